Background: an optimization exercise with open tools, aiming at small area and a short achievable clock period. Do not read the settings as production practice. RTL that was checked went through simulation tests only; none was proved equivalent to the original. Runs are listed by start time; runs that overlapped did not see each other's results, and the first one shown may already differ from the original design. Some runs may be left out. An edit can pass the tests and still lose a function that they never use. Only the layout flow was run in runs 2 to 7, 13 to 15, 19, 24, 33, 34 and 36; the RTL was not checked for function there. Power and IR drop assume default switching activity.

--- flow/run.sh ---
#!/bin/bash
# synth_recipe.tcl (not shown) runs the flow's synth.tcl, then flattens the netlist and writes it again
# the make line also repeats each setting of config.mk as NAME=value (left out here)
make -C /OpenROAD-flow-scripts/flow DESIGN_CONFIG=/design/flow/config.mk WORK_HOME=/design/flow/orfs CLKGATE_MAP_FILE= SYNTH_SCRIPT=/design/flow/synth_recipe.tcl finish
--- flow/config.mk ---
export PLATFORM = sky130hd
export DESIGN_NAME = ex_top
export DESIGN_NICKNAME = ex_top
export VERILOG_FILES = /design/flow/design.v
export SDC_FILE = /design/flow/constraint.sdc
export NUM_CORES = 4
export LEC_CHECK = 0
export CAP_MARGIN = 20
export CORE_MARGIN = 2
export CORE_UTILIZATION = 40
export SLEW_MARGIN = 20
--- flow/constraint.sdc ---
create_clock -name core_clock -period 5.5 [get_ports {clk}]
set_input_delay 1.1000 -clock core_clock [delete_from_list [all_inputs] [get_ports {clk}]]
set_output_delay 1.1000 -clock core_clock [all_outputs]
set_load 0.01 [all_outputs]
--- flow/design.v ---
package ex_pkg;
	typedef enum logic [2:0] {
		ALU_PASS_B = 3'b000,
		ALU_ADD    = 3'b010,
		ALU_SUB    = 3'b011,
		ALU_AND    = 3'b100,
		ALU_OR     = 3'b101,
		ALU_XOR    = 3'b110
	} alu_op_t;
	typedef enum logic [2:0] {
		BR_NONE   = 3'd0,
		BR_UNCOND = 3'd1,
		BR_CBZ    = 3'd2,
		BR_CBNZ   = 3'd3,
		BR_COND   = 3'd4
	} br_kind_t;
	typedef enum logic [3:0] {
		COND_EQ = 4'b0000,
		COND_NE = 4'b0001,
		COND_MI = 4'b0100,
		COND_GE = 4'b1010,
		COND_LT = 4'b1011,
		COND_AL = 4'b1110
	} cond_t;
endpackage
`timescale 1ns/1ps
module ex_operand_stage #(
	parameter int DATA_WIDTH = 64
) (
	input  logic                  clk,
	input  logic                  reset,
	input  logic                  issue,
	input  logic [DATA_WIDTH-1:0] read_data1,
	input  logic [DATA_WIDTH-1:0] read_data2,
	input  logic [DATA_WIDTH-1:0] imm,
	input  logic [DATA_WIDTH-1:0] pc,
	input  logic [DATA_WIDTH-1:0] br_offset,
	input  ex_pkg::alu_op_t               alu_op,
	input  logic                  alu_src,
	input  logic                  set_flags,
	input  ex_pkg::br_kind_t              br_kind,
	input  ex_pkg::cond_t                 cond,
	output logic                  op_valid,
	output logic [DATA_WIDTH-1:0] operand_a,
	output logic [DATA_WIDTH-1:0] operand_b,
	output logic [DATA_WIDTH-1:0] store_operand,
	output logic [DATA_WIDTH-1:0] pc_q,
	output logic [DATA_WIDTH-1:0] br_offset_q,
	output ex_pkg::alu_op_t               alu_op_q,
	output logic                  set_flags_q,
	output ex_pkg::br_kind_t              br_kind_q,
	output ex_pkg::cond_t                 cond_q
);
	always_ff @(posedge clk) begin
		if (reset)
			op_valid <= 1'b0;
		else
			op_valid <= issue;
	end
	always_ff @(posedge clk) begin
		if (issue) begin
			operand_a     <= read_data1;
			operand_b     <= alu_src ? imm : read_data2;
			store_operand <= read_data2;
			pc_q          <= pc;
			br_offset_q   <= br_offset;
			alu_op_q      <= alu_op;
			set_flags_q   <= set_flags;
			br_kind_q     <= br_kind;
			cond_q        <= cond;
		end
	end
endmodule
`timescale 1ns/1ps
module ex_alu #(
	parameter int DATA_WIDTH = 64
) (
	input  logic [DATA_WIDTH-1:0] a,
	input  logic [DATA_WIDTH-1:0] b,
	input  ex_pkg::alu_op_t               op,
	output logic [DATA_WIDTH-1:0] result,
	output logic                  negative,
	output logic                  zero,
	output logic                  overflow,
	output logic                  carry_out
);
	localparam int MSB = DATA_WIDTH - 1;
	logic                  is_sub;
	logic [DATA_WIDTH-1:0] b_adj;
	logic [DATA_WIDTH:0]   sum_ext;
	logic [DATA_WIDTH-1:0] sum;
	logic                  sum_carry;
	logic                  sum_ovf;
	assign is_sub = (op == ex_pkg::ALU_SUB);
	assign b_adj   = is_sub ? ~b : b;
	assign sum_ext = {1'b0, a} + {1'b0, b_adj} + {{DATA_WIDTH{1'b0}}, is_sub};
	assign sum       = sum_ext[MSB:0];
	assign sum_carry = sum_ext[DATA_WIDTH];
	assign sum_ovf = (a[MSB] == b_adj[MSB]) && (sum[MSB] != a[MSB]);
	always_comb begin
		result    = b;
		carry_out = 1'b0;
		overflow  = 1'b0;
		case (op)
			ex_pkg::ALU_ADD,
			ex_pkg::ALU_SUB: begin
				result    = sum;
				carry_out = sum_carry;
				overflow  = sum_ovf;
			end
			ex_pkg::ALU_AND: begin
				result = a & b;
			end
			ex_pkg::ALU_OR: begin
				result = a | b;
			end
			ex_pkg::ALU_XOR: begin
				result = a ^ b;
			end
			default: begin
				result = b;
			end
		endcase
	end
	assign negative = result[MSB];
	assign zero     = (result == '0);
endmodule
`timescale 1ns/1ps
module ex_branch_unit #(
	parameter int DATA_WIDTH = 64
) (
	input  logic [DATA_WIDTH-1:0] pc,
	input  logic [DATA_WIDTH-1:0] br_offset,
	input  logic [DATA_WIDTH-1:0] store_operand,
	input  ex_pkg::br_kind_t              kind,
	input  ex_pkg::cond_t                 cond,
	input  logic                  negative,
	input  logic                  zero,
	input  logic                  overflow,
	output logic [DATA_WIDTH-1:0] target,
	output logic                  taken
);
	logic [DATA_WIDTH-1:0] byte_offset;
	logic                  rt_zero;
	logic                  cond_true;
	assign byte_offset = {br_offset[DATA_WIDTH-3:0], 2'b00};
	assign target      = pc + byte_offset;
	assign rt_zero = (store_operand == '0);
	always_comb begin
		case (cond)
			ex_pkg::COND_EQ: cond_true = zero;
			ex_pkg::COND_NE: cond_true = ~zero;
			ex_pkg::COND_LT: cond_true = (negative != overflow);
			ex_pkg::COND_GE: cond_true = (negative == overflow);
			ex_pkg::COND_MI: cond_true = negative;
			ex_pkg::COND_AL: cond_true = 1'b1;
			default: cond_true = 1'b0;
		endcase
	end
	always_comb begin
		case (kind)
			ex_pkg::BR_UNCOND: begin
				taken = 1'b1;
			end
			ex_pkg::BR_CBZ: begin
				taken = rt_zero;
			end
			ex_pkg::BR_CBNZ: begin
				taken = ~rt_zero;
			end
			ex_pkg::BR_COND: begin
				taken = cond_true;
			end
			default: begin
				taken = 1'b0;
			end
		endcase
	end
endmodule
`timescale 1ns/1ps
module ex_result_stage #(
	parameter int DATA_WIDTH = 64
) (
	input  logic                  clk,
	input  logic                  reset,
	input  logic                  op_valid,
	input  logic                  set_flags,
	input  logic [DATA_WIDTH-1:0] alu_result_in,
	input  logic [3:0]            alu_flags_in,
	input  logic [DATA_WIDTH-1:0] store_operand,
	input  logic [DATA_WIDTH-1:0] target_in,
	input  logic                  taken_in,
	output logic                  result_valid,
	output logic [DATA_WIDTH-1:0] alu_result,
	output logic [DATA_WIDTH-1:0] store_data,
	output logic [DATA_WIDTH-1:0] br_target,
	output logic                  br_taken,
	output logic                  negative,
	output logic                  zero,
	output logic                  overflow,
	output logic                  carry_out
);
	always_ff @(posedge clk) begin
		if (reset) begin
			result_valid <= 1'b0;
			br_taken     <= 1'b0;
		end else begin
			result_valid <= op_valid;
			br_taken     <= op_valid & taken_in;
		end
	end
	always_ff @(posedge clk) begin
		if (op_valid) begin
			alu_result <= alu_result_in;
			store_data <= store_operand;
			br_target  <= target_in;
		end
	end
	always_ff @(posedge clk) begin
		if (reset) begin
			negative  <= 1'b0;
			zero      <= 1'b0;
			overflow  <= 1'b0;
			carry_out <= 1'b0;
		end else if (op_valid && set_flags) begin
			negative  <= alu_flags_in[3];
			zero      <= alu_flags_in[2];
			overflow  <= alu_flags_in[1];
			carry_out <= alu_flags_in[0];
		end
	end
endmodule
`timescale 1ns/1ps
module ex_top #(
	parameter int DATA_WIDTH = 64
) (
	input  logic                  clk,
	input  logic                  reset,
	input  logic                  issue,
	input  logic [DATA_WIDTH-1:0] read_data1,
	input  logic [DATA_WIDTH-1:0] read_data2,
	input  logic [DATA_WIDTH-1:0] pc,
	input  logic [DATA_WIDTH-1:0] imm,
	input  logic [DATA_WIDTH-1:0] br_offset,
	input  ex_pkg::alu_op_t               alu_op,
	input  logic                  alu_src,
	input  logic                  set_flags,
	input  ex_pkg::br_kind_t              br_kind,
	input  ex_pkg::cond_t                 cond,
	output logic                  result_valid,
	output logic [DATA_WIDTH-1:0] alu_result,
	output logic [DATA_WIDTH-1:0] store_data,
	output logic [DATA_WIDTH-1:0] br_target,
	output logic                  br_taken,
	output logic                  negative,
	output logic                  zero,
	output logic                  overflow,
	output logic                  carry_out
);
	logic                  op_valid;
	logic [DATA_WIDTH-1:0] operand_a;
	logic [DATA_WIDTH-1:0] operand_b;
	logic [DATA_WIDTH-1:0] store_operand;
	logic [DATA_WIDTH-1:0] pc_q;
	logic [DATA_WIDTH-1:0] br_offset_q;
	ex_pkg::alu_op_t               alu_op_q;
	logic                  set_flags_q;
	ex_pkg::br_kind_t              br_kind_q;
	ex_pkg::cond_t                 cond_q;
	logic [DATA_WIDTH-1:0] alu_out;
	logic                  alu_n;
	logic                  alu_z;
	logic                  alu_v;
	logic                  alu_c;
	logic [DATA_WIDTH-1:0] target;
	logic                  taken;
	ex_operand_stage #(.DATA_WIDTH(DATA_WIDTH)) u_operand (
		.clk(clk), .reset(reset), .issue(issue),
		.read_data1(read_data1), .read_data2(read_data2), .imm(imm),
		.pc(pc), .br_offset(br_offset), .alu_op(alu_op), .alu_src(alu_src),
		.set_flags(set_flags), .br_kind(br_kind), .cond(cond),
		.op_valid(op_valid), .operand_a(operand_a), .operand_b(operand_b),
		.store_operand(store_operand), .pc_q(pc_q), .br_offset_q(br_offset_q),
		.alu_op_q(alu_op_q), .set_flags_q(set_flags_q), .br_kind_q(br_kind_q),
		.cond_q(cond_q)
	);
	ex_alu #(.DATA_WIDTH(DATA_WIDTH)) u_alu (
		.a(operand_a), .b(operand_b), .op(alu_op_q), .result(alu_out),
		.negative(alu_n), .zero(alu_z), .overflow(alu_v), .carry_out(alu_c)
	);
	ex_branch_unit #(.DATA_WIDTH(DATA_WIDTH)) u_branch (
		.pc(pc_q), .br_offset(br_offset_q), .store_operand(store_operand),
		.kind(br_kind_q), .cond(cond_q), .negative(negative), .zero(zero),
		.overflow(overflow), .target(target), .taken(taken)
	);
	ex_result_stage #(.DATA_WIDTH(DATA_WIDTH)) u_result (
		.clk(clk), .reset(reset), .op_valid(op_valid), .set_flags(set_flags_q),
		.alu_result_in(alu_out), .alu_flags_in({alu_n, alu_z, alu_v, alu_c}),
		.store_operand(store_operand), .target_in(target), .taken_in(taken),
		.result_valid(result_valid), .alu_result(alu_result),
		.store_data(store_data), .br_target(br_target), .br_taken(br_taken),
		.negative(negative), .zero(zero), .overflow(overflow),
		.carry_out(carry_out)
	);
endmodule
==> results of run 1 <==
[power by group through the flow]
stage / registers [W] / logic, W / clock network (W)
global route: 0.00520 / 0.00385 / 0.00422
floorplan: 0.00524 / 0.00193 / 0
global placement: 0.00524 / 0.00344 / 0
CTS: 0.00517 / 0.00350 / 0.00407
detailed placement: 0.00525 / 0.00347 / 0
finish: 0.00517 / 0.00352 / 0.00397
[cells in the mapped netlist, drive strengths merged (15+ instances only)]
| master | count |
|---|---|
| nor2 | 123 |
| o22ai | 15 |
| nand4 | 34 |
| nand2 | 163 |
| o21ai | 181 |
| ha | 267 |
| and2 | 15 |
| a21o | 66 |
| o211ai | 19 |
| nor4 | 24 |
| a22oi | 46 |
| nand3 | 56 |
| a21oi | 161 |
| nor2b | 29 |
| xnor2 | 114 |
| o21a | 19 |
| xor2 | 29 |
| a211oi | 36 |
| buf | 24 |
| edfxtp | 521 |
| nand2b | 25 |
| inv | 193 |
| or3 | 16 |
| mux2 | 66 |
| and3 | 15 |
| clkbuf | 78 |
| nor3 | 28 |
[logic make-up after synthesis]
| logic type | Yosys count | share of synthesized area [%] |
|---|---|---|
| fa+ha+maj | 269 | 11.22 |
| xor+xnor | 143 | 4.155 |
| simple gates | 573 | 9.457 |
| mux | 93 | 3.902 |
| flops | 528 | 52.37 |
| buf+inv | 295 | 3.782 |
| compound gates | 696 | 15.11 |
[path summary, 6_finish.rpt]
| check | to | startpoint | slack, ns | cells past startpoint |
|---|---|---|---|---|
| min | u_result.br_target[1] | u_operand.pc_q[1] | 0.42 | 0 |
| max | u_result.zero | u_operand.alu_op_q[2] | 0.18 | 18 |
| max reg2reg | u_result.zero | u_operand.alu_op_q[2] | 0.18 | 18 |
| min reg2reg | u_result.br_target[1] | u_operand.pc_q[1] | 0.42 | 0 |
[state kept, by name, summed over array words and instances (netlist names)]
register	flops
u_operand.set_flags_q	1
u_operand.br_offset_q	62
u_result.br_taken	1
u_operand.alu_op_q	3
u_result.alu_result	64
u_operand.operand_a	64
u_operand.store_operand	64
u_result.result_valid	1
u_operand.br_kind_q	3
u_result.carry_out	1
u_result.store_data	64
u_result.zero	1
u_operand.operand_b	64
u_operand.pc_q	64
u_result.overflow	1
u_result.negative	1
u_result.br_target	64
u_operand.cond_q	4
u_operand.op_valid	1
[layer usage]
| layer | global-route usage [%] | vias up |
|---|---|---|
| li1 | - | 10950 |
| met1 | 33.45 | 11380 |
| met2 | 42.98 | 783 |
| met3 | 6.254 | 177 |
| met4 | 5.707 | 52 |
| met5 | 0 | - |
[stage by stage]
stage               cell area, µm²  hold slack, ns
floorplan                    30260          0.4003
global placement             36990          0.4168
detailed placement           36990          0.4197
CTS                          38920          0.4225
global route                 38980          0.4315
finish                       38990          0.4187
[worst max-delay path, stage by stage, from the launching register on]
cell	delay, ns
edfxtp_1	0.44
nor2b_4	0.20
nand2_8	0.08
buf_12	0.18
xnor2_1	0.15
ha_1	0.40
a21o_1	0.27
o21bai_1	0.16
a31o_2	0.27
a2111oi_4	0.66
o21ai_0	0.26
xor2_1	0.19
a21oi_1	0.24
o2111ai_1	0.28
or4_1	0.67
nor4_2	0.24
buf_4	0.15
nand4_1	0.22
nand2_1	0.14
[cell type report]
class	count	area share, %
antenna	3	0.01926
clock buffer	67	3.809
clock inverter	42	1.146
multi-input combinational	1774	34.10
sequential	528	40.50
tap	969	3.110
inverter	193	1.858
timing repair buffer	617	15.46
[what timing repair did]
action,4_1_cts,5_1_grt
gates resized for setup,0,7
endpoints found under the setup margin,0,1
setup buffers,0,2
==> flow_summary.toml, run 1 <==
[worst_setup_path]
worstPathMaxFanout = 23
crit_type = "flip-flop to flip-flop"
worstSetupStartpointType = "flip-flop"
cp.arrival_ns = 5.87
end_kind = "flip-flop"
cp.required_ns = 6.06

[cells_and_area]
layout_common_cells = "clkdlybuf4s50_1, edfxtp_1, ha_1"
final_common_cell = "clkdlybuf4s50_1"
nFillCells = 6483
drive_gt1_share_pct = 9.066
multi_input_area_um2 = 13290
area_growth_syn_to_layout_pct = 29.35
regArea_um2 = 15790
fin_nets = 3776
utilization_pct = 52.28
layoutNonFillerInstCount = 4193

[sta]
period_needed_ns = 5.319
fin_crit_sh_pct = 96.72
hold_viol_final = 0
setup_viol = 0
rsz0062_at_grt = "false"
drv_slew = 0
relSlewSlack_pct = 33.90
fin_skew_ns = 0.04173
worst_slack_ns = 0.1806
setup_tns_ns = 0
worst_pin_slew_ns = 0.9791
fmax_ghz = 0.1880

[global_routing]
grt_use_total_pct = 25.59
grt_pass1_vias = 23390
overflow = 0
grt_start_max_net_pins = 164
grt_pass1_wl_mm = 148.8
antenna_found_initial = 32

[synth]
synth_edf_count = 521
yosysUniqueCellTypes = 87
synth_top_area_share_pct = 51.91
synth_area_um2 = 30140
avgSynthCellArea_um2 = 11.61
syn_inst = 2597
synth_top_area_cell = "edfxtp_1"
ys_warn_count = 4
ys.flop_type = "edfxtp_1"
ys_seq_area_share_pct = 52.37
synthArstFlopShare_pct = 0
synth-seq-cells = 528
synth_area_leaders = "edfxtp_1, ha_1, xnor2_1"

[detailed_routing]
met1_length_mm = 43.31
vias_per_cell = 5.566
wire_per_inst_um = 24.26
drc = 0
top_layer = "met5"
dr.pass1.iters = 6
route.met3.wl_mm = 7.311
met2_length_mm = 48.65
ant_nets = 0
drtIter0Drc = 1680
wl_mm = 101.7
vias = 23340

[die]
die_h_um = 278.5
fp-row-count = 100
pin_count = 533
die_area_um2 = 77560
start_util_pct = 40.42
core-area_um2 = 74570
die_w_um = 278.5

[clocking]
path_clk_slew_ns = 0.06
clock_latency_ns = 0.64
ctsHtreeMaxLevel = 2
clockBufferDepth = 3
hold_buffers = 0
clockRootBuffer = "clkbuf_16"
cts_tree = "built"
cts_buffers = 58
cts.sinks = 528

[power]
powerDensity_nw_per_um2 = 324.7
internal_power_w = 0.008752
power_w = 0.01266
power_frac_comb_pct = 27.8
power_frac_seq_pct = 40.8
leakage_nw = 15.04
p_switching_w = 0.003907
peakVddDrop_v = 0.0002851
switching_share_pct = 30.86
pwr-share-clk_pct = 31.4

[worst_hold_path]
hold_class = "flip-flop to flip-flop"

[run]
maxCapViolations = 0

[placement]
dpl.hpwl_mm = 78.65
placed_cells = 4079
io_buffers = 530
gp_congestion = 0.9242
post-place-ws_ns = 0.1694

[status]
outcome = "finished clean"
==> run 2: changes to the inputs <==
==> flow/design.v (replaced) <==
package ex_pkg;
	typedef enum logic [2:0] {
		ALU_PASS_B = 3'b000,
		ALU_ADD    = 3'b010,
		ALU_SUB    = 3'b011,
		ALU_AND    = 3'b100,
		ALU_OR     = 3'b101,
		ALU_XOR    = 3'b110
	} alu_op_t;
	typedef enum logic [2:0] {
		BR_NONE   = 3'd0,
		BR_UNCOND = 3'd1,
		BR_CBZ    = 3'd2,
		BR_CBNZ   = 3'd3,
		BR_COND   = 3'd4
	} br_kind_t;
	typedef enum logic [3:0] {
		COND_EQ = 4'b0000,
		COND_NE = 4'b0001,
		COND_MI = 4'b0100,
		COND_GE = 4'b1010,
		COND_LT = 4'b1011,
		COND_AL = 4'b1110
	} cond_t;
endpackage
`timescale 1ns/1ps
module ex_operand_stage #(
	parameter int DATA_WIDTH = 64
) (
	input  logic                  clk,
	input  logic                  reset,
	input  logic                  issue,
	input  logic [DATA_WIDTH-1:0] read_data1,
	input  logic [DATA_WIDTH-1:0] read_data2,
	input  logic [DATA_WIDTH-1:0] imm,
	input  logic [DATA_WIDTH-1:0] pc,
	input  logic [DATA_WIDTH-1:0] br_offset,
	input  logic [2:0]            alu_op,
	input  logic                  alu_src,
	input  logic                  set_flags,
	input  logic [2:0]            br_kind,
	input  logic [3:0]            cond,
	output logic                  op_valid,
	output logic [DATA_WIDTH-1:0] alu_g,
	output logic [DATA_WIDTH-1:0] alu_p,
	output logic                  alu_cin,
	output logic [DATA_WIDTH-1:0] store_operand,
	output logic [DATA_WIDTH-1:0] br_g,
	output logic [DATA_WIDTH-1:0] br_p,
	output logic                  set_flags_q,
	output logic [3:0]            test_q
);
	logic [DATA_WIDTH-1:0] a, b, g_d, p_d;
	logic                  cin_d;
	logic [3:0]            test_d;
	assign a = read_data1;
	assign b = alu_src ? imm : read_data2;
	always_comb begin
		g_d   = '0;
		cin_d = 1'b0;
		case (alu_op)
			3'b010: begin
				p_d = a ^ b;
				g_d = a & b;
			end
			3'b011: begin
				p_d   = ~(a ^ b);
				g_d   = a & ~b;
				cin_d = 1'b1;
			end
			3'b100:  p_d = a & b;
			3'b101:  p_d = a | b;
			3'b110:  p_d = a ^ b;
			default: p_d = b;
		endcase
	end
	always_comb begin
		test_d = 4'b0000;
		case (br_kind)
			3'd1: test_d = 4'b1000;
			3'd2: test_d = 4'b0100;
			3'd3: test_d = 4'b1100;
			3'd4: begin
				case (cond)
					4'b0000: test_d = 4'b0001;
					4'b0001: test_d = 4'b1001;
					4'b0100: test_d = 4'b0010;
					4'b1010: test_d = 4'b1011;
					4'b1011: test_d = 4'b0011;
					4'b1110: test_d = 4'b1000;
					default: test_d = 4'b0000;
				endcase
			end
			default: test_d = 4'b0000;
		endcase
	end
	always_ff @(posedge clk) begin
		if (reset)
			op_valid <= 1'b0;
		else
			op_valid <= issue;
	end
	always_ff @(posedge clk) begin
		alu_g         <= g_d;
		alu_p         <= p_d;
		alu_cin       <= cin_d;
		store_operand <= read_data2;
		br_g          <= {pc[DATA_WIDTH-1:2] & br_offset[DATA_WIDTH-3:0], 2'b00};
		br_p          <= {pc[DATA_WIDTH-1:2] ^ br_offset[DATA_WIDTH-3:0], pc[1:0]};
		set_flags_q   <= set_flags;
		test_q        <= test_d;
	end
endmodule
`timescale 1ns/1ps
module ex_prefix #(
	parameter int W    = 64,
	parameter int KIND = 0
) (
	input  logic [W-1:0] g,
	input  logic [W-1:0] p,
	input  logic         cin,
	output logic [W:0]   c
);
	localparam int L = $clog2(W);
	logic [2*L+1:0][W-1:0] gg;
	logic [2*L+1:0][W-1:0] pp;
	assign gg[0] = {g[W-1:1], g[0] | (p[0] & cin)};
	assign pp[0] = p;
	generate
		if (KIND == 0) begin : g_ks
			for (genvar l = 0; l < L; l++) begin : g_lvl
				for (genvar i = 0; i < W; i++) begin : g_bit
					if (i >= (1 << l)) begin : g_node
						assign gg[l+1][i] = gg[l][i] | (pp[l][i] & gg[l][i-(1<<l)]);
						assign pp[l+1][i] = pp[l][i] & pp[l][i-(1<<l)];
					end else begin : g_pass
						assign gg[l+1][i] = gg[l][i];
						assign pp[l+1][i] = pp[l][i];
					end
				end
			end
			assign c = {gg[L], cin};
		end else if (KIND == 1) begin : g_sk
			for (genvar l = 0; l < L; l++) begin : g_lvl
				for (genvar i = 0; i < W; i++) begin : g_bit
					if ((i >> l) % 2 == 1) begin : g_node
						localparam int J = ((i >> l) << l) - 1;
						assign gg[l+1][i] = gg[l][i] | (pp[l][i] & gg[l][J]);
						assign pp[l+1][i] = pp[l][i] & pp[l][J];
					end else begin : g_pass
						assign gg[l+1][i] = gg[l][i];
						assign pp[l+1][i] = pp[l][i];
					end
				end
			end
			assign c = {gg[L], cin};
		end else if (KIND == 2) begin : g_bk
			for (genvar l = 0; l < L; l++) begin : g_up
				for (genvar i = 0; i < W; i++) begin : g_bit
					if ((i % (2 << l)) == (2 << l) - 1) begin : g_node
						assign gg[l+1][i] = gg[l][i] | (pp[l][i] & gg[l][i-(1<<l)]);
						assign pp[l+1][i] = pp[l][i] & pp[l][i-(1<<l)];
					end else begin : g_pass
						assign gg[l+1][i] = gg[l][i];
						assign pp[l+1][i] = pp[l][i];
					end
				end
			end
			for (genvar l = L - 2; l >= 0; l--) begin : g_dn
				for (genvar i = 0; i < W; i++) begin : g_bit
					if ((i % (2 << l)) == (1 << l) - 1 && i >= (2 << l)) begin : g_node
						assign gg[2*L-1-l][i] = gg[2*L-2-l][i] | (pp[2*L-2-l][i] & gg[2*L-2-l][i-(1<<l)]);
						assign pp[2*L-1-l][i] = pp[2*L-2-l][i] & pp[2*L-2-l][i-(1<<l)];
					end else begin : g_pass
						assign gg[2*L-1-l][i] = gg[2*L-2-l][i];
						assign pp[2*L-1-l][i] = pp[2*L-2-l][i];
					end
				end
			end
			assign c = {gg[2*L-1], cin};
		end else begin : g_hc
			assign gg[1] = gg[0];
			assign pp[1] = pp[0];
			for (genvar l = 0; l < L; l++) begin : g_lvl
				for (genvar i = 0; i < W; i++) begin : g_bit
					if (l == 0 && i % 2 == 1) begin : g_n0
						assign gg[l+2][i] = gg[l+1][i] | (pp[l+1][i] & gg[l+1][i-1]);
						assign pp[l+2][i] = pp[l+1][i] & pp[l+1][i-1];
					end else if (l > 0 && i % 2 == 1 && i >= (1 << l)) begin : g_nl
						assign gg[l+2][i] = gg[l+1][i] | (pp[l+1][i] & gg[l+1][i-(1<<l)]);
						assign pp[l+2][i] = pp[l+1][i] & pp[l+1][i-(1<<l)];
					end else begin : g_pass
						assign gg[l+2][i] = gg[l+1][i];
						assign pp[l+2][i] = pp[l+1][i];
					end
				end
			end
			for (genvar i = 0; i < W; i++) begin : g_fix
				if (i % 2 == 0 && i > 0) begin : g_node
					assign gg[L+2][i] = gg[L+1][i] | (pp[L+1][i] & gg[L+1][i-1]);
				end else begin : g_pass
					assign gg[L+2][i] = gg[L+1][i];
				end
			end
			assign pp[L+2] = pp[L+1];
			assign c = {gg[L+2], cin};
		end
	endgenerate
endmodule
`timescale 1ns/1ps
module ex_branch_unit (
	input  logic [3:0] test,
	input  logic       rt_zero,
	input  logic       negative,
	input  logic       zero,
	input  logic       overflow,
	output logic       taken
);
	logic t;
	always_comb begin
		case (test[2:0])
			3'd1:    t = zero;
			3'd2:    t = negative;
			3'd3:    t = negative ^ overflow;
			3'd4:    t = rt_zero;
			default: t = 1'b0;
		endcase
	end
	assign taken = t ^ test[3];
endmodule
`timescale 1ns/1ps
module ex_result_stage #(
	parameter int DATA_WIDTH = 64
) (
	input  logic                  clk,
	input  logic                  reset,
	input  logic                  op_valid,
	input  logic                  set_flags,
	input  logic [DATA_WIDTH-1:0] alu_result_in,
	input  logic [3:0]            alu_flags_in,
	input  logic [DATA_WIDTH-1:0] store_operand,
	input  logic [DATA_WIDTH-1:0] target_in,
	input  logic                  taken_in,
	output logic                  result_valid,
	output logic [DATA_WIDTH-1:0] alu_result,
	output logic [DATA_WIDTH-1:0] store_data,
	output logic [DATA_WIDTH-1:0] br_target,
	output logic                  br_taken,
	output logic                  negative,
	output logic                  zero,
	output logic                  overflow,
	output logic                  carry_out
);
	always_ff @(posedge clk) begin
		if (reset) begin
			result_valid <= 1'b0;
			br_taken     <= 1'b0;
		end else begin
			result_valid <= op_valid;
			br_taken     <= op_valid & taken_in;
		end
	end
	always_ff @(posedge clk) begin
		if (op_valid) begin
			alu_result <= alu_result_in;
			store_data <= store_operand;
			br_target  <= target_in;
		end
	end
	always_ff @(posedge clk) begin
		if (reset) begin
			negative  <= 1'b0;
			zero      <= 1'b0;
			overflow  <= 1'b0;
			carry_out <= 1'b0;
		end else if (op_valid && set_flags) begin
			negative  <= alu_flags_in[3];
			zero      <= alu_flags_in[2];
			overflow  <= alu_flags_in[1];
			carry_out <= alu_flags_in[0];
		end
	end
endmodule
`timescale 1ns/1ps
module ex_top #(
	parameter int DATA_WIDTH = 64,
	parameter int ALU_KIND   = 0,
	parameter int BR_KIND    = 0
) (
	input  logic                  clk,
	input  logic                  reset,
	input  logic                  issue,
	input  logic [DATA_WIDTH-1:0] read_data1,
	input  logic [DATA_WIDTH-1:0] read_data2,
	input  logic [DATA_WIDTH-1:0] pc,
	input  logic [DATA_WIDTH-1:0] imm,
	input  logic [DATA_WIDTH-1:0] br_offset,
	input  ex_pkg::alu_op_t       alu_op,
	input  logic                  alu_src,
	input  logic                  set_flags,
	input  ex_pkg::br_kind_t      br_kind,
	input  ex_pkg::cond_t         cond,
	output logic                  result_valid,
	output logic [DATA_WIDTH-1:0] alu_result,
	output logic [DATA_WIDTH-1:0] store_data,
	output logic [DATA_WIDTH-1:0] br_target,
	output logic                  br_taken,
	output logic                  negative,
	output logic                  zero,
	output logic                  overflow,
	output logic                  carry_out
);
	localparam int MSB = DATA_WIDTH - 1;
	logic                  op_valid;
	logic [DATA_WIDTH-1:0] alu_g, alu_p, br_g, br_p, store_operand;
	logic                  alu_cin, set_flags_q;
	logic [3:0]            test_q;
	ex_operand_stage #(.DATA_WIDTH(DATA_WIDTH)) u_operand (
		.clk(clk), .reset(reset), .issue(issue),
		.read_data1(read_data1), .read_data2(read_data2), .imm(imm),
		.pc(pc), .br_offset(br_offset), .alu_op(alu_op), .alu_src(alu_src),
		.set_flags(set_flags), .br_kind(br_kind), .cond(cond),
		.op_valid(op_valid), .alu_g(alu_g), .alu_p(alu_p), .alu_cin(alu_cin),
		.store_operand(store_operand), .br_g(br_g), .br_p(br_p),
		.set_flags_q(set_flags_q), .test_q(test_q)
	);
	logic [DATA_WIDTH:0]   ac;
	logic [DATA_WIDTH-1:0] alu_out;
	logic                  alu_n, alu_z, alu_v, alu_c;
	ex_prefix #(.W(DATA_WIDTH), .KIND(ALU_KIND)) u_alu_carry (
		.g(alu_g), .p(alu_p), .cin(alu_cin), .c(ac)
	);
	assign alu_out = alu_p ^ ac[MSB:0];
	assign alu_n   = alu_out[MSB];
	assign alu_c   = ac[DATA_WIDTH];
	assign alu_v   = ac[DATA_WIDTH] ^ ac[MSB];
	assign alu_z   = &(alu_p ~^ {alu_g[MSB-1:0] | alu_p[MSB-1:0], alu_cin});
	logic [DATA_WIDTH:0]   bc;
	logic [DATA_WIDTH-1:0] target;
	ex_prefix #(.W(DATA_WIDTH), .KIND(BR_KIND)) u_br_carry (
		.g(br_g), .p(br_p), .cin(1'b0), .c(bc)
	);
	assign target = br_p ^ bc[MSB:0];
	logic taken;
	ex_branch_unit u_branch (
		.test(test_q), .rt_zero(store_operand == '0),
		.negative(negative), .zero(zero), .overflow(overflow), .taken(taken)
	);
	ex_result_stage #(.DATA_WIDTH(DATA_WIDTH)) u_result (
		.clk(clk), .reset(reset), .op_valid(op_valid), .set_flags(set_flags_q),
		.alu_result_in(alu_out), .alu_flags_in({alu_n, alu_z, alu_v, alu_c}),
		.store_operand(store_operand), .target_in(target), .taken_in(taken),
		.result_valid(result_valid), .alu_result(alu_result),
		.store_data(store_data), .br_target(br_target), .br_taken(br_taken),
		.negative(negative), .zero(zero), .overflow(overflow),
		.carry_out(carry_out)
	);
endmodule
==> run 2 against run 1 <==
Compared with the run above:
- still clean on timing, DRC and antenna
- clock skew is 0.024 ns lower
- worst setup slack better by 1.5 ns
- sequential power is 7.4% lower
- final area is 9.2% lower
- maximum frequency is 41% higher
- worst hold slack worse by 0.015 ns
- total power is 14% lower
- sequential share of layout area is 5.5 points lower
- wire length is 12% lower
- critical path type unchanged
- critical endpoint is now u_result.alu_result[62]
==> flow_summary.toml, run 2 <==
[status]
outcome = "finished clean"

[worst_setup_path]
worstSetupStartpointType = "flip-flop"
crit_buf_inv = 1
crit_slowest_cell = "o2111ai_1"
rr_endpoint = "u_result.alu_result[62]"
crit_type = "flip-flop to flip-flop"
end_kind = "flip-flop"
r2r_start = "u_operand.alu_p[0]"
crit_chain = "ha_1 -> or2_2 -> ha_1 -> o211ai_1 -> a21oi_1 -> o2111ai_1 -> nand3_1 -> a31oi_1 -> buf_4 -> o311ai_1 -> a31oi_1 -> o21ai_1 -> nand4_1 -> and3b_1 -> xnor2_1"
rr_worst_depth = 15
cp.required_ns = 5.84
reg2reg_slack_ns = 1.72
critical_path.top_delay_family = "compound AO/OA/AOI/OAI gates"
cp.arrival_ns = 4.13
max_stage_delay_ns = 0.37
worstPathMaxFanout = 6

[power]
leakage_nw = 14.90
powerDensity_nw_per_um2 = 307.5
internal_power_w = 0.007778
peakVddDrop_v = 0.0002121
switching_share_pct = 28.56
p_switching_w = 0.003110
pwr-share-clk_pct = 36.4
power_frac_comb_pct = 19.6
power_w = 0.01089
power_frac_seq_pct = 44.0

[synth]
synth_area_leaders = "dfxtp_1, edfxtp_1, ha_1"
synthArstFlopShare_pct = 0
synth-seq-cells = 522
ys_seq_area_share_pct = 45.00
ys_warn_count = 3
yosysMostFrequentCell = "dfxtp_1"
syn_inst = 2822
synth_edf_count = 192
avgSynthCellArea_um2 = 9.742
synth_top_area_share_pct = 24.03
ys.flop_type = "dfxtp_1"
synth_area_um2 = 27490
synth_top_area_cell = "dfxtp_1"
yosysUniqueCellTypes = 73
netlist_top_cells_count = "dfxtp_1, a21oi_1, ha_1"

[sta]
worst_pin_slew_ns = 1.013
hold_viol_final = 0
fin_crit_sh_pct = 68.76
setup_tns_ns = 0
setup_viol = 0
drv_slew = 0
fin_skew_ns = 0.01766
fmax_ghz = 0.2644
relSlewSlack_pct = 32.46
rsz0062_at_grt = "false"
period_needed_ns = 3.782

[worst_hold_path]
min_from = "u_operand.br_p[2]"
hold_path_end = "u_result.br_target[2]"
hold_depth = 0
hold_class = "flip-flop to flip-flop"

[global_routing]
grt_pass1_wl_mm = 134.5
grt_start_max_net_pins = 140
antenna_found_initial = 14
grt_pass1_vias = 23080
overflow = 0
grt_use_total_pct = 24.55

[die]
die_area_um2 = 70840
pin_count = 533
die_h_um = 266.2
core-area_um2 = 68350
start_util_pct = 40.22
die_w_um = 266.2
fp-row-count = 96

[detailed_routing]
vias_per_cell = 5.430
wl_mm = 89.02
top_layer = "met5"
vias = 22840
met1_length_mm = 37.07
route.met3.wl_mm = 5.596
dr.pass1.iters = 6
drc = 0
ant_nets = 0
met2_length_mm = 43.74
drtIter0Drc = 1705
wire_per_inst_um = 21.17

[clocking]
cts.sinks = 522
post-cts-setup-buffers = 0
clock_latency_ns = 0.62
hold_buffers = 0
cts_buffers = 59
ctsHtreeMaxLevel = 2
cts_tree = "built"
clockBufferDepth = 3
clockRootBuffer = "clkbuf_16"
path_clk_slew_ns = 0.06
cts_resized = 0

[cells_and_area]
final_common_cell = "clkdlybuf4s50_1"
nFillCells = 6051
fin_nets = 3859
layout_common_cells = "clkdlybuf4s50_1, dfxtp_1, a21oi_1"
drive_gt1_share_pct = 4.581
area_growth_syn_to_layout_pct = 28.80

[placement]
gp_congestion = 0.9093
dpl.hpwl_mm = 68.56
io_buffers = 530

[run]
maxCapViolations = 0
-- run 2: cell types whose count changed after synthesis, moves of 24 or more --
cell,previous run,this run
clkbuf_1,78,139
edfxtp_1,521,192
nor2_1,123,240
o21ai_0,179,133
mux2i_1,14,145
nand3_1,56,23
a22o_1,4,64
a22oi_1,46,1
a21oi_1,161,296
xnor2_1,114,90
mux2_2,66,16
dfxtp_1,7,330
-- run 2: logic make-up (layout without fill, tap and decap cells) --
kind of cell / Yosys count / after routing / share of synthesized area, %
other: 0 / 6 / 0
buffers and inverters: 338 / 834 / 4.651
DFF: 522 / 522 / 45.00
xor gates and xnor gates: 135 / 135 / 4.301
and+or+nand+nor: 621 / 621 / 10.36
adders and majority gates: 256 / 256 / 11.65
AOI/OAI and AO/OA: 789 / 789 / 18.10
muxes: 161 / 161 / 5.935
-- run 2: how the worst max path moves through the flow --
stage / start / to / slack [ns] / cells after the start
3_3_place_gp: u_operand.alu_p[0] / u_result.carry_out / 1.79 / 13
2_1_floorplan: u_operand.op_valid / u_result.zero / 1.75 / 8
6_report: u_operand.alu_p[0] / u_result.alu_result[62] / 1.72 / 15
5_1_grt: u_operand.alu_p[0] / u_result.carry_out / 1.51 / 13
4_1_cts: u_operand.alu_p[0] / u_result.overflow / 1.70 / 13
3_5_place_dp: alu_src / u_operand.alu_p[49] / 1.72 / 9
-- run 2: worst register-to-register path, stage by stage (launching register included) --
cell and delay [ns]:
dfxtp_1 0.31, ha_1 0.20, or2_2 0.30, ha_1 0.21
o211ai_1 0.24, a21oi_1 0.16, o2111ai_1 0.37, nand3_1 0.27
a31oi_1 0.22, buf_4 0.19, o311ai_1 0.14, a31oi_1 0.35
o21ai_1 0.20, nand4_1 0.13, and3b_1 0.17, xnor2_1 0.06
-- run 2: metrics by stage --
stage	area (µm²)	cells	setup WS, ns	util [%]	hold slack [ns]
after floorplan	27490	2822	1.746	-	0.3855
after global placement	33420	4089	1.787	48.91	0.3871
after detailed placement	33420	4089	1.718	48.91	0.3919
after CTS	35390	4200	1.700	51.78	0.4060
after global routing	35410	4205	1.511	51.80	0.4075
final	35410	4206	1.718	51.81	0.4036
-- run 2: power by group through the flow --
stage / combinational, W / sequential, W / clock, W
2_1_floorplan: 0.00124 / 0.00471 / 0
3_3_place_gp: 0.00208 / 0.00486 / 0
3_5_place_dp: 0.00213 / 0.00486 / 0
4_1_cts: 0.00215 / 0.00479 / 0.00406
5_1_grt: 0.00235 / 0.00484 / 0.00421
6_report: 0.00214 / 0.00479 / 0.00396
-- run 2: per-layer routing --
layer  track usage (%)  vias up
met4             7.835       10
met1             30.20    10940
met3             5.009      160
met5                 0        -
li1                  -    10990
met2             42.94      740
-- run 2: layout make-up --
class	instances	area [µm²]	area share [%]
Inverter	178	668.1	1.887
Antenna cell	6	15.01	0.04240
Sequential cell	522	12380	34.95
Clock inverter	22	162.7	0.4594
Multi-Input combinational cell	1962	13850	39.11
Timing Repair Buffer	545	5428	15.33
Tap cell	882	1104	3.117
Clock buffer	89	1805	5.099
==> run 3: changes to the inputs <==
--- a/flow/design.v
+++ b/flow/design.v
@@ -286,4 +286,4 @@
 	parameter int DATA_WIDTH = 64,
-	parameter int ALU_KIND   = 0,
-	parameter int BR_KIND    = 0
+	parameter int ALU_KIND   = 2,
+	parameter int BR_KIND    = 2
 ) (
==> run 3 against run 2 <==
Compared with the run above:
- still clean on timing, DRC and antenna
- critical path depth increased by 2
- worst setup slack worse by 0.36 ns
- die area down 12%
- sequential share of layout area grew 3.3 points
- cell count decreased by 15%
- clock skew up 0.0022 ns
- via count fell by 18%
- final area is 8.5% lower
- synthesized cell count is 21% lower
- flip-flop and latch count stayed put
- largest cell class is now flip-flops and latches
- highest routed layer unchanged
==> flow_summary.toml, run 3 <==
[sta]
rsz0062_at_grt = "false"
whs_ns = 0.4052
period_needed_ns = 4.143
worst_slack_ns = 1.357
setup_tns_ns = 0
drv_slew = 0
worst_pin_slew_ns = 1.078
fin_crit_sh_pct = 75.32
relSlewSlack_pct = 27.50
hold_viol_final = 0
setup_viol = 0
fin_skew_ns = 0.01982
fmax_ghz = 0.2414

[placement]
io_buffers = 530
post-place-ws_ns = 1.305
dpl.hpwl_mm = 56.09
placed_cells = 3470
gp_congestion = 0.8760

[worst_setup_path]
end_kind = "flip-flop"
max_stage_delay_ns = 0.40
crit_top_cell = "ha_1"
worstSetupStartpointType = "flip-flop"
cp.required_ns = 6.06
crit_buf_inv = 0
critical_path.top_delay_family = "compound AO/OA/AOI/OAI gates"
worstPathMaxFanout = 6
crit_chain = "ha_1 -> or2_2 -> ha_1 -> o21ai_0 -> a211oi_1 -> o21ai_1 -> a21oi_1 -> o21ai_2 -> a31oi_2 -> a211o_1 -> nand2b_1 -> o21ai_1 -> ha_1 -> nor2_1 -> nor2_1 -> a2111oi_0 -> and3_1"
crit_type = "flip-flop to flip-flop"
cp.arrival_ns = 4.71
crit_slowest_cell = "a211o_1"

[detailed_routing]
ant_nets = 0
wire_per_inst_um = 20.90
drtIter0Drc = 1079
vias_per_cell = 5.226
drc = 0
vias = 18740
wl_mm = 74.93
dr.pass1.iters = 5

[synth]
yosysUniqueCellTypes = 59
ys_seq_area_share_pct = 50.98
synth.area.mux_share_pct = 5.280
ys.flop_type = "dfxtp_1"
avgSynthCellArea_um2 = 10.91
synthArstFlopShare_pct = 0
yosysMostFrequentCell = "dfxtp_1"
synth_top_area_cell = "dfxtp_1"
syn_inst = 2224
synth_edf_count = 192
synth-seq-cells = 522
synth_xor_area_share_pct = 2.490
synth_comb_area_leader = "adder cells"
netlist_top_cells_count = "dfxtp_1, ha_1, nor2_1"
yosys.area_share.simple_pct = 7.956
synth_area_um2 = 24270
synth_fa_ha_area_share_pct = 16.35
synth_area_leaders = "dfxtp_1, edfxtp_1, ha_1"
synth_top_area_share_pct = 27.22
synth_compound_area_share_pct = 13.11
ys_warn_count = 3

[cells_and_area]
area_growth_syn_to_layout_pct = 33.44
layout_common_cells = "clkdlybuf4s50_1, dfxtp_1, ha_1"
final_common_cell = "clkdlybuf4s50_1"
layoutNonFillerInstCount = 3585
fin_nets = 3401
drive_gt1_share_pct = 4.502

[clocking]
cts_tree = "built"
hold_buffers = 0
post-cts-setup-buffers = 0
clockBufferDepth = 3
cts.sinks = 522
clockRootBuffer = "clkbuf_16"
ctsHtreeMaxLevel = 2
path_clk_slew_ns = 0.06
cts_resized = 0
clock_latency_ns = 0.62
cts_buffers = 59

[global_routing]
grt_busiest_layer = "met2"
grt_start_max_net_pins = 82
grt_pass1_wl_mm = 112.1
overflow = 0
grt_pass1_vias = 19020
grt_use_total_pct = 23.27
met2_usage_pct = 39.51
use_met1_pct = 29.67
grtUsageMet3_pct = 5.102
antenna_found_initial = 9

[power]
internal_power_w = 0.007591
leakage_nw = 13.81
power_w = 0.01035
p_switching_w = 0.002757
power_frac_comb_pct = 17.0
power_frac_seq_pct = 45.0
powerDensity_nw_per_um2 = 319.6
peakVddDrop_v = 0.0002169
pwr-share-clk_pct = 38.0
switching_share_pct = 26.64

[run]
maxCapViolations = 0

[die]
die_w_um = 250.3
die_h_um = 250.3
fp-row-count = 90
die_area_um2 = 62650
start_util_pct = 40.35
pin_count = 533
core-area_um2 = 60130

[worst_hold_path]
hold_class = "flip-flop to flip-flop"

[status]
outcome = "finished clean"
run 3: worst paths after layout:
check,endpoint,start,slack [ns],cells after the start
hold reg to reg,u_result.br_target[2],u_operand.br_p[2],0.41,0
setup reg to reg,u_result.overflow,u_operand.alu_p[0],1.36,17
setup / recovery,u_result.overflow,u_operand.alu_p[0],1.36,17
hold / removal,u_result.br_target[2],u_operand.br_p[2],0.41,0
run 3: final cells by class:
class                   instances  area (µm²)
diodes                          4       10.01
clock buffers                  93        1823
clock inverters                18       123.9
fillers                      5277       27750
inverters                     167       628.1
multi-input cells            1455       11000
flip-flops and latches        522       12380
well taps                     782       978.4
repair buffers                544        5441
run 3: per-layer routing:
layer | vias to the layer above | share of wire [%]
li1 | 9001 | -
met1 | 8981 | 43
met2 | 625 | 48
met3 | 122 | 6.6
met4 | 6 | 2.7
met5 | - | 0.061
run 3: cell families after synthesis:
family | after synthesis
AOI/OAI and AO/OA | 512
xor gates and xnor gates | 69
adders and majority gates | 317
buffers and inverters | 247
DFF | 522
muxes | 128
and+or+nand+nor | 429
run 3: metrics by stage:
stage | instance area, µm² | util, %
5_1_grt | 32380 | 53.84
2_1_floorplan | 24270 | -
4_1_cts | 32370 | 53.83
3_5_place_dp | 30420 | 50.60
3_3_place_gp | 30400 | 50.55
6_report | 32380 | 53.85
run 3: power by group through the flow:
stage          Sequential (W)  Clock, W  Combinational [W]
3_5_place_dp          0.00473         0            0.00176
5_1_grt               0.00469   0.00416            0.00193
2_1_floorplan         0.00473         0           0.000803
3_3_place_gp          0.00473         0            0.00171
6_report              0.00466   0.00393            0.00176
4_1_cts               0.00465   0.00400            0.00177
==> run 4: changes to the inputs <==
--- a/flow/design.v
+++ b/flow/design.v
@@ -286,4 +286,4 @@
 	parameter int DATA_WIDTH = 64,
-	parameter int ALU_KIND   = 2,
-	parameter int BR_KIND    = 2
+	parameter int ALU_KIND   = 0,
+	parameter int BR_KIND    = 0
 ) (
--- a/flow/config.mk
+++ b/flow/config.mk
@@ -7,2 +7,3 @@
 export LEC_CHECK = 0
+export ABC_CLOCK_PERIOD_IN_PS = 2500
 export CAP_MARGIN = 20
@@ -10,2 +11,3 @@
 export CORE_UTILIZATION = 40
+export SETUP_SLACK_MARGIN = 2.5
 export SLEW_MARGIN = 20
==> run 4 against run 3 <==
Compared with the run above:
- still clean on timing, DRC and antenna
- sequential share of layout area shrank 4.2 points
- area after synthesis rose by 13%
- final area up 13%
- critical endpoint is now u_result.alu_result[62]
- largest cell class is now multi-input combinational cells
- largest power group unchanged
- highest routed layer unchanged
==> flow_summary.toml, run 4 <==
[detailed_routing]
drtIter0Drc = 1426
vias_per_cell = 5.440
ant_nets = 0
vias = 23080
dr.pass1.iters = 7
wire_per_inst_um = 21.33
drc = 0
wl_mm = 90.48

[sta]
fmax_ghz = 0.3248
worst_pin_slew_ns = 0.9201
rsz0062_at_grt = "true"
drv_slew = 0
hold_viol_final = 0
relSlewSlack_pct = 36.91
period_needed_ns = 3.079
setup_viol = 0
fin_crit_sh_pct = 55.98
setup_tns_ns = 0
whs_ns = 0.4111
fin_skew_ns = 0.01905

[worst_setup_path]
cp.arrival_ns = 3.44
cp.required_ns = 5.86
worstPathMaxFanout = 3
rr_endpoint = "u_result.alu_result[62]"
worstSetupStartpointType = "flip-flop"
r2r_start = "u_operand.alu_p[0]"
rr_worst_depth = 14
end_kind = "flip-flop"
reg2reg_slack_ns = 2.42
crit_type = "flip-flop to flip-flop"

[clocking]
cts.sinks = 522
clock_latency_ns = 0.63
cts_tree = "built"
cts_buffers = 61
path_clk_slew_ns = 0.06
clockRootBuffer = "clkbuf_16"
clockBufferDepth = 3
ctsHtreeMaxLevel = 2
hold_buffers = 0

[synth]
synth_edf_count = 192
ys_seq_area_share_pct = 45.00
synthArstFlopShare_pct = 0
synth_area_leaders = "dfxtp_1, edfxtp_1, ha_1"
yosysUniqueCellTypes = 73
avgSynthCellArea_um2 = 9.742
synth_area_um2 = 27490
syn_inst = 2822
synth_top_area_share_pct = 24.03
ys.flop_type = "dfxtp_1"
netlist_top_cells_count = "dfxtp_1, a21oi_1, ha_1"
yosysMostFrequentCell = "dfxtp_1"
ys_warn_count = 3
synth-seq-cells = 522
synth_top_area_cell = "dfxtp_1"

[die]
die_w_um = 266.2
die_h_um = 266.2
pin_count = 533
start_util_pct = 40.22
core-area_um2 = 68350
fp-row-count = 96
die_area_um2 = 70840

[global_routing]
grt_start_max_net_pins = 79
grt_use_total_pct = 24.65
overflow = 0
grt_pass1_vias = 23040
antenna_found_initial = 11
grt_pass1_wl_mm = 135.2

[power]
leakage_nw = 15.30
p_switching_w = 0.003318
switching_share_pct = 29.21
power_frac_comb_pct = 19.9
internal_power_w = 0.008040
powerDensity_nw_per_um2 = 311.3
power_frac_seq_pct = 42.3
pwr-share-clk_pct = 37.9
peakVddDrop_v = 0.0002942

[worst_hold_path]
hold_class = "flip-flop to flip-flop"
hold_path_end = "u_result.br_target[2]"
min_from = "u_operand.br_p[2]"
hold_depth = 0

[cells_and_area]
layout_common_cells = "clkdlybuf4s50_1, dfxtp_1, a21oi_1"
final_common_cell = "clkdlybuf4s50_1"
fin_nets = 3897
area_growth_syn_to_layout_pct = 32.71
drive_gt1_share_pct = 8.788

[run]
maxCapViolations = 0

[placement]
gp_congestion = 0.9101
io_buffers = 530
dpl.hpwl_mm = 68.14

[status]
outcome = "finished clean"
==> run 4: final cells by class <==
| type | instances | area (µm²) |
|---|---|---|
| Clock buffer | 71 | 1638 |
| Tap cell | 882 | 1104 |
| Fill cell | 6027 | 31860 |
| Multi-Input combinational cell | 1962 | 14440 |
| Sequential cell | 522 | 12420 |
| Timing Repair Buffer | 581 | 5705 |
| Antenna cell | 3 | 7.507 |
| Inverter | 178 | 668.1 |
| Clock inverter | 43 | 501.7 |
==> run 4: kinds of logic (layout without fill, tap and decap cells) <==
kind of cell / after synthesis / in the layout / share of synthesized area, %
DFF: 522 / 522 / 45.00
muxes: 161 / 161 / 5.935
other: 0 / 3 / 0
and+or+nand+nor: 621 / 621 / 10.36
AOI/OAI and AO/OA: 789 / 789 / 18.10
adders and majority gates: 256 / 256 / 11.65
buffers and inverters: 338 / 873 / 4.651
xor gates and xnor gates: 135 / 135 / 4.301
==> run 4: through the flow <==
stage                     utilization, %  cell area, µm²  std cells  power [W]  worst slack, ns
after floorplan                        -           27500       2822   0.005942            2.357
after global placement             48.93           33440       4090   0.006933            1.640
after detailed placement           48.93           33440       4090   0.006979            1.580
after CTS                          52.92           36170       4227    0.01141            2.382
after global routing               53.38           36480       4242    0.01185            2.263
final                              53.38           36480       4242    0.01136            2.421
==> run 4: worst max-delay path by stage <==
stage,slack (ns),from,to,cells past startpoint
6_report,2.42,u_operand.alu_p[0],u_result.alu_result[62],14
5_1_grt,2.26,u_operand.alu_p[0],u_result.alu_result[55],13
4_1_cts,2.38,u_operand.alu_p[0],u_result.alu_result[62],14
3_5_place_dp,1.58,u_operand.alu_p[0],u_result.alu_result[62],14
3_3_place_gp,1.64,u_operand.alu_p[0],u_result.alu_result[62],14
2_1_floorplan,2.36,alu_src,u_operand.alu_p[4],8
==> run 4: critical path, cell delays in order (launching register included) <==
cell       delay [ns]
dfxtp_2          0.33
ha_4             0.15
or2_4            0.23
ha_4             0.16
o211ai_1         0.27
a21oi_2          0.13
o2111ai_2        0.27
nand3_2          0.18
a31oi_4          0.28
o311ai_4         0.13
a31oi_4          0.22
o21ai_2          0.11
nand4_1          0.10
and3b_1          0.17
xnor2_1          0.08
==> run 4: routing by layer <==
| metal | GRT usage, % | vias up | part of all wire (%) |
|---|---|---|---|
| li1 | - | 11060 | - |
| met1 | 30.36 | 11100 | 41 |
| met2 | 44.07 | 765 | 50 |
| met3 | 4.335 | 134 | 6.1 |
| met4 | 6.848 | 14 | 2.5 |
| met5 | 0 | - | 0.087 |
==> run 4: what timing repair did <==
action,in CTS,in global routing
setup buffers,23,12
endpoints found under the setup margin,45,42
resized for setup,90,52
pin swaps,44,39
endpoints found under the hold margin,0,0
==> run 4: power groups by stage <==
stage / combinational, W / clock (W) / sequential (W)
2_1_floorplan: 0.00124 / 0 / 0.00470
3_3_place_gp: 0.00208 / 0 / 0.00486
3_5_place_dp: 0.00212 / 0 / 0.00486
4_1_cts: 0.00222 / 0.00441 / 0.00479
5_1_grt: 0.00246 / 0.00454 / 0.00484
6_report: 0.00226 / 0.00430 / 0.00480
==> run 5: changes to the inputs <==
==> flow/flow/run.sh (new file) <==
#!/bin/bash
# Standard layout, with plain buf_1 cells as the port buffers instead of the
# buffer_ports default (clkdlybuf4s50_1). Each tool's output goes to its own log.
set -euo pipefail
export BUFFER_PORTS_ARGS="-buffer_cell sky130_fd_sc_hd__buf_1"
bash standard.sh synth > synth.log 2>&1
bash standard.sh > layout.log 2>&1
==> flow/standard.sh (new file) <==
#!/bin/bash
# synth_recipe.tcl (not shown) runs the flow's synth.tcl, then flattens the netlist and writes it again
# the make line also repeats each setting of config.mk as NAME=value (left out here)
make -C /OpenROAD-flow-scripts/flow DESIGN_CONFIG=/design/flow/config.mk WORK_HOME=/design/flow/orfs CLKGATE_MAP_FILE= SYNTH_SCRIPT=/design/flow/synth_recipe.tcl "${@:-finish}"
--- a/flow/config.mk
+++ b/flow/config.mk
@@ -11,2 +11,3 @@
 export CORE_UTILIZATION = 40
+export CTS_BUF_LIST = sky130_fd_sc_hd__clkbuf_8
 export SETUP_SLACK_MARGIN = 2.5
removed: flow/run.sh
==> run 5 against run 4 <==
Compared with the run above:
- still clean
- die area unchanged
- worst setup slack got worse by 0.080 ns
- flip-flop and latch count unchanged
- cell count increased by 1.4%
- worst hold slack got worse by 0.0078 ns
==> flow_summary.toml, run 5 <==
[cells_and_area]
nFillCells = 6620
fin_nets = 3926
area_growth_syn_to_layout_pct = 20.27
utilization_pct = 48.38
drive_gt1_share_pct = 9.488
post-route-cell-area_um2 = 33060
final_common_cell = "buf_1"
layout_common_cells = "buf_1, dfxtp_1, a21oi_1"

[global_routing]
grt_use_total_pct = 22.95
antenna_found_initial = 8
grt_start_max_net_pins = 92
overflow = 0
grt_pass1_wl_mm = 124.8
grt_pass1_vias = 21470

[detailed_routing]
wl_mm = 84.32
vias_per_cell = 5.236
drtIter0Drc = 1388
vias = 22520
wire_per_inst_um = 19.61
ant_nets = 0
drc = 0
dr.pass1.iters = 5

[synth]
synth_compound_area_share_pct = 18.10
synth.area.mux_share_pct = 5.935
synth_top_area_share_pct = 24.03
synth_xor_area_share_pct = 4.301
avgSynthCellArea_um2 = 9.742
synth_area_leaders = "dfxtp_1, edfxtp_1, ha_1"
synth-seq-cells = 522
synth_comb_area_leader = "compound AO/OA/AOI/OAI gates"
synth_area_um2 = 27490
synthArstFlopShare_pct = 0
ys.flop_type = "dfxtp_1"
synth_top_area_cell = "dfxtp_1"
syn_inst = 2822
netlist_top_cells_count = "dfxtp_1, a21oi_1, ha_1"
synth_fa_ha_area_share_pct = 11.65
synth_edf_count = 192
ys_seq_area_share_pct = 45.00
yosysUniqueCellTypes = 73
yosysMostFrequentCell = "dfxtp_1"
ys_warn_count = 3
yosys.area_share.simple_pct = 10.36

[placement]
postPlaceCellArea_um2 = 30120
post-place-ws_ns = 1.648
dpl.hpwl_mm = 62.94
io_buffers = 530
gp_congestion = 0.9241

[worst_setup_path]
cp.required_ns = 5.95
rr_worst_depth = 13
crit_chain = "ha_4 -> or2_4 -> ha_4 -> o211ai_1 -> a21oi_2 -> o2111ai_2 -> a211o_4 -> a2111oi_4 -> a211o_1 -> o31ai_4 -> buf_4 -> buf_6 -> xnor2_2"
worstSetupStartpointType = "flip-flop"
end_kind = "flip-flop"
crit_type = "flip-flop to flip-flop"
worstPathMaxFanout = 3
reg2reg_slack_ns = 2.34
rr_endpoint = "u_result.alu_result[60]"
max_stage_delay_ns = 0.40
cp.arrival_ns = 3.61
crit_slowest_cell = "a211o_1"
crit_top_cell = "ha_4"
r2r_start = "u_operand.alu_p[0]"

[die]
core-area_um2 = 68350
pin_count = 533
die_area_um2 = 70840
fp-row-count = 96
start_util_pct = 40.22
die_h_um = 266.2
die_w_um = 266.2

[power]
powerDensity_nw_per_um2 = 316.0
p_switching_w = 0.003255
leakage_nw = 13.92
switching_share_pct = 31.15
pwr-share-clk_pct = 35.8
power_frac_seq_pct = 45.9
power_frac_comb_pct = 18.2
internal_power_w = 0.007193
peakVddDrop_v = 0.0002175

[clocking]
clockRootBuffer = "clkbuf_8"
cts.sinks = 522
clock_latency_ns = 0.72
path_clk_slew_ns = 0.06
hold_buffers = 0
cts_tree = "built"
cts_buffers = 93
ctsHtreeMaxLevel = 3
clockBufferDepth = 3

[sta]
worst_pin_slew_ns = 1.038
period_needed_ns = 3.159
drv_slew = 0
fin_crit_sh_pct = 57.43
hold_viol_final = 0
setup_tns_ns = 0
rsz0062_at_grt = "true"
whs_ns = 0.4034
worst_slack_ns = 2.341
setup_viol = 0
fmax_ghz = 0.3166
fin_skew_ns = 0.04692
relSlewSlack_pct = 30.78

[status]
outcome = "finished clean"

[worst_hold_path]
hold_path_end = "u_result.br_target[2]"
min_from = "u_operand.br_p[2]"
hold_depth = 0
hold_class = "flip-flop to flip-flop"

[run]
maxCapViolations = 0
## run 5: area by class of cell
class | count | area, µm² | share of cell area [%]
Timing Repair Buffer | 578 | 2425 | 7.334
Clock inverter | 70 | 483.0 | 1.461
Inverter | 178 | 668.1 | 2.021
Tap cell | 882 | 1104 | 3.338
Sequential cell | 522 | 12410 | 37.54
Multi-Input combinational cell | 1962 | 14520 | 43.91
Antenna cell | 3 | 7.507 | 0.02271
Clock buffer | 105 | 1445 | 4.371
## run 5: cell families after synthesis
family                   after synthesis
AO/OA/AOI/OAI                        789
AND/OR/NAND/NOR                      621
buffers and inverters                338
multiplexers                         161
flip-flops                           522
adder cells (fa/ha/maj)              256
XOR/XNOR                             135
## run 5: what timing repair did
action,4_1_cts,5_1_grt
gates resized for setup,81,73
setup endpoints to repair,48,42
setup buffers,18,17
pin swaps,39,46
gates cloned,0,0
## run 5: stage by stage
| step | power (W) | cells |
|---|---|---|
| 3_3_place_gp | 0.006613 | 4086 |
| 2_1_floorplan | 0.005942 | 2822 |
| 6_report | 0.01045 | 4300 |
| 4_1_cts | 0.01049 | 4279 |
| 3_5_place_dp | 0.006620 | 4086 |
| 5_1_grt | 0.01097 | 4299 |
## run 5: layer usage
layer  routed length (µm)  vias to the layer above  GRT usage (%)
li1                     -                    11160              -
met1                35920                    10570          28.38
met2                41420                      672          40.19
met3                 5188                      111          4.852
met4                 1743                        6          6.499
met5                   45                        -              0
## run 5: worst max path at each step
stage                                         end  cells past startpoint               start
after floorplan                u_operand.alu_p[4]                      8             alu_src
after global placement    u_result.alu_result[62]                     14  u_operand.alu_p[0]
after detailed placement  u_result.alu_result[62]                     14  u_operand.alu_p[0]
after CTS                      u_result.carry_out                     13  u_operand.alu_p[0]
after global routing      u_result.alu_result[60]                     13  u_operand.alu_p[0]
final                     u_result.alu_result[60]                     13  u_operand.alu_p[0]
## run 5: worst max-delay path: cells and delay by family, from the launching register on
| family | cells | cell delay [ns] |
|---|---|---|
| AND/OR/NAND/NOR | 1 | 0.23 |
| adder cells (fa/ha/maj) | 2 | 0.31 |
| flip-flops | 1 | 0.33 |
| AO/OA/AOI/OAI | 7 | 1.70 |
| buffers and inverters | 2 | 0.26 |
| XOR/XNOR | 1 | 0.05 |
## run 5: power by group through the flow
stage          sequential (W)  combinational, W  clock, W
5_1_grt               0.00484           0.00212   0.00401
3_3_place_gp          0.00486           0.00175         0
2_1_floorplan         0.00470           0.00124         0
6_report              0.00480           0.00190   0.00374
3_5_place_dp          0.00485           0.00177         0
4_1_cts               0.00478           0.00185   0.00385
==> run 6: changes to the inputs <==
--- a/flow/design.v
+++ b/flow/design.v
@@ -27,51 +27,66 @@
 module ex_operand_stage #(
-	parameter int DATA_WIDTH = 64
+	parameter int DATA_WIDTH = 64,
+	parameter int ALU_K      = 4,
+	parameter int BR_K       = 4
 ) (
-	input  logic                  clk,
-	input  logic                  reset,
-	input  logic                  issue,
-	input  logic [DATA_WIDTH-1:0] read_data1,
-	input  logic [DATA_WIDTH-1:0] read_data2,
-	input  logic [DATA_WIDTH-1:0] imm,
-	input  logic [DATA_WIDTH-1:0] pc,
-	input  logic [DATA_WIDTH-1:0] br_offset,
-	input  logic [2:0]            alu_op,
-	input  logic                  alu_src,
-	input  logic                  set_flags,
-	input  logic [2:0]            br_kind,
-	input  logic [3:0]            cond,
-	output logic                  op_valid,
-	output logic [DATA_WIDTH-1:0] alu_g,
-	output logic [DATA_WIDTH-1:0] alu_p,
-	output logic                  alu_cin,
-	output logic [DATA_WIDTH-1:0] store_operand,
-	output logic [DATA_WIDTH-1:0] br_g,
-	output logic [DATA_WIDTH-1:0] br_p,
-	output logic                  set_flags_q,
-	output logic [3:0]            test_q
+	input  logic                        clk,
+	input  logic                        reset,
+	input  logic                        issue,
+	input  logic [DATA_WIDTH-1:0]       read_data1,
+	input  logic [DATA_WIDTH-1:0]       read_data2,
+	input  logic [DATA_WIDTH-1:0]       imm,
+	input  logic [DATA_WIDTH-1:0]       pc,
+	input  logic [DATA_WIDTH-1:0]       br_offset,
+	input  logic [2:0]                  alu_op,
+	input  logic                        alu_src,
+	input  logic                        set_flags,
+	input  logic [2:0]                  br_kind,
+	input  logic [3:0]                  cond,
+	output logic                        op_valid,
+	output logic [DATA_WIDTH-1:0]       alu_s,
+	output logic [DATA_WIDTH/ALU_K-1:0] alu_g,
+	output logic                        alu_same_sign,
+	output logic                        alu_a_sign,
+	output logic [DATA_WIDTH-1:0]       store_operand,
+	output logic [DATA_WIDTH-1:0]       br_s,
+	output logic [DATA_WIDTH/BR_K-1:0]  br_g,
+	output logic                        set_flags_q,
+	output logic [3:0]                  test_q
 );
-	logic [DATA_WIDTH-1:0] a, b, g_d, p_d;
-	logic                  cin_d;
-	logic [3:0]            test_d;
-	assign a = read_data1;
-	assign b = alu_src ? imm : read_data2;
+	localparam int MSB = DATA_WIDTH - 1;
+	logic [DATA_WIDTH-1:0]       a, b, ap, at, ag_bit, as, bs;
+	logic [DATA_WIDTH/ALU_K-1:0] ag, bg;
+	logic                        is_arith, is_sub, b_top;
+	logic [3:0]                  tp, tt, tg;
+	logic [3:0]                  test_d;
+	assign a        = read_data1;
+	assign b        = alu_src ? imm : read_data2;
+	assign is_arith = (alu_op[2:1] == 2'b01);
+	assign is_sub   = (alu_op == 3'b011);
 	always_comb begin
-		g_d   = '0;
-		cin_d = 1'b0;
+		tt = 4'b0000;
+		tg = 4'b0000;
 		case (alu_op)
-			3'b010: begin
-				p_d = a ^ b;
-				g_d = a & b;
-			end
-			3'b011: begin
-				p_d   = ~(a ^ b);
-				g_d   = a & ~b;
-				cin_d = 1'b1;
-			end
-			3'b100:  p_d = a & b;
-			3'b101:  p_d = a | b;
-			3'b110:  p_d = a ^ b;
-			default: p_d = b;
+			3'b010:  begin tp = 4'b0110; tt = 4'b1110; tg = 4'b1000; end
+			3'b011:  begin tp = 4'b1001; tt = 4'b1101; tg = 4'b0100; end
+			3'b100:  tp = 4'b1000;
+			3'b101:  tp = 4'b1110;
+			3'b110:  tp = 4'b0110;
+			default: tp = 4'b1010;
 		endcase
 	end
+	for (genvar i = 0; i < DATA_WIDTH; i++) begin : g_bit
+		assign ap[i]     = tp[{a[i], b[i]}];
+		assign at[i]     = tt[{a[i], b[i]}];
+		assign ag_bit[i] = tg[{a[i], b[i]}];
+	end
+	ex_blk_sum #(.W(DATA_WIDTH), .K(ALU_K)) u_alu_blk (
+		.p(ap), .t(at), .g(ag_bit), .cin(is_sub), .s(as), .co(ag)
+	);
+	logic [DATA_WIDTH-1:0] off4;
+	assign off4 = {br_offset[DATA_WIDTH-3:0], 2'b00};
+	ex_blk_sum #(.W(DATA_WIDTH), .K(BR_K)) u_br_blk (
+		.p(pc ^ off4), .t(pc | off4), .g(pc & off4), .cin(1'b0), .s(bs), .co(bg)
+	);
+	assign b_top = b[MSB] ^ is_sub;
 	always_comb begin
@@ -103,8 +118,9 @@
 	always_ff @(posedge clk) begin
-		alu_g         <= g_d;
-		alu_p         <= p_d;
-		alu_cin       <= cin_d;
+		alu_s         <= as;
+		alu_g         <= ag;
+		alu_same_sign <= is_arith & (a[MSB] == b_top);
+		alu_a_sign    <= a[MSB];
 		store_operand <= read_data2;
-		br_g          <= {pc[DATA_WIDTH-1:2] & br_offset[DATA_WIDTH-3:0], 2'b00};
-		br_p          <= {pc[DATA_WIDTH-1:2] ^ br_offset[DATA_WIDTH-3:0], pc[1:0]};
+		br_s          <= bs;
+		br_g          <= bg;
 		set_flags_q   <= set_flags;
@@ -209,2 +225,69 @@
 endmodule
+module ex_blk_sum #(
+	parameter int W = 64,
+	parameter int K = 4
+) (
+	input  logic [W-1:0]   p,
+	input  logic [W-1:0]   t,
+	input  logic [W-1:0]   g,
+	input  logic           cin,
+	output logic [W-1:0]   s,
+	output logic [W/K-1:0] co
+);
+	for (genvar j = 0; j < W / K; j++) begin : g_blk
+		logic [K:0] c;
+		always_comb begin
+			for (int i = 0; i <= K; i++) begin
+				logic run;
+				c[i] = 1'b0;
+				for (int m = 0; m < i; m++) begin
+					run = g[K*j+m];
+					for (int n = m + 1; n < i; n++)
+						run = run & t[K*j+n];
+					c[i] = c[i] | run;
+				end
+				if (j == 0) begin
+					run = cin;
+					for (int n = 0; n < i; n++)
+						run = run & t[K*j+n];
+					c[i] = c[i] | run;
+				end
+			end
+		end
+		assign s[K*j +: K] = p[K*j +: K] ^ c[K-1:0];
+		assign co[j]       = c[K];
+	end
+endmodule
+module ex_blk_fin #(
+	parameter int W    = 64,
+	parameter int K    = 4,
+	parameter int KIND = 0
+) (
+	input  logic [W-1:0]   s,
+	input  logic [W/K-1:0] g,
+	output logic [W-1:0]   sum,
+	output logic           cout,
+	output logic           zero
+);
+	localparam int NB = W / K;
+	logic [NB-1:0] bp, bz, bzero;
+	logic [NB:0]   bc;
+	for (genvar j = 0; j < NB; j++) begin : g_blk
+		assign bp[j] = &s[K*j +: K];
+		assign bz[j] = ~|s[K*j +: K];
+		for (genvar t = 0; t < K; t++) begin : g_bit
+			if (t == 0) begin : g_lo
+				assign sum[K*j] = s[K*j] ^ bc[j];
+			end else begin : g_hi
+				assign sum[K*j+t] = s[K*j+t] ^ (bc[j] & (&s[K*j +: t]));
+			end
+		end
+		assign bzero[j] = bc[j] ? bp[j] : bz[j];
+	end
+	ex_prefix #(.W(NB), .KIND(KIND)) u_carry (
+		.g(g), .p(bp), .cin(1'b0), .c(bc)
+	);
+	assign cout = bc[NB];
+	assign zero = &bzero;
+endmodule
 `timescale 1ns/1ps
@@ -286,2 +369,4 @@
 	parameter int DATA_WIDTH = 64,
+	parameter int ALU_K      = 4,
+	parameter int BR_K       = 4,
 	parameter int ALU_KIND   = 0,
@@ -313,7 +398,9 @@
 	localparam int MSB = DATA_WIDTH - 1;
-	logic                  op_valid;
-	logic [DATA_WIDTH-1:0] alu_g, alu_p, br_g, br_p, store_operand;
-	logic                  alu_cin, set_flags_q;
-	logic [3:0]            test_q;
-	ex_operand_stage #(.DATA_WIDTH(DATA_WIDTH)) u_operand (
+	logic                        op_valid;
+	logic [DATA_WIDTH-1:0]       alu_s, br_s, store_operand;
+	logic [DATA_WIDTH/ALU_K-1:0] alu_g;
+	logic [DATA_WIDTH/BR_K-1:0]  br_g;
+	logic                        alu_same_sign, alu_a_sign, set_flags_q;
+	logic [3:0]                  test_q;
+	ex_operand_stage #(.DATA_WIDTH(DATA_WIDTH), .ALU_K(ALU_K), .BR_K(BR_K)) u_operand (
 		.clk(clk), .reset(reset), .issue(issue),
@@ -322,23 +409,18 @@
 		.set_flags(set_flags), .br_kind(br_kind), .cond(cond),
-		.op_valid(op_valid), .alu_g(alu_g), .alu_p(alu_p), .alu_cin(alu_cin),
-		.store_operand(store_operand), .br_g(br_g), .br_p(br_p),
+		.op_valid(op_valid), .alu_s(alu_s), .alu_g(alu_g),
+		.alu_same_sign(alu_same_sign), .alu_a_sign(alu_a_sign),
+		.store_operand(store_operand), .br_s(br_s), .br_g(br_g),
 		.set_flags_q(set_flags_q), .test_q(test_q)
 	);
-	logic [DATA_WIDTH:0]   ac;
-	logic [DATA_WIDTH-1:0] alu_out;
+	logic [DATA_WIDTH-1:0] alu_out, target;
 	logic                  alu_n, alu_z, alu_v, alu_c;
-	ex_prefix #(.W(DATA_WIDTH), .KIND(ALU_KIND)) u_alu_carry (
-		.g(alu_g), .p(alu_p), .cin(alu_cin), .c(ac)
+	logic                  br_cout, br_zero;
+	ex_blk_fin #(.W(DATA_WIDTH), .K(ALU_K), .KIND(ALU_KIND)) u_alu_fin (
+		.s(alu_s), .g(alu_g), .sum(alu_out), .cout(alu_c), .zero(alu_z)
 	);
-	assign alu_out = alu_p ^ ac[MSB:0];
-	assign alu_n   = alu_out[MSB];
-	assign alu_c   = ac[DATA_WIDTH];
-	assign alu_v   = ac[DATA_WIDTH] ^ ac[MSB];
-	assign alu_z   = &(alu_p ~^ {alu_g[MSB-1:0] | alu_p[MSB-1:0], alu_cin});
-	logic [DATA_WIDTH:0]   bc;
-	logic [DATA_WIDTH-1:0] target;
-	ex_prefix #(.W(DATA_WIDTH), .KIND(BR_KIND)) u_br_carry (
-		.g(br_g), .p(br_p), .cin(1'b0), .c(bc)
+	assign alu_n = alu_out[MSB];
+	assign alu_v = alu_same_sign & (alu_out[MSB] ^ alu_a_sign);
+	ex_blk_fin #(.W(DATA_WIDTH), .K(BR_K), .KIND(BR_KIND)) u_br_fin (
+		.s(br_s), .g(br_g), .sum(target), .cout(br_cout), .zero(br_zero)
 	);
-	assign target = br_p ^ bc[MSB:0];
 	logic taken;
==> run 6 against run 5 <==
Compared with the run above:
- still clean on timing, DRC and antenna
- critical path depth down 3
- sequential share of layout area about the same
- clock power decreased by 17%
- non-clock buffer count is 10 lower
- register-to-register slack improved by 0.35 ns
- worst hold slack gained 0.0015 ns
- critical path type is now input pin to flip-flop
- critical endpoint is now u_operand.alu_g[2]
- largest cell class unchanged
==> flow_summary.toml, run 6 <==
[power]
switching_share_pct = 30.14
pwr-share-clk_pct = 35.6
peakVddDrop_v = 0.0001837
power_frac_seq_pct = 46.1
leakage_nw = 11.15
p_switching_w = 0.002635
power_frac_comb_pct = 18.3
internal_power_w = 0.006106
powerDensity_nw_per_um2 = 312.3

[synth]
synth_fa_ha_area_share_pct = 9.774
synth_edf_count = 192
yosys.area_share.simple_pct = 11.53
yosysMostFrequentCell = "a21oi_1"
ys_seq_area_share_pct = 45.14
synth_top_area_cell = "edfxtp_1"
synth_area_um2 = 23280
synth_comb_area_leader = "compound AO/OA/AOI/OAI gates"
syn_inst = 2355
synth_compound_area_share_pct = 14.18
netlist_top_cells_count = "a21oi_1, dfxtp_1, edfxtp_1"
yosysUniqueCellTypes = 70
synth-seq-cells = 429
synth.area.mux_share_pct = 6.948
synth_top_area_share_pct = 24.76
synth_area_leaders = "edfxtp_1, dfxtp_1, ha_1"
synth_xor_area_share_pct = 7.711
synthArstFlopShare_pct = 0
ys_warn_count = 4
avgSynthCellArea_um2 = 9.887
ys.flop_type = "dfxtp_1"

[sta]
setup_viol = 0
fmax_ghz = 0.3330
fin_skew_ns = 0.02809
whs_ns = 0.4048
worst_pin_slew_ns = 1.169
fin_crit_sh_pct = 54.61
drv_slew = 0
relSlewSlack_pct = 22.08
period_needed_ns = 3.003
rsz0062_at_grt = "true"
hold_viol_final = 0
setup_tns_ns = 0

[worst_setup_path]
cp.depth = 10
worstPathMaxFanout = 30
worstSetupStartpointType = "input pin"
cp.arrival_ns = 3.55
end_kind = "flip-flop"
rr_worst_depth = 9
cp-endpoint = "u_operand.alu_g[2]"
crit_start = "alu_src"
crit_type = "input pin to flip-flop"
rr_endpoint = "u_result.zero"
r2r_start = "u_operand.alu_s[32]"
crit_slowest_cell = "mux2i_4"
crit_buf_inv = 2
reg2reg_slack_ns = 2.69
cp.required_ns = 6.05
critical_path.top_delay_family = "compound AO/OA/AOI/OAI gates"
max_stage_delay_ns = 0.37
crit_chain = "clkbuf_8 -> buf_12 -> mux2i_4 -> mux2i_1 -> a221oi_1 -> o22ai_1 -> o21ai_1 -> a21oi_1 -> maj3_1 -> and2_1"

[detailed_routing]
wire_per_inst_um = 20.77
wl_mm = 77.72
vias = 19830
drtIter0Drc = 1304
vias_per_cell = 5.300
drc = 0
ant_nets = 0
dr.pass1.iters = 8

[clocking]
clockRootBuffer = "clkbuf_8"
cts_buffers = 75
clock_latency_ns = 0.68
ctsHtreeMaxLevel = 3
cts.sinks = 429
clockBufferDepth = 3
path_clk_slew_ns = 0.06
cts_tree = "built"

[global_routing]
overflow = 0
grt_pass1_wl_mm = 113.2
grt_start_max_net_pins = 113
grt_use_total_pct = 24.98
grt_pass1_vias = 19750
antenna_found_initial = 26

[die]
fp-row-count = 88
die_w_um = 245.3
die_h_um = 245.3
core-area_um2 = 57590
start_util_pct = 40.44
die_area_um2 = 60160
pin_count = 533

[placement]
postPlaceCellArea_um2 = 26070
gp_congestion = 0.8960
io_buffers = 530
dpl.hpwl_mm = 58.52

[worst_hold_path]
hold_class = "flip-flop to flip-flop"
min_from = "u_operand.br_s[2]"

[status]
outcome = "finished clean"

[cells_and_area]
area_growth_syn_to_layout_pct = 20.21
fin_nets = 3384
post-route-cell-area_um2 = 27990
final_common_cell = "buf_1"
drive_gt1_share_pct = 9.524
layout_common_cells = "buf_1, a21oi_1, dfxtp_1"

[run]
maxCapViolations = 0
## run 6: changes by cell type in the layout (fill, tap and decap cells not counted), moves of 59 or more
cell | previous run | this run
a21o_1 | 68 | 9
dfxtp_1 | 306 | 236
nor2_1 | 236 | 149
mux2i_1 | 145 | 78
xor2_1 | 44 | 115
a22o_1 | 64 | 0
ha_1 | 253 | 134
## run 6: layout make-up
cell class / instances / area, µm²
diodes: 15 / 37.54
flip-flops and latches: 429 / 10510
fillers: 5412 / 29590
well taps: 765 / 957.2
clock buffers: 96 / 1321
inverters: 174 / 656.9
repair buffers: 568 / 2376
clock inverters: 43 / 299.0
multi-input cells: 1651 / 11830
## run 6: per-layer routing
layer | part of all wire (%) | GRT usage, %
met1 | 38 | 27.09
met2 | 50 | 43.70
met3 | 7.7 | 7.118
met4 | 4.9 | 13.88
met5 | 0.21 | 0
## run 6: power by group through the flow
stage               sequential, W  combinational, W  clock [W]
CTS                       0.00403           0.00158    0.00319
global placement          0.00409           0.00151          0
detailed placement        0.00410           0.00156          0
floorplan                 0.00409          0.000916          0
finish                    0.00403           0.00160    0.00311
global route              0.00406           0.00177    0.00333
## run 6: stage by stage
stage                     setup slack, ns  total power [W]  std cells  utilization (%)
after floorplan                     2.442         0.005004       2355                -
after detailed placement            1.398         0.005654       3577            45.28
after global placement              1.471         0.005594       3577            45.28
final                               2.497         0.008741       3741            48.61
after global routing                2.437         0.009164       3736            48.59
after CTS                           2.504         0.008799       3719            48.23
## run 6: how the worst min path moves through the flow
| stage | cells past startpoint | slack [ns] | endpoint |
|---|---|---|---|
| after detailed placement | 0 | 0.39 | u_result.br_target[0] |
| after global placement | 0 | 0.39 | u_result.br_target[2] |
| after floorplan | 0 | 0.39 | u_result.br_target[0] |
| final | 0 | 0.40 | u_result.br_target[2] |
| after global routing | 0 | 0.42 | u_result.store_data[20] |
| after CTS | 0 | 0.41 | u_result.br_target[2] |
## run 6: timing repair
| item | in CTS | in global routing |
|---|---|---|
| hold buffers | 0 | 0 |
| endpoints found under the hold margin | 0 | 0 |
| setup buffers | 3 | 7 |
| resized for setup | 12 | 22 |
| cloned | 0 | 0 |
| endpoints found under the setup margin | 47 | 29 |
## run 6: cell families after synthesis
group           Yosys count
compound gates          576
xor+xnor                205
fa+ha+maj               176
buf+inv                 275
flops                   429
mux                     142
simple gates            552
==> run 7: changes to the inputs <==
--- a/flow/config.mk
+++ b/flow/config.mk
@@ -7,3 +7,3 @@
 export LEC_CHECK = 0
-export ABC_CLOCK_PERIOD_IN_PS = 2500
+export ABC_CLOCK_PERIOD_IN_PS = 1500
 export CAP_MARGIN = 20
@@ -12,3 +12,3 @@
 export CTS_BUF_LIST = sky130_fd_sc_hd__clkbuf_8
-export SETUP_SLACK_MARGIN = 2.5
+export SETUP_SLACK_MARGIN = 3.5
 export SLEW_MARGIN = 20
==> run 7 against run 6 <==
Compared with the run above:
- non-clock buffer count rose by 246
- total power grew 11%
- combinational power increased by about 40%
- area after synthesis unchanged
- clock skew is 0.015 ns higher
- final area up 20%
- wire length up 18%
- worst hold slack got worse by 0.0013 ns
- worst setup slack better by 0.41 ns
- maximum frequency grew 16%
- core utilization grew 10 points
- critical path type is now flip-flop to flip-flop
- critical endpoint is now u_result.overflow
- highest routed layer unchanged
==> flow_summary.toml, run 7 <==
[cells_and_area]
regArea_um2 = 10580
fin_nets = 3642
drive_gt1_share_pct = 31.19
multi_input_area_um2 = 13980
area_growth_syn_to_layout_pct = 44.86
nFillCells = 4915
layout_common_cells = "buf_1, a21oi_1, dfxtp_1"
final_common_cell = "buf_1"

[clocking]
cts_buffers = 81
hold_buffers = 0
path_clk_slew_ns = 0.06
clockRootBuffer = "clkbuf_8"
clock_latency_ns = 0.68
cts_tree = "built"
cts.sinks = 429
ctsHtreeMaxLevel = 3
clockBufferDepth = 3

[synth]
synth_area_um2 = 23280
ys_seq_area_share_pct = 45.14
avgSynthCellArea_um2 = 9.887
synth_top_area_share_pct = 24.76
netlist_top_cells_count = "a21oi_1, dfxtp_1, edfxtp_1"
synthArstFlopShare_pct = 0
synth_edf_count = 192
ys_warn_count = 4
yosysUniqueCellTypes = 70
synth_area_leaders = "edfxtp_1, dfxtp_1, ha_1"
yosysMostFrequentCell = "a21oi_1"
syn_inst = 2355
synth_top_area_cell = "edfxtp_1"
ys.flop_type = "dfxtp_1"
synth-seq-cells = 429

[die]
fp-row-count = 88
die_h_um = 245.3
start_util_pct = 40.44
die_w_um = 245.3
core-area_um2 = 57590
pin_count = 533
die_area_um2 = 60160

[status]
outcome = "finished clean"

[worst_setup_path]
crit_start = "u_operand.alu_s[21]"
cp.arrival_ns = 3.14
rr_endpoint = "u_result.overflow"
cp.required_ns = 6.04
worstPathMaxFanout = 6
r2r_start = "u_operand.alu_s[21]"
reg2reg_slack_ns = 2.90
crit_type = "flip-flop to flip-flop"
rr_worst_depth = 9
end_kind = "flip-flop"
cp-endpoint = "u_result.overflow"
worstSetupStartpointType = "flip-flop"

[power]
powerDensity_nw_per_um2 = 287.1
power_frac_comb_pct = 23.1
pwr-share-clk_pct = 34.7
leakage_nw = 13.79
power_w = 0.009684
internal_power_w = 0.006678
switching_share_pct = 31.04
p_switching_w = 0.003006
power_frac_seq_pct = 42.1
peakVddDrop_v = 0.0001707

[sta]
fmax_ghz = 0.3849
rsz0062_at_grt = "true"
worst_slack_ns = 2.902
fin_crit_sh_pct = 47.24
relSlewSlack_pct = 34.81
drv_slew = 0
fin_skew_ns = 0.04315
setup_viol = 0
setup_tns_ns = 0
hold_viol_final = 0
worst_pin_slew_ns = 0.9689
period_needed_ns = 2.598

[placement]
gp_congestion = 0.9124
dpl.hpwl_mm = 59.30
post-place-ws_ns = 1.471
io_buffers = 530

[detailed_routing]
drtIter0Drc = 1563
ant_nets = 0
drc = 0
wire_per_inst_um = 22.84
dr.pass1.iters = 6
vias_per_cell = 5.478
wl_mm = 91.65
vias = 21980

[worst_hold_path]
hold_class = "flip-flop to flip-flop"

[global_routing]
grt_pass1_vias = 21450
grt_start_max_net_pins = 70
grt_use_total_pct = 28.59
overflow = 0
grt_pass1_wl_mm = 128.3
antenna_found_initial = 29

[run]
maxCapViolations = 0
run 7: power groups by stage:
stage / clock [W] / sequential (W) / combinational (W)
global route: 0.00358 / 0.00411 / 0.00241
finish: 0.00336 / 0.00408 / 0.00224
CTS: 0.00343 / 0.00406 / 0.00203
floorplan: 0 / 0.00410 / 0.00102
detailed placement: 0 / 0.00411 / 0.00166
global placement: 0 / 0.00410 / 0.00161
run 7: area by class of cell:
| type | instances | area share, % |
|---|---|---|
| inverters | 174 | 2.003 |
| repair buffers | 814 | 17.01 |
| clock buffers | 92 | 3.754 |
| well taps | 765 | 2.838 |
| diodes | 22 | 0.1632 |
| multi-input cells | 1657 | 41.45 |
| clock inverters | 59 | 1.417 |
| flip-flops and latches | 429 | 31.36 |
run 7: layer usage:
metal | vias up | global-route usage, % | part of all wire [%]
met5 | - | 0 | 0.17
met4 | 22 | 14.37 | 5.4
met3 | 293 | 7.665 | 8.7
met2 | 993 | 50.05 | 49
met1 | 10630 | 31.90 | 37
li1 | 10040 | - | -
run 7: repair_timing:
action / CTS / global route
cloned: 25 / 7
setup buffers: 162 / 70
gates resized for setup: 368 / 333
endpoints found under the setup margin: 501 / 369
pin swaps: 99 / 149
run 7: how the worst min path moves through the flow:
stage               depth (start not counted)              start               endpoint
global placement                            0  u_operand.br_s[1]  u_result.br_target[1]
CTS                                         0  u_operand.br_s[1]  u_result.br_target[1]
finish                                      0  u_operand.br_s[1]  u_result.br_target[1]
global route                                0  u_operand.br_s[1]  u_result.br_target[1]
floorplan                                   0  u_operand.br_s[0]  u_result.br_target[0]
detailed placement                          0  u_operand.br_s[1]  u_result.br_target[1]
run 7: logic make-up after synthesis:
logic type	share of synthesized area (%)
AO/OA/AOI/OAI	14.18
AND/OR/NAND/NOR	11.53
flip-flops	45.14
buffers and inverters	4.723
XOR/XNOR	7.711
adder cells (fa/ha/maj)	9.774
multiplexers	6.948
run 7: stage by stage:
stage	utilization, %	cell area, µm²	hold WS, ns	cells
final	58.57	33730	0.4035	4012
after global routing	58.52	33700	0.4069	4000
after CTS	55.66	32050	0.4051	3913
after detailed placement	46.85	26980	0.3914	3575
after global placement	46.85	26980	0.3867	3575
after floorplan	-	24530	0.3855	2355
run 7: worst max-delay path, stage by stage (launching register included):
cell and delay [ns]:
dfxtp_1 0.56, nand4_1 0.32, a211oi_2 0.28, a31o_4 0.20, a221oi_4 0.09, buf_12 0.14
o21bai_4 0.26, a21oi_4 0.11, nand2b_4 0.16, a221o_1 0.31
==> run 8: changes to the inputs <==
--- a/flow/design.v
+++ b/flow/design.v
@@ -139,3 +139,3 @@
 );
-	localparam int L = $clog2(W);
+	localparam int L = (W <= 2) ? 1 : (W <= 4) ? 2 : (W <= 8) ? 3 : (W <= 16) ? 4 : (W <= 32) ? 5 : (W <= 64) ? 6 : 7;
 	logic [2*L+1:0][W-1:0] gg;
--- a/flow/config.mk
+++ b/flow/config.mk
@@ -7,3 +7,3 @@
 export LEC_CHECK = 0
-export ABC_CLOCK_PERIOD_IN_PS = 1500
+export ABC_CLOCK_PERIOD_IN_PS = 2500
 export CAP_MARGIN = 20
@@ -12,3 +12,3 @@
 export CTS_BUF_LIST = sky130_fd_sc_hd__clkbuf_8
-export SETUP_SLACK_MARGIN = 3.5
+export SETUP_SLACK_MARGIN = 2.5
 export SLEW_MARGIN = 20
==> run 8 against run 7 <==
Compared with the run above:
- still clean
- die area unchanged
- total power is 9.7% lower
- clock-buffer cell count is 4 higher
- sequential power decreased by 1%
==> flow_summary.toml, run 8 <==
[worst_setup_path]
max_stage_delay_ns = 0.37
crit_type = "input pin to flip-flop"
rr_worst_depth = 9
worstSetupStartpointType = "input pin"
cp.arrival_ns = 3.55
cp.required_ns = 6.05
worstPathMaxFanout = 30
crit_chain = "clkbuf_8 -> buf_12 -> mux2i_4 -> mux2i_1 -> a221oi_1 -> o22ai_1 -> o21ai_1 -> a21oi_1 -> maj3_1 -> and2_1"
crit_slowest_cell = "mux2i_4"
end_kind = "flip-flop"

[die]
start_util_pct = 40.44
pin_count = 533
die_w_um = 245.3
die_area_um2 = 60160
die_h_um = 245.3
fp-row-count = 88
core-area_um2 = 57590

[synth]
synth_edf_count = 192
yosys.area_share.simple_pct = 11.53
synth_xor_area_share_pct = 7.711
avgSynthCellArea_um2 = 9.887
synth.area.mux_share_pct = 6.948
syn_inst = 2355
ys_warn_count = 4
yosysMostFrequentCell = "a21oi_1"
synth-seq-cells = 429
yosysUniqueCellTypes = 70
synth_area_leaders = "edfxtp_1, dfxtp_1, ha_1"
ys.flop_type = "dfxtp_1"
ys_seq_area_share_pct = 45.14
synthArstFlopShare_pct = 0
synth_compound_area_share_pct = 14.18
netlist_top_cells_count = "a21oi_1, dfxtp_1, edfxtp_1"
synth_fa_ha_area_share_pct = 9.774
synth_area_um2 = 23280
synth_comb_area_leader = "compound AO/OA/AOI/OAI gates"
synth_top_area_cell = "edfxtp_1"
synth_top_area_share_pct = 24.76

[global_routing]
grt_pass1_wl_mm = 113.2
use_met1_pct = 27.09
grt_busiest_layer = "met2"
met2_usage_pct = 43.70
overflow = 0
grt_pass1_vias = 19750
grt_start_max_net_pins = 113
grt_use_total_pct = 24.98
grtUsageMet3_pct = 7.118
antenna_found_initial = 26

[sta]
fin_skew_ns = 0.02809
rsz0062_at_grt = "true"
worst_pin_slew_ns = 1.169
period_needed_ns = 3.003
setup_viol = 0
fin_crit_sh_pct = 54.61
fmax_ghz = 0.3330
hold_viol_final = 0
setup_tns_ns = 0
drv_slew = 0
relSlewSlack_pct = 22.08

[placement]
dpl.hpwl_mm = 58.52
io_buffers = 530
gp_congestion = 0.8960

[detailed_routing]
ant_nets = 0
drtIter0Drc = 1304
dr.pass1.iters = 8
drc = 0
vias = 19830
vias_per_cell = 5.300
wire_per_inst_um = 20.77
wl_mm = 77.72

[clocking]
hold_buffers = 0
cts.sinks = 429
clockRootBuffer = "clkbuf_8"
clockBufferDepth = 3
path_clk_slew_ns = 0.06
cts_tree = "built"
clock_latency_ns = 0.68
cts_buffers = 75
ctsHtreeMaxLevel = 3

[cells_and_area]
layout_common_cells = "buf_1, a21oi_1, dfxtp_1"
fin_nets = 3384
final_common_cell = "buf_1"
area_growth_syn_to_layout_pct = 20.21
utilization_pct = 48.61
drive_gt1_share_pct = 9.524

[run]
maxCapViolations = 0

[power]
peakVddDrop_v = 0.0001837
leakage_nw = 11.15
switching_share_pct = 30.14
p_switching_w = 0.002635
powerDensity_nw_per_um2 = 312.3
pwr-share-clk_pct = 35.6
power_frac_comb_pct = 18.3
power_frac_seq_pct = 46.1
internal_power_w = 0.006106

[status]
outcome = "finished clean"

[worst_hold_path]
hold_class = "flip-flop to flip-flop"
hold_depth = 0
==> run 8: changes by cell type in the layout (fill, tap and decap cells not counted), moves of 30 or more <==
cell | previous run | this run
buf_2 | 46 | 0
clkbuf_2 | 119 | 0
mux2i_4 | 58 | 9
buf_6 | 107 | 4
buf_4 | 136 | 30
o21ai_0 | 51 | 120
o21ai_1 | 70 | 12
buf_1 | 343 | 526
dfxtp_1 | 198 | 236
a21oi_2 | 40 | 2
a21oi_1 | 247 | 300
dfxtp_2 | 31 | 0
mux2i_1 | 48 | 78
==> run 8: cells by family (layout without fill, tap and decap cells) <==
| group | Yosys count | in the layout |
|---|---|---|
| adder cells (fa/ha/maj) | 176 | 176 |
| buffers and inverters | 275 | 881 |
| AND/OR/NAND/NOR | 552 | 552 |
| other | 0 | 15 |
| XOR/XNOR | 205 | 205 |
| multiplexers | 142 | 142 |
| AO/OA/AOI/OAI | 576 | 576 |
| flip-flops | 429 | 429 |
==> run 8: worst paths after layout <==
kind	startpoint	to	slack, ns
max reg2reg	u_operand.alu_s[32]	u_result.zero	2.69
max	alu_src	u_operand.alu_g[2]	2.50
min reg2reg	u_operand.br_s[2]	u_result.br_target[2]	0.40
min	u_operand.br_s[2]	u_result.br_target[2]	0.40
==> run 8: power groups by stage <==
stage	Combinational, W	Clock, W	Sequential, W
floorplan	0.000916	0	0.00409
global placement	0.00151	0	0.00409
detailed placement	0.00156	0	0.00410
CTS	0.00158	0.00319	0.00403
global route	0.00177	0.00333	0.00406
finish	0.00160	0.00311	0.00403
==> run 8: area by class of cell <==
class,instances,area [µm²]
inverters,174,656.9
clock inverters,43,299.0
well taps,765,957.2
repair buffers,568,2376
flip-flops and latches,429,10510
diodes,15,37.54
clock buffers,96,1321
fillers,5412,29590
multi-input cells,1651,11830
==> run 8: per-layer routing <==
metal | vias to the layer above | wire [µm]
li1 | 9480 | -
met1 | 9391 | 29160
met2 | 749 | 38610
met3 | 182 | 6014
met4 | 24 | 3772
met5 | - | 161
==> run 8: critical path, delay by kind of cell <==
kind,cells,cell delay [ns]
compound gates,4,0.84
simple gates,1,0.15
fa+ha+maj,1,0.33
mux,2,0.50
buf+inv,2,0.58
==> run 8: metrics by stage <==
stage	instance area, µm²	hold slack [ns]	instances	setup slack (ns)	power [W]
2_1_floorplan	23360	0.3855	2355	2.442	0.005004
3_3_place_gp	26070	0.3865	3577	1.471	0.005594
3_5_place_dp	26070	0.3897	3577	1.398	0.005654
4_1_cts	27770	0.4076	3719	2.504	0.008799
5_1_grt	27980	0.4180	3736	2.437	0.009164
6_report	27990	0.4048	3741	2.497	0.008741
==> run 8: timing repair <==
action / in CTS / in global routing
setup buffers: 3 / 7
endpoints found under the setup margin: 47 / 29
resized for setup: 12 / 22
==> run 9: changes to the inputs <==
--- a/flow/design.v
+++ b/flow/design.v
@@ -47,2 +47,3 @@
 	output logic [DATA_WIDTH/ALU_K-1:0] alu_g,
+	output logic [DATA_WIDTH/ALU_K-1:0] alu_p,
 	output logic                        alu_same_sign,
@@ -52,2 +53,3 @@
 	output logic [DATA_WIDTH/BR_K-1:0]  br_g,
+	output logic [DATA_WIDTH/BR_K-1:0]  br_p,
 	output logic                        set_flags_q,
@@ -56,6 +58,7 @@
 	localparam int MSB = DATA_WIDTH - 1;
-	logic [DATA_WIDTH-1:0]       a, b, ap, at, ag_bit, as, bs;
-	logic [DATA_WIDTH/ALU_K-1:0] ag, bg;
+	logic [DATA_WIDTH-1:0]       a, b, ap, ag_bit, as, bs;
+	logic [DATA_WIDTH/ALU_K-1:0] ag, abp;
+	logic [DATA_WIDTH/BR_K-1:0]  bg, bbp;
 	logic                        is_arith, is_sub, b_top;
-	logic [3:0]                  tp, tt, tg;
+	logic [3:0]                  tp, tg;
 	logic [3:0]                  test_d;
@@ -66,7 +69,6 @@
 	always_comb begin
-		tt = 4'b0000;
 		tg = 4'b0000;
 		case (alu_op)
-			3'b010:  begin tp = 4'b0110; tt = 4'b1110; tg = 4'b1000; end
-			3'b011:  begin tp = 4'b1001; tt = 4'b1101; tg = 4'b0100; end
+			3'b010:  begin tp = 4'b0110; tg = 4'b1000; end
+			3'b011:  begin tp = 4'b1001; tg = 4'b0100; end
 			3'b100:  tp = 4'b1000;
@@ -79,3 +81,2 @@
 		assign ap[i]     = tp[{a[i], b[i]}];
-		assign at[i]     = tt[{a[i], b[i]}];
 		assign ag_bit[i] = tg[{a[i], b[i]}];
@@ -83,3 +84,3 @@
 	ex_blk_sum #(.W(DATA_WIDTH), .K(ALU_K)) u_alu_blk (
-		.p(ap), .t(at), .g(ag_bit), .cin(is_sub), .s(as), .co(ag)
+		.p(ap), .g(ag_bit), .cin(is_sub), .s(as), .co(ag), .bp(abp)
 	);
@@ -88,3 +89,3 @@
 	ex_blk_sum #(.W(DATA_WIDTH), .K(BR_K)) u_br_blk (
-		.p(pc ^ off4), .t(pc | off4), .g(pc & off4), .cin(1'b0), .s(bs), .co(bg)
+		.p(pc ^ off4), .g(pc & off4), .cin(1'b0), .s(bs), .co(bg), .bp(bbp)
 	);
@@ -120,2 +121,3 @@
 		alu_g         <= ag;
+		alu_p         <= abp;
 		alu_same_sign <= is_arith & (a[MSB] == b_top);
@@ -125,2 +127,3 @@
 		br_g          <= bg;
+		br_p          <= bbp;
 		set_flags_q   <= set_flags;
@@ -230,3 +233,2 @@
 	input  logic [W-1:0]   p,
-	input  logic [W-1:0]   t,
 	input  logic [W-1:0]   g,
@@ -234,3 +236,4 @@
 	output logic [W-1:0]   s,
-	output logic [W/K-1:0] co
+	output logic [W/K-1:0] co,
+	output logic [W/K-1:0] bp
 );
@@ -245,3 +248,3 @@
 					for (int n = m + 1; n < i; n++)
-						run = run & t[K*j+n];
+						run = run & p[K*j+n];
 					c[i] = c[i] | run;
@@ -251,3 +254,3 @@
 					for (int n = 0; n < i; n++)
-						run = run & t[K*j+n];
+						run = run & p[K*j+n];
 					c[i] = c[i] | run;
@@ -258,2 +261,3 @@
 		assign co[j]       = c[K];
+		assign bp[j]       = &p[K*j +: K];
 	end
@@ -267,2 +271,3 @@
 	input  logic [W/K-1:0] g,
+	input  logic [W/K-1:0] bp,
 	output logic [W-1:0]   sum,
@@ -272,6 +277,5 @@
 	localparam int NB = W / K;
-	logic [NB-1:0] bp, bz, bzero;
+	logic [NB-1:0] bz, bzero;
 	logic [NB:0]   bc;
 	for (genvar j = 0; j < NB; j++) begin : g_blk
-		assign bp[j] = &s[K*j +: K];
 		assign bz[j] = ~|s[K*j +: K];
@@ -370,3 +374,3 @@
 	parameter int ALU_K      = 4,
-	parameter int BR_K       = 4,
+	parameter int BR_K       = 8,
 	parameter int ALU_KIND   = 0,
@@ -400,4 +404,4 @@
 	logic [DATA_WIDTH-1:0]       alu_s, br_s, store_operand;
-	logic [DATA_WIDTH/ALU_K-1:0] alu_g;
-	logic [DATA_WIDTH/BR_K-1:0]  br_g;
+	logic [DATA_WIDTH/ALU_K-1:0] alu_g, alu_p;
+	logic [DATA_WIDTH/BR_K-1:0]  br_g, br_p;
 	logic                        alu_same_sign, alu_a_sign, set_flags_q;
@@ -409,5 +413,5 @@
 		.set_flags(set_flags), .br_kind(br_kind), .cond(cond),
-		.op_valid(op_valid), .alu_s(alu_s), .alu_g(alu_g),
+		.op_valid(op_valid), .alu_s(alu_s), .alu_g(alu_g), .alu_p(alu_p),
 		.alu_same_sign(alu_same_sign), .alu_a_sign(alu_a_sign),
-		.store_operand(store_operand), .br_s(br_s), .br_g(br_g),
+		.store_operand(store_operand), .br_s(br_s), .br_g(br_g), .br_p(br_p),
 		.set_flags_q(set_flags_q), .test_q(test_q)
@@ -418,3 +422,3 @@
 	ex_blk_fin #(.W(DATA_WIDTH), .K(ALU_K), .KIND(ALU_KIND)) u_alu_fin (
-		.s(alu_s), .g(alu_g), .sum(alu_out), .cout(alu_c), .zero(alu_z)
+		.s(alu_s), .g(alu_g), .bp(alu_p), .sum(alu_out), .cout(alu_c), .zero(alu_z)
 	);
@@ -423,3 +427,3 @@
 	ex_blk_fin #(.W(DATA_WIDTH), .K(BR_K), .KIND(BR_KIND)) u_br_fin (
-		.s(br_s), .g(br_g), .sum(target), .cout(br_cout), .zero(br_zero)
+		.s(br_s), .g(br_g), .bp(br_p), .sum(target), .cout(br_cout), .zero(br_zero)
 	);
--- a/flow/config.mk
+++ b/flow/config.mk
@@ -7,3 +7,2 @@
 export LEC_CHECK = 0
-export ABC_CLOCK_PERIOD_IN_PS = 2500
 export CAP_MARGIN = 20
@@ -12,2 +11,4 @@
 export CTS_BUF_LIST = sky130_fd_sc_hd__clkbuf_8
+export CTS_CLUSTER_DIAMETER = 60
+export CTS_CLUSTER_SIZE = 20
 export SETUP_SLACK_MARGIN = 2.5
==> run 9 against run 8 <==
Compared with the run above:
- area after synthesis fell by 5.8%
- sequential power barely moved
- non-clock buffer count fell by 10
==> flow_summary.toml, run 9 <==
[synth]
synth_area_um2 = 21940
synth_area_leaders = "edfxtp_1, dfxtp_1, xnor2_1"
yosysUniqueCellTypes = 68
ys.flop_type = "dfxtp_1"
netlist_top_cells_count = "dfxtp_1, xnor2_1, edfxtp_1"
synth_top_area_cell = "edfxtp_1"
synthArstFlopShare_pct = 0
syn_inst = 2020
yosysMostFrequentCell = "dfxtp_1"
synth-seq-cells = 442
synth_top_area_share_pct = 26.28
avgSynthCellArea_um2 = 10.86
ys_seq_area_share_pct = 49.09
ys_warn_count = 5
synth_edf_count = 192

[detailed_routing]
vias_per_cell = 5.481
drc = 0
wire_per_inst_um = 21.65
vias = 17950
ant_nets = 0
drtIter0Drc = 1228
wl_mm = 70.92
dr.pass1.iters = 8

[power]
leakage_nw = 9.506
peakVddDrop_v = 0.0002293
powerDensity_nw_per_um2 = 298.8

[sta]
fin_skew_ns = 0.04389
whs_ns = 0.4025
fin_crit_sh_pct = 53.62
rsz0062_at_grt = "true"
relSlewSlack_pct = 34.72
worst_pin_slew_ns = 0.9792
fmax_ghz = 0.3391
hold_viol_final = 0
setup_viol = 0
period_needed_ns = 2.949
worst_slack_ns = 2.551
drv_slew = 0
setup_tns_ns = 0

[cells_and_area]
layout_common_cells = "buf_1, dfxtp_1, xnor2_1"
drive_gt1_share_pct = 9.797
area_growth_syn_to_layout_pct = 20.20
final_common_cell = "buf_1"
utilization_pct = 48.82
fin_nets = 2982

[die]
pin_count = 533
start_util_pct = 40.61
fp-row-count = 85
core-area_um2 = 54030
die_h_um = 238.2
die_area_um2 = 56740
die_w_um = 238.2

[placement]
post-place-ws_ns = 1.375
io_buffers = 530
gp_congestion = 0.9319
dpl.hpwl_mm = 53.37

[clocking]
cts_tree = "built"
clockRootBuffer = "clkbuf_8"
hold_buffers = 0
path_clk_slew_ns = 0.12
ctsHtreeMaxLevel = 2
clock_latency_ns = 0.65
cts.sinks = 442
clockBufferDepth = 3
cts_buffers = 39

[worst_setup_path]
end_kind = "flip-flop"
cp.arrival_ns = 3.44
rr_worst_depth = 8
reg2reg_slack_ns = 2.60
worstPathMaxFanout = 72
rr_endpoint = "u_result.zero"
worstSetupStartpointType = "input pin"
r2r_start = "u_operand.alu_g[0]"
crit_start = "alu_op[2]"
crit_type = "input pin to flip-flop"
cp.required_ns = 5.99
cp-endpoint = "u_operand.alu_g[5]"

[global_routing]
grt_pass1_wl_mm = 102.4
grt_start_max_net_pins = 102
antenna_found_initial = 31
grt_pass1_vias = 17060
overflow = 0
grt_use_total_pct = 23.81

[status]
outcome = "finished clean"

[run]
maxCapViolations = 0

[worst_hold_path]
hold_class = "flip-flop to flip-flop"
## run 9: worst min path at each step
| stage | start | endpoint | depth (start not counted) |
|---|---|---|---|
| after global routing | u_operand.br_s[6] | u_result.br_target[6] | 0 |
| after detailed placement | u_operand.br_s[1] | u_result.br_target[1] | 0 |
| after global placement | u_operand.br_s[7] | u_result.br_target[7] | 0 |
| after floorplan | u_operand.br_s[0] | u_result.br_target[0] | 0 |
| after CTS | u_operand.br_s[6] | u_result.br_target[6] | 0 |
| final | u_operand.br_s[6] | u_result.br_target[6] | 0 |
## run 9: critical path, cell delays in order
cell and delay (ns):
buf_2 0.35, clkbuf_8 0.58, nor2b_4 0.15, buf_4 0.23
and3_1 0.18, ha_1 0.20, a31oi_2 0.31, o32ai_2 0.15
inv_1 0.08, o32ai_1 0.08
## run 9: what timing repair did
item / CTS / global route
setup buffers: 0 / 9
setup endpoints to repair: 54 / 33
gates cloned: 2 / 4
pin swaps: 1 / 6
resized for setup: 16 / 13
## run 9: kinds of logic after synthesis
group	after synthesis	share of synthesized area, %
multiplexers	119	5.811
AND/OR/NAND/NOR	472	10.97
flip-flops	442	49.09
buffers and inverters	150	2.714
adder cells (fa/ha/maj)	115	6.832
AO/OA/AOI/OAI	446	13.57
XOR/XNOR	276	11.02
## run 9: per-layer routing
layer  part of all wire [%]  global-route usage (%)  vias to the layer above
li1                       -                       -                     8531
met1                     43                   31.53                     8627
met2                     46                   37.54                      667
met3                    8.6                   6.791                      108
met4                    2.7                   7.727                       18
met5                   0.16                       0                        -
## run 9: final cells by class
class / count / area [µm²]
antenna: 17 / 42.54
clock buffer: 41 / 564.3
clock inverter: 30 / 355.3
fill: 5032 / 27650
inverter: 59 / 237.7
multi-input combinational: 1430 / 11160
sequential: 442 / 10770
tap: 696 / 870.8
timing repair buffer: 558 / 2356
timing repair inverter: 2 / 17.52
## run 9: report_power, final
group          internal, W  leakage, nW  switching, W
combinational     0.000665         5.13      0.000931
sequential         0.00384         3.90      0.000217
clock             0.000928        0.474       0.00130
total              0.00543         9.51       0.00245
## run 9: metrics by stage
step / instances / total power, W / area, µm²
global placement: 3172 / 0.005620 / 25100
detailed placement: 3172 / 0.005677 / 25100
finish: 3275 / 0.007882 / 26370
CTS: 3245 / 0.007912 / 26120
global route: 3267 / 0.008253 / 26350
floorplan: 2020 / 0.005104 / 22600
==> run 10: changes to the inputs <==
--- a/flow/config.mk
+++ b/flow/config.mk
@@ -9,6 +9,7 @@
 export CORE_MARGIN = 2
-export CORE_UTILIZATION = 40
-export CTS_BUF_LIST = sky130_fd_sc_hd__clkbuf_8
-export CTS_CLUSTER_DIAMETER = 60
-export CTS_CLUSTER_SIZE = 20
+export CORE_UTILIZATION = 55
+export CTS_BUF_LIST = sky130_fd_sc_hd__clkbuf_16
+export CTS_CLUSTER_DIAMETER = 80
+export CTS_CLUSTER_SIZE = 30
+export PLACE_DENSITY = 0.75
 export SETUP_SLACK_MARGIN = 2.5
==> run 10 against run 9 <==
Compared with the run above:
- worst hold slack better by 0.016 ns
- final area is 1.0% lower
- maximum frequency is 3.2% lower
- combinational power hardly changed
- via count is 1.7% higher
- flip-flop and latch count stayed put
- total power is 0.35% lower
- critical path type unchanged
- largest cell class unchanged
- largest power group unchanged
- highest routed layer unchanged
==> flow_summary.toml, run 10 <==
[die]
core-area_um2 = 39550
pin_count = 533
die_area_um2 = 41510
die_w_um = 203.7
die_h_um = 203.7
fp-row-count = 73
start_util_pct = 55.48

[synth]
ys.flop_type = "dfxtp_1"
synth_top_area_cell = "edfxtp_1"
netlist_top_cells_count = "dfxtp_1, xnor2_1, edfxtp_1"
ys_warn_count = 5
synth-seq-cells = 442
synthArstFlopShare_pct = 0
syn_inst = 2020
synth_area_um2 = 21940
ys_seq_area_share_pct = 49.09
yosysUniqueCellTypes = 68
synth_area_leaders = "edfxtp_1, dfxtp_1, xnor2_1"
synth_edf_count = 192
synth_top_area_share_pct = 26.28
avgSynthCellArea_um2 = 10.86
yosysMostFrequentCell = "dfxtp_1"

[detailed_routing]
dr.pass1.iters = 6
drc = 0
wire_per_inst_um = 22.05
drtIter0Drc = 1617
vias_per_cell = 5.954
vias = 18260
ant_nets = 0
wl_mm = 67.62

[sta]
rsz0062_at_grt = "false"
setup_tns_ns = 0
relSlewSlack_pct = 37.09
fmax_ghz = 0.3283
drv_slew = 0
worst_pin_slew_ns = 0.9436
period_needed_ns = 3.046
hold_viol_final = 0
fin_skew_ns = 0.02288
setup_viol = 0
fin_crit_sh_pct = 55.38
whs_ns = 0.4188

[placement]
gp_congestion = 0.9360
dpl.hpwl_mm = 50.18
postPlaceCellArea_um2 = 24840
io_buffers = 530

[power]
leakage_nw = 9.438
peakVddDrop_v = 0.0003329
powerDensity_nw_per_um2 = 300.9

[clocking]
cts.sinks = 442
cts_tree = "built"
clockRootBuffer = "clkbuf_16"
hold_buffers = 0
cts_buffers = 25
clock_latency_ns = 0.60
ctsHtreeMaxLevel = 1
path_clk_slew_ns = 0.12
clockBufferDepth = 3

[cells_and_area]
layout_common_cells = "buf_1, dfxtp_1, xnor2_1"
post-route-cell-area_um2 = 26100
area_growth_syn_to_layout_pct = 18.96
drive_gt1_share_pct = 8.307
fin_nets = 2959
final_common_cell = "buf_1"

[worst_hold_path]
hold_path_end = "u_result.br_target[1]"
min_from = "u_operand.br_s[1]"
hold_depth = 0
hold_class = "flip-flop to flip-flop"

[worst_setup_path]
cp.arrival_ns = 3.48
cp.required_ns = 5.94
worstPathMaxFanout = 25
crit_type = "input pin to flip-flop"
rr_worst_depth = 7
crit_start = "alu_op[2]"
reg2reg_slack_ns = 2.65
r2r_start = "u_operand.alu_s[4]"
rr_endpoint = "u_result.zero"
end_kind = "flip-flop"
worstSetupStartpointType = "input pin"

[status]
outcome = "finished clean"

[global_routing]
grt_start_max_net_pins = 101
grt_pass1_wl_mm = 99.04
grt_use_total_pct = 31.25
overflow = 0
grt_pass1_vias = 17610
antenna_found_initial = 19

[run]
maxCapViolations = 0
-- run 10: cell counts after synthesis --
Identical to the previous run, type by type.
-- run 10: worst max-delay path, cell delays in order --
cell and delay (ns):
clkbuf_4 0.24, inv_16 0.18, nor2_4 0.14, buf_6 0.23, o21ai_0 0.20, o21ai_0 0.12
a221o_1 0.36, ha_1 0.21, a31oi_2 0.33, o32ai_2 0.16, inv_1 0.08, o32ai_1 0.10
-- run 10: layer usage --
metal / track usage (%) / vias to the layer above / part of all wire, %
met1: 40.52 / 8717 / 39
met3: 7.143 / 167 / 10
met5: 0 / - / 0.095
met2: 50.41 / 887 / 46
met4: 13.09 / 10 / 4.3
li1: - / 8481 / -
-- run 10: cell type report --
| cell class | count | area, µm² |
|---|---|---|
| inverters | 59 | 237.7 |
| repair buffers | 550 | 2369 |
| clock inverters | 20 | 267.8 |
| clock buffers | 26 | 650.6 |
| repair inverters | 2 | 17.52 |
| multi-input cells | 1429 | 11090 |
| well taps | 525 | 656.9 |
| fillers | 3172 | 13450 |
| diodes | 14 | 35.03 |
| flip-flops and latches | 442 | 10770 |
-- run 10: metrics by stage --
stage               worst slack (ns)  util, %  cells  total power (W)
floorplan                      2.216        -   2020         0.005104
global placement               1.701    62.80   2997         0.005568
detailed placement             1.596    62.80   2997         0.005646
CTS                            2.487    65.58   3050         0.007846
global route                   2.466    65.98   3065         0.008182
finish                         2.454    66.00   3067         0.007854
-- run 10: how the worst max path moves through the flow --
stage / cells past startpoint / endpoint / slack, ns
detailed placement: 11 / u_operand.alu_g[12] / 1.60
CTS: 11 / u_operand.alu_g[12] / 2.49
finish: 12 / u_operand.alu_g[12] / 2.45
floorplan: 7 / u_result.zero / 2.22
global route: 12 / u_operand.alu_g[12] / 2.47
global placement: 11 / u_operand.alu_g[7] / 1.70
-- run 10: cell families (layout without fill, tap and decap cells) --
logic type,count (synthesis),after routing,synth area share (%)
muxes,119,119,5.811
other,0,14,0
buffers and inverters,150,657,2.714
AOI/OAI and AO/OA,446,446,13.57
DFF,442,442,49.09
and+or+nand+nor,472,473,10.97
xor gates and xnor gates,276,276,11.02
adders and majority gates,115,115,6.832
-- run 10: timing repair --
item	4_1_cts	5_1_grt
setup buffers	2	1
cloned	5	2
endpoints found under the setup margin	40	33
pin swaps	1	0
gates resized for setup	12	11
-- run 10: report_power, final --
| part | internal [W] | switching (W) |
|---|---|---|
| Clock | 0.000956 | 0.00126 |
| Combinational | 0.000661 | 0.000914 |
| Sequential | 0.00384 | 0.000229 |
==> run 11: changes to the inputs <==
--- a/flow/config.mk
+++ b/flow/config.mk
@@ -9,3 +9,3 @@
 export CORE_MARGIN = 2
-export CORE_UTILIZATION = 55
+export CORE_UTILIZATION = 40
 export CTS_BUF_LIST = sky130_fd_sc_hd__clkbuf_16
@@ -13,4 +13,3 @@
 export CTS_CLUSTER_SIZE = 30
-export PLACE_DENSITY = 0.75
-export SETUP_SLACK_MARGIN = 2.5
+export SETUP_SLACK_MARGIN = 2.8
 export SLEW_MARGIN = 20
==> run 11 against run 10 <==
Compared with the run above:
- still clean
- sequential share of layout area decreased by 1.5 points
- maximum frequency increased by 13%
- flip-flop and latch count unchanged
- critical endpoint is now u_operand.alu_g[0]
- highest routed layer unchanged
==> flow_summary.toml, run 11 <==
[status]
outcome = "finished clean"

[die]
start_util_pct = 40.61
die_area_um2 = 56740
die_h_um = 238.2
pin_count = 533
fp-row-count = 85
core-area_um2 = 54030
die_w_um = 238.2

[worst_setup_path]
critical_path.top_delay_family = "compound AO/OA/AOI/OAI gates"
worstPathMaxFanout = 5
cp.arrival_ns = 3.16
end_kind = "flip-flop"
max_stage_delay_ns = 0.32
crit_buf_inv = 2
crit_top_cell = "o21ai_2"
crit_chain = "clkbuf_16 -> mux2i_4 -> inv_2 -> o21ai_2 -> o21ai_1 -> a221o_1 -> ha_2 -> a31oi_4 -> a31oi_1 -> a31oi_2 -> o21ai_2 -> a32o_1"
crit_slowest_cell = "mux2i_4"
cp.required_ns = 5.96
crit_type = "input pin to flip-flop"
worstSetupStartpointType = "input pin"

[cells_and_area]
area_growth_syn_to_layout_pct = 23.49
fin_nets = 2982
utilization_pct = 50.15
nFillCells = 4931
multi_input_area_um2 = 11730
regArea_um2 = 10780
post-route-cell-area_um2 = 27090
layoutNonFillerInstCount = 3252
drive_gt1_share_pct = 12.51
layout_common_cells = "buf_1, dfxtp_1, xnor2_1"
final_common_cell = "buf_1"

[clocking]
ctsHtreeMaxLevel = 1
cts_tree = "built"
clockBufferDepth = 3
cts_buffers = 25
path_clk_slew_ns = 0.10
clockRootBuffer = "clkbuf_16"
cts.sinks = 442
clock_latency_ns = 0.59

[run]
maxCapViolations = 0

[synth]
synth_comb_area_leader = "compound AO/OA/AOI/OAI gates"
avgSynthCellArea_um2 = 10.86
yosysUniqueCellTypes = 68
synth_fa_ha_area_share_pct = 6.832
synth_area_um2 = 21940
synth_top_area_cell = "edfxtp_1"
synth_top_area_share_pct = 26.28
synth-seq-cells = 442
synth_compound_area_share_pct = 13.57
synthArstFlopShare_pct = 0
netlist_top_cells_count = "dfxtp_1, xnor2_1, edfxtp_1"
syn_inst = 2020
synth.area.mux_share_pct = 5.811
yosysMostFrequentCell = "dfxtp_1"
ys.flop_type = "dfxtp_1"
ys_warn_count = 5
synth_xor_area_share_pct = 11.02
synth_area_leaders = "edfxtp_1, dfxtp_1, xnor2_1"
synth_edf_count = 192
yosys.area_share.simple_pct = 10.97
ys_seq_area_share_pct = 49.09

[power]
peakVddDrop_v = 0.0002342
powerDensity_nw_per_um2 = 295.8
leakage_nw = 9.549

[sta]
relSlewSlack_pct = 36.86
drv_slew = 0
setup_tns_ns = 0
worst_pin_slew_ns = 0.9471
rsz0062_at_grt = "true"
whs_ns = 0.4196
fin_skew_ns = 0.02603
period_needed_ns = 2.701
fin_crit_sh_pct = 49.10
hold_viol_final = 0
fmax_ghz = 0.3703
setup_viol = 0

[global_routing]
overflow = 0
grt_start_max_net_pins = 71
grt_pass1_vias = 17600
grt_pass1_wl_mm = 108.8
grt_use_total_pct = 25.40
antenna_found_initial = 13

[detailed_routing]
wire_per_inst_um = 23.01
vias = 18070
drtIter0Drc = 1172
ant_nets = 0
dr.pass1.iters = 5
vias_per_cell = 5.557
wl_mm = 74.84
drc = 0

[placement]
io_buffers = 530
postPlaceCellArea_um2 = 25560
dpl.hpwl_mm = 56.08
placed_cells = 3171
gp_congestion = 0.9192

[worst_hold_path]
hold_class = "flip-flop to flip-flop"
## run 11: timing repair
| item | 4_1_cts | 5_1_grt |
|---|---|---|
| gates resized for setup | 38 | 29 |
| endpoints found under the setup margin | 101 | 36 |
| setup buffers | 10 | 9 |
| pin swaps | 7 | 11 |
| hold buffers | 0 | 0 |
| cloned | 9 | 2 |
## run 11: where the power goes
group,internal (W),switching (W),total (W)
sequential,0.00384,0.000224,0.00406
clock,0.000998,0.00127,0.00226
combinational,0.000707,0.000981,0.00169
total,0.00554,0.00247,0.00801
## run 11: routing by layer
metal,track usage [%],share of wire [%],up-vias
met5,0,0.13,-
met4,6.345,2.4,16
met3,4.801,6.9,104
met2,43.25,48,633
met1,33.24,43,8792
li1,-,-,8526
## run 11: kinds of logic after synthesis
family / after synthesis
AND/OR/NAND/NOR: 472
XOR/XNOR: 276
AO/OA/AOI/OAI: 446
multiplexers: 119
buffers and inverters: 150
flip-flops: 442
adder cells (fa/ha/maj): 115
## run 11: per-stage QoR
| step | setup WS (ns) | power (W) |
|---|---|---|
| 6_report | 2.800 | 0.008014 |
| 5_1_grt | 2.720 | 0.008360 |
| 4_1_cts | 2.797 | 0.008023 |
| 3_5_place_dp | 1.508 | 0.005745 |
| 3_3_place_gp | 1.580 | 0.005681 |
| 2_1_floorplan | 2.216 | 0.005157 |
## run 11: area by class of cell
cell class | count | area share [%]
multi-input combinational | 1431 | 43.29
sequential | 442 | 39.77
clock buffer | 26 | 2.401
timing repair inverter | 3 | 0.09698
antenna | 6 | 0.05541
inverter | 59 | 0.8774
clock inverter | 19 | 1.044
timing repair buffer | 570 | 9.245
tap | 696 | 3.214
## run 11: worst reg2reg max path: stages, from the launching register on
cell and delay, ns:
dfxtp_2 0.38, a211oi_4 0.50, nor3_4 0.14, nor2_4 0.15
o21ai_2 0.12, or3_2 0.52, a2111oi_4 0.33, o2111ai_2 0.23
o31ai_2 0.22
## run 11: final timing paths
path / slack (ns) / from / depth (start not counted) / end
worst max-delay path: 2.80 / alu_src / 12 / u_operand.alu_g[0]
worst min-delay path: 0.42 / u_operand.br_s[2] / 0 / u_result.br_target[2]
worst max register to register: 2.84 / u_operand.alu_g[0] / 8 / u_result.zero
worst min register to register: 0.42 / u_operand.br_s[2] / 0 / u_result.br_target[2]
==> run 12: changes to the inputs <==
--- a/flow/config.mk
+++ b/flow/config.mk
@@ -13,3 +13,3 @@
 export CTS_CLUSTER_SIZE = 30
-export SETUP_SLACK_MARGIN = 2.8
+export SETUP_SLACK_MARGIN = 2.5
 export SLEW_MARGIN = 20
==> run 12 against run 11 <==
Compared with the run above:
- critical path depth is 4 lower
- largest cell class unchanged
- maximum frequency is 8.7% lower
- non-clock buffer count is 17 lower
- still clean on timing, DRC and antenna
- clock skew is 0.013 ns higher
- clock-buffer cell count is 2 higher
==> flow_summary.toml, run 12 <==
[status]
outcome = "finished clean"

[global_routing]
grt_start_max_net_pins = 102
overflow = 0
met2_usage_pct = 37.94
grtUsageMet3_pct = 5.611
grt_use_total_pct = 23.63
grt_pass1_wl_mm = 102.3
use_met1_pct = 31.76
antenna_found_initial = 25
grt_pass1_vias = 17030
grt_busiest_layer = "met2"

[placement]
placed_cells = 3172
dpl.hpwl_mm = 53.37
post-place-ws_ns = 1.375
io_buffers = 530
gp_congestion = 0.9319
postPlaceCellArea_um2 = 25100

[clocking]
ctsHtreeMaxLevel = 1
cts.sinks = 442
cts_buffers = 28
cts_tree = "built"
hold_buffers = 0
path_clk_slew_ns = 0.10
clockRootBuffer = "clkbuf_16"
clockBufferDepth = 3
clock_latency_ns = 0.61

[cells_and_area]
area_growth_syn_to_layout_pct = 20.81
fin_nets = 2967
final_common_cell = "buf_1"
layoutNonFillerInstCount = 3247
post-route-cell-area_um2 = 26510
nFillCells = 4992
layout_common_cells = "buf_1, dfxtp_1, xnor2_1"
drive_gt1_share_pct = 9.098

[detailed_routing]
ant_nets = 0
drtIter0Drc = 1156
dr.pass1.iters = 7
wl_mm = 70.64
wire_per_inst_um = 21.75
drc = 0
vias = 17910
vias_per_cell = 5.515

[synth]
yosysUniqueCellTypes = 68
avgSynthCellArea_um2 = 10.86
ys_seq_area_share_pct = 49.09
ys_warn_count = 5
yosysMostFrequentCell = "dfxtp_1"
synth_top_area_share_pct = 26.28
netlist_top_cells_count = "dfxtp_1, xnor2_1, edfxtp_1"
synth_edf_count = 192
synth_area_um2 = 21940
synth_area_leaders = "edfxtp_1, dfxtp_1, xnor2_1"
syn_inst = 2020
ys.flop_type = "dfxtp_1"
synthArstFlopShare_pct = 0
synth_top_area_cell = "edfxtp_1"
synth-seq-cells = 442

[sta]
drv_slew = 0
period_needed_ns = 2.958
worst_slack_ns = 2.542
worst_pin_slew_ns = 0.9758
setup_tns_ns = 0
rsz0062_at_grt = "false"
hold_viol_final = 0
relSlewSlack_pct = 34.95
fmax_ghz = 0.3380
whs_ns = 0.4137
setup_viol = 0
fin_skew_ns = 0.03876
fin_crit_sh_pct = 53.79

[worst_setup_path]
end_kind = "flip-flop"
max_stage_delay_ns = 0.61
crit_type = "flip-flop to flip-flop"
cp.required_ns = 6.02
worstSetupStartpointType = "flip-flop"
worstPathMaxFanout = 7
rr_worst_depth = 8
r2r_start = "u_operand.alu_g[0]"
crit_buf_inv = 0
cp.arrival_ns = 3.47
rr_endpoint = "u_result.zero"
crit_chain = "a211oi_4 -> nor3_2 -> nor2_4 -> mux2i_1 -> or4_4 -> a2111oi_4 -> o2111ai_1 -> o31ai_2"
crit_slowest_cell = "or4_4"
critical_path.top_delay_family = "simple AND/OR/NAND/NOR gates"
reg2reg_slack_ns = 2.54

[die]
start_util_pct = 40.61
fp-row-count = 85
pin_count = 533
die_area_um2 = 56740
core-area_um2 = 54030
die_w_um = 238.2
die_h_um = 238.2

[power]
leakage_nw = 9.519
powerDensity_nw_per_um2 = 305.1
peakVddDrop_v = 0.0002495

[worst_hold_path]
min_from = "u_operand.br_s[1]"
hold_path_end = "u_result.br_target[1]"
hold_depth = 0
hold_class = "flip-flop to flip-flop"

[run]
maxCapViolations = 0
-- run 12: cell counts after synthesis --
Identical to the previous run, type by type.
-- run 12: kinds of logic after synthesis --
family | Yosys count | synth area share (%)
flops | 442 | 49.09
xor+xnor | 276 | 11.02
simple gates | 472 | 10.97
fa+ha+maj | 115 | 6.832
buf+inv | 150 | 2.714
mux | 119 | 5.811
compound gates | 446 | 13.57
-- run 12: how the worst max path moves through the flow --
stage / from / to / slack (ns) / cells after the start
floorplan: u_operand.op_valid / u_result.zero / 2.22 / 7
global placement: alu_src / u_operand.alu_g[7] / 1.49 / 10
detailed placement: alu_src / u_operand.alu_g[7] / 1.38 / 10
CTS: alu_op[0] / u_operand.alu_g[2] / 2.50 / 9
global route: alu_op[0] / u_operand.alu_g[2] / 2.50 / 9
finish: u_operand.alu_g[0] / u_result.zero / 2.54 / 8
-- run 12: power breakdown --
part           switching, W  total, W  internal (W)
combinational      0.000929   0.00159      0.000662
sequential         0.000217   0.00405       0.00384
clock               0.00137   0.00244       0.00107
total               0.00252   0.00809       0.00557
-- run 12: worst register-to-register path, delay by kind of cell, from the launching register on --
kind	cells	cell delay, ns
compound gates	4	1.04
flops	1	0.52
mux	1	0.22
simple gates	3	1.12
-- run 12: layout make-up --
| type | instances | area (µm²) | share of cell area, % |
|---|---|---|---|
| diodes | 12 | 30.03 | 0.1133 |
| repair inverters | 2 | 17.52 | 0.06608 |
| well taps | 696 | 870.8 | 3.285 |
| clock buffers | 28 | 700.7 | 2.643 |
| multi-input cells | 1431 | 11150 | 42.06 |
| flip-flops and latches | 442 | 10770 | 40.64 |
| inverters | 59 | 235.2 | 0.8874 |
| clock inverters | 24 | 392.9 | 1.482 |
| repair buffers | 553 | 2337 | 8.817 |
-- run 12: timing repair --
| action | 4_1_cts | 5_1_grt |
|---|---|---|
| endpoints found under the setup margin | 60 | 28 |
| pin swaps | 2 | 1 |
| setup buffers | 2 | 1 |
| gates cloned | 4 | 4 |
| resized for setup | 21 | 9 |
-- run 12: through the flow --
step / util (%) / total power [W]
floorplan: - / 0.005104
global placement: 46.45 / 0.005620
detailed placement: 46.45 / 0.005677
CTS: 48.77 / 0.008125
global route: 49.03 / 0.008446
finish: 49.06 / 0.008087
-- run 12: routing by layer --
layer  share of wire (%)  routed length, µm
met5                0.17                118
met2                  45              32080
met1                  44              30920
met3                 7.8               5528
met4                 2.8               1983
==> run 13: changes to the inputs <==
--- a/flow/design.v
+++ b/flow/design.v
@@ -112,2 +112,8 @@
 	end
+	logic [DATA_WIDTH/ALU_K-1:1] alu_p_hi;
+	logic [DATA_WIDTH/BR_K-2:0]  br_g_lo;
+	logic [DATA_WIDTH/BR_K-1:1]  br_p_hi;
+	assign alu_p = {alu_p_hi, 1'b0};
+	assign br_g  = {1'b0, br_g_lo};
+	assign br_p  = {br_p_hi, 1'b0};
 	always_ff @(posedge clk) begin
@@ -121,3 +127,3 @@
 		alu_g         <= ag;
-		alu_p         <= abp;
+		alu_p_hi      <= abp[DATA_WIDTH/ALU_K-1:1];
 		alu_same_sign <= is_arith & (a[MSB] == b_top);
@@ -126,4 +132,4 @@
 		br_s          <= bs;
-		br_g          <= bg;
-		br_p          <= bbp;
+		br_g_lo       <= bg[DATA_WIDTH/BR_K-2:0];
+		br_p_hi       <= bbp[DATA_WIDTH/BR_K-1:1];
 		set_flags_q   <= set_flags;
--- a/flow/config.mk
+++ b/flow/config.mk
@@ -15 +15,2 @@
 export SLEW_MARGIN = 20
+export SYNTH_HIERARCHICAL = 1
==> run 13 against run 12 <==
Compared with the run above:
- combinational power shrank 4%
- worst setup slack gained 0.049 ns
- worst hold slack gained 0.012 ns
- clock power grew 7%
- flip-flop and latch count is the same
- clock-buffer cell count grew 3
- clock skew shrank 0.0068 ns
- synthesized cell count shrank 0.84%
- highest routed layer unchanged
==> flow_summary.toml, run 13 <==
[cells_and_area]
area_growth_syn_to_layout_pct = 17.51
nFillCells = 5127
layoutNonFillerInstCount = 3273
post-route-cell-area_um2 = 26450
multi_input_area_um2 = 11170
regArea_um2 = 10770
drive_gt1_share_pct = 7.481
fin_nets = 2934
final_common_cell = "buf_1"
layout_common_cells = "buf_1, dfxtp_1, edfxtp_1"

[power]
power_w = 0.008152
peakVddDrop_v = 0.0002416
pwr-share-clk_pct = 32.0
power_frac_comb_pct = 18.7
power_frac_seq_pct = 49.4
p_switching_w = 0.002493
leakage_nw = 9.967
switching_share_pct = 30.58
powerDensity_nw_per_um2 = 308.2
internal_power_w = 0.005659

[sta]
hold_viol_final = 0
drv_slew = 0
setup_tns_ns = 0
fin_skew_ns = 0.03193
relSlewSlack_pct = 25.19
worst_slack_ns = 2.591
fin_crit_sh_pct = 52.89
fmax_ghz = 0.3438
setup_viol = 0
rsz0062_at_grt = "false"
worst_pin_slew_ns = 1.120
period_needed_ns = 2.909

[worst_setup_path]
worstSetupStartpointType = "input pin"
reg2reg_slack_ns = 2.71
cp.arrival_ns = 3.40
end_kind = "flip-flop"
crit_type = "input pin to flip-flop"
worstPathMaxFanout = 29
cp.required_ns = 5.99

[placement]
post-place-ws_ns = 1.503
placed_cells = 3205
postPlaceCellArea_um2 = 25110
io_buffers = 530
dpl.hpwl_mm = 57.67
gp_congestion = 0.9348

[die]
die_w_um = 241.2
fp-row-count = 86
start_util_pct = 40.62
die_h_um = 241.2
core-area_um2 = 55420
pin_count = 533
die_area_um2 = 58180

[synth]
synth_area_um2 = 22510
syn_inst = 2003
ys_warn_count = 11
avgSynthCellArea_um2 = 11.24

[clocking]
clock_latency_ns = 0.63
ctsHtreeMaxLevel = 1
cts_tree = "built"
hold_buffers = 0
cts.sinks = 442
cts_buffers = 30
path_clk_slew_ns = 0.10
clockBufferDepth = 3
clockRootBuffer = "clkbuf_16"

[detailed_routing]
ant_nets = 0
drc = 0
wire_per_inst_um = 22.15
dr.pass1.iters = 5
drtIter0Drc = 1218
vias_per_cell = 5.388
vias = 17640
wl_mm = 72.50

[global_routing]
grt_pass1_wl_mm = 104.4
met2_usage_pct = 42.01
grt_pass1_vias = 17150
grt_use_total_pct = 24.19
grt_start_max_net_pins = 118
antenna_found_initial = 29
overflow = 0
grtUsageMet3_pct = 6.461
grt_busiest_layer = "met2"
use_met1_pct = 28.53

[status]
outcome = "finished clean"

[run]
maxCapViolations = 0

[worst_hold_path]
hold_class = "flip-flop to flip-flop"
## run 13: what timing repair did
item,in CTS,in global routing
setup buffers,0,0
setup endpoints to repair,59,31
resized for setup,11,15
hold endpoints to repair,0,0
## run 13: area by class of cell
class / instances / area share (%)
multi-input cells: 1436 / 42.22
flip-flops and latches: 442 / 40.74
repair buffers: 549 / 8.539
well taps: 748 / 3.538
clock buffers: 31 / 2.933
clock inverters: 25 / 1.500
inverters: 30 / 0.4258
diodes: 12 / 0.1135
## run 13: metrics by stage
step / hold slack, ns / utilization (%)
finish: 0.4256 / 47.73
global route: 0.4283 / 47.70
detailed placement: 0.4151 / 45.32
global placement: 0.4120 / 45.32
CTS: 0.4168 / 47.51
floorplan: 0.4086 / -
## run 13: final timing paths
check,endpoint,cells after the start,from
hold reg to reg,u_result.store_data[48],0,u_operand.store_operand[48]
hold / removal,u_result.store_data[48],0,u_operand.store_operand[48]
setup reg to reg,u_result.zero,11,u_operand.alu_g[0]
setup / recovery,u_operand.alu_s[63],9,alu_src
## run 13: power groups by stage
stage,Combinational [W],Clock [W],Sequential [W]
2_1_floorplan,0.000958,0,0.00411
3_3_place_gp,0.00147,0,0.00409
3_5_place_dp,0.00150,0,0.00410
4_1_cts,0.00151,0.00267,0.00403
5_1_grt,0.00167,0.00279,0.00406
6_report,0.00152,0.00260,0.00402
## run 13: worst max-delay path, cell delays in order
cell and delay [ns]:
clkbuf_16 0.29, mux2i_2 0.72, mux2i_1 0.26, a21oi_1 0.08, a221oi_1 0.31, ha_1 0.24
o21a_1 0.17, nor2_1 0.06, xnor2_1 0.14
## run 13: metal layers
layer / up-vias / wire length [µm] / part of all wire (%)
li1: 8403 / - / -
met1: 8474 / 28150 / 39
met2: 586 / 35260 / 49
met3: 138 / 5855 / 8.1
met4: 34 / 3027 / 4.2
met5: - / 205 / 0.28
==> run 14: changes to the inputs <==
--- a/flow/config.mk
+++ b/flow/config.mk
@@ -13,4 +13,3 @@
 export CTS_CLUSTER_SIZE = 30
-export SETUP_SLACK_MARGIN = 2.5
+export SETUP_SLACK_MARGIN = 3.1
 export SLEW_MARGIN = 20
-export SYNTH_HIERARCHICAL = 1
==> run 14 against run 13 <==
Compared with the run above:
- clock skew is 0.0018 ns higher
- area after synthesis is 1.5% lower
- first-iteration DRC count is 4.4% higher
- non-clock buffer count is 100 higher
- critical path type unchanged
- synthesized cell count is 2.6% higher
- clock-buffer cell count is 4 lower
- largest cell class unchanged
- still clean on timing, DRC and antenna
- worst setup slack better by 0.32 ns
- cell count is 4.7% higher
- sequential power is 1% higher
==> flow_summary.toml, run 14 <==
[sta]
rsz0062_at_grt = "true"
whs_ns = 0.4089
drv_slew = 0
setup_viol = 0
relSlewSlack_pct = 42.64
fin_crit_sh_pct = 47.15
setup_tns_ns = 0
hold_viol_final = 0
worst_pin_slew_ns = 0.8604
fmax_ghz = 0.3856
fin_skew_ns = 0.03372
period_needed_ns = 2.593

[global_routing]
grt_use_total_pct = 26.33
grt_pass1_vias = 18500
antenna_found_initial = 23
grt_pass1_wl_mm = 113.0
grt_start_max_net_pins = 75
overflow = 0

[die]
pin_count = 533
fp-row-count = 86
die_w_um = 239.4
die_area_um2 = 57330
core-area_um2 = 54990
start_util_pct = 40.33
die_h_um = 239.4

[worst_setup_path]
crit_type = "input pin to flip-flop"
crit_slowest_cell = "mux2i_4"
crit_chain = "clkbuf_16 -> mux2i_4 -> inv_2 -> buf_4 -> o211a_1 -> a221o_1 -> ha_2 -> a31oi_4 -> a31oi_1 -> a31oi_2 -> o21ai_2 -> a32o_1"
worstPathMaxFanout = 6
worstSetupStartpointType = "input pin"
cp.arrival_ns = 3.10
cp.required_ns = 6.00
end_kind = "flip-flop"
max_stage_delay_ns = 0.30

[placement]
io_buffers = 530
postPlaceCellArea_um2 = 25940
dpl.hpwl_mm = 58.21
placed_cells = 3269
gp_congestion = 0.9594

[power]
powerDensity_nw_per_um2 = 283.5
leakage_nw = 10.13
peakVddDrop_v = 0.0002424

[synth]
synth_edf_count = 192
yosys.area_share.simple_pct = 10.87
synth_top_area_share_pct = 26.00
ys_seq_area_share_pct = 48.57
synth_area_leaders = "edfxtp_1, dfxtp_1, xnor2_1"
synth_comb_area_leader = "compound AO/OA/AOI/OAI gates"
synth_area_um2 = 22170
synth.area.mux_share_pct = 5.722
synth_xor_area_share_pct = 10.90
syn_inst = 2056
avgSynthCellArea_um2 = 10.78
synth_compound_area_share_pct = 14.59
ys.flop_type = "dfxtp_1"
synth-seq-cells = 442
yosysUniqueCellTypes = 68
synth_top_area_cell = "edfxtp_1"
synth_fa_ha_area_share_pct = 6.760
ys_warn_count = 5
yosysMostFrequentCell = "dfxtp_1"
synthArstFlopShare_pct = 0
netlist_top_cells_count = "dfxtp_1, xnor2_1, edfxtp_1"

[cells_and_area]
post-route-cell-area_um2 = 28780
area_growth_syn_to_layout_pct = 29.77
layout_common_cells = "buf_1, dfxtp_1, xnor2_1"
layoutNonFillerInstCount = 3427
fin_nets = 3097
drive_gt1_share_pct = 17.66
nFillCells = 4943
final_common_cell = "buf_1"
utilization_pct = 52.33

[clocking]
cts_tree = "built"
clockRootBuffer = "clkbuf_16"
clockBufferDepth = 3
hold_buffers = 0
clock_latency_ns = 0.60
cts.sinks = 442
cts_buffers = 26
ctsHtreeMaxLevel = 1
path_clk_slew_ns = 0.11

[detailed_routing]
drtIter0Drc = 1271
vias = 18970
wl_mm = 79.38
drc = 0
vias_per_cell = 5.536
wire_per_inst_um = 23.16
dr.pass1.iters = 6
ant_nets = 0

[worst_hold_path]
hold_class = "flip-flop to flip-flop"

[run]
maxCapViolations = 0

[status]
outcome = "finished clean"
-- run 14: worst max-delay path, delay by kind of cell --
family / cells / cell delay [ns]
buffers and inverters: 3 / 0.37
muxes: 1 / 0.30
AOI/OAI and AO/OA: 7 / 1.13
adders and majority gates: 1 / 0.19
-- run 14: cells by family (layout without fill, tap and decap cells) --
group	Yosys count	count (layout)
fa+ha+maj	115	115
flops	442	442
xor+xnor	276	276
simple gates	473	476
other cells	0	12
compound gates	495	495
buf+inv	138	746
mux	117	117
-- run 14: layout make-up --
type,instances,area [µm²],share of cell area [%]
diodes,12,30.03,0.1044
clock buffers,27,675.6,2.348
clock inverters,21,269.0,0.9349
inverters,48,207.7,0.7218
multi-input cells,1479,12520,43.50
flip-flops and latches,442,10780,37.47
well taps,748,935.9,3.252
repair buffers,649,3348,11.64
repair inverters,1,8.758,0.03044
-- run 14: power breakdown --
part	total (W)	internal (W)	leakage [nW]	switching [W]
Clock	0.00223	0.000977	0.454	0.00125
Sequential	0.00407	0.00384	3.91	0.000235
Combinational	0.00185	0.000808	5.76	0.00104
-- run 14: what timing repair did --
action                     in CTS  in global routing
cloned                          9                  3
setup endpoints to repair     209                152
setup buffers                  32                 54
resized for setup              95                112
pin swaps                      27                 78
-- run 14: metrics by stage --
step / total power, W / worst slack [ns]
floorplan: 0.005171 / 2.362
global placement: 0.005728 / 1.475
detailed placement: 0.005778 / 1.443
CTS: 0.008103 / 2.920
global route: 0.008516 / 2.843
finish: 0.008157 / 2.907
-- run 14: metal layers --
metal  part of all wire (%)  global-route usage [%]  vias to the layer above
met3                    8.1                   5.855                      161
met2                     49                   45.61                      787
met5                   0.17                       0                        -
met4                    4.1                   11.67                       20
met1                     38                   31.24                     9175
li1                       -                       -                     8828
-- run 14: final timing paths --
check | from | end | slack [ns] | depth (start not counted)
min | u_operand.br_s[1] | u_result.br_target[1] | 0.41 | 0
min reg2reg | u_operand.br_s[1] | u_result.br_target[1] | 0.41 | 0
max reg2reg | u_operand.alu_g[0] | u_result.zero | 3.10 | 8
max | alu_src | u_operand.alu_g[0] | 2.91 | 12
==> run 15: changes to the inputs <==
--- a/flow/config.mk
+++ b/flow/config.mk
@@ -13,3 +13,4 @@
 export CTS_CLUSTER_SIZE = 30
-export SETUP_SLACK_MARGIN = 3.1
+export SETUP_SLACK_MARGIN = 3.0
 export SLEW_MARGIN = 20
+export SYNTH_HIERARCHICAL = 1
==> run 15 against run 14 <==
Compared with the run above:
- flip-flop and latch count is the same
- sequential power shrank 1%
- critical path type unchanged
- total power shrank 0.42%
- non-clock buffer count grew 3
- final area shrank 2.3%
- still clean on timing, DRC and antenna
- maximum frequency grew 1.5%
- area after synthesis grew 1.5%
- sequential share of layout area grew 0.95 points
==> flow_summary.toml, run 15 <==
[synth]
syn_inst = 2003
ys_warn_count = 11
synth_area_um2 = 22510
avgSynthCellArea_um2 = 11.24

[worst_setup_path]
worstPathMaxFanout = 8
crit_buf_inv = 3
critical_path.top_delay_family = "multiplexers"
crit_slowest_cell = "mux2i_4"
worstSetupStartpointType = "input pin"
cp.arrival_ns = 3.02
crit_type = "input pin to flip-flop"
end_kind = "flip-flop"
crit_chain = "clkbuf_16 -> buf_16 -> buf_4 -> mux2i_4 -> mux2i_1 -> a21oi_1 -> a221oi_2 -> o21a_1 -> nor2_1 -> xnor2_1"
cp.required_ns = 5.97
max_stage_delay_ns = 0.38

[clocking]
clock_latency_ns = 0.60
clockRootBuffer = "clkbuf_16"
cts.sinks = 442
ctsHtreeMaxLevel = 1
cts_tree = "built"
path_clk_slew_ns = 0.11
cts_buffers = 27
clockBufferDepth = 3

[sta]
fin_crit_sh_pct = 46.46
fmax_ghz = 0.3913
setup_tns_ns = 0
period_needed_ns = 2.555
drv_slew = 0
setup_viol = 0
fin_skew_ns = 0.03570
relSlewSlack_pct = 40.36
hold_viol_final = 0
worst_pin_slew_ns = 0.8946
rsz0062_at_grt = "true"

[power]
peakVddDrop_v = 0.0002348
power_frac_seq_pct = 49.7
power_w = 0.008123
power_frac_comb_pct = 21.0
leakage_nw = 10.68
internal_power_w = 0.005603
powerDensity_nw_per_um2 = 289.1
pwr-share-clk_pct = 29.3
switching_share_pct = 31.02
p_switching_w = 0.002520

[status]
outcome = "finished clean"

[global_routing]
overflow = 0
grt_pass1_wl_mm = 106.4
grt_use_total_pct = 24.60
grt_pass1_vias = 17690
grt_start_max_net_pins = 94
antenna_found_initial = 18

[cells_and_area]
nFillCells = 4999
utilization_pct = 50.71
drive_gt1_share_pct = 14.13
regArea_um2 = 10800
layout_common_cells = "buf_1, dfxtp_1, edfxtp_1"
area_growth_syn_to_layout_pct = 24.85
fin_nets = 3036
final_common_cell = "buf_1"
multi_input_area_um2 = 11850

[run]
maxCapViolations = 0

[detailed_routing]
vias_per_cell = 5.424
dr.pass1.iters = 6
ant_nets = 0
wire_per_inst_um = 22.49
drtIter0Drc = 1050
vias = 18250
drc = 0
wl_mm = 75.66

[placement]
gp_congestion = 0.9596
dpl.hpwl_mm = 56.61
io_buffers = 530

[die]
core-area_um2 = 55420
fp-row-count = 86
die_h_um = 241.2
start_util_pct = 40.62
pin_count = 533
die_w_um = 241.2
die_area_um2 = 58180

[worst_hold_path]
hold_class = "flip-flop to flip-flop"
==> run 15: path summary, 6_finish.rpt <==
path | slack, ns | endpoint | cells after the start | start
setup / recovery | 2.94 | u_operand.alu_s[27] | 10 | alu_src
hold / removal | 0.44 | u_result.store_data[21] | 0 | u_operand.store_operand[21]
setup reg to reg | 2.96 | u_result.zero | 11 | u_operand.alu_g[0]
hold reg to reg | 0.44 | u_result.store_data[21] | 0 | u_operand.store_operand[21]
==> run 15: timing repair <==
item                                    CTS  global route
pin swaps                                14            36
endpoints found under the setup margin   98            43
gates resized for setup                  70            57
hold buffers                              0             0
setup buffers                            39            58
cloned                                    5             6
==> run 15: per-stage QoR <==
stage / setup slack (ns) / hold WS [ns] / instances / area [µm²]
CTS: 2.959 / 0.4378 / 3296 / 27290
floorplan: 2.634 / 0.4086 / 2013 / 23060
finish: 2.945 / 0.4444 / 3364 / 28100
global route: 2.888 / 0.4387 / 3361 / 28090
global placement: 1.628 / 0.4129 / 3202 / 25510
detailed placement: 1.622 / 0.4176 / 3202 / 25510
==> run 15: power by group through the flow <==
stage,Combinational [W],Clock (W),Sequential (W)
5_1_grt,0.00186,0.00257,0.00407
3_3_place_gp,0.00151,0,0.00409
3_5_place_dp,0.00155,0,0.00410
4_1_cts,0.00163,0.00245,0.00403
2_1_floorplan,0.00101,0,0.00411
6_report,0.00171,0.00238,0.00403
==> run 15: final cells by class <==
| cell class | count | share of cell area (%) |
|---|---|---|
| timing repair buffer | 652 | 11.97 |
| clock inverter | 23 | 1.269 |
| sequential | 442 | 38.43 |
| inverter | 30 | 0.4007 |
| multi-input combinational | 1438 | 42.16 |
| tap | 748 | 3.331 |
| clock buffer | 27 | 2.404 |
| antenna | 4 | 0.03562 |
==> run 15: routing by layer <==
layer	vias to the layer above	GRT usage [%]	part of all wire, %
met2	649	46.42	52
met3	147	6.130	7.5
met4	30	7.987	3.5
met5	-	0	0.26
li1	8596	-	-
met1	8823	26.76	37
==> run 16: changes to the inputs <==
--- a/flow/design.v
+++ b/flow/design.v
@@ -48,4 +48,4 @@
 	output logic [DATA_WIDTH/ALU_K-1:0] alu_p,
-	output logic                        alu_same_sign,
-	output logic                        alu_a_sign,
+	output logic                        alu_top_g,
+	output logic                        alu_top_p,
 	output logic [DATA_WIDTH-1:0]       store_operand,
@@ -61,3 +61,3 @@
 	logic [DATA_WIDTH/BR_K-1:0]  bg, bbp;
-	logic                        is_arith, is_sub, b_top;
+	logic                        is_sub;
 	logic [3:0]                  tp, tg;
@@ -66,3 +66,2 @@
 	assign b        = alu_src ? imm : read_data2;
-	assign is_arith = (alu_op[2:1] == 2'b01);
 	assign is_sub   = (alu_op == 3'b011);
@@ -86,2 +85,11 @@
 	);
+	logic top_g, top_p;
+	always_comb begin
+		top_g = 1'b0;
+		top_p = 1'b1;
+		for (int i = DATA_WIDTH - ALU_K; i < MSB; i++) begin
+			top_g = ag_bit[i] | (ap[i] & top_g);
+			top_p = top_p & ap[i];
+		end
+	end
 	logic [DATA_WIDTH-1:0] off4;
@@ -91,3 +99,2 @@
 	);
-	assign b_top = b[MSB] ^ is_sub;
 	always_comb begin
@@ -128,4 +135,4 @@
 		alu_p_hi      <= abp[DATA_WIDTH/ALU_K-1:1];
-		alu_same_sign <= is_arith & (a[MSB] == b_top);
-		alu_a_sign    <= a[MSB];
+		alu_top_g     <= top_g;
+		alu_top_p     <= top_p;
 		store_operand <= read_data2;
@@ -279,2 +286,3 @@
 	output logic [W-1:0]   sum,
+	output logic           ctop,
 	output logic           cout,
@@ -283,6 +291,5 @@
 	localparam int NB = W / K;
-	logic [NB-1:0] bz, bzero;
 	logic [NB:0]   bc;
+	logic [NB-1:0] bzero;
 	for (genvar j = 0; j < NB; j++) begin : g_blk
-		assign bz[j] = ~|s[K*j +: K];
 		for (genvar t = 0; t < K; t++) begin : g_bit
@@ -294,3 +301,3 @@
 		end
-		assign bzero[j] = bc[j] ? bp[j] : bz[j];
+		assign bzero[j] = bc[j] ? bp[j] : ~|s[K*j +: K];
 	end
@@ -299,2 +306,3 @@
 	);
+	assign ctop = bc[NB-1];
 	assign cout = bc[NB];
@@ -412,3 +420,3 @@
 	logic [DATA_WIDTH/BR_K-1:0]  br_g, br_p;
-	logic                        alu_same_sign, alu_a_sign, set_flags_q;
+	logic                        alu_top_g, alu_top_p, set_flags_q;
 	logic [3:0]                  test_q;
@@ -420,3 +428,3 @@
 		.op_valid(op_valid), .alu_s(alu_s), .alu_g(alu_g), .alu_p(alu_p),
-		.alu_same_sign(alu_same_sign), .alu_a_sign(alu_a_sign),
+		.alu_top_g(alu_top_g), .alu_top_p(alu_top_p),
 		.store_operand(store_operand), .br_s(br_s), .br_g(br_g), .br_p(br_p),
@@ -426,10 +434,10 @@
 	logic                  alu_n, alu_z, alu_v, alu_c;
-	logic                  br_cout, br_zero;
+	logic                  alu_ctop, br_ctop, br_cout, br_zero;
 	ex_blk_fin #(.W(DATA_WIDTH), .K(ALU_K), .KIND(ALU_KIND)) u_alu_fin (
-		.s(alu_s), .g(alu_g), .bp(alu_p), .sum(alu_out), .cout(alu_c), .zero(alu_z)
+		.s(alu_s), .g(alu_g), .bp(alu_p), .sum(alu_out), .ctop(alu_ctop), .cout(alu_c), .zero(alu_z)
 	);
 	assign alu_n = alu_out[MSB];
-	assign alu_v = alu_same_sign & (alu_out[MSB] ^ alu_a_sign);
+	assign alu_v = alu_c ^ (alu_top_g | (alu_top_p & alu_ctop));
 	ex_blk_fin #(.W(DATA_WIDTH), .K(BR_K), .KIND(BR_KIND)) u_br_fin (
-		.s(br_s), .g(br_g), .bp(br_p), .sum(target), .cout(br_cout), .zero(br_zero)
+		.s(br_s), .g(br_g), .bp(br_p), .sum(target), .ctop(br_ctop), .cout(br_cout), .zero(br_zero)
 	);
--- a/flow/config.mk
+++ b/flow/config.mk
@@ -13,3 +13,3 @@
 export CTS_CLUSTER_SIZE = 30
-export SETUP_SLACK_MARGIN = 3.0
+export SETUP_SLACK_MARGIN = 2.8
 export SLEW_MARGIN = 20
==> run 16 against run 15 <==
Compared with the run above:
- critical endpoint is now u_operand.alu_p_hi[9]
- worst setup slack got worse by 0.094 ns
- critical path type unchanged
- via count fell by 2.0%
- synthesized cell count increased by 1.0%
- still clean
- wire length is 7.4% lower
==> flow_summary.toml, run 16 <==
[status]
outcome = "finished clean"

[sta]
period_needed_ns = 2.649
setup_viol = 0
fin_skew_ns = 0.05500
fin_crit_sh_pct = 48.17
worst_pin_slew_ns = 0.8865
setup_tns_ns = 0
hold_viol_final = 0
relSlewSlack_pct = 40.84
fmax_ghz = 0.3775
drv_slew = 0
rsz0062_at_grt = "true"

[placement]
gp_congestion = 0.9261
placed_cells = 3182
io_buffers = 530
dpl.hpwl_mm = 53.65

[worst_setup_path]
max_stage_delay_ns = 0.63
reg2reg_slack_ns = 2.96
r2r_start = "u_operand.alu_g[0]"
crit_type = "input pin to flip-flop"
worstPathMaxFanout = 16
worstSetupStartpointType = "input pin"
end_kind = "flip-flop"
cp.arrival_ns = 3.19
crit_start = "alu_src"
crit_chain = "clkbuf_8 -> mux2i_1 -> nand2_1 -> nand3_1 -> o31ai_1 -> a221oi_1 -> and4_1"
cp.required_ns = 6.04
crit_slowest_cell = "mux2i_1"

[global_routing]
antenna_found_initial = 18
grt_pass1_vias = 17410
grt_use_total_pct = 24.12
grt_start_max_net_pins = 99
overflow = 0
grt_pass1_wl_mm = 102.9

[cells_and_area]
final_common_cell = "buf_1"
area_growth_syn_to_layout_pct = 20.25
fin_nets = 2984
layout_common_cells = "buf_1, dfxtp_1, edfxtp_1"
drive_gt1_share_pct = 7.852
layoutNonFillerInstCount = 3271

[detailed_routing]
dr.pass1.iters = 6
wl_mm = 70.07
ant_nets = 0
vias_per_cell = 5.467
wire_per_inst_um = 21.42
vias = 17880
drtIter0Drc = 1421
drc = 0

[clocking]
clock_latency_ns = 0.62
ctsHtreeMaxLevel = 1
cts_buffers = 27
cts.sinks = 442
clockBufferDepth = 3
path_clk_slew_ns = 0.11
clockRootBuffer = "clkbuf_16"
cts_tree = "built"

[die]
core-area_um2 = 53600
fp-row-count = 85
start_util_pct = 40.27
pin_count = 533
die_area_um2 = 55840
die_w_um = 236.3
die_h_um = 236.3

[worst_hold_path]
min_from = "u_operand.store_operand[46]"
hold_class = "flip-flop to flip-flop"

[power]
leakage_nw = 9.537
powerDensity_nw_per_um2 = 303.2
peakVddDrop_v = 0.0002198

[synth]
syn_inst = 2023
avgSynthCellArea_um2 = 10.67
synth_area_um2 = 21590
ys_warn_count = 11

[run]
maxCapViolations = 0
-- run 16: cell types whose count changed in the layout (fill, tap and decap cells not counted), sizes merged, moves of 19 or more --
| cell | before | now |
|---|---|---|
| nor2 | 93 | 159 |
| mux2i | 116 | 84 |
| and3 | 57 | 17 |
| buf | 643 | 565 |
| nand2 | 57 | 114 |
| o21bai | 55 | 9 |
| xor2 | 70 | 51 |
| o21ai | 82 | 114 |
| o31ai | 1 | 48 |
| nand2b | 37 | 70 |
| xnor2 | 169 | 124 |
-- run 16: per-stage QoR --
stage | total power [W] | utilization, % | instance area [µm²] | setup WS, ns | hold slack [ns]
finish | 0.007871 | 48.42 | 25960 | 2.851 | 0.4382
global route | 0.008238 | 48.37 | 25930 | 2.722 | 0.4550
floorplan | 0.005008 | - | 21900 | 2.652 | 0.4086
global placement | 0.005480 | 45.44 | 24350 | 1.495 | 0.4113
detailed placement | 0.005524 | 45.44 | 24350 | 1.436 | 0.4181
CTS | 0.007899 | 47.78 | 25610 | 2.763 | 0.4431
-- run 16: area by class of cell --
| type | instances | area, µm² |
|---|---|---|
| sequential | 442 | 10780 |
| timing repair buffer | 569 | 2406 |
| antenna | 15 | 37.54 |
| tap | 696 | 870.8 |
| inverter | 29 | 120.1 |
| fill | 5059 | 27650 |
| multi-input combinational | 1469 | 10720 |
| clock inverter | 23 | 347.8 |
| clock buffer | 27 | 675.6 |
| timing repair inverter | 1 | 7.507 |
-- run 16: path summary, 6_finish.rpt --
kind / to / cells after the start
worst max-delay path: u_operand.alu_p_hi[9] / 7
worst min-delay path: u_result.store_data[46] / 0
worst max register to register: u_result.zero / 11
worst min register to register: u_result.store_data[46] / 0
-- run 16: what timing repair did --
action,CTS,global route
hold buffers,0,0
resized for setup,26,47
gates cloned,4,1
pin swaps,2,7
setup endpoints to repair,98,46
setup buffers,9,10
-- run 16: worst max-delay path: cells and delay by family --
kind / cells / cell delay (ns)
and+or+nand+nor: 3 / 0.54
buffers and inverters: 1 / 0.29
AOI/OAI and AO/OA: 2 / 0.60
muxes: 1 / 0.63
-- run 16: layer usage --
layer | track usage [%] | vias to the layer above | wire [µm]
li1 | - | 8526 | -
met1 | 28.40 | 8569 | 27050
met2 | 42.63 | 648 | 34710
met3 | 5.571 | 121 | 5600
met4 | 9.033 | 18 | 2591
met5 | 0 | - | 111
-- run 16: report_power, final --
group          switching (W)  internal, W
combinational       0.000865     0.000615
clock                0.00134      0.00102
sequential          0.000221      0.00381
==> run 17: changes to the inputs <==
--- a/flow/config.mk
+++ b/flow/config.mk
@@ -13,4 +13,5 @@
 export CTS_CLUSTER_SIZE = 30
-export SETUP_SLACK_MARGIN = 2.8
+export SETUP_SLACK_MARGIN = 3.0
 export SLEW_MARGIN = 20
 export SYNTH_HIERARCHICAL = 1
+export TNS_END_PERCENT = 10
==> run 17 against run 16 <==
Compared with the run above:
- first-iteration DRC count decreased by 13%
- largest cell class is now multi-input combinational cells
- clock power up 6%
- total power rose by 2.4%
- combinational power rose by 4%
- critical path depth increased by 4
- global-route usage up 0.54 points
- critical endpoint is now u_operand.alu_s[35]
- clock skew shrank 0.010 ns
- sequential power barely moved
- die area did not move
==> flow_summary.toml, run 17 <==
[clocking]
cts.sinks = 442
path_clk_slew_ns = 0.10
clockBufferDepth = 3
cts_tree = "built"
clock_latency_ns = 0.62
ctsHtreeMaxLevel = 1
clockRootBuffer = "clkbuf_16"
cts_buffers = 28
hold_buffers = 0

[cells_and_area]
layout_common_cells = "buf_1, dfxtp_1, edfxtp_1"
post-route-cell-area_um2 = 26610
final_common_cell = "buf_1"
layoutNonFillerInstCount = 3294
drive_gt1_share_pct = 10.35
fin_nets = 3012
area_growth_syn_to_layout_pct = 23.30

[detailed_routing]
wl_mm = 71.78
ant_nets = 0
vias_per_cell = 5.498
wire_per_inst_um = 21.79
vias = 18110
drc = 0
drtIter0Drc = 1242
dr.pass1.iters = 7

[worst_setup_path]
cp.arrival_ns = 2.94
r2r_start = "u_operand.alu_p_hi[5]"
worstPathMaxFanout = 22
end_kind = "flip-flop"
crit_type = "input pin to flip-flop"
cp.required_ns = 5.97
crit_start = "alu_op[2]"
worstSetupStartpointType = "input pin"

[power]
internal_power_w = 0.005594
pwr-share-clk_pct = 30.9
powerDensity_nw_per_um2 = 303.0
leakage_nw = 9.777
p_switching_w = 0.002470
power_frac_seq_pct = 50.0
switching_share_pct = 30.63
power_frac_comb_pct = 19.2
peakVddDrop_v = 0.0002263

[global_routing]
overflow = 0
grt_use_total_pct = 24.66
antenna_found_initial = 17
grt_start_max_net_pins = 93
grt_pass1_vias = 17680
grt_pass1_wl_mm = 104.8

[sta]
fin_crit_sh_pct = 44.89
drv_slew = 0
rsz0062_at_grt = "true"
period_needed_ns = 2.469
setup_tns_ns = 0
worst_pin_slew_ns = 0.9143
fmax_ghz = 0.4050
fin_skew_ns = 0.04459
worst_slack_ns = 3.031
relSlewSlack_pct = 39.04
hold_viol_final = 0
setup_viol = 0

[worst_hold_path]
min_from = "u_operand.store_operand[2]"
hold_class = "flip-flop to flip-flop"

[die]
die_h_um = 236.3
fp-row-count = 85
pin_count = 533
die_area_um2 = 55840
core-area_um2 = 53600
start_util_pct = 40.27
die_w_um = 236.3

[synth]
avgSynthCellArea_um2 = 10.67
ys_warn_count = 11
synth_area_um2 = 21590
syn_inst = 2023

[placement]
dpl.hpwl_mm = 54.41
postPlaceCellArea_um2 = 24180
io_buffers = 530
post-place-ws_ns = 1.207
placed_cells = 3185
gp_congestion = 0.9032

[run]
maxCapViolations = 0

[status]
outcome = "finished clean"
[run 17: per-layer routing]
metal / part of all wire (%) / track usage [%]
met5: 0.16 / 0
met3: 8.0 / 5.582
met4: 4.4 / 10.38
met1: 37 / 28.13
met2: 50 / 44.23
[run 17: path summary, 6_finish.rpt]
| check | to | slack (ns) | cells past startpoint |
|---|---|---|---|
| worst min register to register | u_result.store_data[2] | 0.44 | 0 |
| worst max register to register | u_result.negative | 3.09 | 11 |
| worst max-delay path | u_operand.alu_s[35] | 3.03 | 11 |
| worst min-delay path | u_result.store_data[2] | 0.44 | 0 |
[run 17: power groups by stage]
stage               logic (W)  registers, W  clock network, W
CTS                   0.00147       0.00403           0.00255
detailed placement    0.00141       0.00410                 0
floorplan            0.000875       0.00411                 0
global placement      0.00137       0.00409                 0
global route          0.00169       0.00407           0.00267
finish                0.00154       0.00403           0.00249
[run 17: final cells by class]
class,instances,area (µm²)
fillers,4958,26990
multi-input cells,1469,10940
flip-flops and latches,442,10780
repair buffers,596,2774
well taps,696,870.8
clock buffers,29,725.7
clock inverters,23,374.1
inverters,29,121.4
diodes,9,22.52
repair inverters,1,7.507
[run 17: through the flow]
step,power [W],hold WS (ns),util [%]
finish,0.008063,0.4386,49.65
global placement,0.005456,0.4104,45.11
detailed placement,0.005507,0.4158,45.11
CTS,0.008054,0.4404,48.30
floorplan,0.004985,0.4086,-
global route,0.008430,0.4558,49.63
[run 17: critical path, cell delays in order]
cell and delay, ns:
clkbuf_8 0.22, nand2b_4 0.27, buf_16 0.20, mux2i_1 0.09, a32oi_1 0.15, o21ai_0 0.11
nor2_1 0.22, ha_2 0.23, o21a_1 0.15, nor2_1 0.06, xnor2_1 0.12
[run 17: repair_timing]
action,4_1_cts,5_1_grt
gates resized for setup,88,87
cloned,6,4
setup endpoints to repair,103,63
pin swaps,6,25
setup buffers,13,25
==> run 18: changes to the inputs <==
--- a/flow/config.mk
+++ b/flow/config.mk
@@ -13,5 +13,5 @@
 export CTS_CLUSTER_SIZE = 30
-export SETUP_SLACK_MARGIN = 3.0
+export SETUP_SLACK_MARGIN = 3.2
 export SLEW_MARGIN = 20
 export SYNTH_HIERARCHICAL = 1
-export TNS_END_PERCENT = 10
+export TNS_END_PERCENT = 5
==> run 18 against run 17 <==
Compared with the run above:
- core utilization increased by 0.26 points
- die area stayed put
- sequential share of layout area down 0.19 points
- clock skew decreased by 0.0013 ns
- total power grew 0.22%
- final area increased by 0.52%
- global-route usage grew 0.29 points
- synthesized cell count unchanged
- worst hold slack barely moved
==> flow_summary.toml, run 18 <==
[status]
outcome = "finished clean"

[clocking]
cts_buffers = 28
ctsHtreeMaxLevel = 1
clock_latency_ns = 0.62
path_clk_slew_ns = 0.10
cts_tree = "built"
clockBufferDepth = 3
clockRootBuffer = "clkbuf_16"
cts.sinks = 442

[synth]
avgSynthCellArea_um2 = 10.67
ys_warn_count = 11
synth_area_um2 = 21590
syn_inst = 2023

[placement]
gp_congestion = 0.9032
placed_cells = 3185
io_buffers = 530
post-place-ws_ns = 1.207
dpl.hpwl_mm = 54.41

[detailed_routing]
met2_length_mm = 36.67
drc = 0
vias_per_cell = 5.509
route.met3.wl_mm = 5.678
wire_per_inst_um = 21.84
drtIter0Drc = 1178
wl_mm = 72.12
vias = 18190
met1_length_mm = 26.76
dr.pass1.iters = 5
top_layer = "met5"
ant_nets = 0

[sta]
relSlewSlack_pct = 37.35
fin_skew_ns = 0.04333
hold_viol_final = 0
period_needed_ns = 2.478
rsz0062_at_grt = "true"
worst_slack_ns = 3.022
worst_pin_slew_ns = 0.9398
setup_tns_ns = 0
fin_crit_sh_pct = 45.06
fmax_ghz = 0.4035
drv_slew = 0
setup_viol = 0

[run]
maxCapViolations = 0

[die]
pin_count = 533
start_util_pct = 40.27
die_area_um2 = 55840
die_h_um = 236.3
core-area_um2 = 53600
die_w_um = 236.3
fp-row-count = 85

[worst_setup_path]
crit_slowest_cell = "mux2i_2"
cp.required_ns = 6.04
reg2reg_slack_ns = 3.16
end_kind = "flip-flop"
crit_type = "input pin to flip-flop"
worstPathMaxFanout = 5
max_stage_delay_ns = 0.51
crit_chain = "clkbuf_8 -> buf_4 -> mux2i_2 -> nand2_1 -> nand3_1 -> o31ai_1 -> a221oi_1 -> o21ai_0 -> nand2b_1"
cp.arrival_ns = 3.02
worstSetupStartpointType = "input pin"

[global_routing]
grt_use_total_pct = 24.95
antenna_found_initial = 18
grt_pass1_vias = 17870
grt_start_max_net_pins = 93
overflow = 0
grt_pass1_wl_mm = 106.0

[power]
peakVddDrop_v = 0.0002232
leakage_nw = 9.852
powerDensity_nw_per_um2 = 302.1
power_w = 0.008081

[cells_and_area]
drive_gt1_share_pct = 10.98
layoutNonFillerInstCount = 3302
final_common_cell = "buf_1"
fin_nets = 3018
layout_common_cells = "buf_1, dfxtp_1, edfxtp_1"
area_growth_syn_to_layout_pct = 23.93
nFillCells = 4956

[worst_hold_path]
hold_class = "flip-flop to flip-flop"
run 18: cell count changes in the layout (fill, tap and decap cells not counted), moves of 3 or more:
cell,change
clkbuf_8,+3
a221oi_2,+3
o21ai_0,-3
a221oi_1,-3
run 18: final timing paths:
check | start | to | cells past startpoint
setup reg to reg | u_operand.alu_p_hi[5] | u_result.negative | 11
hold / removal | u_operand.store_operand[2] | u_result.store_data[2] | 0
setup / recovery | alu_src | u_operand.alu_g[9] | 9
hold reg to reg | u_operand.store_operand[2] | u_result.store_data[2] | 0
run 18: what timing repair did:
item                                   in CTS  in global routing
resized for setup                         137                 56
endpoints found under the hold margin       0                  0
setup endpoints to repair                 146                137
setup buffers                              27                 17
pin swaps                                  11                 25
gates cloned                                9                  1
hold buffers                                0                  0
run 18: critical path, delay by kind of cell:
kind            cells  cell delay (ns)
buf+inv             2             0.31
simple gates        3             0.41
mux                 1             0.51
compound gates      3             0.68
run 18: routing by layer:
layer,track usage (%),vias up
li1,-,8614
met1,28.27,8767
met4,9.973,24
met2,45.07,651
met5,0,-
met3,5.828,134
run 18: power by group:
group,switching [W],internal (W)
Sequential,0.000221,0.00381
Clock,0.00136,0.00113
Combinational,0.000896,0.000666
run 18: cell type report:
class / instances / area (µm²) / share of cell area, %
timing repair inverter: 1 / 7.507 / 0.02806
clock buffer: 29 / 725.7 / 2.713
sequential: 442 / 10780 / 40.31
inverter: 29 / 132.6 / 0.4958
tap: 696 / 870.8 / 3.255
timing repair buffer: 602 / 2815 / 10.52
clock inverter: 23 / 374.1 / 1.398
multi-input combinational: 1469 / 11010 / 41.17
antenna: 11 / 27.53 / 0.1029
run 18: metrics by stage:
stage | utilization, % | area [µm²] | hold slack (ns)
after floorplan | - | 21630 | 0.4086
after global placement | 45.11 | 24180 | 0.4104
after detailed placement | 45.11 | 24180 | 0.4158
after CTS | 49.15 | 26340 | 0.4404
after global routing | 49.88 | 26730 | 0.4560
final | 49.91 | 26750 | 0.4382
==> run 19: changes to the inputs <==
--- a/flow/design.v
+++ b/flow/design.v
@@ -387,3 +387,3 @@
 	parameter int DATA_WIDTH = 64,
-	parameter int ALU_K      = 4,
+	parameter int ALU_K      = 2,
 	parameter int BR_K       = 8,
--- a/flow/config.mk
+++ b/flow/config.mk
@@ -13,5 +13,5 @@
 export CTS_CLUSTER_SIZE = 30
-export SETUP_SLACK_MARGIN = 3.2
+export SETUP_SLACK_MARGIN = 3.0
 export SLEW_MARGIN = 20
 export SYNTH_HIERARCHICAL = 1
-export TNS_END_PERCENT = 5
+export TNS_END_PERCENT = 10
==> run 19 against run 18 <==
Compared with the run above:
- worst setup slack got worse by 0.78 ns
- largest power group unchanged
- critical path type is now flip-flop to flip-flop
- maximum frequency shrank 24%
- synthesized cell count grew 2.6%
- sequential share of layout area rose by 0.068 points
- register-to-register slack lost 0.91 ns
- clock power up 5%
- critical endpoint is now u_result.zero
==> flow_summary.toml, run 19 <==
[worst_setup_path]
max_stage_delay_ns = 0.40
cp.arrival_ns = 3.81
end_kind = "flip-flop"
crit_type = "flip-flop to flip-flop"
crit_top_cell = "nand3_1"
worstPathMaxFanout = 5
cp.required_ns = 6.05
crit_slowest_cell = "nor4_4"
worstSetupStartpointType = "flip-flop"
crit_chain = "a21o_4 -> a21o_1 -> o21a_2 -> o21ai_4 -> a31oi_4 -> nor2_4 -> o21ai_1 -> nor3_1 -> a21oi_1 -> nor4_1 -> nand3_1 -> nor4_4 -> nand3_1 -> a21oi_2"

[placement]
placed_cells = 3284
dpl.hpwl_mm = 61.65
post-place-ws_ns = 1.591
postPlaceCellArea_um2 = 26490
gp_congestion = 0.9496
io_buffers = 530

[synth]
ys_warn_count = 11
avgSynthCellArea_um2 = 11.57
syn_inst = 2076
synth_area_um2 = 24020

[global_routing]
grt_use_total_pct = 24.64
overflow = 0
grt_pass1_wl_mm = 115.2
grt_start_max_net_pins = 117
antenna_found_initial = 26
grt_pass1_vias = 18060

[clocking]
ctsHtreeMaxLevel = 1
hold_buffers = 0
cts_buffers = 30
clockRootBuffer = "clkbuf_16"
cts_tree = "built"
clockBufferDepth = 3
clock_latency_ns = 0.62
cts.sinks = 474
path_clk_slew_ns = 0.11

[sta]
worst_slack_ns = 2.246
fin_skew_ns = 0.02865
setup_tns_ns = 0
worst_pin_slew_ns = 1.041
period_needed_ns = 3.254
drv_slew = 0
fmax_ghz = 0.3073
rsz0062_at_grt = "true"
relSlewSlack_pct = 30.59
fin_crit_sh_pct = 59.17
setup_viol = 0
hold_viol_final = 0

[detailed_routing]
wire_per_inst_um = 23.44
met2_length_mm = 40.30
met1_length_mm = 30.34
drc = 0
drtIter0Drc = 1160
vias_per_cell = 5.411
vias = 18270
ant_nets = 0
top_layer = "met5"
dr.pass1.iters = 6
route.met3.wl_mm = 5.710
wl_mm = 79.14

[worst_hold_path]
hold_class = "flip-flop to flip-flop"

[die]
pin_count = 533
die_area_um2 = 62030
start_util_pct = 40.55
die_w_um = 249.1
core-area_um2 = 59240
die_h_um = 249.1
fp-row-count = 89

[cells_and_area]
post-route-cell-area_um2 = 28320
area_growth_syn_to_layout_pct = 17.89
layoutNonFillerInstCount = 3376
fin_nets = 3051
nFillCells = 5526
layout_common_cells = "buf_1, dfxtp_1, edfxtp_1"
final_common_cell = "buf_1"
drive_gt1_share_pct = 11.70

[power]
leakage_nw = 11.04
powerDensity_nw_per_um2 = 304.6
peakVddDrop_v = 0.0002395

[run]
maxCapViolations = 0

[status]
outcome = "finished clean"
-- run 19: worst paths after layout --
check / from / endpoint / slack (ns) / cells after the start
setup / recovery: u_operand.alu_g[0] / u_result.zero / 2.25 / 14
hold / removal: u_operand.store_operand[19] / u_result.store_data[19] / 0.45 / 0
setup reg to reg: u_operand.alu_g[0] / u_result.zero / 2.25 / 14
hold reg to reg: u_operand.store_operand[19] / u_result.store_data[19] / 0.45 / 0
-- run 19: final cells by class --
type,count,area [µm²],share of cell area (%)
Sequential cell,474,11430,40.38
Inverter,48,180.2,0.6362
Multi-Input combinational cell,1445,12050,42.54
Clock buffer,32,800.8,2.828
Antenna cell,5,12.51,0.04418
Tap cell,773,967.2,3.415
Clock inverter,24,332.8,1.175
Timing Repair Buffer,575,2544,8.982
-- run 19: timing repair --
item	CTS	global route
setup endpoints to repair	152	103
gates resized for setup	47	46
gates cloned	2	2
pin swaps	16	17
setup buffers	7	20
-- run 19: layer usage --
metal | GRT usage [%] | vias to the layer above
met1 | 28.28 | 8841
met5 | 0 | -
met3 | 6.447 | 137
met2 | 45.00 | 637
li1 | - | 8621
met4 | 6.867 | 32
-- run 19: per-stage QoR --
step           utilization [%]  power (W)  hold WS, ns
6_report                 47.80   0.008625       0.4452
3_5_place_dp             44.72   0.006010       0.4165
5_1_grt                  47.78   0.008992       0.4498
2_1_floorplan                -   0.005406       0.4086
3_3_place_gp             44.72   0.005963       0.4120
4_1_cts                  47.17   0.008648       0.4414
-- run 19: power by group --
group | switching (W) | total [W] | internal [W]
Combinational | 0.000987 | 0.00170 | 0.000714
Clock | 0.00144 | 0.00262 | 0.00117
Sequential | 0.000242 | 0.00431 | 0.00407
-- run 19: critical path, delay by kind of cell, from the launching register on --
kind	cells	cell delay [ns]
and+or+nand+nor	6	1.37
DFF	1	0.34
AOI/OAI and AO/OA	8	1.49
==> run 20: changes to the inputs <==
--- a/flow/design.v
+++ b/flow/design.v
@@ -387,3 +387,3 @@
 	parameter int DATA_WIDTH = 64,
-	parameter int ALU_K      = 2,
+	parameter int ALU_K      = 4,
 	parameter int BR_K       = 8,
--- a/flow/config.mk
+++ b/flow/config.mk
@@ -13,2 +13,3 @@
 export CTS_CLUSTER_SIZE = 30
+export GPL_ROUTABILITY_DRIVEN = 0
 export SETUP_SLACK_MARGIN = 3.0
==> run 20 against run 19 <==
Compared with the run above:
- sequential share of layout area grew 0.12 points
- combinational power down 9%
- clock power decreased by 5%
- area after synthesis is 10% lower
- core utilization increased by 1.9 points
- final area shrank 6.0%
- maximum frequency up 32%
- first-iteration DRC count rose by 7.1%
==> flow_summary.toml, run 20 <==
[synth]
ys_warn_count = 11
avgSynthCellArea_um2 = 10.67
synth_area_um2 = 21590
syn_inst = 2023

[global_routing]
grt_pass1_vias = 17680
overflow = 0
antenna_found_initial = 17
grt_pass1_wl_mm = 104.8
met2_usage_pct = 44.23
grt_start_max_net_pins = 93
grt_busiest_layer = "met2"
use_met1_pct = 28.13
grt_use_total_pct = 24.66
grtUsageMet3_pct = 5.582

[clocking]
ctsHtreeMaxLevel = 1
clockRootBuffer = "clkbuf_16"
cts_buffers = 28
path_clk_slew_ns = 0.10
cts_tree = "built"
clockBufferDepth = 3
cts.sinks = 442
hold_buffers = 0
clock_latency_ns = 0.62

[placement]
placed_cells = 3185
dpl.hpwl_mm = 54.41
io_buffers = 530

[sta]
fmax_ghz = 0.4050
relSlewSlack_pct = 39.04
setup_viol = 0
period_needed_ns = 2.469
rsz0062_at_grt = "true"
worst_pin_slew_ns = 0.9143
fin_crit_sh_pct = 44.89
setup_tns_ns = 0
fin_skew_ns = 0.04459
drv_slew = 0
hold_viol_final = 0

[worst_setup_path]
crit_type = "input pin to flip-flop"
crit_start = "alu_op[2]"
cp.arrival_ns = 2.94
end_kind = "flip-flop"
worstSetupStartpointType = "input pin"
reg2reg_slack_ns = 3.09
rr_endpoint = "u_result.negative"
rr_worst_depth = 11
worstPathMaxFanout = 22
cp.required_ns = 5.97
r2r_start = "u_operand.alu_p_hi[5]"

[cells_and_area]
final_common_cell = "buf_1"
layoutNonFillerInstCount = 3294
drive_gt1_share_pct = 10.35
layout_common_cells = "buf_1, dfxtp_1, edfxtp_1"
area_growth_syn_to_layout_pct = 23.30
fin_nets = 3012

[detailed_routing]
ant_nets = 0
wire_per_inst_um = 21.79
vias_per_cell = 5.498
dr.pass1.iters = 7
drtIter0Drc = 1242
vias = 18110
wl_mm = 71.78
drc = 0

[die]
die_w_um = 236.3
fp-row-count = 85
pin_count = 533
core-area_um2 = 53600
start_util_pct = 40.27
die_h_um = 236.3
die_area_um2 = 55840

[power]
peakVddDrop_v = 0.0002263
leakage_nw = 9.777
powerDensity_nw_per_um2 = 303.0

[worst_hold_path]
hold_depth = 0
hold_path_end = "u_result.store_data[2]"
min_from = "u_operand.store_operand[2]"
hold_class = "flip-flop to flip-flop"

[run]
maxCapViolations = 0

[status]
outcome = "finished clean"
-- run 20: cell types whose count changed in the layout (fill, tap and decap cells not counted), sizes merged, moves of 34 or more --
cell,before,now
nand2,51,114
or2,35,1
nand2b,24,70
and3,58,17
nor2,82,159
o21bai,57,9
o21ai,70,114
o31ai,0,48
-- run 20: worst max-delay path by stage --
| stage | endpoint | slack (ns) |
|---|---|---|
| finish | u_operand.alu_s[35] | 3.03 |
| global route | u_operand.alu_s[55] | 2.94 |
| floorplan | u_operand.alu_s[55] | 2.54 |
| global placement | u_operand.alu_s[55] | 1.26 |
| CTS | u_result.zero | 2.93 |
| detailed placement | u_operand.alu_s[55] | 1.21 |
-- run 20: layer usage --
metal / routed length (µm) / vias to the layer above
met4: 3179 / 20
li1: - / 8586
met2: 36110 / 672
met1: 26600 / 8699
met5: 118 / -
met3: 5774 / 133
-- run 20: cell type report --
cell class | instances | area [µm²]
Tap cell | 696 | 870.8
Clock inverter | 23 | 374.1
Multi-Input combinational cell | 1469 | 10940
Timing Repair inverter | 1 | 7.507
Timing Repair Buffer | 596 | 2774
Sequential cell | 442 | 10780
Inverter | 29 | 121.4
Antenna cell | 9 | 22.52
Fill cell | 4958 | 26990
Clock buffer | 29 | 725.7
-- run 20: what timing repair did --
item / in CTS / in global routing
gates resized for setup: 88 / 87
endpoints found under the setup margin: 103 / 63
pin swaps: 6 / 25
setup buffers: 13 / 25
cloned: 6 / 4
-- run 20: worst max-delay path, stage by stage --
cell and delay (ns):
clkbuf_8 0.22, nand2b_4 0.27, buf_16 0.20, mux2i_1 0.09, a32oi_1 0.15, o21ai_0 0.11
nor2_1 0.22, ha_2 0.23, o21a_1 0.15, nor2_1 0.06, xnor2_1 0.12
-- run 20: power by group --
| group | switching (W) | internal [W] |
|---|---|---|
| Clock | 0.00136 | 0.00113 |
| Sequential | 0.000220 | 0.00381 |
| Combinational | 0.000888 | 0.000657 |
-- run 20: stage by stage --
step	area, µm²	util [%]	hold WS (ns)	setup slack [ns]	power, W
2_1_floorplan	21630	-	0.4086	2.540	0.004985
3_3_place_gp	24180	45.11	0.4104	1.262	0.005456
3_5_place_dp	24180	45.11	0.4158	1.207	0.005507
4_1_cts	25890	48.30	0.4404	2.930	0.008054
5_1_grt	26600	49.63	0.4558	2.936	0.008430
6_report	26610	49.65	0.4386	3.031	0.008063
==> run 21: changes to the inputs <==
--- a/flow/config.mk
+++ b/flow/config.mk
@@ -13,6 +13,4 @@
 export CTS_CLUSTER_SIZE = 30
-export GPL_ROUTABILITY_DRIVEN = 0
 export SETUP_SLACK_MARGIN = 3.0
 export SLEW_MARGIN = 20
-export SYNTH_HIERARCHICAL = 1
 export TNS_END_PERCENT = 10
==> run 21 against run 20 <==
Compared with the run above:
- flip-flop and latch count unchanged
- clock-buffer cell count shrank 1
- area after synthesis up 3.6%
- largest power group unchanged
- highest routed layer unchanged
- largest cell class unchanged
- critical endpoint is now u_result.zero
- critical path type is now flip-flop to flip-flop
- via count rose by 3.4%
==> flow_summary.toml, run 21 <==
[power]
peakVddDrop_v = 0.0003798
powerDensity_nw_per_um2 = 299.6
leakage_nw = 10.26

[clocking]
cts_tree = "built"
clock_latency_ns = 0.62
cts.sinks = 442
path_clk_slew_ns = 0.10
clockRootBuffer = "clkbuf_16"
cts_buffers = 28
ctsHtreeMaxLevel = 1
clockBufferDepth = 3
hold_buffers = 0

[synth]
synthArstFlopShare_pct = 0
synth_edf_count = 192
yosysUniqueCellTypes = 66
syn_inst = 2074
synth_area_leaders = "edfxtp_1, dfxtp_1, xnor2_1"
ys_warn_count = 5
yosysMostFrequentCell = "dfxtp_1"
ys.flop_type = "dfxtp_1"
synth_top_area_cell = "edfxtp_1"
synth-seq-cells = 442
synth_top_area_share_pct = 25.77
ys_seq_area_share_pct = 48.15
synth_area_um2 = 22370
avgSynthCellArea_um2 = 10.79
netlist_top_cells_count = "dfxtp_1, xnor2_1, edfxtp_1"

[global_routing]
grt_use_total_pct = 23.76
grt_start_max_net_pins = 102
grt_pass1_wl_mm = 104.3
overflow = 0
antenna_found_initial = 16
grt_pass1_vias = 17900

[detailed_routing]
drtIter0Drc = 1391
vias = 18730
wire_per_inst_um = 21.66
drc = 0
wl_mm = 74.15
dr.pass1.iters = 7
ant_nets = 0
vias_per_cell = 5.473

[die]
die_w_um = 240.5
fp-row-count = 86
pin_count = 533
start_util_pct = 40.53
die_h_um = 240.5
die_area_um2 = 57830
core-area_um2 = 55200

[cells_and_area]
fin_nets = 3092
utilization_pct = 50.35
area_growth_syn_to_layout_pct = 24.24
drive_gt1_share_pct = 10.97
final_common_cell = "buf_1"
layout_common_cells = "buf_1, dfxtp_1, xnor2_1"

[placement]
gp_congestion = 0.8846
io_buffers = 530
dpl.hpwl_mm = 52.79

[worst_setup_path]
r2r_start = "u_operand.alu_s[13]"
cp-endpoint = "u_result.zero"
crit_start = "u_operand.alu_s[13]"
rr_endpoint = "u_result.zero"
worstSetupStartpointType = "flip-flop"
crit_type = "flip-flop to flip-flop"
rr_worst_depth = 7
reg2reg_slack_ns = 2.68
end_kind = "flip-flop"
worstPathMaxFanout = 3
cp.required_ns = 6.03
cp.arrival_ns = 3.35

[sta]
hold_viol_final = 0
relSlewSlack_pct = 30.62
fmax_ghz = 0.3548
period_needed_ns = 2.818
setup_viol = 0
drv_slew = 0
setup_tns_ns = 0
rsz0062_at_grt = "true"
fin_crit_sh_pct = 51.24
fin_skew_ns = 0.02920
worst_pin_slew_ns = 1.031

[worst_hold_path]
hold_class = "flip-flop to flip-flop"

[run]
maxCapViolations = 0

[status]
outcome = "finished clean"
==> run 21: cell types whose count changed in the layout (fill, tap and decap cells not counted), moves of 47 or more <==
cell / before / now
nand2b_1: 67 / 13
inv_1: 25 / 80
o21ai_0: 100 / 156
mux2_2: 0 / 63
a21oi_1: 101 / 54
xnor2_1: 123 / 201
nor2_1: 150 / 90
==> run 21: logic make-up (layout without fill, tap and decap cells) <==
family / Yosys count / after routing / share of synthesized area (%)
AO/OA/AOI/OAI: 470 / 470 / 14.25
AND/OR/NAND/NOR: 468 / 469 / 10.73
flip-flops: 442 / 442 / 48.15
XOR/XNOR: 272 / 272 / 10.65
buffers and inverters: 171 / 759 / 3.037
multiplexers: 135 / 135 / 6.438
adder cells (fa/ha/maj): 116 / 116 / 6.757
other: 0 / 12 / 0
==> run 21: repair_timing <==
action / CTS / global route
endpoints found under the setup margin: 110 / 95
resized for setup: 38 / 50
pin swaps: 16 / 26
setup buffers: 38 / 28
gates cloned: 8 / 5
==> run 21: worst min-delay path by stage <==
stage	startpoint	end	slack, ns	cells past startpoint
4_1_cts	u_operand.br_s[6]	u_result.br_target[6]	0.41	0
2_1_floorplan	u_operand.br_s[0]	u_result.br_target[0]	0.39	0
5_1_grt	u_operand.br_s[6]	u_result.br_target[6]	0.42	0
3_3_place_gp	u_operand.br_s[3]	u_result.br_target[3]	0.39	0
6_report	u_operand.br_s[4]	u_result.br_target[4]	0.41	0
3_5_place_dp	u_operand.br_s[4]	u_result.br_target[4]	0.39	0
==> run 21: worst max-delay path: stages, from the launching register on <==
cell	delay, ns
dfxtp_1	0.34
or4_1	0.53
a211o_1	0.31
a2111oi_4	0.42
o2111ai_2	0.27
a2111oi_2	0.26
nand4_1	0.30
o31ai_1	0.30
==> run 21: stage by stage <==
stage                     cell area (µm²)  instances  total power [W]  hold WS [ns]  setup WS [ns]
after floorplan                     22670       2074         0.005097        0.3855          2.226
after global placement              25360       3280         0.005613        0.3863          1.055
after detailed placement            25360       3280         0.005669        0.3887         0.9828
after CTS                           27210       3378         0.008312        0.4133          2.538
after global routing                27780       3418         0.008695        0.4179          2.511
final                               27790       3423         0.008326        0.4134          2.682
==> run 21: where the power goes <==
| group | switching, W | internal [W] | leakage [nW] |
|---|---|---|---|
| clock network | 0.00140 | 0.00117 | 0.538 |
| registers | 0.000209 | 0.00384 | 3.90 |
| logic | 0.000968 | 0.000747 | 5.83 |
==> run 21: final cells by class <==
type	count	area, µm²
diodes	12	30.03
inverters	83	345.3
clock buffers	28	700.7
multi-input cells	1462	11420
fillers	5043	27410
repair buffers	623	3147
flip-flops and latches	442	10770
well taps	748	935.9
repair inverters	1	11.26
clock inverters	24	427.9
==> run 21: per-layer routing <==
| metal | vias up | track usage (%) | share of wire [%] |
|---|---|---|---|
| li1 | 8852 | - | - |
| met4 | 10 | 8.282 | 3.7 |
| met5 | - | 0 | 0.093 |
| met3 | 143 | 4.489 | 7.1 |
| met2 | 692 | 41.46 | 48 |
| met1 | 9037 | 29.21 | 41 |
==> run 22: changes to the inputs <==
--- a/flow/config.mk
+++ b/flow/config.mk
@@ -7,2 +7,3 @@
 export LEC_CHECK = 0
+export ABC_AREA = 1
 export CAP_MARGIN = 20
@@ -13,4 +14,5 @@
 export CTS_CLUSTER_SIZE = 30
-export SETUP_SLACK_MARGIN = 3.0
+export SETUP_SLACK_MARGIN = 3.3
 export SLEW_MARGIN = 20
+export SYNTH_HIERARCHICAL = 1
 export TNS_END_PERCENT = 10
==> run 22 against run 21 <==
Compared with the run above:
- cell count grew 11%
- worst setup slack better by 0.44 ns
- sequential share of layout area increased by 0.31 points
- clock power fell by 5%
- flip-flop and latch count unchanged
- critical path type is now flip-flop to output port
- maximum frequency is 19% higher
- wire length rose by 4.1%
- first-iteration DRC count up 3.4%
- worst hold slack better by 0.0078 ns
- still clean
- register-to-register slack gained 0.59 ns
==> flow_summary.toml, run 22 <==
[status]
outcome = "finished clean"

[worst_setup_path]
max_stage_delay_ns = 0.49
rr_worst_depth = 13
cp.arrival_ns = 1.28
critical_path.top_delay_family = "flip-flops"
worstSetupStartpointType = "flip-flop"
end_kind = "output port"
crit_slowest_cell = "edfxtp_1"
cp.required_ns = 4.40
crit_buf_inv = 1
crit_type = "flip-flop to output port"
worstPathMaxFanout = 1
cp.depth = 1
crit_chain = "buf_1"

[detailed_routing]
wl_mm = 77.22
vias_per_cell = 5.102
drc = 0
wire_per_inst_um = 20.24
ant_nets = 0
dr.pass1.iters = 5
vias = 19470
drtIter0Drc = 1438

[cells_and_area]
area_growth_syn_to_layout_pct = 25.95
post-route-cell-area_um2 = 27570
final_common_cell = "buf_1"
layout_common_cells = "buf_1, nand2_1, nor2_1"
drive_gt1_share_pct = 14.49
fin_nets = 3529

[die]
core-area_um2 = 53920
start_util_pct = 40.60
die_area_um2 = 56620
fp-row-count = 85
pin_count = 533
die_w_um = 237.9
die_h_um = 237.9

[sta]
setup_viol = 0
setup_tns_ns = 0
drv_slew = 0
whs_ns = 0.4212
fmax_ghz = 0.4210
rsz0062_at_grt = "true"
period_needed_ns = 2.375
hold_viol_final = 0
fin_skew_ns = 0.02823
relSlewSlack_pct = 37.70
worst_pin_slew_ns = 0.9344
fin_crit_sh_pct = 43.18

[clocking]
cts.sinks = 442
ctsHtreeMaxLevel = 1
path_clk_slew_ns = 0.10
cts_buffers = 28
clockRootBuffer = "clkbuf_16"
clock_latency_ns = 0.63
cts_tree = "built"
clockBufferDepth = 3

[placement]
gp_congestion = 0.9077
dpl.hpwl_mm = 54.54
io_buffers = 530
postPlaceCellArea_um2 = 24370

[global_routing]
grt_pass1_vias = 18610
grt_start_max_net_pins = 102
overflow = 0
grt_busiest_layer = "met2"
grtUsageMet3_pct = 6.421
use_met1_pct = 29.58
grt_use_total_pct = 25.96
met2_usage_pct = 47.19
antenna_found_initial = 23
grt_pass1_wl_mm = 109.7

[synth]
ys_warn_count = 11
synth_area_um2 = 21890
syn_inst = 2485
avgSynthCellArea_um2 = 8.810

[worst_hold_path]
hold_depth = 0
hold_class = "flip-flop to flip-flop"

[power]
powerDensity_nw_per_um2 = 295.9
peakVddDrop_v = 0.0002373
leakage_nw = 11.68

[run]
maxCapViolations = 0
-- run 22: worst paths after layout --
check	start	endpoint	slack, ns
worst max-delay path	u_result.alu_result[7]	alu_result[7]	3.12
worst min register to register	u_operand.store_operand[62]	u_result.store_data[62]	0.42
worst max register to register	u_operand.store_operand[49]	u_result.br_taken	3.27
worst min-delay path	u_operand.store_operand[62]	u_result.store_data[62]	0.42
-- run 22: layer usage --
layer | part of all wire [%] | wire [µm] | up-vias
met5 | 0.18 | 141 | -
met4 | 3.6 | 2788 | 22
met3 | 9.1 | 6998 | 157
met2 | 50 | 38550 | 788
met1 | 37 | 28740 | 9099
li1 | - | - | 9404
-- run 22: through the flow --
| step | total power (W) | instances | util [%] | setup WS (ns) |
|---|---|---|---|---|
| floorplan | 0.005039 | 2491 | - | 2.859 |
| global placement | 0.005521 | 3647 | 45.20 | 1.711 |
| detailed placement | 0.005559 | 3647 | 45.20 | 1.666 |
| CTS | 0.008138 | 3774 | 49.66 | 3.110 |
| global route | 0.008547 | 3805 | 51.09 | 3.057 |
| finish | 0.008159 | 3816 | 51.14 | 3.125 |
-- run 22: what timing repair did --
action	CTS	global route
cloned	17	2
setup buffers	58	26
resized for setup	143	150
pin swaps	50	62
endpoints found under the setup margin	296	263
hold buffers	0	0
-- run 22: area by class of cell --
class                   instances  area (µm²)
fillers                      5169       26350
diodes                         14       35.03
clock buffers                  28       700.7
clock inverters                24       339.1
multi-input cells            1723       10420
well taps                     696       870.8
inverters                     252        1021
repair buffers                633        3346
flip-flops and latches        442       10770
repair inverters                4       63.81
-- run 22: power by group --
part / internal, W / switching [W]
clock network: 0.00106 / 0.00138
logic: 0.000647 / 0.00104
registers: 0.00382 / 0.000208
total: 0.00553 / 0.00263
==> run 23: changes to the inputs <==
--- a/flow/config.mk
+++ b/flow/config.mk
@@ -14,3 +14,3 @@
 export CTS_CLUSTER_SIZE = 30
-export SETUP_SLACK_MARGIN = 3.3
+export SETUP_SLACK_MARGIN = 3.0
 export SLEW_MARGIN = 20
==> run 23 against run 22 <==
Compared with the run above:
- clock-buffer cell count unchanged
- critical endpoint is now u_operand.alu_p_hi[13]
- via count down 4.3%
- synthesized cell count unchanged
- core utilization down 3.0 points
- highest routed layer unchanged
- flip-flop and latch count unchanged
- critical path type is now input pin to flip-flop
- largest cell class unchanged
- non-clock buffer count down 78
==> flow_summary.toml, run 23 <==
[power]
pwr-share-clk_pct = 30.5
power_frac_comb_pct = 18.9
switching_share_pct = 31.83
power_w = 0.007961
powerDensity_nw_per_um2 = 306.7
internal_power_w = 0.005427
p_switching_w = 0.002534
power_frac_seq_pct = 50.6
leakage_nw = 11.04
peakVddDrop_v = 0.0002368

[clocking]
path_clk_slew_ns = 0.10
clock_latency_ns = 0.62
cts_tree = "built"
cts.sinks = 442
ctsHtreeMaxLevel = 1
clockBufferDepth = 3
clockRootBuffer = "clkbuf_16"
cts_buffers = 28

[die]
pin_count = 533
core-area_um2 = 53920
die_w_um = 237.9
die_area_um2 = 56620
start_util_pct = 40.60
die_h_um = 237.9
fp-row-count = 85

[worst_hold_path]
min_from = "u_operand.store_operand[62]"
hold_depth = 0
hold_path_end = "u_result.store_data[62]"
hold_class = "flip-flop to flip-flop"

[sta]
setup_viol = 0
fin_crit_sh_pct = 43.89
relSlewSlack_pct = 37.00
rsz0062_at_grt = "true"
fin_skew_ns = 0.02763
drv_slew = 0
hold_viol_final = 0
worst_pin_slew_ns = 0.9450
worst_slack_ns = 3.086
setup_tns_ns = 0
fmax_ghz = 0.4142
period_needed_ns = 2.414

[worst_setup_path]
worstPathMaxFanout = 25
cp.arrival_ns = 2.89
max_stage_delay_ns = 0.37
worstSetupStartpointType = "input pin"
r2r_start = "u_operand.alu_g[0]"
crit_chain = "clkbuf_4 -> buf_12 -> inv_2 -> nand3_4 -> buf_4 -> clkbuf_16 -> nand3_1 -> a22oi_1 -> inv_1 -> nor3_1"
rr_worst_depth = 18
crit_slowest_cell = "nor3_1"
rr_endpoint = "u_result.zero"
reg2reg_slack_ns = 3.26
cp.required_ns = 5.97
crit_type = "input pin to flip-flop"
crit_start = "alu_op[2]"
end_kind = "flip-flop"

[cells_and_area]
utilization_pct = 48.14
fin_nets = 3448
area_growth_syn_to_layout_pct = 18.57
layout_common_cells = "nand2_1, buf_1, nor2_1"
final_common_cell = "nand2_1"
drive_gt1_share_pct = 8.033

[detailed_routing]
vias_per_cell = 4.982
wl_mm = 71.62
wire_per_inst_um = 19.15
ant_nets = 0
dr.pass1.iters = 7
vias = 18630
drtIter0Drc = 1120
drc = 0

[global_routing]
grt_pass1_vias = 17730
grt_start_max_net_pins = 102
antenna_found_initial = 25
grt_pass1_wl_mm = 102.3
grt_use_total_pct = 23.90
overflow = 0

[run]
maxCapViolations = 0

[placement]
post-place-ws_ns = 1.666
io_buffers = 530
gp_congestion = 0.9077
dpl.hpwl_mm = 54.54

[synth]
synth_area_um2 = 21890
syn_inst = 2485
avgSynthCellArea_um2 = 8.810
ys_warn_count = 11

[status]
outcome = "finished clean"
## run 23: cell type report
class,instances,area [µm²]
Timing Repair inverter,1,11.26
Multi-Input combinational cell,1723,9852
Clock inverter,24,339.1
Fill cell,5313,27960
Tap cell,696,870.8
Timing Repair Buffer,555,2357
Clock buffer,28,700.7
Sequential cell,442,10770
Antenna cell,19,47.55
Inverter,252,1006
## run 23: metrics by stage
stage / instances / hold WS [ns] / instance area, µm²
floorplan: 2491 / 0.4082 / 21920
global placement: 3647 / 0.4120 / 24370
detailed placement: 3647 / 0.4138 / 24370
CTS: 3707 / 0.4179 / 25640
global route: 3725 / 0.4210 / 25920
finish: 3740 / 0.4171 / 25960
## run 23: worst max-delay path by stage
stage	endpoint	slack (ns)	cells after the start
5_1_grt	u_operand.alu_s[35]	2.95	14
2_1_floorplan	u_operand.alu_s[43]	2.86	13
6_report	u_operand.alu_p_hi[13]	3.09	10
3_5_place_dp	u_operand.alu_s[47]	1.67	14
3_3_place_gp	u_operand.alu_s[11]	1.71	13
4_1_cts	u_operand.alu_g[13]	2.99	12
## run 23: metal layers
layer  vias to the layer above  share of wire (%)  global-route usage, %  routed length (µm)
met5                         -               0.24                      0                 169
met4                        26                2.9                  6.861                2086
met3                       119                8.3                  6.351                5970
met2                       623                 51                  44.91               36340
met1                      8610                 38                  26.22               27060
li1                       9254                  -                      -                   -
## run 23: power by group through the flow
stage / Sequential [W] / Clock [W] / Combinational [W]
after floorplan: 0.00413 / 0 / 0.000905
after global placement: 0.00410 / 0 / 0.00142
after detailed placement: 0.00411 / 0 / 0.00145
after CTS: 0.00403 / 0.00250 / 0.00148
after global routing: 0.00407 / 0.00261 / 0.00167
final: 0.00403 / 0.00243 / 0.00150
## run 23: worst max-delay path: cells and delay by family
family | cells | cell delay (ns)
simple gates | 3 | 0.58
buf+inv | 6 | 0.90
compound gates | 1 | 0.29
## run 23: what timing repair did
action                                  in CTS  in global routing
pin swaps                                    1                  7
setup buffers                                6                  9
hold buffers                                 0                  0
endpoints found under the setup margin      87                 48
cloned                                       2                  5
resized for setup                           35                 34
==> run 24: changes to the inputs <==
--- a/flow/design.v
+++ b/flow/design.v
@@ -58,3 +58,3 @@
 	localparam int MSB = DATA_WIDTH - 1;
-	logic [DATA_WIDTH-1:0]       a, b, ap, ag_bit, as, bs;
+	logic [DATA_WIDTH-1:0]       a, ap, ag_bit, as, bs;
 	logic [DATA_WIDTH/ALU_K-1:0] ag, abp;
@@ -62,22 +62,9 @@
 	logic                        is_sub;
-	logic [3:0]                  tp, tg;
 	logic [3:0]                  test_d;
 	assign a        = read_data1;
-	assign b        = alu_src ? imm : read_data2;
 	assign is_sub   = (alu_op == 3'b011);
-	always_comb begin
-		tg = 4'b0000;
-		case (alu_op)
-			3'b010:  begin tp = 4'b0110; tg = 4'b1000; end
-			3'b011:  begin tp = 4'b1001; tg = 4'b0100; end
-			3'b100:  tp = 4'b1000;
-			3'b101:  tp = 4'b1110;
-			3'b110:  tp = 4'b0110;
-			default: tp = 4'b1010;
-		endcase
-	end
-	for (genvar i = 0; i < DATA_WIDTH; i++) begin : g_bit
-		assign ap[i]     = tp[{a[i], b[i]}];
-		assign ag_bit[i] = tg[{a[i], b[i]}];
-	end
+	ex_alu_pg #(.W(DATA_WIDTH)) u_alu_pg (
+		.a(a), .imm(imm), .rd2(read_data2), .alu_src(alu_src), .alu_op(alu_op),
+		.p(ap), .g(ag_bit)
+	);
 	ex_blk_sum #(.W(DATA_WIDTH), .K(ALU_K)) u_alu_blk (
@@ -310,2 +297,32 @@
 endmodule
+module ex_alu_pg #(
+	parameter int W = 64
+) (
+	input  logic [W-1:0] a,
+	input  logic [W-1:0] imm,
+	input  logic [W-1:0] rd2,
+	input  logic         alu_src,
+	input  logic [2:0]   alu_op,
+	output logic [W-1:0] p,
+	output logic [W-1:0] g
+);
+	logic [W-1:0] b;
+	logic [3:0]   tp, tg;
+	assign b = alu_src ? imm : rd2;
+	always_comb begin
+		tg = 4'b0000;
+		case (alu_op)
+			3'b010:  begin tp = 4'b0110; tg = 4'b1000; end
+			3'b011:  begin tp = 4'b1001; tg = 4'b0100; end
+			3'b100:  tp = 4'b1000;
+			3'b101:  tp = 4'b1110;
+			3'b110:  tp = 4'b0110;
+			default: tp = 4'b1010;
+		endcase
+	end
+	for (genvar i = 0; i < W; i++) begin : g_bit
+		assign p[i] = tp[{a[i], b[i]}];
+		assign g[i] = tg[{a[i], b[i]}];
+	end
+endmodule
 `timescale 1ns/1ps
==> run 24 against run 23 <==
Compared with the run above:
- register-to-register slack got worse by 0.04 ns
- wire length rose by 3.8%
- die area rose by 3.9%
- worst hold slack improved by 0.022 ns
- critical endpoint is now u_operand.alu_g[2]
- still clean on timing, DRC and antenna
- largest power group unchanged
- global-route usage rose by 0.27 points
==> flow_summary.toml, run 24 <==
[worst_setup_path]
end_kind = "flip-flop"
worstSetupStartpointType = "input pin"
worstPathMaxFanout = 16
crit_start = "alu_op[0]"
max_stage_delay_ns = 0.23
cp.required_ns = 6.03
cp.arrival_ns = 2.96
crit_slowest_cell = "buf_4"
r2r_start = "u_operand.alu_g[0]"
crit_buf_inv = 4
crit_top_cell = "nor2_1"
crit_type = "input pin to flip-flop"
crit_chain = "buf_2 -> inv_1 -> nand2_4 -> clkinv_8 -> buf_4 -> a21boi_0 -> nand2_1 -> nand2_1 -> ha_1 -> nor2_1 -> nor2_1 -> nor2_1 -> o21bai_1"
critical_path.top_delay_family = "buffers and inverters"

[global_routing]
grt_pass1_wl_mm = 107.5
overflow = 0
antenna_found_initial = 32
grt_start_max_net_pins = 65
grt_pass1_vias = 18460
grt_use_total_pct = 24.17

[clocking]
hold_buffers = 0
ctsHtreeMaxLevel = 1
cts_tree = "built"
path_clk_slew_ns = 0.10
clockBufferDepth = 3
cts.sinks = 442
cts_buffers = 28
clock_latency_ns = 0.61
clockRootBuffer = "clkbuf_16"

[detailed_routing]
wl_mm = 74.35
drtIter0Drc = 1331
wire_per_inst_um = 18.05
drc = 0
dr.pass1.iters = 5
vias_per_cell = 4.790
vias = 19730
ant_nets = 0

[placement]
dpl.hpwl_mm = 57.42
io_buffers = 530
postPlaceCellArea_um2 = 25340
gp_congestion = 0.9094

[worst_hold_path]
hold_class = "flip-flop to flip-flop"
min_from = "u_operand.store_operand[34]"

[cells_and_area]
fin_nets = 3768
area_growth_syn_to_layout_pct = 17.96
final_common_cell = "nand2_1"
post-route-cell-area_um2 = 26860
drive_gt1_share_pct = 5.949
layout_common_cells = "nand2_1, buf_1, inv_1"

[sta]
period_needed_ns = 2.430
setup_tns_ns = 0
fin_crit_sh_pct = 44.17
fin_skew_ns = 0.03091
worst_pin_slew_ns = 0.8803
hold_viol_final = 0
fmax_ghz = 0.4116
setup_viol = 0
rsz0062_at_grt = "true"
whs_ns = 0.4389
drv_slew = 0
relSlewSlack_pct = 41.32

[die]
pin_count = 533
fp-row-count = 87
die_area_um2 = 58850
die_h_um = 242.6
die_w_um = 242.6
start_util_pct = 40.38
core-area_um2 = 56390

[synth]
ys_warn_count = 12
avgSynthCellArea_um2 = 8.083
synth_area_um2 = 22770
syn_inst = 2817

[run]
maxCapViolations = 0

[power]
peakVddDrop_v = 0.0002323
leakage_nw = 12.19
powerDensity_nw_per_um2 = 301.4

[status]
outcome = "finished clean"
run 24: area by class of cell:
cell class                 instances  area (µm²)
fill                            5658       29530
sequential                       442       10770
multi-input combinational       1973       10350
timing repair buffer             559        2387
inverter                         318        1222
tap                              756       945.9
clock buffer                      29       725.7
clock inverter                    23       397.9
antenna                           17       42.54
timing repair inverter             1       8.758
run 24: report_power, final:
group          internal [W]  leakage [nW]  switching, W
Sequential          0.00382          3.91      0.000206
Clock               0.00114         0.538       0.00140
Combinational      0.000544          7.74      0.000983
Total               0.00550          12.2       0.00259
run 24: path summary, 6_finish.rpt:
check / endpoint / slack (ns) / cells past startpoint
min reg2reg: u_result.store_data[34] / 0.44 / 0
min: u_result.store_data[34] / 0.44 / 0
max reg2reg: u_result.zero / 3.22 / 16
max: u_operand.alu_g[2] / 3.07 / 13
run 24: routing by layer:
metal	GRT usage [%]	vias to the layer above	share of wire [%]
met5	0	-	0.30
met4	11.78	32	4.9
met3	5.783	151	7.6
met2	42.47	617	48
met1	27.50	8891	39
li1	-	10030	-
run 24: through the flow:
step / total power [W] / utilization [%] / std cells / setup WS [ns]
final: 0.008094 / 47.63 / 4118 / 3.071
after global routing: 0.008508 / 47.61 / 4113 / 2.962
after CTS: 0.008140 / 47.17 / 4089 / 3.001
after detailed placement: 0.005586 / 44.94 / 4034 / 1.644
after global placement: 0.005572 / 44.94 / 4034 / 1.673
after floorplan: 0.005054 / - / 2823 / 2.959
run 24: what timing repair did:
action	in CTS	in global routing
gates cloned	2	5
gates resized for setup	25	21
pin swaps	2	4
endpoints found under the setup margin	87	48
setup buffers	1	7
==> run 25: changes to the inputs <==
--- a/flow/design.v
+++ b/flow/design.v
@@ -58,3 +58,3 @@
 	localparam int MSB = DATA_WIDTH - 1;
-	logic [DATA_WIDTH-1:0]       a, ap, ag_bit, as, bs;
+	logic [DATA_WIDTH-1:0]       a, b, ap, ag_bit, as, bs;
 	logic [DATA_WIDTH/ALU_K-1:0] ag, abp;
@@ -62,9 +62,22 @@
 	logic                        is_sub;
+	logic [3:0]                  tp, tg;
 	logic [3:0]                  test_d;
 	assign a        = read_data1;
+	assign b        = alu_src ? imm : read_data2;
 	assign is_sub   = (alu_op == 3'b011);
-	ex_alu_pg #(.W(DATA_WIDTH)) u_alu_pg (
-		.a(a), .imm(imm), .rd2(read_data2), .alu_src(alu_src), .alu_op(alu_op),
-		.p(ap), .g(ag_bit)
-	);
+	always_comb begin
+		tg = 4'b0000;
+		case (alu_op)
+			3'b010:  begin tp = 4'b0110; tg = 4'b1000; end
+			3'b011:  begin tp = 4'b1001; tg = 4'b0100; end
+			3'b100:  tp = 4'b1000;
+			3'b101:  tp = 4'b1110;
+			3'b110:  tp = 4'b0110;
+			default: tp = 4'b1010;
+		endcase
+	end
+	for (genvar i = 0; i < DATA_WIDTH; i++) begin : g_bit
+		assign ap[i]     = tp[{a[i], b[i]}];
+		assign ag_bit[i] = tg[{a[i], b[i]}];
+	end
 	ex_blk_sum #(.W(DATA_WIDTH), .K(ALU_K)) u_alu_blk (
@@ -297,32 +310,2 @@
 endmodule
-module ex_alu_pg #(
-	parameter int W = 64
-) (
-	input  logic [W-1:0] a,
-	input  logic [W-1:0] imm,
-	input  logic [W-1:0] rd2,
-	input  logic         alu_src,
-	input  logic [2:0]   alu_op,
-	output logic [W-1:0] p,
-	output logic [W-1:0] g
-);
-	logic [W-1:0] b;
-	logic [3:0]   tp, tg;
-	assign b = alu_src ? imm : rd2;
-	always_comb begin
-		tg = 4'b0000;
-		case (alu_op)
-			3'b010:  begin tp = 4'b0110; tg = 4'b1000; end
-			3'b011:  begin tp = 4'b1001; tg = 4'b0100; end
-			3'b100:  tp = 4'b1000;
-			3'b101:  tp = 4'b1110;
-			3'b110:  tp = 4'b0110;
-			default: tp = 4'b1010;
-		endcase
-	end
-	for (genvar i = 0; i < W; i++) begin : g_bit
-		assign p[i] = tp[{a[i], b[i]}];
-		assign g[i] = tg[{a[i], b[i]}];
-	end
-endmodule
 `timescale 1ns/1ps
--- a/flow/config.mk
+++ b/flow/config.mk
@@ -14,5 +14,4 @@
 export CTS_CLUSTER_SIZE = 30
-export SETUP_SLACK_MARGIN = 3.0
+export SETUP_SLACK_MARGIN = 2.9
 export SLEW_MARGIN = 20
 export SYNTH_HIERARCHICAL = 1
-export TNS_END_PERCENT = 10
==> run 25 against run 24 <==
Compared with the run above:
- total power shrank 2.1%
- critical path depth shrank 3
- still clean on timing, DRC and antenna
- synthesized cell count shrank 12%
- cell count shrank 9.3%
- largest power group unchanged
- via count shrank 4.6%
- area after synthesis shrank 3.9%
- critical endpoint is now u_operand.alu_g[6]
- combinational power is essentially flat
- die area shrank 3.8%
==> flow_summary.toml, run 25 <==
[detailed_routing]
met2_length_mm = 36.21
top_layer = "met5"
vias_per_cell = 5.038
vias = 18810
ant_nets = 0
met1_length_mm = 26.67
drtIter0Drc = 1223
drc = 0
route.met3.wl_mm = 5.973
dr.pass1.iters = 8
wire_per_inst_um = 19.27
wl_mm = 71.93

[cells_and_area]
area_growth_syn_to_layout_pct = 18.21
final_common_cell = "nand2_1"
drive_gt1_share_pct = 7.832
nFillCells = 5272
layout_common_cells = "nand2_1, buf_1, nor2_1"
utilization_pct = 47.99
fin_nets = 3449

[synth]
synth_area_um2 = 21890
avgSynthCellArea_um2 = 8.810
ys_warn_count = 11
syn_inst = 2485

[worst_setup_path]
rr_worst_depth = 16
cp.required_ns = 6.00
cp.arrival_ns = 3.05
worstSetupStartpointType = "input pin"
r2r_start = "u_operand.alu_g[0]"
reg2reg_slack_ns = 3.17
crit_type = "input pin to flip-flop"
rr_endpoint = "u_result.zero"
end_kind = "flip-flop"
worstPathMaxFanout = 34

[clocking]
cts_buffers = 29
clockBufferDepth = 3
clockRootBuffer = "clkbuf_16"
path_clk_slew_ns = 0.11
ctsHtreeMaxLevel = 1
cts_tree = "built"
cts.sinks = 442
clock_latency_ns = 0.61

[power]
switching_share_pct = 31.45
powerDensity_nw_per_um2 = 306.1
p_switching_w = 0.002491
power_w = 0.007921
leakage_nw = 11.01
peakVddDrop_v = 0.0002003
pwr-share-clk_pct = 30.1
power_frac_comb_pct = 18.9
power_frac_seq_pct = 51.0
internal_power_w = 0.005430

[die]
die_area_um2 = 56620
fp-row-count = 85
start_util_pct = 40.60
die_h_um = 237.9
die_w_um = 237.9
core-area_um2 = 53920
pin_count = 533

[worst_hold_path]
hold_class = "flip-flop to flip-flop"
min_from = "u_operand.store_operand[57]"
hold_depth = 0
hold_path_end = "u_result.store_data[57]"

[global_routing]
antenna_found_initial = 22
grt_start_max_net_pins = 89
grt_use_total_pct = 24.48
grt_pass1_vias = 18300
grt_pass1_wl_mm = 104.6
overflow = 0

[sta]
fmax_ghz = 0.3928
rsz0062_at_grt = "true"
setup_tns_ns = 0
worst_pin_slew_ns = 0.9673
setup_viol = 0
fin_crit_sh_pct = 46.29
hold_viol_final = 0
relSlewSlack_pct = 35.51
fin_skew_ns = 0.03191
whs_ns = 0.4330
period_needed_ns = 2.546
drv_slew = 0

[placement]
dpl.hpwl_mm = 54.87
io_buffers = 530
gp_congestion = 0.8996

[status]
outcome = "finished clean"

[run]
maxCapViolations = 0
==> run 25: cell types whose count changed in the layout (fill, tap and decap cells not counted), sizes merged, moves of 4 or more <==
cell,delta
nand2,-305
nand3,-98
inv,-65
o21ai,+59
o21a,+37
a211oi,+31
a22oi,+25
a21boi,-21
nor2,+14
a21oi,+10
nand4,-10
diode,-6
o22ai,+4
==> run 25: timing repair <==
action / in CTS / in global routing
endpoints found under the setup margin: 92 / 40
pin swaps: 4 / 2
gates resized for setup: 31 / 28
hold buffers: 0 / 0
setup buffers: 10 / 6
cloned: 3 / 3
==> run 25: power by group through the flow <==
stage          Clock, W  Combinational (W)  Sequential [W]
6_report        0.00239            0.00150         0.00404
5_1_grt         0.00257            0.00167         0.00408
4_1_cts         0.00246            0.00148         0.00404
3_5_place_dp          0            0.00144         0.00412
3_3_place_gp          0            0.00141         0.00410
2_1_floorplan         0           0.000907         0.00413
==> run 25: cell type report <==
type                            count  area (µm²)  area share (%)
Timing Repair Buffer              555        2320           8.964
Antenna cell                       11       27.53          0.1064
Sequential cell                   442       10770           41.63
Clock inverter                     24       307.8           1.189
Clock buffer                       29       725.7           2.804
Tap cell                          696       870.8           3.365
Inverter                          252       993.5           3.839
Multi-Input combinational cell   1724        9859           38.10
==> run 25: worst max-delay path by stage <==
stage / from / endpoint / slack, ns
floorplan: alu_op[2] / u_operand.alu_s[11] / 2.91
global placement: alu_op[2] / u_operand.alu_s[43] / 1.31
detailed placement: alu_op[2] / u_operand.alu_s[43] / 1.30
CTS: alu_src / u_operand.alu_s[43] / 2.88
global route: alu_op[0] / u_operand.alu_s[19] / 2.87
finish: alu_op[0] / u_operand.alu_g[6] / 2.95
==> run 25: worst max-delay path: stages <==
cell,delay (ns)
clkbuf_4,0.19
inv_4,0.19
nand2_8,0.17
nor2_4,0.19
inv_4,0.20
a211oi_1,0.39
nor2_1,0.09
nor2_1,0.19
nor2_1,0.09
o21bai_1,0.21
==> run 25: routing by layer <==
layer | vias to the layer above | global-route usage [%]
met5 | - | 0
met4 | 22 | 9.682
met3 | 159 | 6.039
met2 | 686 | 45.06
met1 | 8688 | 26.93
li1 | 9253 | -
==> run 25: stage by stage <==
step                      std cells  cell area (µm²)  worst slack, ns
after floorplan                2491            21940            2.910
after global placement         3647            24380            1.310
after detailed placement       3647            24380            1.304
after CTS                      3713            25660            2.881
after global routing           3727            25860            2.873
final                          3733            25880            2.954
==> run 26: changes to the inputs <==
--- a/flow/config.mk
+++ b/flow/config.mk
@@ -11,7 +11,8 @@
 export CORE_UTILIZATION = 40
-export CTS_BUF_LIST = sky130_fd_sc_hd__clkbuf_16
-export CTS_CLUSTER_DIAMETER = 80
-export CTS_CLUSTER_SIZE = 30
-export SETUP_SLACK_MARGIN = 2.9
+export CTS_BUF_LIST = sky130_fd_sc_hd__clkbuf_8
+export CTS_CLUSTER_DIAMETER = 60
+export CTS_CLUSTER_SIZE = 20
+export SETUP_SLACK_MARGIN = 3.0
 export SLEW_MARGIN = 20
 export SYNTH_HIERARCHICAL = 1
+export TNS_END_PERCENT = 10
==> run 26 against run 25 <==
Compared with the run above:
- still clean on timing, DRC and antenna
- critical path depth is 1 higher
- worst setup slack gained 0.085 ns
- combinational power about the same
- global-route usage is 0.36 points lower
- register-to-register slack better by 0.10 ns
- via count down 0.74%
- die area unchanged
- cell count grew 0.67%
- clock power shrank 4%
- synthesized cell count did not move
- total power is 1.1% lower
- critical path type unchanged
==> flow_summary.toml, run 26 <==
[sta]
fin_crit_sh_pct = 44.75
fin_skew_ns = 0.03586
fmax_ghz = 0.4063
setup_viol = 0
period_needed_ns = 2.461
worst_pin_slew_ns = 0.9257
worst_slack_ns = 3.039
drv_slew = 0
hold_viol_final = 0
rsz0062_at_grt = "true"
setup_tns_ns = 0
relSlewSlack_pct = 38.29

[synth]
avgSynthCellArea_um2 = 8.810
syn_inst = 2485
ys_warn_count = 11
synth_area_um2 = 21890

[worst_setup_path]
max_stage_delay_ns = 0.29
worstPathMaxFanout = 34
cp.required_ns = 6.04
worstSetupStartpointType = "input pin"
cp.arrival_ns = 3.00
crit_chain = "clkbuf_2 -> inv_4 -> nand2_8 -> nor2_4 -> inv_6 -> a211oi_1 -> ha_1 -> nor2_1 -> nor2_1 -> nor2_1 -> o21bai_1"
crit_type = "input pin to flip-flop"
crit_top_cell = "nor2_1"
crit_slowest_cell = "a211oi_1"
end_kind = "flip-flop"

[clocking]
clockRootBuffer = "clkbuf_8"
hold_buffers = 0
cts_tree = "built"
ctsHtreeMaxLevel = 2
clockBufferDepth = 3
cts_buffers = 42
path_clk_slew_ns = 0.11
cts.sinks = 442
clock_latency_ns = 0.64

[cells_and_area]
nFillCells = 5341
fin_nets = 3462
final_common_cell = "nand2_1"
area_growth_syn_to_layout_pct = 18.32
layout_common_cells = "nand2_1, buf_1, nor2_1"
drive_gt1_share_pct = 8.787
layoutNonFillerInstCount = 3758

[worst_hold_path]
hold_class = "flip-flop to flip-flop"

[global_routing]
grt_start_max_net_pins = 102
grt_pass1_vias = 17870
grt_pass1_wl_mm = 102.9
antenna_found_initial = 25
grt_use_total_pct = 24.12
overflow = 0

[power]
power_w = 0.007833
powerDensity_nw_per_um2 = 302.4
leakage_nw = 11.04
peakVddDrop_v = 0.0001909

[die]
start_util_pct = 40.60
core-area_um2 = 53920
fp-row-count = 85
die_h_um = 237.9
die_w_um = 237.9
pin_count = 533
die_area_um2 = 56620

[placement]
io_buffers = 530
placed_cells = 3647
dpl.hpwl_mm = 54.54
post-place-ws_ns = 1.666
gp_congestion = 0.9077

[run]
maxCapViolations = 0

[detailed_routing]
vias_per_cell = 4.968
drc = 0
vias = 18670
ant_nets = 0
wl_mm = 71.62
wire_per_inst_um = 19.06
dr.pass1.iters = 6
drtIter0Drc = 1067

[status]
outcome = "finished clean"
## run 26: what timing repair did
| action | CTS | global route |
|---|---|---|
| endpoints found under the setup margin | 86 | 39 |
| gates resized for setup | 32 | 41 |
| gates cloned | 2 | 4 |
| pin swaps | 1 | 5 |
| setup buffers | 7 | 9 |
## run 26: where the power goes
part / switching, W / internal, W / total, W / leakage (nW)
combinational: 0.000953 / 0.000548 / 0.00150 / 6.64
sequential: 0.000208 / 0.00382 / 0.00403 / 3.90
clock: 0.00132 / 0.000983 / 0.00230 / 0.501
total: 0.00248 / 0.00535 / 0.00783 / 11.0
## run 26: critical path: cells and delay by family
| kind | cells | cell delay, ns |
|---|---|---|
| adder cells (fa/ha/maj) | 1 | 0.21 |
| buffers and inverters | 3 | 0.48 |
| AO/OA/AOI/OAI | 2 | 0.51 |
| AND/OR/NAND/NOR | 5 | 0.68 |
## run 26: path summary, 6_finish.rpt
path | from | slack, ns | endpoint | cells past startpoint
setup / recovery | alu_op[0] | 3.04 | u_operand.alu_g[4] | 11
hold / removal | u_operand.store_operand[1] | 0.43 | u_result.store_data[1] | 0
setup reg to reg | u_operand.alu_g[0] | 3.27 | u_result.zero | 18
hold reg to reg | u_operand.store_operand[1] | 0.43 | u_result.store_data[1] | 0
## run 26: layer usage
layer  vias to the layer above  track usage (%)  part of all wire (%)
li1                       9271                -                     -
met1                      8606            26.15                    37
met2                       631            44.92                    51
met3                       133            6.791                   8.6
met4                        28            7.986                   3.2
met5                         -                0                  0.27
## run 26: layout make-up
type                            instances  area [µm²]  share of cell area [%]
Sequential cell                       442       10770                   41.60
Multi-Input combinational cell       1723        9867                   38.09
Timing Repair Buffer                  556        2372                   9.159
Inverter                              252        1008                   3.893
Tap cell                              696       870.8                   3.362
Clock buffer                           45       619.3                   2.391
Clock inverter                         32       360.3                   1.391
Antenna cell                           12       30.03                  0.1159
## run 26: stage by stage
stage	cell area (µm²)	utilization (%)	hold WS (ns)
after floorplan	21920	-	0.4082
final	25900	48.04	0.4306
after detailed placement	24370	45.20	0.4138
after global placement	24370	45.20	0.4120
after CTS	25570	47.43	0.4316
after global routing	25880	48.00	0.4481
==> run 27: changes to the inputs <==
--- a/flow/config.mk
+++ b/flow/config.mk
@@ -11,6 +11,6 @@
 export CORE_UTILIZATION = 40
-export CTS_BUF_LIST = sky130_fd_sc_hd__clkbuf_8
-export CTS_CLUSTER_DIAMETER = 60
-export CTS_CLUSTER_SIZE = 20
-export SETUP_SLACK_MARGIN = 3.0
+export CTS_BUF_LIST = sky130_fd_sc_hd__clkbuf_16
+export CTS_CLUSTER_DIAMETER = 80
+export CTS_CLUSTER_SIZE = 30
+export SETUP_SLACK_MARGIN = 3.1
 export SLEW_MARGIN = 20
==> run 27 against run 26 <==
Compared with the run above:
- first-iteration DRC count grew 17%
- total power is 2.3% higher
- largest cell class unchanged
- die area unchanged
- synthesized cell count stayed put
- still clean on timing, DRC and antenna
- clock-buffer cell count down 17
==> flow_summary.toml, run 27 <==
[die]
die_w_um = 237.9
fp-row-count = 85
die_h_um = 237.9
pin_count = 533
die_area_um2 = 56620
core-area_um2 = 53920
start_util_pct = 40.60

[cells_and_area]
drive_gt1_share_pct = 9.571
area_growth_syn_to_layout_pct = 20.48
final_common_cell = "nand2_1"
layout_common_cells = "nand2_1, buf_1, nor2_1"
post-route-cell-area_um2 = 26380
nFillCells = 5268
fin_nets = 3474
layoutNonFillerInstCount = 3761

[global_routing]
grt_start_max_net_pins = 102
grt_use_total_pct = 24.64
overflow = 0
antenna_found_initial = 25
grt_pass1_vias = 17980
grt_pass1_wl_mm = 105.0

[worst_setup_path]
crit_type = "input pin to flip-flop"
cp.required_ns = 5.99
r2r_start = "u_operand.alu_g[0]"
rr_endpoint = "u_result.zero"
cp.arrival_ns = 2.91
reg2reg_slack_ns = 3.30
worstSetupStartpointType = "input pin"
rr_worst_depth = 16
worstPathMaxFanout = 10
end_kind = "flip-flop"

[worst_hold_path]
hold_class = "flip-flop to flip-flop"
min_from = "u_operand.store_operand[62]"
hold_depth = 0
hold_path_end = "u_result.store_data[62]"

[detailed_routing]
dr.pass1.iters = 5
wl_mm = 73.94
drc = 0
ant_nets = 0
wire_per_inst_um = 19.66
vias_per_cell = 5.034
vias = 18930
drtIter0Drc = 1249

[placement]
dpl.hpwl_mm = 54.54
placed_cells = 3647
postPlaceCellArea_um2 = 24370
io_buffers = 530
gp_congestion = 0.9077

[clocking]
clockRootBuffer = "clkbuf_16"
hold_buffers = 0
cts.sinks = 442
clockBufferDepth = 3
cts_buffers = 28
path_clk_slew_ns = 0.10
ctsHtreeMaxLevel = 1
clock_latency_ns = 0.62
cts_tree = "built"

[power]
leakage_nw = 11.23
power_w = 0.008015
peakVddDrop_v = 0.0002354
power_frac_seq_pct = 50.3
switching_share_pct = 31.98
internal_power_w = 0.005451
pwr-share-clk_pct = 30.3
power_frac_comb_pct = 19.4
p_switching_w = 0.002563
powerDensity_nw_per_um2 = 303.9

[sta]
fin_crit_sh_pct = 44.00
whs_ns = 0.4164
worst_pin_slew_ns = 0.9341
period_needed_ns = 2.420
rsz0062_at_grt = "true"
setup_viol = 0
relSlewSlack_pct = 37.73
setup_tns_ns = 0
fmax_ghz = 0.4132
fin_skew_ns = 0.02783
hold_viol_final = 0
drv_slew = 0

[synth]
avgSynthCellArea_um2 = 8.810
syn_inst = 2485
synth_area_um2 = 21890
ys_warn_count = 11

[status]
outcome = "finished clean"

[run]
maxCapViolations = 0
## run 27: changes by cell type in the layout (fill, tap and decap cells not counted), sizes merged
cell,delta
buf,+22
bufbuf,+1
bufinv,-3
clkbuf,-19
clkinv,-3
clkinvlp,-2
diode,+2
inv,+3
nand2,+2
## run 27: worst max path at each step
stage,to,startpoint,cells after the start,slack (ns)
finish,u_operand.alu_s[35],alu_op[2],14,3.08
global route,u_operand.alu_g[6],alu_op[2],13,3.01
CTS,u_operand.alu_g[3],alu_op[2],14,3.07
detailed placement,u_operand.alu_s[47],alu_src,14,1.67
global placement,u_operand.alu_s[11],alu_op[2],13,1.71
floorplan,u_operand.alu_s[43],alu_op[2],13,2.86
## run 27: metal layers
metal	vias to the layer above	GRT usage [%]	wire length [µm]
li1	9305	-	-
met1	8789	27.43	28090
met2	697	45.93	37210
met3	119	6.617	6403
met4	24	6.785	2083
met5	-	0	152
## run 27: metrics by stage
stage / utilization (%) / worst slack (ns)
5_1_grt: 48.87 / 3.014
2_1_floorplan: - / 2.859
3_3_place_gp: 45.20 / 1.711
6_report: 48.92 / 3.080
4_1_cts: 48.15 / 3.066
3_5_place_dp: 45.20 / 1.666
## run 27: cell type report
cell class,count,area (µm²),share of cell area [%]
Timing Repair inverter,3,33.78,0.1281
Timing Repair Buffer,577,2605,9.877
Sequential cell,442,10770,40.85
Clock inverter,24,339.1,1.286
Multi-Input combinational cell,1725,10000,37.93
Clock buffer,28,700.7,2.657
Tap cell,696,870.8,3.302
Antenna cell,14,35.03,0.1328
Inverter,252,1013,3.842
## run 27: repair_timing
action	4_1_cts	5_1_grt
resized for setup	56	57
setup buffers	22	13
setup endpoints to repair	91	56
cloned	6	7
pin swaps	9	13
## run 27: critical path, cell delays in order
cell and delay [ns]:
buf_6 0.12, buf_12 0.13, inv_2 0.07, nand3_4 0.14, buf_12 0.22, inv_8 0.14
nand2_1 0.08, a21boi_0 0.25, ha_1 0.23, nor2_1 0.06, nor2_2 0.13, nor2_1 0.07
nand2_1 0.07, nand2_1 0.08
## run 27: power groups by stage
stage	clock (W)	combinational, W	sequential, W
floorplan	0	0.000905	0.00413
finish	0.00243	0.00155	0.00403
global route	0.00261	0.00172	0.00407
global placement	0	0.00142	0.00410
CTS	0.00250	0.00152	0.00403
detailed placement	0	0.00145	0.00411
==> run 28: changes to the inputs <==
--- a/flow/config.mk
+++ b/flow/config.mk
@@ -8,3 +8,3 @@
 export ABC_AREA = 1
-export CAP_MARGIN = 20
+export CAP_MARGIN = 5
 export CORE_MARGIN = 2
@@ -14,4 +14,4 @@
 export CTS_CLUSTER_SIZE = 30
-export SETUP_SLACK_MARGIN = 3.1
-export SLEW_MARGIN = 20
+export SETUP_SLACK_MARGIN = 3.0
+export SLEW_MARGIN = 5
 export SYNTH_HIERARCHICAL = 1
==> run 28 against run 27 <==
Compared with the run above:
- register-to-register slack lost 0.04 ns
- clock-buffer cell count is the same
- global-route usage shrank 0.74 points
- clock skew is essentially flat
- sequential power is essentially flat
- critical endpoint is now u_operand.alu_p_hi[13]
==> flow_summary.toml, run 28 <==
[power]
powerDensity_nw_per_um2 = 306.7
p_switching_w = 0.002534
power_frac_comb_pct = 18.9
leakage_nw = 11.04
internal_power_w = 0.005427
switching_share_pct = 31.83
peakVddDrop_v = 0.0002368
pwr-share-clk_pct = 30.5
power_frac_seq_pct = 50.6

[die]
fp-row-count = 85
start_util_pct = 40.60
pin_count = 533
die_h_um = 237.9
die_w_um = 237.9
die_area_um2 = 56620
core-area_um2 = 53920

[clocking]
path_clk_slew_ns = 0.10
ctsHtreeMaxLevel = 1
cts.sinks = 442
clockRootBuffer = "clkbuf_16"
clockBufferDepth = 3
cts_tree = "built"
clock_latency_ns = 0.62
cts_buffers = 28
hold_buffers = 0

[global_routing]
met2_usage_pct = 44.91
grt_start_max_net_pins = 102
overflow = 0
use_met1_pct = 26.22
grt_use_total_pct = 23.90
antenna_found_initial = 25
grt_pass1_wl_mm = 102.3
grt_busiest_layer = "met2"
grtUsageMet3_pct = 6.351
grt_pass1_vias = 17730

[cells_and_area]
drive_gt1_share_pct = 8.033
fin_nets = 3448
layout_common_cells = "nand2_1, buf_1, nor2_1"
area_growth_syn_to_layout_pct = 18.57
final_common_cell = "nand2_1"
post-route-cell-area_um2 = 25960

[sta]
period_needed_ns = 2.414
fin_crit_sh_pct = 43.89
relSlewSlack_pct = 37.00
setup_tns_ns = 0
fmax_ghz = 0.4142
fin_skew_ns = 0.02763
hold_viol_final = 0
rsz0062_at_grt = "true"
drv_slew = 0
worst_pin_slew_ns = 0.9450
setup_viol = 0

[worst_setup_path]
crit_type = "input pin to flip-flop"
end_kind = "flip-flop"
rr_endpoint = "u_result.zero"
reg2reg_slack_ns = 3.26
cp.required_ns = 5.97
worstSetupStartpointType = "input pin"
rr_worst_depth = 18
r2r_start = "u_operand.alu_g[0]"
cp.arrival_ns = 2.89
worstPathMaxFanout = 25

[worst_hold_path]
hold_path_end = "u_result.store_data[62]"
hold_class = "flip-flop to flip-flop"
min_from = "u_operand.store_operand[62]"
hold_depth = 0

[detailed_routing]
ant_nets = 0
drc = 0
wire_per_inst_um = 19.15
vias_per_cell = 4.982
drtIter0Drc = 1120
dr.pass1.iters = 7
vias = 18630
wl_mm = 71.62

[placement]
gp_congestion = 0.9077
postPlaceCellArea_um2 = 24370
io_buffers = 530
dpl.hpwl_mm = 54.54

[status]
outcome = "finished clean"

[synth]
syn_inst = 2485
avgSynthCellArea_um2 = 8.810
synth_area_um2 = 21890
ys_warn_count = 11

[run]
maxCapViolations = 0
[run 28: worst max-delay path by stage]
| stage | start | to | slack [ns] |
|---|---|---|---|
| 6_report | alu_op[2] | u_operand.alu_p_hi[13] | 3.09 |
| 3_3_place_gp | alu_op[2] | u_operand.alu_s[11] | 1.71 |
| 4_1_cts | alu_op[2] | u_operand.alu_g[13] | 2.99 |
| 5_1_grt | alu_op[2] | u_operand.alu_s[35] | 2.95 |
| 3_5_place_dp | alu_src | u_operand.alu_s[47] | 1.67 |
| 2_1_floorplan | alu_op[2] | u_operand.alu_s[43] | 2.86 |
[run 28: final cells by class]
class                      instances  area (µm²)
fill                            5313       27960
sequential                       442       10770
multi-input combinational       1723        9852
timing repair buffer             555        2357
inverter                         252        1006
tap                              696       870.8
clock buffer                      28       700.7
clock inverter                    24       339.1
antenna                           19       47.55
timing repair inverter             1       11.26
[run 28: layer usage]
layer / share of wire (%) / vias to the layer above / wire length [µm]
met1: 38 / 8610 / 27060
met4: 2.9 / 26 / 2086
met2: 51 / 623 / 36340
met3: 8.3 / 119 / 5970
li1: - / 9254 / -
met5: 0.24 / - / 169
[run 28: what timing repair did]
| action | in CTS | in global routing |
|---|---|---|
| setup buffers | 6 | 9 |
| endpoints found under the setup margin | 87 | 48 |
| pin swaps | 1 | 7 |
| gates cloned | 2 | 5 |
| endpoints found under the hold margin | 0 | 0 |
| gates resized for setup | 35 | 34 |
[run 28: power groups by stage]
stage / logic, W / registers, W / clock network [W]
6_report: 0.00150 / 0.00403 / 0.00243
5_1_grt: 0.00167 / 0.00407 / 0.00261
4_1_cts: 0.00148 / 0.00403 / 0.00250
3_5_place_dp: 0.00145 / 0.00411 / 0
3_3_place_gp: 0.00142 / 0.00410 / 0
2_1_floorplan: 0.000905 / 0.00413 / 0
[run 28: per-stage QoR]
stage | total power [W] | worst slack [ns] | util (%) | cells | hold WS [ns]
global route | 0.008361 | 2.953 | 48.07 | 3725 | 0.4210
detailed placement | 0.005559 | 1.666 | 45.20 | 3647 | 0.4138
global placement | 0.005521 | 1.711 | 45.20 | 3647 | 0.4120
floorplan | 0.005039 | 2.859 | - | 2491 | 0.4082
finish | 0.007961 | 3.086 | 48.14 | 3740 | 0.4171
CTS | 0.008019 | 2.988 | 47.55 | 3707 | 0.4179
[run 28: worst max-delay path: stages]
cell       delay [ns]
clkbuf_4         0.18
buf_12           0.13
inv_2            0.04
nand3_4          0.11
buf_4            0.20
clkbuf_16        0.24
nand3_1          0.10
a22oi_1          0.29
inv_1            0.11
nor3_1           0.37
==> run 29: changes to the inputs <==
--- a/flow/config.mk
+++ b/flow/config.mk
@@ -8,3 +8,3 @@
 export ABC_AREA = 1
-export CAP_MARGIN = 5
+export CAP_MARGIN = 20
 export CORE_MARGIN = 2
@@ -15,4 +15,4 @@
 export SETUP_SLACK_MARGIN = 3.0
-export SLEW_MARGIN = 5
+export SLEW_MARGIN = 20
 export SYNTH_HIERARCHICAL = 1
-export TNS_END_PERCENT = 10
+export TNS_END_PERCENT = 5
==> run 29 against run 28 <==
Compared with the run above:
- still clean
- area after synthesis unchanged
- critical path depth unchanged
- clock power about the same
- register-to-register slack about the same
- critical path type unchanged
- core utilization unchanged
- total power unchanged
- die area unchanged
- sequential power about the same
- synthesized cell count unchanged
==> flow_summary.toml, run 29 <==
[die]
fp-row-count = 85
pin_count = 533
die_area_um2 = 56620
die_w_um = 237.9
start_util_pct = 40.60
core-area_um2 = 53920
die_h_um = 237.9

[worst_setup_path]
cp.depth = 10
crit_slowest_cell = "nor3_1"
max_stage_delay_ns = 0.37
end_kind = "flip-flop"
crit_chain = "clkbuf_4 -> buf_12 -> inv_2 -> nand3_4 -> buf_4 -> clkbuf_16 -> nand3_1 -> a22oi_1 -> inv_1 -> nor3_1"
critical_path.top_delay_family = "buffers and inverters"
cp.required_ns = 5.97
crit_buf_inv = 6
rr_worst_depth = 18
reg2reg_slack_ns = 3.26
worstPathMaxFanout = 25
crit_type = "input pin to flip-flop"
worstSetupStartpointType = "input pin"
r2r_start = "u_operand.alu_g[0]"
cp-endpoint = "u_operand.alu_p_hi[13]"
rr_endpoint = "u_result.zero"
cp.arrival_ns = 2.89
crit_start = "alu_op[2]"

[clocking]
cts_buffers = 28
clockBufferDepth = 3
clock_latency_ns = 0.62
path_clk_slew_ns = 0.10
ctsHtreeMaxLevel = 1
cts.sinks = 442
hold_buffers = 0
cts_tree = "built"
clockRootBuffer = "clkbuf_16"

[global_routing]
grt_start_max_net_pins = 102
antenna_found_initial = 25
overflow = 0
grt_pass1_wl_mm = 102.3
grt_pass1_vias = 17730
grt_use_total_pct = 23.90

[worst_hold_path]
hold_class = "flip-flop to flip-flop"

[sta]
setup_viol = 0
fin_skew_ns = 0.02763
worst_slack_ns = 3.086
hold_viol_final = 0
period_needed_ns = 2.414
rsz0062_at_grt = "true"
relSlewSlack_pct = 37.00
fin_crit_sh_pct = 43.89
setup_tns_ns = 0
fmax_ghz = 0.4142
drv_slew = 0
whs_ns = 0.4171
worst_pin_slew_ns = 0.9450

[detailed_routing]
drc = 0
vias_per_cell = 4.982
drtIter0Drc = 1120
wl_mm = 71.62
ant_nets = 0
vias = 18630
wire_per_inst_um = 19.15
dr.pass1.iters = 7

[cells_and_area]
area_growth_syn_to_layout_pct = 18.57
layout_common_cells = "nand2_1, buf_1, nor2_1"
layoutNonFillerInstCount = 3740
fin_nets = 3448
utilization_pct = 48.14
final_common_cell = "nand2_1"
drive_gt1_share_pct = 8.033
nFillCells = 5313

[placement]
io_buffers = 530
post-place-ws_ns = 1.666
dpl.hpwl_mm = 54.54
gp_congestion = 0.9077
placed_cells = 3647

[synth]
avgSynthCellArea_um2 = 8.810
syn_inst = 2485
ys_warn_count = 11
synth_area_um2 = 21890

[run]
maxCapViolations = 0

[power]
internal_power_w = 0.005427
p_switching_w = 0.002534
leakage_nw = 11.04
switching_share_pct = 31.83
power_frac_seq_pct = 50.6
powerDensity_nw_per_um2 = 306.7
peakVddDrop_v = 0.0002368
power_frac_comb_pct = 18.9
pwr-share-clk_pct = 30.5

[status]
outcome = "finished clean"
==> run 29: layout make-up <==
cell class / count / area (µm²) / area share, %
Multi-Input combinational cell: 1723 / 9852 / 37.95
Timing Repair Buffer: 555 / 2357 / 9.081
Clock inverter: 24 / 339.1 / 1.306
Antenna cell: 19 / 47.55 / 0.1832
Timing Repair inverter: 1 / 11.26 / 0.04338
Clock buffer: 28 / 700.7 / 2.699
Tap cell: 696 / 870.8 / 3.355
Sequential cell: 442 / 10770 / 41.50
Inverter: 252 / 1006 / 3.875
==> run 29: worst reg2reg max path, cell delays in order (launching register included) <==
cell	delay, ns
dfxtp_1	0.30
inv_1	0.05
nand2_2	0.13
nand2_2	0.11
nand2_4	0.09
nand2_2	0.08
nand2_2	0.11
nand2_2	0.10
nand2_2	0.13
nand2_1	0.10
nand2_1	0.11
nand3b_1	0.18
nand2_1	0.10
nand2_1	0.06
nor2_1	0.10
nand2_1	0.11
nor2_1	0.17
nor2_1	0.07
nor2_1	0.10
==> run 29: power groups by stage <==
| stage | Clock (W) | Combinational (W) | Sequential (W) |
|---|---|---|---|
| final | 0.00243 | 0.00150 | 0.00403 |
| after CTS | 0.00250 | 0.00148 | 0.00403 |
| after global placement | 0 | 0.00142 | 0.00410 |
| after detailed placement | 0 | 0.00145 | 0.00411 |
| after floorplan | 0 | 0.000905 | 0.00413 |
| after global routing | 0.00261 | 0.00167 | 0.00407 |
==> run 29: worst min-delay path by stage <==
| stage | slack [ns] | end | cells past startpoint | startpoint |
|---|---|---|---|---|
| 2_1_floorplan | 0.41 | u_result.store_data[0] | 0 | u_operand.store_operand[0] |
| 3_3_place_gp | 0.41 | u_result.store_data[8] | 0 | u_operand.store_operand[8] |
| 3_5_place_dp | 0.41 | u_result.store_data[8] | 0 | u_operand.store_operand[8] |
| 4_1_cts | 0.42 | u_result.store_data[62] | 0 | u_operand.store_operand[62] |
| 5_1_grt | 0.42 | u_result.store_data[62] | 0 | u_operand.store_operand[62] |
| 6_report | 0.42 | u_result.store_data[62] | 0 | u_operand.store_operand[62] |
==> run 29: metrics by stage <==
stage / area (µm²) / total power, W
finish: 25960 / 0.007961
global route: 25920 / 0.008361
CTS: 25640 / 0.008019
detailed placement: 24370 / 0.005559
global placement: 24370 / 0.005521
floorplan: 21920 / 0.005039
==> run 29: metal layers <==
metal | track usage (%) | vias to the layer above | part of all wire (%)
met5 | 0 | - | 0.24
met4 | 6.861 | 26 | 2.9
met2 | 44.91 | 623 | 51
li1 | - | 9254 | -
met3 | 6.351 | 119 | 8.3
met1 | 26.22 | 8610 | 38
==> run 29: timing repair <==
action	in CTS	in global routing
hold endpoints to repair	0	0
pin swaps	1	7
setup buffers	6	9
resized for setup	35	34
endpoints found under the setup margin	87	48
gates cloned	2	5
==> run 30: changes to the inputs <==
--- a/flow/config.mk
+++ b/flow/config.mk
@@ -17,2 +17,2 @@
 export SYNTH_HIERARCHICAL = 1
-export TNS_END_PERCENT = 5
+export TNS_END_PERCENT = 25
==> run 30 against run 29 <==
Compared with the run above:
- still clean on timing, DRC and antenna
- worst setup slack improved by 0.0086 ns
- clock skew about the same
- clock power about the same
- non-clock buffer count increased by 3
- first-iteration DRC count increased by 7.6%
- largest cell class unchanged
- highest routed layer unchanged
==> flow_summary.toml, run 30 <==
[worst_hold_path]
hold_class = "flip-flop to flip-flop"
hold_depth = 0
hold_path_end = "u_result.store_data[62]"
min_from = "u_operand.store_operand[62]"

[worst_setup_path]
worstPathMaxFanout = 25
crit_buf_inv = 6
reg2reg_slack_ns = 3.24
worstSetupStartpointType = "input pin"
max_stage_delay_ns = 0.31
rr_endpoint = "u_result.zero"
cp.required_ns = 6.00
rr_worst_depth = 18
critical_path.top_delay_family = "buffers and inverters"
crit_slowest_cell = "a22oi_1"
r2r_start = "u_operand.alu_g[0]"
crit_type = "input pin to flip-flop"
cp.arrival_ns = 2.90
crit_chain = "clkbuf_4 -> buf_12 -> inv_2 -> nand3_4 -> buf_4 -> clkbuf_16 -> nand3_1 -> a22oi_1 -> inv_1 -> nor2_1 -> nor2_1 -> nand2_1 -> nand2_1"
end_kind = "flip-flop"

[detailed_routing]
drc = 0
wl_mm = 71.88
dr.pass1.iters = 7
vias_per_cell = 4.999
wire_per_inst_um = 19.22
vias = 18690
drtIter0Drc = 1205
ant_nets = 0

[cells_and_area]
regArea_um2 = 10770
utilization_pct = 48.21
multi_input_area_um2 = 9854
area_growth_syn_to_layout_pct = 18.73
nFillCells = 5312
drive_gt1_share_pct = 8.157
layout_common_cells = "nand2_1, buf_1, nor2_1"
final_common_cell = "nand2_1"
layoutNonFillerInstCount = 3739
fin_nets = 3451

[sta]
worst_slack_ns = 3.094
worst_pin_slew_ns = 0.9445
rsz0062_at_grt = "true"
fmax_ghz = 0.4157
period_needed_ns = 2.406
relSlewSlack_pct = 37.03
fin_skew_ns = 0.02735
setup_tns_ns = 0
hold_viol_final = 0
drv_slew = 0
setup_viol = 0
fin_crit_sh_pct = 43.74

[global_routing]
antenna_found_initial = 25
overflow = 0
grt_pass1_wl_mm = 102.3
grt_use_total_pct = 23.90
grt_start_max_net_pins = 102
grt_pass1_vias = 17730

[placement]
post-place-ws_ns = 1.666
gp_congestion = 0.9077
placed_cells = 3647
dpl.hpwl_mm = 54.54
io_buffers = 530

[clocking]
cts_tree = "built"
cts.sinks = 442
clockRootBuffer = "clkbuf_16"
hold_buffers = 0
cts_buffers = 28
clock_latency_ns = 0.62
ctsHtreeMaxLevel = 1
clockBufferDepth = 3
path_clk_slew_ns = 0.10

[die]
core-area_um2 = 53920
die_h_um = 237.9
die_area_um2 = 56620
start_util_pct = 40.60
pin_count = 533
die_w_um = 237.9
fp-row-count = 85

[power]
power_w = 0.007969
powerDensity_nw_per_um2 = 306.6
peakVddDrop_v = 0.0002378
leakage_nw = 11.07

[run]
maxCapViolations = 0

[synth]
syn_inst = 2485
ys_warn_count = 11
synth_area_um2 = 21890
avgSynthCellArea_um2 = 8.810

[status]
outcome = "finished clean"
run 30: layer usage:
metal / vias up / GRT usage, % / wire (µm)
li1: 9255 / - / -
met1: 8666 / 26.22 / 27200
met2: 623 / 44.91 / 36520
met3: 121 / 6.351 / 5879
met4: 26 / 6.861 / 2108
met5: - / 0 / 169
run 30: repair_timing:
item,CTS,global route
resized for setup,35,36
setup endpoints to repair,87,48
cloned,2,6
pin swaps,1,7
setup buffers,6,11
run 30: final cells by class:
| type | instances | area share (%) |
|---|---|---|
| Tap cell | 696 | 3.350 |
| Inverter | 252 | 3.870 |
| Clock inverter | 24 | 1.304 |
| Clock buffer | 28 | 2.696 |
| Timing Repair Buffer | 558 | 9.232 |
| Timing Repair inverter | 1 | 0.04332 |
| Sequential cell | 442 | 41.45 |
| Antenna cell | 15 | 0.1444 |
| Multi-Input combinational cell | 1723 | 37.91 |
run 30: power by group:
part	total [W]	internal, W	switching [W]
Clock	0.00243	0.00106	0.00138
Sequential	0.00403	0.00382	0.000207
Combinational	0.00151	0.000551	0.000957
run 30: worst max path at each step:
stage	startpoint	to	slack (ns)	depth (start not counted)
global route	alu_op[2]	u_operand.alu_s[35]	2.98	14
CTS	alu_op[2]	u_operand.alu_g[13]	2.99	12
finish	alu_op[2]	u_operand.alu_s[39]	3.09	13
global placement	alu_op[2]	u_operand.alu_s[11]	1.71	13
detailed placement	alu_src	u_operand.alu_s[47]	1.67	14
floorplan	alu_op[2]	u_operand.alu_s[43]	2.86	13
run 30: stage by stage:
| stage | area [µm²] | hold slack [ns] |
|---|---|---|
| 3_5_place_dp | 24370 | 0.4138 |
| 6_report | 25990 | 0.4163 |
| 2_1_floorplan | 21920 | 0.4082 |
| 4_1_cts | 25640 | 0.4179 |
| 5_1_grt | 25970 | 0.4210 |
| 3_3_place_gp | 24370 | 0.4120 |
==> run 31: changes to the inputs <==
--- a/flow/config.mk
+++ b/flow/config.mk
@@ -10,3 +10,3 @@
 export CORE_MARGIN = 2
-export CORE_UTILIZATION = 40
+export CORE_UTILIZATION = 45
 export CTS_BUF_LIST = sky130_fd_sc_hd__clkbuf_16
@@ -14,2 +14,3 @@
 export CTS_CLUSTER_SIZE = 30
+export PLACE_DENSITY = 0.6
 export SETUP_SLACK_MARGIN = 3.0
@@ -17,2 +18,2 @@
 export SYNTH_HIERARCHICAL = 1
-export TNS_END_PERCENT = 25
+export TNS_END_PERCENT = 10
==> run 31 against run 30 <==
Compared with the run above:
- clock skew increased by 0.0050 ns
- core utilization is 5.9 points higher
- sequential power barely moved
- cell count fell by 2.4%
- flip-flop and latch count unchanged
- worst setup slack worse by 0.082 ns
- combinational power shrank 3%
- global-route usage up 2.2 points
- sequential share of layout area up 0.20 points
- die area shrank 11%
- critical path type unchanged
- largest power group unchanged
==> flow_summary.toml, run 31 <==
[clocking]
cts_buffers = 29
cts.sinks = 442
cts_tree = "built"
path_clk_slew_ns = 0.12
clockRootBuffer = "clkbuf_16"
ctsHtreeMaxLevel = 1
clockBufferDepth = 3
hold_buffers = 0
clock_latency_ns = 0.63

[global_routing]
antenna_found_initial = 19
grt_start_max_net_pins = 95
overflow = 0
grt_use_total_pct = 26.11
grt_pass1_wl_mm = 100.2
grt_pass1_vias = 18070

[die]
core-area_um2 = 47850
pin_count = 533
fp-row-count = 80
start_util_pct = 45.76
die_area_um2 = 50430
die_h_um = 224.6
die_w_um = 224.6

[sta]
relSlewSlack_pct = 33.18
fin_skew_ns = 0.03234
fin_crit_sh_pct = 45.23
rsz0062_at_grt = "true"
period_needed_ns = 2.488
setup_viol = 0
fmax_ghz = 0.4020
worst_pin_slew_ns = 1.002
hold_viol_final = 0
drv_slew = 0
whs_ns = 0.4231
setup_tns_ns = 0

[power]
internal_power_w = 0.005501
power_frac_comb_pct = 18.2
peakVddDrop_v = 0.0002337
leakage_nw = 11.06
powerDensity_nw_per_um2 = 313.0
p_switching_w = 0.002596
switching_share_pct = 32.06
pwr-share-clk_pct = 32.0
power_frac_seq_pct = 49.8

[worst_hold_path]
min_from = "u_operand.store_operand[51]"
hold_class = "flip-flop to flip-flop"
hold_path_end = "u_result.store_data[51]"
hold_depth = 0

[synth]
syn_inst = 2485
ys_warn_count = 11
avgSynthCellArea_um2 = 8.810
synth_area_um2 = 21890

[cells_and_area]
nFillCells = 4510
fin_nets = 3447
area_growth_syn_to_layout_pct = 18.16
layout_common_cells = "nand2_1, buf_1, nor2_1"
final_common_cell = "nand2_1"
drive_gt1_share_pct = 7.769

[status]
outcome = "finished clean"

[detailed_routing]
vias_per_cell = 5.135
dr.pass1.iters = 5
ant_nets = 0
drc = 0
wl_mm = 68.09
drtIter0Drc = 1101
vias = 18730
wire_per_inst_um = 18.66

[worst_setup_path]
crit_type = "input pin to flip-flop"
rr_endpoint = "u_result.zero"
r2r_start = "u_operand.alu_p_hi[3]"
crit_top_cell = "nor2_1"
crit_slowest_cell = "buf_6"
max_stage_delay_ns = 0.29
cp.arrival_ns = 2.98
rr_worst_depth = 14
end_kind = "flip-flop"
worstSetupStartpointType = "input pin"
crit_chain = "clkbuf_4 -> buf_12 -> nand3_2 -> buf_6 -> nand3_1 -> a22oi_1 -> ha_1 -> nor2_1 -> nor2_1 -> nor2_1 -> nand2_1 -> nand2_1"
worstPathMaxFanout = 26
reg2reg_slack_ns = 3.33
cp.required_ns = 6.00

[placement]
dpl.hpwl_mm = 52.50
io_buffers = 530
gp_congestion = 0.9339

[run]
maxCapViolations = 0
## run 31: worst max path at each step
stage | from | endpoint | slack (ns)
2_1_floorplan | alu_op[2] | u_operand.alu_s[43] | 2.86
3_3_place_gp | alu_src | u_operand.alu_s[47] | 1.76
3_5_place_dp | alu_src | u_operand.alu_s[47] | 1.72
4_1_cts | alu_src | u_operand.alu_s[47] | 2.99
5_1_grt | alu_op[2] | u_operand.alu_s[43] | 2.94
6_report | alu_op[2] | u_operand.alu_s[31] | 3.01
## run 31: power by group through the flow
stage	clock network (W)	logic, W	registers (W)
floorplan	0	0.000905	0.00413
finish	0.00259	0.00147	0.00403
CTS	0.00265	0.00146	0.00403
global placement	0	0.00139	0.00409
detailed placement	0	0.00143	0.00411
global route	0.00277	0.00165	0.00407
## run 31: per-stage QoR
step | std cells | setup slack, ns | util, % | power (W) | instance area, µm²
3_5_place_dp | 3568 | 1.721 | 50.75 | 0.005535 | 24280
2_1_floorplan | 2491 | 2.859 | - | 0.005039 | 21920
6_report | 3648 | 3.012 | 54.06 | 0.008097 | 25870
3_3_place_gp | 3568 | 1.761 | 50.75 | 0.005489 | 24280
5_1_grt | 3643 | 2.937 | 54.04 | 0.008494 | 25850
4_1_cts | 3629 | 2.990 | 53.57 | 0.008143 | 25630
## run 31: repair_timing
action	in CTS	in global routing
resized for setup	28	29
gates cloned	2	3
setup buffers	5	8
setup endpoints to repair	82	37
pin swaps	2	4
## run 31: final cells by class
| class | count | area, µm² | share of cell area (%) |
|---|---|---|---|
| flip-flops and latches | 442 | 10770 | 41.65 |
| inverters | 252 | 987.2 | 3.816 |
| multi-input cells | 1721 | 9792 | 37.85 |
| diodes | 8 | 20.02 | 0.07739 |
| clock buffers | 29 | 725.7 | 2.805 |
| well taps | 615 | 769.5 | 2.975 |
| repair buffers | 556 | 2367 | 9.152 |
| clock inverters | 25 | 431.7 | 1.669 |
## run 31: critical path: cells and delay by family
family	cells	cell delay (ns)
AO/OA/AOI/OAI	1	0.27
AND/OR/NAND/NOR	7	0.71
adder cells (fa/ha/maj)	1	0.24
buffers and inverters	3	0.65
## run 31: routing by layer
metal | routed length (µm) | track usage (%) | vias to the layer above | part of all wire (%)
met3 | 5657 | 6.623 | 127 | 8.3
met2 | 34620 | 48.52 | 654 | 51
met1 | 25290 | 28.91 | 8703 | 37
met5 | 158 | 0 | - | 0.23
met4 | 2357 | 8.609 | 22 | 3.5
li1 | - | - | 9226 | -
==> run 32: changes to the inputs <==
--- a/flow/config.mk
+++ b/flow/config.mk
@@ -10,3 +10,3 @@
 export CORE_MARGIN = 2
-export CORE_UTILIZATION = 45
+export CORE_UTILIZATION = 40
 export CTS_BUF_LIST = sky130_fd_sc_hd__clkbuf_16
@@ -14,3 +14,3 @@
 export CTS_CLUSTER_SIZE = 30
-export PLACE_DENSITY = 0.6
+export PLACE_DENSITY = 0.7
 export SETUP_SLACK_MARGIN = 3.0
==> run 32 against run 31 <==
Compared with the run above:
- critical path type unchanged
- maximum frequency rose by 0.10%
- worst hold slack improved by 0.017 ns
- sequential power barely moved
- largest power group unchanged
- wire length fell by 2.4%
- still clean
==> flow_summary.toml, run 32 <==
[worst_hold_path]
hold_class = "flip-flop to flip-flop"

[cells_and_area]
area_growth_syn_to_layout_pct = 18.04
fin_nets = 3441
layout_common_cells = "nand2_1, buf_1, nor2_1"
final_common_cell = "nand2_1"
utilization_pct = 47.93
drive_gt1_share_pct = 7.626

[sta]
rsz0062_at_grt = "true"
hold_viol_final = 0
drv_slew = 0
worst_pin_slew_ns = 0.8094
worst_slack_ns = 3.015
whs_ns = 0.4399
setup_viol = 0
setup_tns_ns = 0
fin_skew_ns = 0.02970
fin_crit_sh_pct = 45.19
period_needed_ns = 2.485
relSlewSlack_pct = 46.04
fmax_ghz = 0.4024

[power]
leakage_nw = 10.99
peakVddDrop_v = 0.0002518
powerDensity_nw_per_um2 = 308.9

[clocking]
cts_buffers = 28
ctsHtreeMaxLevel = 1
path_clk_slew_ns = 0.11
clockRootBuffer = "clkbuf_16"
hold_buffers = 0
cts.sinks = 442
cts_tree = "built"
clock_latency_ns = 0.60
clockBufferDepth = 3

[detailed_routing]
drtIter0Drc = 976
wire_per_inst_um = 17.88
ant_nets = 0
vias_per_cell = 4.912
wl_mm = 66.48
dr.pass1.iters = 6
drc = 0
vias = 18260

[status]
outcome = "finished clean"

[global_routing]
grt_start_max_net_pins = 96
antenna_found_initial = 15
grt_use_total_pct = 22.78
grt_pass1_wl_mm = 97.22
overflow = 0
grt_pass1_vias = 17050

[synth]
ys_warn_count = 11
synth_area_um2 = 21890
avgSynthCellArea_um2 = 8.810
syn_inst = 2485

[die]
fp-row-count = 85
pin_count = 533
die_w_um = 237.9
die_area_um2 = 56620
die_h_um = 237.9
core-area_um2 = 53920
start_util_pct = 40.60

[worst_setup_path]
crit_type = "input pin to flip-flop"
end_kind = "flip-flop"
worstPathMaxFanout = 40
cp.required_ns = 6.02
cp.arrival_ns = 3.00
worstSetupStartpointType = "input pin"

[placement]
dpl.hpwl_mm = 52.40
post-place-ws_ns = 1.690
gp_congestion = 0.9094
io_buffers = 530

[run]
maxCapViolations = 0
[run 32: power breakdown]
part           internal [W]  total (W)  switching, W
Clock               0.00110    0.00248       0.00138
Combinational      0.000541    0.00147      0.000933
Sequential          0.00382    0.00403      0.000208
[run 32: layer usage]
| layer | vias up | GRT usage (%) | share of wire, % |
|---|---|---|---|
| li1 | 9218 | - | - |
| met1 | 8235 | 24.90 | 38 |
| met2 | 677 | 42.40 | 50 |
| met3 | 116 | 6.085 | 8.5 |
| met4 | 18 | 7.604 | 3.3 |
| met5 | - | 0 | 0.18 |
[run 32: stage by stage]
stage / total power [W] / cells / area (µm²)
final: 0.007983 / 3718 / 25840
after global routing: 0.008414 / 3716 / 25840
after CTS: 0.008057 / 3707 / 25640
after detailed placement: 0.005557 / 3652 / 24430
after global placement: 0.005527 / 3652 / 24430
after floorplan: 0.005039 / 2491 / 21920
[run 32: critical path, cell delays in order]
cell	delay, ns
buf_16	0.16
inv_8	0.23
buf_4	0.21
nand2_1	0.05
nand2_1	0.17
nor2_1	0.09
a211oi_1	0.22
ha_1	0.21
nor2_1	0.04
nor2_1	0.16
nor2_1	0.08
o21bai_1	0.20
[run 32: final cells by class]
class / instances / area (µm²)
clock inverter: 21 / 376.6
inverter: 252 / 984.7
clock buffer: 29 / 725.7
timing repair buffer: 550 / 2263
antenna: 6 / 15.01
tap: 696 / 870.8
sequential: 442 / 10770
fill: 5206 / 28080
multi-input combinational: 1722 / 9832
[run 32: timing repair]
item	4_1_cts	5_1_grt
resized for setup	16	36
endpoints found under the setup margin	84	47
pin swaps	1	3
setup buffers	5	2
cloned	0	3
[run 32: final timing paths]
path | cells after the start | end | start | slack, ns
max reg2reg | 18 | u_result.zero | u_operand.alu_g[0] | 3.18
max | 12 | u_operand.alu_g[4] | alu_src | 3.01
min | 0 | u_result.store_data[10] | u_operand.store_operand[10] | 0.44
min reg2reg | 0 | u_result.store_data[10] | u_operand.store_operand[10] | 0.44
==> run 33: changes to the inputs <==
--- a/flow/design.v
+++ b/flow/design.v
@@ -58,38 +58,20 @@
 	localparam int MSB = DATA_WIDTH - 1;
-	logic [DATA_WIDTH-1:0]       a, b, ap, ag_bit, as, bs;
+	logic [DATA_WIDTH-1:0]       as, bs;
 	logic [DATA_WIDTH/ALU_K-1:0] ag, abp;
 	logic [DATA_WIDTH/BR_K-1:0]  bg, bbp;
-	logic                        is_sub;
-	logic [3:0]                  tp, tg;
 	logic [3:0]                  test_d;
-	assign a        = read_data1;
-	assign b        = alu_src ? imm : read_data2;
-	assign is_sub   = (alu_op == 3'b011);
-	always_comb begin
-		tg = 4'b0000;
-		case (alu_op)
-			3'b010:  begin tp = 4'b0110; tg = 4'b1000; end
-			3'b011:  begin tp = 4'b1001; tg = 4'b0100; end
-			3'b100:  tp = 4'b1000;
-			3'b101:  tp = 4'b1110;
-			3'b110:  tp = 4'b0110;
-			default: tp = 4'b1010;
-		endcase
-	end
-	for (genvar i = 0; i < DATA_WIDTH; i++) begin : g_bit
-		assign ap[i]     = tp[{a[i], b[i]}];
-		assign ag_bit[i] = tg[{a[i], b[i]}];
-	end
-	ex_blk_sum #(.W(DATA_WIDTH), .K(ALU_K)) u_alu_blk (
-		.p(ap), .g(ag_bit), .cin(is_sub), .s(as), .co(ag), .bp(abp)
-	);
-	logic top_g, top_p;
-	always_comb begin
-		top_g = 1'b0;
-		top_p = 1'b1;
-		for (int i = DATA_WIDTH - ALU_K; i < MSB; i++) begin
-			top_g = ag_bit[i] | (ap[i] & top_g);
-			top_p = top_p & ap[i];
-		end
+	logic                        top_g, top_p;
+	logic [DATA_WIDTH/ALU_K-1:0] sl_top_g, sl_top_p;
+	for (genvar j = 0; j < DATA_WIDTH / ALU_K; j++) begin : g_slice
+		ex_alu_slice #(
+			.K(ALU_K), .FIRST(j == 0), .TOP(j == DATA_WIDTH / ALU_K - 1)
+		) u_slice (
+			.a(read_data1[ALU_K*j +: ALU_K]), .imm(imm[ALU_K*j +: ALU_K]),
+			.rd2(read_data2[ALU_K*j +: ALU_K]), .alu_src(alu_src), .alu_op(alu_op),
+			.s(as[ALU_K*j +: ALU_K]), .co(ag[j]), .bp(abp[j]),
+			.top_g(sl_top_g[j]), .top_p(sl_top_p[j])
+		);
 	end
+	assign top_g = sl_top_g[DATA_WIDTH/ALU_K-1];
+	assign top_p = sl_top_p[DATA_WIDTH/ALU_K-1];
 	logic [DATA_WIDTH-1:0] off4;
@@ -310,2 +292,71 @@
 endmodule
+module ex_alu_slice #(
+	parameter int K     = 4,
+	parameter bit FIRST = 1'b0,
+	parameter bit TOP   = 1'b0
+) (
+	input  logic [K-1:0] a,
+	input  logic [K-1:0] imm,
+	input  logic [K-1:0] rd2,
+	input  logic         alu_src,
+	input  logic [2:0]   alu_op,
+	output logic [K-1:0] s,
+	output logic         co,
+	output logic         bp,
+	output logic         top_g,
+	output logic         top_p
+);
+	logic [K-1:0] b, p, g;
+	logic [3:0]   tp, tg;
+	logic [K:0]   c;
+	logic         cin;
+	assign b   = alu_src ? imm : rd2;
+	assign cin = FIRST ? (alu_op == 3'b011) : 1'b0;
+	always_comb begin
+		tg = 4'b0000;
+		case (alu_op)
+			3'b010:  begin tp = 4'b0110; tg = 4'b1000; end
+			3'b011:  begin tp = 4'b1001; tg = 4'b0100; end
+			3'b100:  tp = 4'b1000;
+			3'b101:  tp = 4'b1110;
+			3'b110:  tp = 4'b0110;
+			default: tp = 4'b1010;
+		endcase
+	end
+	for (genvar i = 0; i < K; i++) begin : g_bit
+		assign p[i] = tp[{a[i], b[i]}];
+		assign g[i] = tg[{a[i], b[i]}];
+	end
+	always_comb begin
+		for (int i = 0; i <= K; i++) begin
+			logic run;
+			c[i] = 1'b0;
+			for (int m = 0; m < i; m++) begin
+				run = g[m];
+				for (int n = m + 1; n < i; n++)
+					run = run & p[n];
+				c[i] = c[i] | run;
+			end
+			run = cin;
+			for (int n = 0; n < i; n++)
+				run = run & p[n];
+			c[i] = c[i] | run;
+		end
+	end
+	assign s  = p ^ c[K-1:0];
+	assign co = c[K];
+	assign bp = &p;
+	always_comb begin
+		top_g = 1'b0;
+		top_p = 1'b1;
+		if (TOP) begin
+			for (int i = 0; i < K - 1; i++) begin
+				top_g = g[i] | (p[i] & top_g);
+				top_p = top_p & p[i];
+			end
+		end else begin
+			top_p = 1'b0;
+		end
+	end
+endmodule
 `timescale 1ns/1ps
--- a/flow/config.mk
+++ b/flow/config.mk
@@ -14,3 +14,2 @@
 export CTS_CLUSTER_SIZE = 30
-export PLACE_DENSITY = 0.7
 export SETUP_SLACK_MARGIN = 3.0
==> run 33 against run 32 <==
Compared with the run above:
- maximum frequency grew 3.4%
- worst hold slack lost 0.014 ns
- worst setup slack gained 0.083 ns
- wire length shrank 5.6%
- total power grew 1.6%
- cell count grew 12%
- register-to-register slack is essentially flat
==> flow_summary.toml, run 33 <==
[status]
outcome = "finished clean"

[clocking]
clock_latency_ns = 0.60
cts_buffers = 28
ctsHtreeMaxLevel = 1
cts.sinks = 442
path_clk_slew_ns = 0.10
clockRootBuffer = "clkbuf_16"
cts_tree = "built"
clockBufferDepth = 3
hold_buffers = 0

[sta]
period_needed_ns = 2.402
setup_viol = 0
hold_viol_final = 0
drv_slew = 0
rsz0062_at_grt = "true"
relSlewSlack_pct = 48.27
setup_tns_ns = 0
fin_crit_sh_pct = 43.68
worst_pin_slew_ns = 0.7760
fin_skew_ns = 0.02255
fmax_ghz = 0.4162
worst_slack_ns = 3.098

[detailed_routing]
wire_per_inst_um = 15.08
wl_mm = 62.76
drtIter0Drc = 813
drc = 0
ant_nets = 0
vias_per_cell = 4.641
dr.pass1.iters = 5
vias = 19320

[die]
start_util_pct = 40.41
die_h_um = 245.4
die_w_um = 245.4
die_area_um2 = 60240
pin_count = 533
fp-row-count = 88
core-area_um2 = 57700

[placement]
postPlaceCellArea_um2 = 26130
post-place-ws_ns = 2.032
io_buffers = 530
dpl.hpwl_mm = 50.79
gp_congestion = 0.9307

[power]
power_w = 0.008113
leakage_nw = 12.59
powerDensity_nw_per_um2 = 297.1
peakVddDrop_v = 0.0002311

[cells_and_area]
layout_common_cells = "nand2_1, buf_1, inv_1"
utilization_pct = 47.32
drive_gt1_share_pct = 11.49
nFillCells = 5779
final_common_cell = "nand2_1"
post-route-cell-area_um2 = 27300
regArea_um2 = 10770
area_growth_syn_to_layout_pct = 17.10
multi_input_area_um2 = 10850
fin_nets = 3819

[global_routing]
grt_pass1_wl_mm = 94.92
grt_busiest_layer = "met2"
grt_use_total_pct = 20.14
grt_pass1_vias = 17950
grtUsageMet3_pct = 6.232
overflow = 0
use_met1_pct = 23.96
grt_start_max_net_pins = 102
antenna_found_initial = 13
met2_usage_pct = 35.49

[worst_setup_path]
worstSetupStartpointType = "input pin"
cp.arrival_ns = 2.89
worstPathMaxFanout = 30
end_kind = "flip-flop"
cp.required_ns = 5.99
crit_type = "input pin to flip-flop"

[synth]
syn_inst = 2827
ys_warn_count = 13
synth_area_um2 = 23320
avgSynthCellArea_um2 = 8.248

[worst_hold_path]
hold_class = "flip-flop to flip-flop"

[run]
maxCapViolations = 0
-- run 33: cell type report --
type	instances	share of cell area, %
diodes	3	0.02750
clock buffers	30	2.750
clock inverters	22	1.091
inverters	390	5.366
multi-input cells	1971	39.72
flip-flops and latches	442	39.46
well taps	765	3.506
repair buffers	540	8.079
-- run 33: where the power goes --
group	switching [W]	leakage, nW	internal (W)
Combinational	0.000994	8.17	0.000589
Sequential	0.000216	3.90	0.00385
Clock	0.00133	0.517	0.00114
-- run 33: worst paths after layout --
path / endpoint / slack, ns / from / cells past startpoint
setup / recovery: u_operand.alu_g[0] / 3.10 / alu_op[1] / 16
hold / removal: u_result.store_data[28] / 0.43 / u_operand.store_operand[28] / 0
setup reg to reg: u_result.zero / 3.17 / u_operand.alu_p_hi[3] / 14
hold reg to reg: u_result.store_data[28] / 0.43 / u_operand.store_operand[28] / 0
-- run 33: repair_timing --
action                                  CTS  global route
setup buffers                             0             0
cloned                                    0             1
endpoints found under the setup margin   58            36
pin swaps                                 0             0
resized for setup                        10            13
-- run 33: per-stage QoR --
stage	hold WS, ns	instances
floorplan	0.4082	2833
global placement	0.4112	4107
CTS	0.4257	4159
finish	0.4259	4163
global route	0.4267	4162
detailed placement	0.4127	4107
-- run 33: critical path, stage by stage --
cell and delay [ns]:
buf_6 0.22, buf_16 0.25, nand3_2 0.17, nand2_2 0.15
nand2_1 0.06, a21oi_1 0.13, a31oi_1 0.06, ha_1 0.19
inv_1 0.04, nand2_1 0.07, nand2_1 0.09, nand2_2 0.06
nand2_2 0.07, nand2_1 0.06, nand2_1 0.06, nand2_1 0.05
-- run 33: per-layer routing --
| metal | wire length (µm) | part of all wire [%] |
|---|---|---|
| met1 | 26070 | 42 |
| met2 | 30180 | 48 |
| met3 | 5207 | 8.3 |
| met4 | 1183 | 1.9 |
| met5 | 119 | 0.19 |
==> run 34: changes to the inputs <==
--- a/flow/config.mk
+++ b/flow/config.mk
@@ -14,3 +14,3 @@
 export CTS_CLUSTER_SIZE = 30
-export SETUP_SLACK_MARGIN = 3.0
+export SETUP_SLACK_MARGIN = 3.2
 export SLEW_MARGIN = 20
==> run 34 against run 33 <==
Compared with the run above:
- still clean
- die area is the same
- worst setup slack gained 0.081 ns
- maximum frequency grew 3.5%
- critical path depth shrank 15
- highest routed layer unchanged
==> flow_summary.toml, run 34 <==
[status]
outcome = "finished clean"

[power]
p_switching_w = 0.002575
peakVddDrop_v = 0.0002317
power_frac_seq_pct = 49.7
pwr-share-clk_pct = 30.2
leakage_nw = 12.78
power_w = 0.008179
internal_power_w = 0.005604
power_frac_comb_pct = 20.0
powerDensity_nw_per_um2 = 294.9
switching_share_pct = 31.48

[sta]
hold_viol_final = 0
fin_skew_ns = 0.02325
setup_viol = 0
worst_pin_slew_ns = 0.7902
fmax_ghz = 0.4308
period_needed_ns = 2.321
setup_tns_ns = 0
relSlewSlack_pct = 47.32
drv_slew = 0
fin_crit_sh_pct = 42.21
rsz0062_at_grt = "true"
worst_slack_ns = 3.179

[die]
pin_count = 533
die_h_um = 245.4
core-area_um2 = 57700
die_w_um = 245.4
start_util_pct = 40.41
fp-row-count = 88
die_area_um2 = 60240

[detailed_routing]
drc = 0
dr.pass1.iters = 5
vias_per_cell = 4.670
vias = 19510
drtIter0Drc = 918
ant_nets = 0
wire_per_inst_um = 15.91
wl_mm = 66.48

[cells_and_area]
final_common_cell = "nand2_1"
fin_nets = 3832
regArea_um2 = 10770
post-route-cell-area_um2 = 27740
drive_gt1_share_pct = 12.27
area_growth_syn_to_layout_pct = 18.95
multi_input_area_um2 = 10950
layout_common_cells = "nand2_1, buf_1, inv_1"
nFillCells = 5751

[worst_hold_path]
hold_class = "flip-flop to flip-flop"

[clocking]
clockRootBuffer = "clkbuf_16"
clockBufferDepth = 3
ctsHtreeMaxLevel = 1
hold_buffers = 0
clock_latency_ns = 0.60
cts_tree = "built"
cts_buffers = 28
path_clk_slew_ns = 0.10
cts.sinks = 442

[worst_setup_path]
crit_buf_inv = 1
cp.required_ns = 4.40
cp-endpoint = "br_target[47]"
crit_type = "flip-flop to output port"
crit_chain = "buf_6"
worstPathMaxFanout = 1
crit_start = "u_result.br_target[47]"
r2r_start = "u_operand.alu_p_hi[3]"
crit_slowest_cell = "edfxtp_1"
cp.arrival_ns = 1.22
max_stage_delay_ns = 0.46
rr_worst_depth = 14
worstSetupStartpointType = "flip-flop"
rr_endpoint = "u_result.zero"
reg2reg_slack_ns = 3.32
cp.depth = 1
critical_path.top_delay_family = "flip-flops"
end_kind = "output port"

[global_routing]
grt_start_max_net_pins = 102
overflow = 0
grt_pass1_wl_mm = 96.05
antenna_found_initial = 13
grt_use_total_pct = 20.44
grt_pass1_vias = 18030

[run]
maxCapViolations = 0

[synth]
ys_warn_count = 13
syn_inst = 2827
avgSynthCellArea_um2 = 8.248
synth_area_um2 = 23320

[placement]
post-place-ws_ns = 2.032
postPlaceCellArea_um2 = 26130
gp_congestion = 0.9307
dpl.hpwl_mm = 50.79
io_buffers = 530
## run 34: cell types whose count changed in the layout (fill, tap and decap cells not counted), moves of 2 or more
cell | previous run | this run
clkbuf_16 | 31 | 38
o21ai_4 | 0 | 5
mux2i_2 | 0 | 2
buf_6 | 3 | 6
buf_16 | 2 | 6
nand2_2 | 93 | 95
mux2i_1 | 15 | 13
nand2_4 | 2 | 6
nand2_1 | 874 | 868
buf_1 | 526 | 522
nor2_4 | 3 | 5
clkbuf_2 | 0 | 3
o21ai_2 | 49 | 44
## run 34: worst min path at each step
stage | from | endpoint | slack [ns] | depth (start not counted)
final | u_operand.store_operand[28] | u_result.store_data[28] | 0.43 | 0
after global routing | u_operand.store_operand[28] | u_result.store_data[28] | 0.43 | 0
after CTS | u_operand.store_operand[28] | u_result.store_data[28] | 0.43 | 0
after detailed placement | u_operand.store_operand[12] | u_result.store_data[12] | 0.41 | 0
after global placement | u_operand.store_operand[11] | u_result.store_data[11] | 0.41 | 0
after floorplan | u_operand.store_operand[0] | u_result.store_data[0] | 0.41 | 0
## run 34: repair_timing
item	4_1_cts	5_1_grt
setup buffers	0	2
setup endpoints to repair	96	97
resized for setup	20	40
cloned	2	10
## run 34: per-stage QoR
step                util [%]  hold WS (ns)  instances
floorplan                  -        0.4082       2833
global placement       45.30        0.4112       4107
detailed placement     45.30        0.4127       4107
CTS                    47.40        0.4257       4161
global route           48.07        0.4267       4175
finish                 48.07        0.4271       4177
## run 34: power groups by stage
stage / logic [W] / clock network (W) / registers, W
after global placement: 0.00156 / 0 / 0.00413
after detailed placement: 0.00158 / 0 / 0.00414
final: 0.00164 / 0.00247 / 0.00407
after floorplan: 0.00101 / 0 / 0.00417
after global routing: 0.00186 / 0.00266 / 0.00411
after CTS: 0.00161 / 0.00254 / 0.00407
## run 34: layout make-up
type / count / area share [%]
diodes: 4 / 0.03609
clock inverters: 22 / 1.074
repair buffers: 553 / 9.121
flip-flops and latches: 442 / 38.84
well taps: 765 / 3.451
clock buffers: 30 / 2.707
multi-input cells: 1971 / 39.49
inverters: 390 / 5.282
## run 34: per-layer routing
metal / global-route usage, % / part of all wire, % / up-vias
li1: - / - / 10160
met1: 24.21 / 41 / 8744
met2: 36.29 / 48 / 511
met3: 6.253 / 8.8 / 75
met4: 4.349 / 1.8 / 16
met5: 0 / 0.16 / -
==> run 35: changes to the inputs <==
==> flow/design.v: back to that of run 16 <==
--- a/flow/config.mk
+++ b/flow/config.mk
@@ -12,5 +12,5 @@
 export CTS_BUF_LIST = sky130_fd_sc_hd__clkbuf_16
-export CTS_CLUSTER_DIAMETER = 80
-export CTS_CLUSTER_SIZE = 30
-export SETUP_SLACK_MARGIN = 3.2
+export CTS_CLUSTER_DIAMETER = 90
+export CTS_CLUSTER_SIZE = 40
+export SETUP_SLACK_MARGIN = 3.0
 export SLEW_MARGIN = 20
==> run 35 against run 34 <==
Compared with the run above:
- first-iteration DRC count is 17% higher
- flip-flop and latch count did not move
- wire length increased by 7.1%
- clock power down 5%
- worst hold slack got worse by 0.0064 ns
- global-route usage is 3.4 points higher
- highest routed layer unchanged
==> flow_summary.toml, run 35 <==
[cells_and_area]
fin_nets = 3448
layout_common_cells = "nand2_1, buf_1, nor2_1"
drive_gt1_share_pct = 7.939
final_common_cell = "nand2_1"
multi_input_area_um2 = 9864
regArea_um2 = 10770
area_growth_syn_to_layout_pct = 18.52
utilization_pct = 48.12
nFillCells = 5301

[placement]
io_buffers = 530
dpl.hpwl_mm = 54.54
gp_congestion = 0.9077

[detailed_routing]
drtIter0Drc = 1076
dr.pass1.iters = 5
vias_per_cell = 5.001
wire_per_inst_um = 19.08
vias = 18660
ant_nets = 0
wl_mm = 71.20
drc = 0

[clocking]
hold_buffers = 0
cts_tree = "built"
cts.sinks = 442
clockBufferDepth = 3
path_clk_slew_ns = 0.10
cts_buffers = 26
clock_latency_ns = 0.62
ctsHtreeMaxLevel = 1
clockRootBuffer = "clkbuf_16"

[sta]
period_needed_ns = 2.438
rsz0062_at_grt = "true"
fin_crit_sh_pct = 44.33
worst_pin_slew_ns = 0.9317
fmax_ghz = 0.4101
fin_skew_ns = 0.03203
setup_tns_ns = 0
drv_slew = 0
setup_viol = 0
relSlewSlack_pct = 37.88
hold_viol_final = 0

[power]
powerDensity_nw_per_um2 = 303.7
peakVddDrop_v = 0.0001888
power_frac_seq_pct = 51.1
internal_power_w = 0.005367
switching_share_pct = 31.91
leakage_nw = 11.04
p_switching_w = 0.002515
power_frac_comb_pct = 19.1
pwr-share-clk_pct = 29.7

[worst_setup_path]
end_kind = "flip-flop"
cp.required_ns = 6.00
crit_type = "input pin to flip-flop"
crit_start = "alu_op[2]"
r2r_start = "u_operand.alu_g[0]"
worstPathMaxFanout = 42
cp.arrival_ns = 2.94
worstSetupStartpointType = "input pin"
rr_worst_depth = 18

[global_routing]
grt_pass1_vias = 17710
grt_use_total_pct = 23.84
grt_start_max_net_pins = 102
antenna_found_initial = 24
grt_pass1_wl_mm = 101.8
overflow = 0

[die]
core-area_um2 = 53920
fp-row-count = 85
pin_count = 533
start_util_pct = 40.60
die_area_um2 = 56620
die_w_um = 237.9
die_h_um = 237.9

[status]
outcome = "finished clean"

[worst_hold_path]
hold_depth = 0
min_from = "u_operand.store_operand[62]"
hold_class = "flip-flop to flip-flop"

[synth]
avgSynthCellArea_um2 = 8.810
synth_area_um2 = 21890
ys_warn_count = 11
syn_inst = 2485

[run]
maxCapViolations = 0
==> run 35: path summary, 6_finish.rpt <==
check                                               end  slack (ns)
worst max-delay path                u_operand.alu_s[51]        3.06
worst min-delay path            u_result.store_data[62]        0.42
worst max register to register            u_result.zero        3.26
worst min register to register  u_result.store_data[62]        0.42
==> run 35: routing by layer <==
| layer | vias up | share of wire, % | GRT usage [%] |
|---|---|---|---|
| met4 | 28 | 4.1 | 9.739 |
| met5 | - | 0.25 | 0 |
| met2 | 661 | 50 | 43.39 |
| li1 | 9225 | - | - |
| met1 | 8600 | 37 | 26.24 |
| met3 | 145 | 8.5 | 6.305 |
==> run 35: cell type report <==
| type | instances | area share [%] |
|---|---|---|
| repair buffers | 558 | 9.317 |
| clock buffers | 26 | 2.508 |
| clock inverters | 22 | 1.283 |
| inverters | 252 | 3.877 |
| diodes | 12 | 0.1157 |
| flip-flops and latches | 442 | 41.52 |
| multi-input cells | 1723 | 38.02 |
| well taps | 696 | 3.356 |
==> run 35: timing repair <==
| action | 4_1_cts | 5_1_grt |
|---|---|---|
| pin swaps | 1 | 5 |
| endpoints found under the setup margin | 87 | 46 |
| gates cloned | 2 | 5 |
| setup buffers | 7 | 10 |
| resized for setup | 33 | 37 |
==> run 35: stage by stage <==
stage	cells	worst slack, ns	area [µm²]	hold slack [ns]	total power [W]
after detailed placement	3647	1.666	24370	0.4138	0.005559
after global placement	3647	1.711	24370	0.4120	0.005521
after global routing	3724	2.920	25930	0.4259	0.008288
final	3731	3.062	25950	0.4208	0.007881
after floorplan	2491	2.859	21920	0.4082	0.005039
after CTS	3704	2.989	25590	0.4188	0.007935
==> run 35: critical path, stage by stage <==
cell and delay (ns):
clkbuf_4 0.17, buf_12 0.15, inv_2 0.06, nand3_4 0.13, buf_12 0.19, clkinv_16 0.11, nor2_1 0.07, o21ai_0 0.28
ha_1 0.23, nor2_1 0.05, nor2_1 0.16, nor2_1 0.08, nand2_1 0.06, nand2_1 0.05
==> run 35: power groups by stage <==
stage / combinational, W / clock, W / sequential (W)
after floorplan: 0.000905 / 0 / 0.00413
after global routing: 0.00168 / 0.00253 / 0.00407
after CTS: 0.00149 / 0.00242 / 0.00403
final: 0.00151 / 0.00234 / 0.00403
after detailed placement: 0.00145 / 0 / 0.00411
after global placement: 0.00142 / 0 / 0.00410
==> run 36: changes to the inputs <==
==> flow/design.v: back to that of run 33 <==
--- a/flow/config.mk
+++ b/flow/config.mk
@@ -12,5 +12,5 @@
 export CTS_BUF_LIST = sky130_fd_sc_hd__clkbuf_16
-export CTS_CLUSTER_DIAMETER = 90
-export CTS_CLUSTER_SIZE = 40
-export SETUP_SLACK_MARGIN = 3.0
+export CTS_CLUSTER_DIAMETER = 80
+export CTS_CLUSTER_SIZE = 30
+export SETUP_SLACK_MARGIN = 3.3
 export SLEW_MARGIN = 20
==> run 36 against run 35 <==
Compared with the run above:
- core utilization up 0.84 points
- largest power group unchanged
- still clean
- synthesized cell count up 14%
- first-iteration DRC count down 13%
- register-to-register slack worse by 0.05 ns
- largest cell class is now multi-input combinational cells
- cell count up 13%
- wire length down 3.9%
- maximum frequency up 5.1%
- worst hold slack better by 0.0073 ns
==> flow_summary.toml, run 36 <==
[global_routing]
grt_pass1_vias = 18110
antenna_found_initial = 13
grt_use_total_pct = 20.75
grt_pass1_wl_mm = 97.21
grt_start_max_net_pins = 102
overflow = 0

[die]
die_h_um = 245.4
die_w_um = 245.4
die_area_um2 = 60240
pin_count = 533
fp-row-count = 88
start_util_pct = 40.41
core-area_um2 = 57700

[clocking]
hold_buffers = 0
cts_buffers = 28
clock_latency_ns = 0.60
path_clk_slew_ns = 0.10
cts_tree = "built"
clockRootBuffer = "clkbuf_16"
clockBufferDepth = 3
cts.sinks = 442
ctsHtreeMaxLevel = 1

[synth]
ys_warn_count = 13
synth_area_um2 = 23320
avgSynthCellArea_um2 = 8.248
syn_inst = 2827

[sta]
worst_pin_slew_ns = 0.7738
period_needed_ns = 2.320
setup_viol = 0
relSlewSlack_pct = 48.41
hold_viol_final = 0
fin_skew_ns = 0.02129
fin_crit_sh_pct = 42.18
setup_tns_ns = 0
rsz0062_at_grt = "true"
drv_slew = 0
fmax_ghz = 0.4310

[worst_setup_path]
crit_buf_inv = 1
worstSetupStartpointType = "flip-flop"
max_stage_delay_ns = 0.46
rr_worst_depth = 14
end_kind = "output port"
r2r_start = "u_operand.alu_p_hi[3]"
cp-endpoint = "br_target[43]"
cp.arrival_ns = 1.22
reg2reg_slack_ns = 3.21
crit_chain = "clkbuf_2"
rr_endpoint = "u_result.zero"
crit_slowest_cell = "edfxtp_1"
crit_start = "u_result.br_target[43]"
cp.depth = 1
critical_path.top_delay_family = "flip-flops"
crit_type = "flip-flop to output port"
worstPathMaxFanout = 1
cp.required_ns = 4.40

[placement]
postPlaceCellArea_um2 = 26130
dpl.hpwl_mm = 50.79
io_buffers = 530
gp_congestion = 0.9307

[detailed_routing]
ant_nets = 0
wl_mm = 68.41
drc = 0
wire_per_inst_um = 16.28
vias = 19730
vias_per_cell = 4.694
dr.pass1.iters = 5
drtIter0Drc = 931

[cells_and_area]
fin_nets = 3858
drive_gt1_share_pct = 13.60
layout_common_cells = "nand2_1, buf_1, inv_1"
final_common_cell = "nand2_1"
area_growth_syn_to_layout_pct = 21.14
post-route-cell-area_um2 = 28250

[power]
power_frac_seq_pct = 49.4
switching_share_pct = 31.56
peakVddDrop_v = 0.0002315
p_switching_w = 0.002600
power_frac_comb_pct = 20.6
internal_power_w = 0.005637
powerDensity_nw_per_um2 = 291.6
pwr-share-clk_pct = 30.0
leakage_nw = 12.99

[status]
outcome = "finished clean"

[run]
maxCapViolations = 0

[worst_hold_path]
hold_class = "flip-flop to flip-flop"
min_from = "u_operand.store_operand[28]"
[run 36: area by class of cell]
type,instances,area (µm²)
Clock buffer,30,750.7
Antenna cell,4,10.01
Tap cell,765,957.2
Inverter,390,1470
Multi-Input combinational cell,1971,11130
Fill cell,5693,29450
Sequential cell,442,10770
Timing Repair Buffer,579,2861
Clock inverter,22,297.8
[run 36: repair_timing]
action                                  in CTS  in global routing
pin swaps                                    1                 19
gates cloned                                 4                 14
endpoints found under the setup margin     282                244
setup buffers                                4                 18
gates resized for setup                     26                 94
[run 36: power groups by stage]
stage	combinational [W]	sequential, W	clock (W)
after floorplan	0.00101	0.00417	0
final	0.00170	0.00407	0.00247
after detailed placement	0.00158	0.00414	0
after global placement	0.00156	0.00413	0
after CTS	0.00162	0.00407	0.00254
after global routing	0.00192	0.00411	0.00266
[run 36: worst min-delay path by stage]
stage	to	cells past startpoint
2_1_floorplan	u_result.store_data[0]	0
3_3_place_gp	u_result.store_data[11]	0
3_5_place_dp	u_result.store_data[12]	0
4_1_cts	u_result.store_data[28]	0
5_1_grt	u_result.store_data[28]	0
6_report	u_result.store_data[28]	0
[run 36: stage by stage]
stage / std cells / hold WS (ns) / utilization [%] / total power [W] / setup slack, ns
floorplan: 2833 / 0.4082 / - / 0.005184 / 3.131
global placement: 4107 / 0.4112 / 45.30 / 0.005699 / 2.044
detailed placement: 4107 / 0.4127 / 45.30 / 0.005723 / 2.032
CTS: 4167 / 0.4257 / 47.55 / 0.008224 / 3.126
global route: 4201 / 0.4267 / 48.95 / 0.008685 / 3.126
finish: 4203 / 0.4281 / 48.96 / 0.008237 / 3.180
[run 36: routing by layer]
layer / global-route usage [%] / share of wire [%] / wire (µm)
met1: 24.70 / 41 / 27980
met2: 36.86 / 48 / 32850
met3: 6.199 / 9.0 / 6153
met4: 4.296 / 1.9 / 1309
met5: 0 / 0.17 / 119

## port drivers added, routing unchanged
In the flow no input, the clock included, has a driving cell. The finished layouts below were timed again as built, in two steps.
Step 1 assumes that a clkbuf_16 drives the clock port and a buf_2 every other input.
Step 2 times the ports against the registers' clock, not the clock port: input delays grow and output delays shrink by t, the midpoint of the rising clock arrivals with the driver on.
Slacks: ideal / step 1 / step 2; pairs: ideal / step 1.
run	t, ns	setup slack, ns	hold WS [ns]
run 1	0.686	0.181 / 0.181 / 0.181	0.419 / 0.419 / 0.419
run 2	0.673	1.718 / 1.718 / 1.672	0.404 / 0.404 / 0.404
run 3	0.677	1.357 / 1.357 / 1.259	0.405 / 0.405 / 0.405
run 4	0.677	2.421 / 2.421 / 2.023	0.411 / 0.411 / 0.411
run 5	0.754	2.341 / 2.341 / 2.000	0.403 / 0.403 / 0.403
run 6	0.716	2.497 / 2.518 / 1.801	0.405 / 0.405 / 0.405
run 7	0.718	2.902 / 2.793 / 2.074	0.404 / 0.404 / 0.404
run 8	0.716	2.497 / 2.518 / 1.801	0.405 / 0.405 / 0.405
run 9	0.688	2.551 / 2.495 / 1.807	0.402 / 0.402 / 0.402
run 10	0.638	2.454 / 2.460 / 1.822	0.419 / 0.419 / 0.419
run 11	0.639	2.799 / 2.647 / 2.008	0.420 / 0.420 / 0.420
run 12	0.653	2.542 / 2.486 / 1.833	0.414 / 0.414 / 0.414
run 13	0.670	2.591 / 2.600 / 1.930	0.426 / 0.426 / 0.426
run 14	0.643	2.907 / 2.814 / 2.172	0.409 / 0.409 / 0.409
run 15	0.643	2.945 / 2.859 / 2.217	0.444 / 0.444 / 0.444
run 16	0.649	2.851 / 2.731 / 2.081	0.438 / 0.438 / 0.438
run 17	0.662	3.031 / 2.722 / 2.059	0.439 / 0.439 / 0.439
run 18	0.664	3.022 / 2.835 / 2.171	0.438 / 0.438 / 0.438
run 19	0.667	2.246 / 2.246 / 2.237	0.445 / 0.445 / 0.445
run 20	0.662	3.031 / 2.722 / 2.059	0.439 / 0.439 / 0.439
run 21	0.663	2.682 / 2.624 / 1.960	0.413 / 0.413 / 0.413
run 22	0.669	3.125 / 3.064 / 2.444	0.421 / 0.421 / 0.421
run 23	0.664	3.086 / 3.045 / 2.381	0.417 / 0.417 / 0.417
run 24	0.657	3.070 / 3.033 / 2.404	0.439 / 0.439 / 0.439
run 25	0.655	2.954 / 2.949 / 2.293	0.433 / 0.433 / 0.433
run 26	0.683	3.039 / 3.007 / 2.324	0.431 / 0.431 / 0.431
run 27	0.665	3.080 / 3.022 / 2.357	0.416 / 0.416 / 0.416
run 28	0.664	3.086 / 3.045 / 2.381	0.417 / 0.417 / 0.417
run 29	0.664	3.086 / 3.045 / 2.381	0.417 / 0.417 / 0.417
run 30	0.666	3.094 / 3.056 / 2.390	0.416 / 0.416 / 0.416
run 31	0.671	3.012 / 2.946 / 2.275	0.423 / 0.423 / 0.423
run 32	0.645	3.015 / 3.011 / 2.367	0.440 / 0.440 / 0.440
run 33	0.651	3.098 / 3.082 / 2.430	0.426 / 0.426 / 0.426
run 34	0.653	3.179 / 3.117 / 2.535	0.427 / 0.427 / 0.427
run 35	0.656	3.062 / 3.034 / 2.378	0.421 / 0.421 / 0.421
run 36	0.654	3.180 / 3.118 / 2.535	0.428 / 0.428 / 0.428
After both steps every run listed still meets setup and hold.
